This design comes from an exercise in tuning for small area, a short achievable clock period and few clock cycles per item on the open sky130 flow, not from production work.
Function was checked by simulation only, so behaviour that the tests miss may differ from the original.
Runs are listed by start time; runs that overlapped did not see each other's results, and the first one shown may already differ from the original design.
The series may have gaps, and a smaller design here may also do less where the tests do not look.
No activity file was given, so power comes from the tool's default toggle rates.

**design/flow/run.sh**
```bash
#!/bin/bash
# synth_recipe.tcl (not shown) runs the flow's synth.tcl, then flattens the netlist and writes it again
# the make line also repeats each setting of config.mk as NAME=value (left out here)
make -C /OpenROAD-flow-scripts/flow DESIGN_CONFIG=/design/flow/config.mk WORK_HOME=/design/flow/orfs CLKGATE_MAP_FILE= SYNTH_SCRIPT=/design/flow/synth_recipe.tcl finish
```
**design/flow/config.mk**
```make
export PLATFORM = sky130hd
export DESIGN_NAME = fltr_sched
export DESIGN_NICKNAME = fltr_sched
export VERILOG_FILES = /design/flow/design.v
export SDC_FILE = /design/flow/constraint.sdc
export NUM_CORES = 4
export LEC_CHECK = 0
export CAP_MARGIN = 20
export CORE_MARGIN = 2
export CORE_UTILIZATION = 40
export SLEW_MARGIN = 20
```
**design/flow/constraint.sdc**
```tcl
create_clock -name core_clock -period 11.0 [get_ports {clk}]
set_input_delay 2.2000 -clock core_clock [delete_from_list [all_inputs] [get_ports {clk}]]
set_output_delay 2.2000 -clock core_clock [all_outputs]
set_load 0.01 [all_outputs]
```
**design/flow/design.v**
```verilog
module fltr_sched #(
   parameter int unsigned NCH  = 4,
   parameter int unsigned TAPS = 4,
   parameter int unsigned DW   = 16,
   parameter int unsigned CW   = 16,
   parameter int unsigned OW   = 32
) (
   input  logic                     clk,
   input  logic                     rst_n,
   input  logic [NCH-1:0]           req_vld,
   input  logic [NCH*DW-1:0]        req_data,
   output logic [NCH-1:0]           req_rdy,
   input  logic                     cfg_we,
   input  logic [$clog2(TAPS)-1:0]  cfg_addr,
   input  logic [CW-1:0]            cfg_coef,
   output logic                     cfg_busy,
   output logic                     out_vld,
   input  logic                     out_rdy,
   output logic [$clog2(NCH)-1:0]   out_ch,
   output logic [OW-1:0]            out_data
);
   localparam int unsigned CHW = $clog2(NCH);
   localparam int unsigned KW  = $clog2(TAPS);
   localparam int unsigned PW  = DW + CW;
   localparam int unsigned AW  = PW + KW;
   localparam int unsigned SW  = (AW > OW) ? AW : OW;
   localparam logic [1:0] IDLE = 2'd0;
   localparam logic [1:0] MAC  = 2'd1;
   localparam logic [1:0] OUT  = 2'd2;
   localparam logic signed [SW-1:0] SAT_MAX = {{(SW-OW+1){1'b0}}, {(OW-1){1'b1}}};
   localparam logic signed [SW-1:0] SAT_MIN = {{(SW-OW+1){1'b1}}, {(OW-1){1'b0}}};
   logic [1:0]             state_q, state_d;
   logic [NCH-1:0][TAPS-1:0][DW-1:0] dly_q, dly_d;
   logic [TAPS-1:0][CW-1:0]          coef_q, coef_d;
   logic signed [AW-1:0]   acc_q, acc_d;
   logic [KW-1:0]          tap_q, tap_d;
   logic [CHW-1:0]         last_q, last_d;
   logic [CHW-1:0]         ch_q, ch_d;
   logic                   vld_q, vld_d;
   logic [OW-1:0]          data_q, data_d;
   logic                   busy_q, busy_d;
   logic                   gnt_vld;
   logic [CHW-1:0]         gnt_ch;
   logic                   hs;
   logic signed [PW-1:0]   prod;
   logic signed [AW-1:0]   acc_sum;
   logic signed [SW-1:0]   acc_ext;
   logic [OW-1:0]          acc_sat;
   always_comb begin
      logic [CHW-1:0] idx;
      gnt_vld = 1'b0;
      gnt_ch  = last_q;
      idx     = '0;
      for (int unsigned n = 1; n <= NCH; n++) begin
         idx = CHW'((32'(last_q) + n) % NCH);
         if (!gnt_vld && req_vld[idx]) begin
            gnt_vld = 1'b1;
            gnt_ch  = idx;
         end
      end
   end
   assign hs      = (state_q == IDLE) && gnt_vld;
   assign req_rdy = hs ? (NCH'(1'b1) << gnt_ch) : '0;
   assign prod    = $signed(coef_q[tap_q]) * $signed(dly_q[ch_q][tap_q]);
   assign acc_sum = acc_q + AW'(prod);
   assign acc_ext = SW'(acc_sum);
   assign acc_sat = (acc_ext > SAT_MAX) ? SAT_MAX[OW-1:0] :
                    (acc_ext < SAT_MIN) ? SAT_MIN[OW-1:0] : acc_ext[OW-1:0];
   always_comb begin
      state_d = state_q;
      dly_d   = dly_q;
      coef_d  = coef_q;
      acc_d   = acc_q;
      tap_d   = tap_q;
      last_d  = last_q;
      ch_d    = ch_q;
      vld_d   = vld_q;
      data_d  = data_q;
      case (state_q)
         IDLE: begin
            if (cfg_we && (32'(cfg_addr) < TAPS)) coef_d[cfg_addr] = cfg_coef;
            if (hs) begin
               for (int unsigned k = TAPS - 1; k > 0; k--) dly_d[gnt_ch][k] = dly_q[gnt_ch][k-1];
               dly_d[gnt_ch][0] = req_data[32'(gnt_ch)*DW +: DW];
               acc_d   = '0;
               tap_d   = '0;
               last_d  = gnt_ch;
               ch_d    = gnt_ch;
               state_d = MAC;
            end
         end
         MAC: begin
            acc_d = acc_sum;
            tap_d = tap_q + KW'(1);
            if (tap_q == KW'(TAPS - 1)) begin
               state_d = OUT;
               vld_d   = 1'b1;
               data_d  = acc_sat;
            end
         end
         OUT: begin
            if (out_rdy) begin
               vld_d   = 1'b0;
               state_d = IDLE;
            end
         end
         default: state_d = IDLE;
      endcase
      busy_d = (state_d != IDLE);
   end
   always_ff @(posedge clk or negedge rst_n) begin
      if (!rst_n) begin
         state_q <= IDLE;
         dly_q   <= '0;
         coef_q  <= '0;
         acc_q   <= '0;
         tap_q   <= '0;
         last_q  <= CHW'(NCH - 1);
         ch_q    <= '0;
         vld_q   <= 1'b0;
         data_q  <= '0;
         busy_q  <= 1'b0;
      end else begin
         state_q <= state_d;
         dly_q   <= dly_d;
         coef_q  <= coef_d;
         acc_q   <= acc_d;
         tap_q   <= tap_d;
         last_q  <= last_d;
         ch_q    <= ch_d;
         vld_q   <= vld_d;
         data_q  <= data_d;
         busy_q  <= busy_d;
      end
   end
   assign cfg_busy = busy_q;
   assign out_vld  = vld_q;
   assign out_ch   = ch_q;
   assign out_data = data_q;
endmodule
```
==> results of run 1 <==
## path summary, 6_finish.rpt
check / endpoint / cells after the start / slack [ns]
min reg2reg: data_q[31] / 2 / 0.48
max: data_q[2] / 21 / 1.52
min in group asynchronous: dly_q[70] / 1 / 1.56
max in group asynchronous: acc_q[5] / 3 / 7.18
min: data_q[31] / 2 / 0.48
max reg2reg: data_q[2] / 21 / 1.52
## through the flow
stage	instances	cell area [µm²]
6_report	3584	33500
4_1_cts	3582	33500
3_3_place_gp	3499	31900
3_5_place_dp	3499	31900
5_1_grt	3584	33500
2_1_floorplan	2515	29500
## registers in the layout, summed over array words and instances, names as in the netlist
signal	count
dly_q	256
tap_q	2
data_q	32
busy_q	1
vld_q	1
coef_q	64
ch_q	2
state_q	2
acc_q	34
last_q	2
## area by class of cell
type | count | share of cell area
Antenna cell | 2 | 0.000149
Clock buffer | 55 | 0.0362
Clock inverter | 28 | 0.0122
Inverter | 351 | 0.0393
Multi-Input combinational cell | 1623 | 0.531
Sequential cell | 396 | 0.296
Tap cell | 959 | 0.0358
Timing Repair Buffer | 170 | 0.0486
## synth_stat cells (all sizes together) (12+ instances only)
library cell,count
a21oi,28
nand2,181
inv,351
xnor2,27
nand3,12
a221o,31
dfrtp,394
o21a,22
mux2,26
mux4,134
buf,40
nand2b,14
ha,114
mux2i,26
a22o,336
fa,305
clkbuf,105
nor2,181
and2,22
o21ai,66
a211oi,14
## routing by layer
metal / track usage / routed length, µm
met5: 0 / 0
met4: 0.0713 / 2660
met3: 0.0303 / 4570
met2: 0.372 / 39700
met1: 0.301 / 33600
## worst min-delay path, cell delays in order, from the launching register on
cell and delay [ns]:
dfrtp_1 0.34, nand2_1 0.05, o21ai_0 0.06
## cell families after synthesis
kind of cell               count (synthesis)
AOI/OAI and AO/OA                        531
xor gates and xnor gates                  36
adders and majority gates                419
buffers and inverters                    496
DFF                                      396
muxes                                    186
and+or+nand+nor                          451
==> results.txt, run 1 <==
- Crit path time final: 9.48 ns
- Top Ports: 130
- Skew final: 0.0362 ns
- Post-synth EDFFs: 0
- Area contributors post-synth: dfrtp_1, fa_1, mux4_2
- Total GRT Usage: 0.222
- Adder-Cell Fraction of Synth Area: 0.255
- Mean Syn Cell Area: 11.7 µm²
- CP Capture Type: register
- Final nets: 3096
- Die height: 276 µm
- Sum of buffers and inverters on the critical path: 4
- CP Max Fanout: 68
- Most common cell after layout, fill and taps aside: dfrtp_1
- Clk slew on worst S/H paths: 0.06 ns
- Hold Crit Class: register to register
- Layout overhead on the synthesized area: 13.5%
- Slew Limit Fails: 0
- XOR/XNOR Fraction of Synth Area: 0.0112
- Number of library cell types mapped by synthesis: 68
- Max-cap violations: 0
- Core Box Area: 73000 µm²
- Cell Rows: 99
- Postcts setup bufs: 0
- Setup_tns: 0 ns
- Post-synthesis simple-gate area fraction: 0.0652
- CTS tree: done
- Die width: 276 µm
- Most frequent cells in the layout: dfrtp_1, inv_1, a22o_1
- Largest net degree at the start of global routing: 180
- Final setup violation count: 0
- Die ar.: 76000 µm²
- H-tree depth: 2
- Worst hold start: data_q[31]
- Num CTS Buffers: 45
- Post-synth top area share: 0.334
- Crit-path slowest cell: dfrtp_4
- Dominant cell type by area after synthesis: dfrtp_1
- 1st-iter DRT viols: 1668
- Number of global-route vias before repair: 23.0k
- Critical Path Start: tap_q[1]
- Post-synthesis async set-or-reset flop share: 1.00
- CTS Sinks: 396
- Max Fclk: 105 MHz
- Worst r2r src: tap_q[1]
- Post-CTS Hold Buffers: 0
- Via count: 20.9k
- # fillers: 6508
- WL per Instance: 22.5 µm
- Seq/Total Area, Yosys: 0.336
- Final hold viol count: 0
- Initial antenna violation count: 2
- WS Path Type: register to register
- Resized Gates After CTS: 0
- Antenna Violating Nets Remaining: 0
- Complex-gate fraction of the synthesized area: 0.147
- Pre-CTS WS: 1.51 ns
- Post-synth top flop: dfrtp_1
- RSZ-0062 raised after global routing: no
- Status: timing/DRC/antenna clean
- YS warnings: 1
- Area occupied by multi-input gates: 17800 µm²
- WHS: 0.484 ns
- Mux share of post-synthesis cell area: 0.121
- Vias per cell: 5.83
- Mapped cell area: 29500 µm²
- Crit path top cell by count: fa_1
- Starting density of the core: 0.405
- HPWL after detailed placement: 55.7 mm
- Share of layout cells above drive strength 1: 0.121
- Slew headroom: 0.231
- Reg area: 9920 µm²
- Grt total ovfl: 0
- Synth Register Bits: 396
- Final WL: 80.5 mm
- Root cell of the clock tree: clkbuf_16
- Max incr delay on CP: 1.09 ns
- CTS Buffer Depth: 3
- Cells after Synth: 2515
- Slew @ Worst Pin: 1.15 ns
- I/O Buffers: 129
- Main combinational cell family by area after synthesis: adder cells
- Critical Path AT: 10.01 ns
- DRC: 0
- CP delay by family, top: adder cells
- Setup crit start kind: register
- Initial DRT Pass Iterations: 6
- Fin crit share: 0.862
- First-pass GRT wire length: 132 mm
- Layout Utilization: 0.459
- Worst Slack Setup Final: 1.52 ns
- Worst EP required: 11.53 ns
- Clock Latency Late Sink: 0.61 ns
- Crit path cell chain: mux2_2, o21ai_0, nor2_1, fa_1, fa_1, inv_1, fa_1, inv_1, fa_1, fa_1, inv_1, fa_1, inv_1, ha_1, a21o_1, a21o_1, a221o_1, a22oi_1, nand3_1, a21oi_4, a221o_1
- Final GP Congestion: 0.861
Testbench counts, summed over its fixed seeds: cycles 12,288, items 2,048.
Power of run 1 is left out: the tool's default activity adds up to more than one toggle a clock period on the data nets, which glitch-free logic cannot reach.
--- run 2: outline of the changes from run 1 ---
design/flow/design.v: 140 -> 1771 lines; modules unchanged: 0
  fltr_sched: edited, 140 -> 1763 lines, shown in part
  fltr_fa: new, 4 lines
  fltr_ha: new, 4 lines
==> module fltr_sched, changes in run 2, first 46 of 1851 lines <==
@@ -19,122 +19,1745 @@
    output logic [$clog2(NCH)-1:0]   out_ch,
    output logic [OW-1:0]            out_data
 );
-   localparam int unsigned CHW = $clog2(NCH);
-   localparam int unsigned KW  = $clog2(TAPS);
-   localparam int unsigned PW  = DW + CW;
-   localparam int unsigned AW  = PW + KW;
-   localparam int unsigned SW  = (AW > OW) ? AW : OW;
-   localparam logic [1:0] IDLE = 2'd0;
-   localparam logic [1:0] MAC  = 2'd1;
-   localparam logic [1:0] OUT  = 2'd2;
-   localparam logic signed [SW-1:0] SAT_MAX = {{(SW-OW+1){1'b0}}, {(OW-1){1'b1}}};
-   localparam logic signed [SW-1:0] SAT_MIN = {{(SW-OW+1){1'b1}}, {(OW-1){1'b0}}};
-   logic [1:0]             state_q, state_d;
-   logic [NCH-1:0][TAPS-1:0][DW-1:0] dly_q, dly_d;
-   logic [TAPS-1:0][CW-1:0]          coef_q, coef_d;
-   logic signed [AW-1:0]   acc_q, acc_d;
-   logic [KW-1:0]          tap_q, tap_d;
-   logic [CHW-1:0]         last_q, last_d;
-   logic [CHW-1:0]         ch_q, ch_d;
-   logic                   vld_q, vld_d;
-   logic [OW-1:0]          data_q, data_d;
-   logic                   busy_q, busy_d;
-   logic                   gnt_vld;
-   logic [CHW-1:0]         gnt_ch;
-   logic                   hs;
-   logic signed [PW-1:0]   prod;
-   logic signed [AW-1:0]   acc_sum;
-   logic signed [SW-1:0]   acc_ext;
-   logic [OW-1:0]          acc_sat;
+   logic [1:0]        last_q;
+   logic [3:0][15:0]  coef_q;
+   logic [3:0][2:0][15:0] hist_q;    
+   logic [3:0][1:0]   cnt_q;         
+   logic [15:0]       x_q;
+   logic              c_vld_q;
+   logic [1:0]        c_ch_q;
+   logic              o_vld_q;
+   logic [1:0]        o_ch_q;
+   logic [31:0]       o_data_q;
+   logic [3:0] gnt;
+   logic [1:0] gnt_ch;
    always_comb begin
-      logic [CHW-1:0] idx;
-      gnt_vld = 1'b0;
==> module fltr_fa as of run 2 <==
module fltr_fa (input logic a, input logic b, input logic c, output logic s, output logic co);
   assign s  = a ^ b ^ c;
   assign co = (a & b) | (a & c) | (b & c);
endmodule
==> module fltr_ha as of run 2 <==
module fltr_ha (input logic a, input logic b, output logic s, output logic co);
   assign s  = a ^ b;
   assign co = a & b;
endmodule
--- a/design/flow/config.mk
+++ b/design/flow/config.mk
@@ -9,3 +9,5 @@
 export CORE_MARGIN = 2
 export CORE_UTILIZATION = 40
 export SLEW_MARGIN = 20
+export SYNTH_HIERARCHICAL = 1
+export SYNTH_MINIMUM_KEEP_SIZE = 0
==> run 2 against run 1 <==
  * Synthesized area rose by 36%
  * Wire length is 86% higher
  * Global-route usage increased by 6.6 points
  * Die area up 35%
  * Critical path depth rose by 2
  * Utilization decreased by 1.6 points
  * Critical endpoint is now o_data_q[3]
  * Largest cell class unchanged
==> results.txt, run 2 <==
- Status: timing/DRC/antenna clean
- Antenna Violating Nets Remaining: 0
- Mean Syn Cell Area: 10.2 µm²
- R2R Path End: o_data_q[3]
- CTS Buffer Depth: 3
- Most common cell after layout, fill and taps aside: a22oi_1
- Slew headroom: 0.219
- I/O Buffers: 129
- Crit path cell chain: buf_4, ha_1, and3_1, buf_4, a22oi_1, nand2_1, a22oi_1, xnor2_1, fa_1, fa_1, fa_1, fa_1, fa_1, fa_1, fa_1, ha_1, a21o_1, a311o_1, o21ai_2, o211ai_1, a211o_1, a21oi_4, o21ai_1
- Post-synth top flop: edfxtp_1
- Most frequent cells in the layout: a22oi_1, fa_1, xnor2_1
- Post-synthesis async set-or-reset flop share: 0.238
- H-tree depth: 2
- Clk slew on worst S/H paths: 0.06 ns
- Share of layout cells above drive strength 1: 0.0826
- Final WL: 150 mm
- Hold Crit Class: register to register
- Critical Path AT: 10.32 ns
- Synth top cells by count: a22oi_1, fa_1, xnor2_1
- Initial antenna violation count: 1
- CTS tree: done
- Post-synth EDFFs: 244
- Most common cell in the synthesized netlist: a22oi_1
- Post-CTS Hold Buffers: 0
- Slew Limit Fails: 0
- Number of global-route vias before repair: 32.8k
- Setup_tns: 0 ns
- RSZ-0062 raised after global routing: no
- Final GP Congestion: 0.978
- YS warnings: 7
- Seq/Total Area, Yosys: 0.230
- Max incr delay on CP: 0.76 ns
- First-pass GRT wire length: 222 mm
- Num CTS Buffers: 40
- Hold path depth: 2
- Cells after Synth: 3936
- Final setup violation count: 0
- Largest regs: hist_q (192), coef_q (64), o_data_q (32)
- Crit path time final: 10.01 ns
- # fillers: 9449
- Setup crit start kind: register
- Reg2reg path depth: 23
- Initial DRT Pass Iterations: 6
- Die ar.: 103000 µm²
- Total GRT Usage: 0.289
- Hold Path Sink: coef_q[14]
- WS Path Type: register to register
- Final nets: 4599
- Final hold viol count: 0
- Skew final: 0.0513 ns
- Number of library cell types mapped by synthesis: 70
- Crit-path slowest cell: and3_1
- Core Box Area: 99700 µm²
- Setup slack, reg-to-reg: 0.99 ns
- Mapped cell area: 40100 µm²
- Die height: 321 µm
- Grt total ovfl: 0
- Die width: 321 µm
- Area contributors post-synth: fa_1, edfxtp_1, a22oi_1
- CTS Sinks: 320
- Max reg flops: 192
- Diode count: 0
- Crit path top cell by count: fa_1
- Largest net degree at the start of global routing: 73
- Worst r2r src: c_ch_q[0]
- Post-synth top area share: 0.259
- Max Fclk: 99.9 MHz
- Max-cap violations: 0
- Postcts setup bufs: 0
- Synth Register Bits: 320
- WL per Instance: 28.8 µm
- Worst EP required: 11.31 ns
- Worst hold start: coef_q[14]
- CP Capture Type: register
- Root cell of the clock tree: clkbuf_16
- Top Ports: 130
- Layout overhead on the synthesized area: 10.2%
- Slew @ Worst Pin: 1.17 ns
- Via count: 32.9k
- DRC: 0
- CP Max Fanout: 42
- Cell Rows: 116
- Starting density of the core: 0.402
- Clock Latency Late Sink: 0.65 ns
- Resized Gates After CTS: 0
- Fin crit share: 0.910
- Vias per cell: 6.31
- Largest Register: hist_q
- HPWL after detailed placement: 111 mm
- 1st-iter DRT viols: 4117
- Dominant cell type by area after synthesis: fa_1
run 2: cell types whose count changed after synthesis, sizes merged, moves of 214 or more:
cell / before / now
a22oi: 1 / 549
xnor2: 27 / 467
dfrtp: 394 / 74
edfxtp: 0 / 244
a22o: 336 / 108
fa: 305 / 519
run 2: modules after synthesis (local to each module, per instance):
module      cell area [µm²]  copies in the design  flip-flops and latches  cells inside
fltr_sched            29400                     1                     320          3388
fltr_ha                12.5                    30                       0             1
fltr_fa                20.0                   518                       0             1
run 2: worst max-delay path by stage:
stage	to	start	slack, ns	cells past startpoint
floorplan	o_data_q[22]	c_ch_q[0]	2.00	31
global placement	o_data_q[30]	c_ch_q[0]	1.26	25
detailed placement	o_data_q[26]	c_ch_q[1]	1.18	23
CTS	o_data_q[3]	c_ch_q[1]	1.16	22
global route	o_data_q[16]	c_ch_q[0]	0.59	24
finish	o_data_q[3]	c_ch_q[0]	0.99	23
run 2: area by class of cell:
| class | count | area (µm²) | area share |
|---|---|---|---|
| multi-input cells | 3046 | 28900 | 0.653 |
| well taps | 1298 | 1620 | 0.0367 |
| clock inverters | 24 | 348 | 0.00787 |
| clock buffers | 48 | 1060 | 0.0240 |
| flip-flops and latches | 320 | 9230 | 0.209 |
| inverters | 208 | 786 | 0.0178 |
| repair buffers | 265 | 2310 | 0.0522 |
run 2: cell families (layout without fill, tap and decap cells):
| logic type | after synthesis | count (layout) | synth area share |
|---|---|---|---|
| AND/OR/NAND/NOR | 588 | 588 | 0.0621 |
| AO/OA/AOI/OAI | 1189 | 1189 | 0.206 |
| other | 1 | 8 | 0.0000935 |
| flip-flops | 320 | 320 | 0.230 |
| buffers and inverters | 577 | 545 | 0.0549 |
| XOR/XNOR | 511 | 511 | 0.112 |
| multiplexers | 122 | 122 | 0.0425 |
| adder cells (fa/ha/maj) | 628 | 628 | 0.293 |
run 2: per-stage QoR:
stage          cell area (µm²)   util  cells  hold slack [ns]  worst slack, ns
6_report                 44200  0.443   5209            0.542            0.993
5_1_grt                  44200  0.443   5209            0.567            0.587
4_1_cts                  44200  0.443   5209            0.550             1.16
3_5_place_dp             42800  0.429   5137            0.536             1.18
3_3_place_gp             42800  0.429   5137            0.519             1.26
2_1_floorplan            40100      -   3943            0.477             2.00
run 2: worst max-delay path, delay by kind of cell (launching register included):
| family | cells | cell delay [ns] |
|---|---|---|
| flops | 1 | 0.37 |
| compound gates | 9 | 2.62 |
| buf+inv | 2 | 0.84 |
| simple gates | 2 | 1.43 |
| xor+xnor | 1 | 0.20 |
| fa+ha+maj | 9 | 4.16 |
run 2: metal layers:
layer  vias up  track usage  wire [µm]
met5         -            0         24
met4         4        0.111       6100
met3       377       0.0837      18100
met2      2116        0.441      66100
met1     16500        0.387      59500
li1      13900            -          -
Testbench counts for the RTL of run 2, summed over its fixed seeds: cycles 2,064, items 2,048.
Power of run 2 is left out for the same reason.
==> run 3: too many edits to list; what changed since run 2 <==
design/flow/design.v: 1771 -> 1770 lines; modules unchanged: 2
  fltr_sched: edited, 1763 -> 1762 lines, shown in part
==> module fltr_sched, changes in run 3, first 55 of 1407 lines <==
@@ -23,12 +23,12 @@
    logic [3:0][15:0]  coef_q;
    logic [3:0][2:0][15:0] hist_q;    
    logic [3:0][1:0]   cnt_q;         
-   logic [15:0]       x_q;
-   logic              c_vld_q;
-   logic [1:0]        c_ch_q;
+   logic [3:0][15:0]  op_q;          
+   logic              a_vld_q;
+   logic [1:0]        a_ch_q;
    logic              o_vld_q;
    logic [1:0]        o_ch_q;
-   logic [31:0]       o_data_q;
+   logic [33:0]       o_acc_q;
    logic [3:0] gnt;
    logic [1:0] gnt_ch;
    always_comb begin
@@ -44,25 +44,22 @@
          end
       end
    end
-   logic out_move, acc_ok, hs, c_done;
+   logic out_move, acc_ok, hs;
    assign out_move = !o_vld_q || out_rdy;
-   assign acc_ok   = !c_vld_q || out_move;
+   assign acc_ok   = !a_vld_q || out_move;
    assign hs       = acc_ok && (req_vld != 4'b0);
-   assign c_done   = c_vld_q && out_move;
    assign req_rdy  = acc_ok ? gnt : 4'b0;
-   logic [15:0] x_d;
+   logic [3:0][15:0] op_d;
    always_comb begin
-      x_d = '0;
-      for (int c = 0; c < 4; c++) if (gnt[c]) x_d = x_d | req_data[16*c +: 16];
-   end
-   logic [3:0][15:0] d;    
-   always_comb begin
-      d    = '0;
-      d[0] = x_q;
-      for (int c = 0; c < 4; c++)
+      op_d = '0;
+      for (int c = 0; c < 4; c++) begin
+         if (gnt[c]) op_d[0] = op_d[0] | req_data[16*c +: 16];
          for (int k = 1; k < 4; k++)
-            if (c_ch_q == 2'(c) && cnt_q[c] >= 2'(k)) d[k] = d[k] | hist_q[c][k-1];
+            if (gnt[c] && cnt_q[c] >= 2'(k)) op_d[k] = op_d[k] | hist_q[c][k-1];
+      end
    end
+   logic [3:0][15:0] d;
+   assign d = op_q;
    logic [3:0][7:0] bone, btwo, bneg;
    always_comb begin
       for (int k = 0; k < 4; k++)
@@ -713,145 +710,145 @@
    wire fs34, fc34;
--- a/design/flow/config.mk
+++ b/design/flow/config.mk
@@ -8,6 +8,7 @@
 export CAP_MARGIN = 20
 export CORE_MARGIN = 2
 export CORE_UTILIZATION = 40
+export SETUP_SLACK_MARGIN = 5
 export SLEW_MARGIN = 20
 export SYNTH_HIERARCHICAL = 1
 export SYNTH_MINIMUM_KEEP_SIZE = 0
==> run 3 against run 2 <==
  * Via count rose by 6.1%
  * Global-route usage rose by 2.7 points
  * Utilization rose by 6.4 points
  * Still clean on timing, DRC and antenna
  * Largest cell class unchanged
==> results.txt, run 3 <==
- Post-synth top area share: 0.259
- Core Box Area: 99900 µm²
- Setup_tns: 0 ns
- Initial DRT Pass Iterations: 9
- Clk slew on worst S/H paths: 0.06 ns
- Slew headroom: 0.186
- Initial antenna violation count: 7
- RSZ-0062 raised after global routing: yes
- Inst Count DP: 5106
- Met2 global-route usage: 0.469
- Final nets: 4946
- HPWL after detailed placement: 111 mm
- Setup slack, reg-to-reg: 3.90 ns
- CP Capture Type: register
- Diode count: 0
- Post-CTS Hold Buffers: 0
- WS Path Type: register to register
- CTS Buffer Depth: 3
- Starting density of the core: 0.402
- Number of library cell types mapped by synthesis: 68
- Crit path time final: 7.10 ns
- Top Ports: 130
- I/O Buffers: 129
- Grt total ovfl: 0
- Final WL: 166 mm
- Die height: 321 µm
- Antenna Violating Nets Remaining: 0
- Fin crit share: 0.645
- Largest Register: hist_q
- Die ar.: 103000 µm²
- 1st-iter DRT viols: 4664
- Skew final: 0.0464 ns
- Largest regs: hist_q (192), coef_q (64), op_q (64)
- Dominant cell type by area after synthesis: fa_1
- Number of global-route vias before repair: 34.0k
- Via count: 34.9k
- Max Fclk: 141 MHz
- Max-cap violations: 0
- Post-synthesis async set-or-reset flop share: 0.205
- CP Max Fanout: 5
- Final non-filler cell total: 5565
- Area contributors post-synth: fa_1, edfxtp_1, xnor2_1
- WL per Instance: 29.9 µm
- Vias per cell: 6.27
- Layout overhead on the synthesized area: 26.2%
- Status: timing/DRC/antenna clean
- Routing usage on met1: 0.409
- Final hold viol count: 0
- Most frequent cells in the layout: xnor2_1, fa_1, a22oi_1
- # fillers: 8911
- Slew @ Worst Pin: 1.22 ns
- H-tree depth: 2
- Total GRT Usage: 0.316
- Setup crit start kind: register
- Largest net degree at the start of global routing: 149
- Synth top cells by count: fa_1, xnor2_1, a22oi_1
- Root cell of the clock tree: clkbuf_16
- Clock Latency Late Sink: 0.66 ns
- Mean Syn Cell Area: 10.3 µm²
- Share of layout cells above drive strength 1: 0.233
- DRC: 0
- First-pass GRT wire length: 237 mm
- Most common cell after layout, fill and taps aside: xnor2_1
- Worst EP required: 11.36 ns
- Num CTS Buffers: 46
- Final GP Congestion: 1.00
- Post-synth EDFFs: 294
- Critical Path AT: 7.46 ns
- Top Usage Layer GRT: met2
- Cell Rows: 116
- CTS Sinks: 370
- Mapped cell area: 40100 µm²
- Grt met3 use: 0.0848
- YS warnings: 7
- Seq/Total Area, Yosys: 0.267
- Hold Crit Class: register to register
- Final setup violation count: 0
- Max reg flops: 192
- Post-synth top flop: edfxtp_1
- Most common cell in the synthesized netlist: fa_1
- CTS tree: done
- Die width: 321 µm
- Synth Register Bits: 370
- Cells after Synth: 3907
- Slew Limit Fails: 0
run 3: cell count changes after synthesis, sizes merged, moves of 58 or more:
cell,before,now
clkbuf,309,243
nand2b,11,96
o22ai,114,193
a22o,108,50
nand3,8,70
a22oi,549,436
mux2i,69,5
run 3: logic make-up (layout without fill, tap and decap cells):
family | Yosys count | after routing | synth area share
adder cells (fa/ha/maj) | 627 | 627 | 0.292
AO/OA/AOI/OAI | 1109 | 1109 | 0.192
XOR/XNOR | 509 | 509 | 0.111
flip-flops | 370 | 370 | 0.267
multiplexers | 13 | 13 | 0.00386
buffers and inverters | 577 | 928 | 0.0558
other | 1 | 8 | 0.0000934
AND/OR/NAND/NOR | 701 | 703 | 0.0771
run 3: area by class of cell:
| cell class | instances | area [µm²] | share of cell area |
|---|---|---|---|
| multi-input combinational | 2969 | 29400 | 0.581 |
| sequential | 370 | 10800 | 0.213 |
| timing repair buffer | 580 | 5950 | 0.117 |
| tap | 1298 | 1620 | 0.0321 |
| inverter | 260 | 1320 | 0.0261 |
| clock buffer | 62 | 1260 | 0.0249 |
| clock inverter | 24 | 279 | 0.00551 |
| timing repair inverter | 2 | 15.0 | 0.000296 |
run 3: what timing repair did:
action	in CTS	in global routing
resized for setup	435	158
setup endpoints to repair	41	27
hold endpoints to repair	0	0
gates cloned	10	1
setup buffers	305	56
pin swaps	94	123
run 3: per-stage QoR:
stage               hold slack (ns)  area [µm²]  setup WS [ns]   util
finish                        0.533       50700           3.90  0.507
global route                  0.533       50700           3.78  0.507
CTS                           0.531       49500           4.04  0.496
detailed placement            0.527       43100           3.35  0.432
global placement              0.517       43100           3.40  0.432
floorplan                     0.400       41100           4.09      -
run 3: routing by layer:
| layer | wire length [µm] | up-vias | share of wire |
|---|---|---|---|
| li1 | - | 14500 | - |
| met1 | 62300 | 17400 | 0.37 |
| met2 | 71300 | 2350 | 0.43 |
| met3 | 19200 | 633 | 0.12 |
| met4 | 13500 | 8 | 0.081 |
| met5 | 56 | - | 0.00034 |
run 3: per-module statistics from Yosys, one instance, submodules excluded:
module | cell area (µm²) | copies in the design | flip-flops and latches | cells
fltr_sched | 29400 | 1 | 370 | 3359
fltr_fa | 20.0 | 518 | 0 | 1
fltr_ha | 12.5 | 30 | 0 | 1
run 3: worst paths after layout:
check / from / to / cells past startpoint
setup / recovery: coef_q[19] / o_acc_q[29] / 25
hold / removal: hist_q[25] / op_q[41] / 2
setup reg to reg: coef_q[19] / o_acc_q[29] / 25
hold reg to reg: hist_q[25] / op_q[41] / 2
max in group asynchronous: rst_n / coef_q[55] / 2
min in group asynchronous: rst_n / cnt_q[5] / 1
run 3: worst max-delay path, stage by stage, from the launching register on:
cell and delay [ns]:
dfrtp_2 0.43, buf_12 0.14, nor2_1 0.13, nand2_1 0.13
o21ai_4 0.13, buf_8 0.17, a22oi_2 0.06, xnor2_1 0.16
fa_2 0.38, fa_2 0.46, fa_2 0.42, fa_1 0.55
fa_1 0.47, fa_2 0.36, fa_1 0.53, fa_1 0.45
ha_4 0.30, o211ai_1 0.08, buf_4 0.16, a211oi_2 0.26
o21a_1 0.20, nor2_4 0.05, o21bai_4 0.22, o211ai_1 0.26
a21oi_1 0.13, xnor2_1 0.15
Testbench counts for the RTL of run 3, summed over its fixed seeds: cycles 2,064, items 2,048.
Power of run 3 is left out for the same reason.
==> run 4: changes to the inputs <==
--- a/design/flow/design.v
+++ b/design/flow/design.v
@@ -20,7 +20,7 @@
    output logic [OW-1:0]            out_data
 );
    logic [1:0]        last_q;
-   logic [3:0][15:0]  coef_q;
+   logic [3:0][7:0]   bone, btwo, bneg;    
    logic [3:0][2:0][15:0] hist_q;    
    logic [3:0][1:0]   cnt_q;         
    logic [3:0][15:0]  op_q;          
@@ -28,22 +28,27 @@
    logic [1:0]        a_ch_q;
    logic              o_vld_q;
    logic [1:0]        o_ch_q;
-   logic [33:0]       o_acc_q;
-   logic [3:0] gnt;
-   logic [1:0] gnt_ch;
+   logic [33:0]       o_ra_q, o_rb_q;
+   logic [3:0][3:0] hp;
    always_comb begin
-      logic [1:0] idx;
-      gnt    = '0;
-      gnt_ch = last_q;
-      for (int n = 3; n >= 0; n--) begin
-         idx = last_q + 2'(n + 1);
-         if (req_vld[idx]) begin
-            gnt      = '0;
-            gnt[idx] = 1'b1;
-            gnt_ch   = idx;
+      for (int g = 0; g < 4; g++) begin
+         logic seen;
+         hp[g] = '0;
+         seen  = 1'b0;
+         for (int n = 1; n < 4; n++) begin
+            logic [1:0] idx;
+            idx = last_q + 2'(n);
+            if (idx == 2'(g)) seen = 1'b1;
+            if (!seen) hp[g][idx] = 1'b1;
          end
       end
    end
+   logic [3:0] gnt;
+   logic [1:0] gnt_ch;
+   always_comb begin
+      for (int g = 0; g < 4; g++) gnt[g] = req_vld[g] && ((req_vld & hp[g]) == 4'b0);
+      gnt_ch = {gnt[3] | gnt[2], gnt[3] | gnt[1]};
+   end
    logic out_move, acc_ok, hs;
    assign out_move = !o_vld_q || out_rdy;
    assign acc_ok   = !a_vld_q || out_move;
@@ -60,26 +65,18 @@
    end
    logic [3:0][15:0] d;
    assign d = op_q;
-   logic [3:0][7:0] bone, btwo, bneg;
+   logic [7:0] wone, wtwo, wneg;
    always_comb begin
-      for (int k = 0; k < 4; k++)
-         for (int j = 0; j < 8; j++) begin
-            logic b2, b1, b0;
-            b2 = coef_q[k][2*j+1];
-            b1 = coef_q[k][2*j];
-            b0 = (j == 0) ? 1'b0 : coef_q[k][2*j-1];
-            bone[k][j] = b1 ^ b0;
-            btwo[k][j] = (b2 & !b1 & !b0) | (!b2 & b1 & b0);
-            bneg[k][j] = b2 & !(b1 & b0);
-         end
+      for (int j = 0; j < 8; j++) begin
+         logic b2, b1, b0;
+         b2 = cfg_coef[2*j+1];
+         b1 = cfg_coef[2*j];
+         b0 = (j == 0) ? 1'b0 : cfg_coef[2*j-1];
+         wone[j] = b1 ^ b0;
+         wtwo[j] = (b2 & !b1 & !b0) | (!b2 & b1 & b0);
+         wneg[j] = b2 & !(b1 & b0);
+      end
    end
-   logic [3:0][7:0] bp1, bn1, bp2, bn2;
-   logic [3:0][15:0] dn;
-   assign dn = ~d;
-   assign bp1 = bone & ~bneg;
-   assign bn1 = bone & bneg;
-   assign bp2 = btwo & ~bneg;
-   assign bn2 = btwo & bneg;
    wire pp0_0_0 = ((bone[0][0] & d[0][0])) ^ bneg[0][0];
    wire pp0_0_1 = ((bone[0][0] & d[0][1]) | (btwo[0][0] & d[0][0])) ^ bneg[0][0];
    wire pp0_0_2 = ((bone[0][0] & d[0][2]) | (btwo[0][0] & d[0][1])) ^ bneg[0][0];
@@ -624,7 +621,6 @@
    wire pp3_7_14 = ((bone[3][7] & d[3][14]) | (btwo[3][7] & d[3][13])) ^ bneg[3][7];
    wire pp3_7_15 = ((bone[3][7] & d[3][15]) | (btwo[3][7] & d[3][14])) ^ bneg[3][7];
    wire pp3_7_16 = ~(((bone[3][7] & d[3][15]) | (btwo[3][7] & d[3][15])) ^ bneg[3][7]);
-   logic [33:0] acc;
    wire fs1, fc1;
    fltr_fa u_fs1 (.a(bneg[0][6]), .b(bneg[1][6]), .c(bneg[2][6]), .s(fs1), .co(fc1));
    wire fs2, fc2;
@@ -1723,19 +1719,26 @@
    fltr_fa u_fs518 (.a(hs29), .b(fc457), .c(fc487), .s(fs518), .co(fc518));
    wire [33:0] row_a = {1'b1, fc518, fc517, fc516, fc515, fc514, fc513, fc512, fc511, fc510, fc509, fc508, fc507, fc506, fc505, fc504, fc503, fc502, fc501, fc500, fc499, fc498, fc497, fc496, fc495, fc494, fc493, fc492, fc491, fc490, fc489, fc488, hc30, hs30};
    wire [33:0] row_b = {1'b0, hc29, fs518, fs517, fs516, fs515, fs514, fs513, fs512, fs511, fs510, fs509, fs508, fs507, fs506, fs505, fs504, fs503, fs502, fs501, fs500, fs499, fs498, fs497, fs496, fs495, fs494, fs493, fs492, fs491, fs490, fs489, fs488, fs399};
-   assign acc = row_a + row_b;
+   logic [33:0] o_sum;
    logic [31:0] sat;
-   assign sat = (o_acc_q[33:31] == 3'b000 || o_acc_q[33:31] == 3'b111) ? o_acc_q[31:0] :
-                o_acc_q[33] ? 32'h8000_0000 : 32'h7FFF_FFFF;
+   assign o_sum = o_ra_q + o_rb_q;
+   assign sat = (o_sum[33:31] == 3'b000 || o_sum[33:31] == 3'b111) ? o_sum[31:0] :
+                o_sum[33] ? 32'h8000_0000 : 32'h7FFF_FFFF;
    always_ff @(posedge clk or negedge rst_n) begin
       if (!rst_n) begin
          last_q  <= 2'd3;
-         coef_q  <= '0;
+         bone    <= '0;
+         btwo    <= '0;
+         bneg    <= '0;
          cnt_q   <= '0;
          a_vld_q <= 1'b0;
          o_vld_q <= 1'b0;
       end else begin
-         if (cfg_we && !a_vld_q) coef_q[cfg_addr] <= cfg_coef;
+         if (cfg_we && !a_vld_q) begin
+            bone[cfg_addr] <= wone;
+            btwo[cfg_addr] <= wtwo;
+            bneg[cfg_addr] <= wneg;
+         end
          if (hs) begin
             last_q <= gnt_ch;
             if (cnt_q[gnt_ch] != 2'd3) cnt_q[gnt_ch] <= cnt_q[gnt_ch] + 2'd1;
@@ -1752,7 +1755,8 @@
       end
       if (out_move) begin
          o_ch_q  <= a_ch_q;
-         o_acc_q <= acc;
+         o_ra_q  <= row_a;
+         o_rb_q  <= row_b;
       end
    end
    assign cfg_busy = a_vld_q;
==> run 4 against run 3 <==
  * Fmax increased by 19%
  * Synthesized cell count increased by 2.6%
  * Clock skew decreased by 0.0052 ns
  * Highest routed layer unchanged
  * Wire length increased by 3.6%
  * Setup slack improved by 1.1 ns
  * Largest cell class unchanged
  * Die area increased by 7.8%
  * Critical endpoint is now out_data[28]
  * Synthesized area increased by 7.9%
==> results.txt, run 4 <==
- Status: timing/DRC/antenna clean
- Final nets: 4570
- RSZ-0062 raised after global routing: yes
- Diode count: 0
- Most frequent cells in the layout: a22oi_1, xnor2_1, fa_1
- Cells after Synth: 4009
- Root cell of the clock tree: clkbuf_16
- Cell Rows: 120
- Hold Crit Class: register to register
- CP Max Fanout: 8
- Num CTS Buffers: 50
- HPWL after detailed placement: 119 mm
- Post-synth top area share: 0.240
- First-pass GRT wire length: 249 mm
- CTS Buffer Depth: 3
- Largest Register: hist_q
- Initial antenna violation count: 1
- XOR/XNOR Fraction of Synth Area: 0.115
- Area contributors post-synth: fa_1, edfxtp_1, xnor2_1
- Critical Path AT: 3.78 ns
- Synth Register Bits: 434
- Die ar.: 111000 µm²
- Die width: 333 µm
- Worst EP required: 8.80 ns
- WL per Instance: 32.4 µm
- Adder-Cell Fraction of Synth Area: 0.265
- Main combinational cell family by area after synthesis: adder cells
- Power density over the cells: 353 nW/µm²
- H-tree depth: 2
- Slew headroom: 0.0682
- Die height: 333 µm
- Clk slew on worst S/H paths: 0.06 ns
- Static leakage: 0.0177 µW
- Slew @ Worst Pin: 1.39 ns
- Complex-gate fraction of the synthesized area: 0.227
- CTS tree: done
- Final setup violation count: 0
- Max-cap violations: 0
- Seq/Total Area, Yosys: 0.288
- Starting density of the core: 0.404
- WS Path Type: register to output port
- 1st-iter DRT viols: 4963
- Dominant cell type by area after synthesis: fa_1
- Max Fclk: 167 MHz
- Number of global-route vias before repair: 35.2k
- Top Ports: 130
- Max reg flops: 192
- I/O Buffers: 129
- Layout Utilization: 0.446
- Slew Limit Fails: 0
- Most common cell in the synthesized netlist: a22oi_1
- Setup_tns: 0 ns
- Final WL: 172 mm
- Post-synthesis simple-gate area fraction: 0.0515
- Most common cell after layout, fill and taps aside: a22oi_1
- Largest net degree at the start of global routing: 77
- Grt total ovfl: 0
- Vias per cell: 6.66
- Initial DRT Pass Iterations: 6
- Clock Latency Late Sink: 0.68 ns
- # fillers: 10.1k
- Antenna Violating Nets Remaining: 0
- Post-synth EDFFs: 326
- Largest regs: hist_q (192), op_q (64)
- Share of layout cells above drive strength 1: 0.0866
- Mean Syn Cell Area: 10.8 µm²
- Crit path time final: 5.98 ns
- CP Capture Type: output port
- Fin crit share: 0.544
- CTS Sinks: 434
- Setup crit start kind: register
- Layout overhead on the synthesized area: 10.3%
- Via count: 35.4k
- Post-synth top flop: edfxtp_1
- Peak supply drop: 0.328 mV
- Area occupied by multi-input gates: 29200 µm²
- DRC: 0
- Reg area: 12500 µm²
- YS warnings: 7
- Total GRT Usage: 0.304
- Synth top cells by count: a22oi_1, xnor2_1, fa_1
- Number of library cell types mapped by synthesis: 76
- Mux share of post-synthesis cell area: 0.00629
- Final GP Congestion: 1.01
- Final hold viol count: 0
- Mapped cell area: 43300 µm²
- Post-synthesis async set-or-reset flop share: 0.249
- Core Box Area: 107000 µm²
- Skew final: 0.0412 ns
==> run 4: cell types whose count changed in the layout (fill, tap and decap cells not counted), sizes merged, moves of 55 or more <==
cell,before,now
nand2,370,299
a221o,0,55
a22oi,436,538
o2bb2ai,1,81
a22o,50,117
o22ai,193,12
nand2b,98,15
inv,254,43
buf,456,140
a21oi,42,142
==> run 4: per-module statistics from Yosys, one instance, submodules excluded <==
module,cells,flops+latches
fltr_sched,3461,434
fltr_fa,1,0
fltr_ha,1,0
==> run 4: path summary, 6_finish.rpt <==
kind | end | start | slack (ns) | depth (start not counted)
setup / recovery | out_data[28] | o_ra_q[0] | 5.02 | 15
hold / removal | o_ch_q[0] | a_ch_q[0] | 0.47 | 0
setup reg to reg | o_rb_q[18] | op_q[1] | 5.26 | 10
hold reg to reg | o_ch_q[0] | a_ch_q[0] | 0.47 | 0
max in group asynchronous | bone[20] | rst_n | 8.00 | 2
min in group asynchronous | cnt_q[5] | rst_n | 1.54 | 1
==> run 4: area by class of cell <==
cell class | count | share of cell area
clock inverters | 30 | 0.00895
clock buffers | 63 | 0.0290
multi-input cells | 3075 | 0.611
repair buffers | 269 | 0.0493
well taps | 1403 | 0.0367
inverters | 43 | 0.00345
flip-flops and latches | 434 | 0.261
==> run 4: routing by layer <==
| layer | share of wire | GRT usage |
|---|---|---|
| met3 | 0.13 | 0.0884 |
| met4 | 0.062 | 0.159 |
| met2 | 0.43 | 0.458 |
| met1 | 0.38 | 0.396 |
| met5 | 0.000075 | 0 |
==> run 4: kinds of logic after synthesis <==
logic type,count (synthesis)
fa+ha+maj,607
xor+xnor,570
mux,27
buf+inv,507
compound gates,1347
flops,434
simple gates,516
other cells,1
==> run 4: critical path, cell delays in order, from the launching register on <==
cell	delay, ns
edfxtp_1	0.34
ha_2	0.20
inv_2	0.04
fa_2	0.34
nor2b_2	0.16
o31ai_2	0.08
a31o_2	0.25
a211oi_4	0.45
o31a_1	0.20
o211ai_1	0.09
buf_4	0.17
a21oi_4	0.16
buf_6	0.17
buf_16	0.14
a21oi_1	0.04
dlygate4sd2_1	0.28
==> run 4: through the flow <==
stage          hold slack, ns  setup WS (ns)  std cells  area [µm²]  total power [µW]
6_report                0.465           5.02       5317       47800             16900
5_1_grt                 0.476           4.93       5317       47800             18200
4_1_cts                 0.466           5.02       5311       47800             16800
3_5_place_dp            0.450           3.46       5205       45500             14800
3_3_place_gp            0.445           3.54       5205       45500             14500
2_1_floorplan           0.400           3.78       4016       43400             10900
==> run 4: repair_timing <==
item | CTS | global route
resized for setup | 101 | 64
setup buffers | 10 | 5
cloned | 3 | 1
hold buffers | 0 | 0
pin swaps | 14 | 5
setup endpoints to repair | 161 | 66
==> run 4: report_power, final <==
| part | switching (µW) | internal (µW) |
|---|---|---|
| clock network | 784 | 1090 |
| logic | 6510 | 4670 |
| registers | 764 | 3070 |
| total | 8060 | 8840 |
Testbench counts for the RTL of run 4, summed over its fixed seeds: cycles 2,064, items 2,048.
==> run 5: changes to the inputs <==
--- a/design/flow/design.v
+++ b/design/flow/design.v
@@ -1719,6 +1719,7 @@
    fltr_fa u_fs518 (.a(hs29), .b(fc457), .c(fc487), .s(fs518), .co(fc518));
    wire [33:0] row_a = {1'b1, fc518, fc517, fc516, fc515, fc514, fc513, fc512, fc511, fc510, fc509, fc508, fc507, fc506, fc505, fc504, fc503, fc502, fc501, fc500, fc499, fc498, fc497, fc496, fc495, fc494, fc493, fc492, fc491, fc490, fc489, fc488, hc30, hs30};
    wire [33:0] row_b = {1'b0, hc29, fs518, fs517, fs516, fs515, fs514, fs513, fs512, fs511, fs510, fs509, fs508, fs507, fs506, fs505, fs504, fs503, fs502, fs501, fs500, fs499, fs498, fs497, fs496, fs495, fs494, fs493, fs492, fs491, fs490, fs489, fs488, fs399};
+   assign acc = row_a + row_b;
    logic [33:0] o_sum;
    logic [31:0] sat;
    assign o_sum = o_ra_q + o_rb_q;
@@ -1739,20 +1740,20 @@
             btwo[cfg_addr] <= wtwo;
             bneg[cfg_addr] <= wneg;
          end
-         if (hs) begin
-            last_q <= gnt_ch;
-            if (cnt_q[gnt_ch] != 2'd3) cnt_q[gnt_ch] <= cnt_q[gnt_ch] + 2'd1;
-         end
+         if (hs) last_q <= gnt_ch;
+         for (int c = 0; c < 4; c++)
+            if (hs && gnt[c] && cnt_q[c] != 2'd3) cnt_q[c] <= cnt_q[c] + 2'd1;
          if (acc_ok) a_vld_q <= hs;
          if (out_move) o_vld_q <= a_vld_q;
       end
    end
    always_ff @(posedge clk) begin
-      if (hs) begin
+      if (acc_ok) begin
          op_q   <= op_d;
          a_ch_q <= gnt_ch;
-         hist_q[gnt_ch] <= {hist_q[gnt_ch][1:0], op_d[0]};
       end
+      for (int c = 0; c < 4; c++)
+         if (hs && gnt[c]) hist_q[c] <= {hist_q[c][1:0], req_data[16*c +: 16]};
       if (out_move) begin
          o_ch_q  <= a_ch_q;
          o_ra_q  <= row_a;
==> design/flow/flow/run.sh (new file) <==
#!/bin/bash
# Standard synthesis and layout; the only change is a larger setup slack margin for
# ORFS's repair_timing steps, so the layout is optimised beyond the 11 ns constraint.
set -uo pipefail
MARGIN=6.0
bash standard.sh synth > synth.log 2>&1 || { tail -50 synth.log; exit 1; }
bash standard.sh SETUP_SLACK_MARGIN=$MARGIN finish > layout.log 2>&1 || { tail -50 layout.log; exit 1; }
==> design/flow/standard.sh (new file) <==
#!/bin/bash
# synth_recipe.tcl (not shown) runs the flow's synth.tcl, then flattens the netlist and writes it again
# the make line also repeats each setting of config.mk as NAME=value (left out here)
make -C /OpenROAD-flow-scripts/flow DESIGN_CONFIG=/design/flow/config.mk WORK_HOME=/design/flow/orfs CLKGATE_MAP_FILE= SYNTH_SCRIPT=/design/flow/synth_recipe.tcl "${@:-finish}"
--- a/design/flow/config.mk
+++ b/design/flow/config.mk
@@ -8,7 +8,6 @@
 export CAP_MARGIN = 20
 export CORE_MARGIN = 2
 export CORE_UTILIZATION = 40
-export SETUP_SLACK_MARGIN = 5
 export SLEW_MARGIN = 20
 export SYNTH_HIERARCHICAL = 1
 export SYNTH_MINIMUM_KEEP_SIZE = 0
removed: design/flow/run.sh
==> run 5 against run 4 <==
  * Clock skew fell by 0.020 ns
  * First-iteration DRC count decreased by 22%
  * Synthesized cell count shrank 19%
  * Critical path type unchanged
  * Largest cell class unchanged
==> results.txt, run 5 <==
- Status: timing/DRC/antenna clean
- YS warnings: 8
- Top Usage Layer GRT: met2
- RSZ-0062 raised after global routing: yes
- Number of global-route vias before repair: 28.9k
- Top Ports: 130
- Max Fclk: 171 MHz
- WL per Instance: 29.6 µm
- Critical Path AT: 3.65 ns
- Initial antenna violation count: 1
- Die height: 315 µm
- Synth top cells by count: a22oi_1, xnor2_1, fa_1
- Sum of buffers and inverters on the critical path: 4
- Cells after Synth: 3254
- Max-cap violations: 0
- 1st-iter DRT viols: 3861
- Diode count: 0
- Post-synth top flop: edfxtp_1
- Share of layout cells above drive strength 1: 0.195
- Setup crit start kind: register
- CP delay by family, top: compound AO/OA/AOI/OAI gates
- Post-synth EDFFs: 326
- Seq/Total Area, Yosys: 0.324
- Routing usage on met1: 0.368
- WHS: 0.422 ns
- Crit path time final: 5.85 ns
- CTS tree: done
- Root cell of the clock tree: clkbuf_16
- HPWL after detailed placement: 95.0 mm
- Mean Syn Cell Area: 11.9 µm²
- CP Capture Type: output port
- H-tree depth: 2
- WS Path Type: register to output port
- Core Box Area: 95300 µm²
- Num CTS Buffers: 46
- Starting density of the core: 0.405
- Crit-path slowest cell: a211o_4
- Crit path cell chain: ha_2, inv_2, fa_2, nand2b_4, a21o_1, a211o_4, a211oi_4, o21ai_2, xnor2_4, buf_6, o21ai_4, buf_12, a21oi_2, dlygate4sd2_1
- Clock Latency Late Sink: 0.63 ns
- Grt total ovfl: 0
- Slew @ Worst Pin: 1.21 ns
- Worst EP required: 8.80 ns
- Die ar.: 99000 µm²
- Largest net degree at the start of global routing: 67
- Final GP Congestion: 0.984
- Post-synthesis async set-or-reset flop share: 0.249
- Largest Register: hist_q
- Max incr delay on CP: 0.36 ns
- Max reg flops: 192
- Hold Crit Class: register to register
- Total GRT Usage: 0.278
- Final WL: 140 mm
- Die width: 315 µm
- Dominant cell type by area after synthesis: fa_1
- Vias per cell: 6.09
- Slew headroom: 0.189
- Mapped cell area: 38600 µm²
- Cell Rows: 113
- Most frequent cells in the layout: a22oi_1, xnor2_1, fa_1
- Area contributors post-synth: fa_1, edfxtp_1, xnor2_1
- Synth Register Bits: 434
- I/O Buffers: 129
- Post-synth top area share: 0.269
- Final setup violation count: 0
- Clk slew on worst S/H paths: 0.06 ns
- Antenna Violating Nets Remaining: 0
- Number of library cell types mapped by synthesis: 62
- CTS Sinks: 434
- Met2 global-route usage: 0.410
- Layout Utilization: 0.478
- DRC: 0
- Skew final: 0.0214 ns
- Initial DRT Pass Iterations: 6
- First-pass GRT wire length: 201 mm
- Post-CTS Hold Buffers: 0
- Layout overhead on the synthesized area: 18.0%
- Grt met3 use: 0.100
- Largest regs: hist_q (192), op_q (64)
- Final hold viol count: 0
- CP Max Fanout: 12
- Via count: 28.8k
- Most common cell in the synthesized netlist: a22oi_1
- Most common cell after layout, fill and taps aside: a22oi_1
- Final nets: 4126
- Fin crit share: 0.532
- Slew Limit Fails: 0
- Setup_tns: 0 ns
- CTS Buffer Depth: 3
-- run 5: worst paths after layout --
kind | startpoint | to | slack [ns] | cells past startpoint
min in group asynchronous | rst_n | a_vld_q | 1.62 | 1
worst min register to register | a_ch_q[0] | o_ch_q[0] | 0.42 | 0
worst max register to register | btwo[5] | o_rb_q[17] | 6.02 | 11
worst max-delay path | o_ra_q[0] | out_data[20] | 5.15 | 14
worst min-delay path | a_ch_q[0] | o_ch_q[0] | 0.42 | 0
max in group asynchronous | rst_n | bone[5] | 7.87 | 2
-- run 5: layout make-up --
| cell class | instances | area [µm²] |
|---|---|---|
| tap | 1265 | 1580 |
| clock inverter | 26 | 293 |
| multi-input combinational | 2434 | 25300 |
| timing repair buffer | 480 | 4420 |
| clock buffer | 59 | 1200 |
| inverter | 27 | 119 |
| fill | 8628 | 49800 |
| sequential | 434 | 12600 |
-- run 5: timing repair --
| item | CTS | global route |
|---|---|---|
| pin swaps | 41 | 57 |
| setup buffers | 201 | 64 |
| gates cloned | 8 | 1 |
| resized for setup | 268 | 138 |
| endpoints found under the setup margin | 63 | 60 |
-- run 5: Yosys stat by module (local to each module, per instance) --
module | flops+latches | cell area (µm²) | cells | copies in the design
fltr_sched | 434 | 27800 | 2706 | 1
fltr_fa | 0 | 20.0 | 1 | 518
fltr_ha | 0 | 12.5 | 1 | 30
-- run 5: logic make-up (layout without fill, tap and decap cells) --
family | Yosys count | after routing | synth area share
other cells | 1 | 8 | 0.0000972
buf+inv | 399 | 592 | 0.0395
fa+ha+maj | 613 | 613 | 0.300
flops | 434 | 434 | 0.324
xor+xnor | 578 | 578 | 0.131
simple gates | 318 | 321 | 0.0364
compound gates | 911 | 914 | 0.169
-- run 5: stage by stage --
| step | setup slack (ns) | instances | instance area (µm²) |
|---|---|---|---|
| 3_3_place_gp | 4.34 | 4366 | 40800 |
| 5_1_grt | 5.01 | 4725 | 45500 |
| 6_report | 5.15 | 4725 | 45500 |
| 3_5_place_dp | 4.33 | 4366 | 40800 |
| 4_1_cts | 5.08 | 4660 | 44600 |
| 2_1_floorplan | 5.64 | 3261 | 38700 |
-- run 5: per-layer routing --
layer / up-vias / share of wire / routed length (µm)
met5: - / 0.00011 / 16
met4: 2 / 0.053 / 7480
met1: 14500 / 0.39 / 54500
met3: 374 / 0.13 / 18200
met2: 2008 / 0.43 / 59800
li1: 11900 / - / -
-- run 5: worst register-to-register path: stages (launching register included) --
cell	delay, ns
dfrtp_4	0.54
buf_4	0.17
a22oi_2	0.23
xnor2_2	0.10
fa_2	0.36
fa_2	0.41
fa_1	0.56
fa_2	0.53
fa_1	0.53
fa_2	0.35
fa_2	0.53
fa_1	0.40
Testbench counts for the RTL of run 5, summed over its fixed seeds: cycles 2,064, items 2,048.
Power of run 5 is not shown: the default activity estimate is doubtful for this run.
==> run 6: changes to the inputs <==
--- a/design/flow/design.v
+++ b/design/flow/design.v
@@ -1720,11 +1720,38 @@
    wire [33:0] row_a = {1'b1, fc518, fc517, fc516, fc515, fc514, fc513, fc512, fc511, fc510, fc509, fc508, fc507, fc506, fc505, fc504, fc503, fc502, fc501, fc500, fc499, fc498, fc497, fc496, fc495, fc494, fc493, fc492, fc491, fc490, fc489, fc488, hc30, hs30};
    wire [33:0] row_b = {1'b0, hc29, fs518, fs517, fs516, fs515, fs514, fs513, fs512, fs511, fs510, fs509, fs508, fs507, fs506, fs505, fs504, fs503, fs502, fs501, fs500, fs499, fs498, fs497, fs496, fs495, fs494, fs493, fs492, fs491, fs490, fs489, fs488, fs399};
    assign acc = row_a + row_b;
-   logic [33:0] o_sum;
+   logic [30:0] pg_g, pg_p;
+   logic [30:0] gl [0:5];
+   logic [30:0] pl [0:5];
+   assign pg_g = o_ra_q[30:0] & o_rb_q[30:0];
+   assign pg_p = o_ra_q[30:0] ^ o_rb_q[30:0];
+   assign gl[0] = pg_g;
+   assign pl[0] = pg_p;
+   for (genvar l = 0; l < 5; l++) begin : g_ks
+      for (genvar i = 0; i < 31; i++) begin : g_bit
+         if (i >= (1 << l)) begin : g_op
+            assign gl[l+1][i] = gl[l][i] | (pl[l][i] & gl[l][i - (1 << l)]);
+            assign pl[l+1][i] = pl[l][i] & pl[l][i - (1 << l)];
+         end else begin : g_pass
+            assign gl[l+1][i] = gl[l][i];
+            assign pl[l+1][i] = pl[l][i];
+         end
+      end
+   end
+   logic [31:0] cy;           
+   assign cy = {gl[5], 1'b0};
+   logic [30:0] s_lo;
+   assign s_lo = pg_p ^ cy[30:0];
+   logic [2:0] s_hi0, s_hi1;
+   assign s_hi0 = o_ra_q[33:31] + o_rb_q[33:31];
+   assign s_hi1 = o_ra_q[33:31] + o_rb_q[33:31] + 3'd1;
+   logic ovf0, ovf1, ovf, sgn;
+   assign ovf0 = !(s_hi0 == 3'b000 || s_hi0 == 3'b111);
+   assign ovf1 = !(s_hi1 == 3'b000 || s_hi1 == 3'b111);
+   assign ovf  = cy[31] ? ovf1 : ovf0;
+   assign sgn  = cy[31] ? s_hi1[2] : s_hi0[2];
    logic [31:0] sat;
-   assign o_sum = o_ra_q + o_rb_q;
-   assign sat = (o_sum[33:31] == 3'b000 || o_sum[33:31] == 3'b111) ? o_sum[31:0] :
-                o_sum[33] ? 32'h8000_0000 : 32'h7FFF_FFFF;
+   assign sat = ovf ? {sgn, {31{!sgn}}} : {cy[31] ? s_hi1[0] : s_hi0[0], s_lo};
    always_ff @(posedge clk or negedge rst_n) begin
       if (!rst_n) begin
          last_q  <= 2'd3;
==> design/flow/flow/run.sh (replaced) <==
#!/bin/bash
# Standard synthesis (bash standard.sh synth) and the standard layout, with a larger
# setup slack margin for ORFS's repair_timing steps so the layout is optimised beyond the
# 11 ns constraint. Logs: synth.log, layout.log (ORFS's per-step logs are under orfs/logs).
set -uo pipefail
MARGIN=6.0
bash standard.sh synth > synth.log 2>&1 || { tail -50 synth.log; exit 1; }
bash standard.sh SETUP_SLACK_MARGIN=$MARGIN "BUFFER_PORTS_ARGS=-buffer_cell sky130_fd_sc_hd__buf_4" REMOVE_ABC_BUFFERS=1 finish > layout.log 2>&1 || { tail -50 layout.log; exit 1; }
--- a/design/flow/config.mk
+++ b/design/flow/config.mk
@@ -7,7 +7,7 @@
 export LEC_CHECK = 0
 export CAP_MARGIN = 20
 export CORE_MARGIN = 2
-export CORE_UTILIZATION = 40
+export CORE_UTILIZATION = 60
 export SLEW_MARGIN = 20
 export SYNTH_HIERARCHICAL = 1
 export SYNTH_MINIMUM_KEEP_SIZE = 0
==> run 6 against run 5 <==
  * Critical path depth fell by 1
  * Cell area fell by 2.5%
  * Still clean
  * Highest routed layer unchanged
  * Setup slack improved by 0.0087 ns
  * Wire length rose by 3.8%
==> results.txt, run 6 <==
- H-tree depth: 2
- CP Capture Type: output port
- Initial antenna violation count: 4
- Grt met3 use: 0.168
- Hold Path Sink: o_ch_q[0]
- Max reg flops: 192
- YS warnings: 10
- Final WL: 145 mm
- Routing usage on met1: 0.536
- Via count: 30.4k
- DRC: 0
- WL per Instance: 34.4 µm
- Core Box Area: 63200 µm²
- Setup slack, reg-to-reg: 6.01 ns
- Power density over the cells: 353 nW/µm²
- Clk slew on worst S/H paths: 0.06 ns
- Synth top cells by count: a22oi_1, xnor2_1, fa_1
- Final non-filler cell total: 4229
- Slew @ Worst Pin: 1.05 ns
- Skew final: 0.0420 ns
- Seq/Total Area, Yosys: 0.325
- Number of global-route vias before repair: 31.6k
- Die width: 257 µm
- Cell Rows: 92
- Final setup violation count: 0
- HPWL after detailed placement: 93.2 mm
- CTS tree: done
- Critical Path AT: 3.64 ns
- CTS Sinks: 434
- Post-DP Area: 39800 µm²
- Die ar.: 66100 µm²
- Post-synth top area share: 0.271
- Setup crit start kind: register
- RSZ-0062 raised after global routing: yes
- Final nets: 4050
- Top Usage Layer GRT: met2
- Final hold viol count: 0
- Peak supply drop: 0.322 mV
- Clock Latency Late Sink: 0.63 ns
- Num CTS Buffers: 45
- Slew headroom: 0.301
- Static leakage: 0.0170 µW
- Mean Syn Cell Area: 11.9 µm²
- Total GRT Usage: 0.436
- Largest net degree at the start of global routing: 70
- Final Cell Area: 44400 µm²
- WHS: 0.422 ns
- Inst Count DP: 3933
- Reg2reg path depth: 9
- I/O Buffers: 129
- CTS Buffer Depth: 3
- Max-cap violations: 0
- Diode count: 0
- Status: timing/DRC/antenna clean
- 1st-iter DRT viols: 4539
- Worst EP required: 8.80 ns
- Initial DRT Pass Iterations: 9
- Largest regs: hist_q (192), op_q (64)
- Worst r2r src: bone[15]
- Post-synth EDFFs: 326
- # fillers: 4462
- Post-CTS Hold Buffers: 0
- Final GP Congestion: 1.02
- Most common cell in the synthesized netlist: a22oi_1
- Hold Crit Class: register to register
- Cells after Synth: 3233
- R2R Path End: o_rb_q[19]
- Met2 global-route usage: 0.649
- Setup_tns: 0 ns
- Slew Limit Fails: 0
- Starting density of the core: 0.609
- Worst hold start: a_ch_q[0]
- Die height: 257 µm
- Root cell of the clock tree: clkbuf_16
- Reg area: 12600 µm²
- Largest Register: hist_q
- First-pass GRT wire length: 208 mm
- Fin crit share: 0.531
- CP Max Fanout: 7
- Crit path time final: 5.84 ns
- Synth Register Bits: 434
- Most frequent cells in the layout: a22oi_1, xnor2_1, fa_1
- Vias per cell: 7.19
- Number of library cell types mapped by synthesis: 63
- Layout Utilization: 0.703
- Grt total ovfl: 0
- WS Path Type: register to output port
- Most common cell after layout, fill and taps aside: a22oi_1
- Layout overhead on the synthesized area: 15.4%
- Share of layout cells above drive strength 1: 0.213
- Mapped cell area: 38500 µm²
- Dominant cell type by area after synthesis: fa_1
- Area contributors post-synth: fa_1, edfxtp_1, xnor2_1
- Area occupied by multi-input gates: 25200 µm²
- Hold path depth: 0
- Post-synthesis async set-or-reset flop share: 0.249
- Max Fclk: 171 MHz
- Antenna Violating Nets Remaining: 0
- Post-synth top flop: edfxtp_1
- Top Ports: 130
==> run 6: cell type report <==
class	count	share of cell area
Clock inverter	27	0.00547
Clock buffer	56	0.0274
Inverter	23	0.00200
Multi-Input combinational cell	2419	0.568
Tap cell	846	0.0238
Timing Repair Buffer	424	0.0893
Sequential cell	434	0.284
==> run 6: kinds of logic (layout without fill, tap and decap cells) <==
family	after synthesis	in the layout	share of synthesized area
adders and majority gates	613	613	0.301
AOI/OAI and AO/OA	892	894	0.165
xor gates and xnor gates	576	576	0.131
buffers and inverters	393	530	0.0399
other	1	8	0.0000975
and+or+nand+nor	324	328	0.0378
DFF	434	434	0.325
==> run 6: worst max-delay path, stage by stage, from the launching register on <==
cell and delay [ns]:
edfxtp_1 0.44, ha_4 0.30, o211ai_1 0.24, o21ai_2 0.12, o2111ai_2 0.27, nand3_4 0.17
a21bo_4 0.28, or2_4 0.25, nor2_4 0.13, buf_6 0.14, a21oi_4 0.09, clkbuf_16 0.23
o21ai_1 0.17, buf_4 0.15
==> run 6: where the power goes <==
part	internal (µW)	leakage, µW	switching, µW
Clock	823	0.000720	687
Sequential	2840	0.00448	253
Combinational	4890	0.0118	6190
Total	8550	0.0170	7130
==> run 6: routing by layer <==
metal	share of wire	up-vias	routed length, µm
met5	0.00075	-	109
met3	0.15	818	21500
li1	-	11700	-
met2	0.44	2818	63500
met4	0.077	6	11100
met1	0.34	15100	49000
==> run 6: through the flow <==
stage	power, µW	worst slack, ns
detailed placement	12800	5.08
CTS	15100	5.09
finish	15700	5.16
floorplan	9340	4.10
global placement	12300	5.09
global route	16900	5.06
==> run 6: timing repair <==
item	in CTS	in global routing
cloned	7	1
setup buffers	185	20
pin swaps	53	53
setup endpoints to repair	64	57
gates resized for setup	200	116
==> run 6: how the worst max path moves through the flow <==
stage | depth (start not counted) | slack (ns) | to | startpoint
after floorplan | 3 | 4.10 | req_rdy[0] | out_rdy
after global placement | 6 | 5.09 | req_rdy[0] | req_vld[3]
after detailed placement | 6 | 5.08 | req_rdy[0] | req_vld[3]
after CTS | 13 | 5.09 | out_data[28] | o_rb_q[0]
after global routing | 13 | 5.06 | out_data[12] | o_ra_q[2]
final | 13 | 5.16 | out_data[2] | o_ra_q[2]
==> run 6: modules after synthesis, one instance, submodules excluded <==
module	flops+latches	cell area, µm²	cells
fltr_fa	0	20.0	1
fltr_ha	0	12.5	1
fltr_sched	434	27700	2685
Testbench counts for the RTL of run 6, summed over its fixed seeds: cycles 2,064, items 2,048.
==> run 7: changes to the inputs <==
--- a/design/flow/flow/run.sh
+++ b/design/flow/flow/run.sh
@@ -5,4 +5,4 @@
 set -uo pipefail
 MARGIN=6.0
 bash standard.sh synth > synth.log 2>&1 || { tail -50 synth.log; exit 1; }
-bash standard.sh SETUP_SLACK_MARGIN=$MARGIN "BUFFER_PORTS_ARGS=-buffer_cell sky130_fd_sc_hd__buf_4" REMOVE_ABC_BUFFERS=1 finish > layout.log 2>&1 || { tail -50 layout.log; exit 1; }
+bash standard.sh SETUP_SLACK_MARGIN=$MARGIN  finish > layout.log 2>&1 || { tail -50 layout.log; exit 1; }
--- a/design/flow/config.mk
+++ b/design/flow/config.mk
@@ -7,7 +7,7 @@
 export LEC_CHECK = 0
 export CAP_MARGIN = 20
 export CORE_MARGIN = 2
-export CORE_UTILIZATION = 60
+export CORE_UTILIZATION = 40
 export SLEW_MARGIN = 20
 export SYNTH_HIERARCHICAL = 1
 export SYNTH_MINIMUM_KEEP_SIZE = 0
==> run 7 against run 6 <==
  * Setup slack worse by 0.050 ns
  * Clock skew down 0.0049 ns
  * Still clean on timing, DRC and antenna
  * Utilization decreased by 22 points
  * Flip-flop and latch count is the same
  * Highest routed layer unchanged
==> results.txt, run 7 <==
- Slew headroom: 0.261
- Clk slew on worst S/H paths: 0.06 ns
- Top Ports: 130
- Slew Limit Fails: 0
- Hold Path Sink: o_ch_q[0]
- Largest Register: hist_q
- CTS Sinks: 434
- Clock Latency Late Sink: 0.64 ns
- Number of library cell types mapped by synthesis: 63
- Layout overhead on the synthesized area: 18.9%
- Largest regs: hist_q (192), op_q (64)
- Max-cap violations: 0
- Hold path depth: 0
- Largest net degree at the start of global routing: 67
- Final hold viol count: 0
- Post-synthesis async set-or-reset flop share: 0.249
- CTS Buffer Depth: 3
- Most common cell after layout, fill and taps aside: a22oi_1
- Synth top cells by count: a22oi_1, xnor2_1, fa_1
- Final non-filler cell total: 4688
- CP Max Fanout: 7
- Most common cell in the synthesized netlist: a22oi_1
- WS Path Type: register to output port
- Inst Count DP: 4349
- Dominant cell type by area after synthesis: fa_1
- CTS tree: done
- R2R Path End: o_rb_q[18]
- Worst r2r src: bone[11]
- Mapped cell area: 38500 µm²
- RSZ-0062 raised after global routing: yes
- YS warnings: 10
- Worst hold start: a_ch_q[0]
- Grt total ovfl: 0
- Final nets: 4090
- Setup crit start kind: register
- Worst EP required: 8.80 ns
- CP Capture Type: output port
- Crit path time final: 5.89 ns
- Vias per cell: 6.16
- WL per Instance: 30.7 µm
- Total GRT Usage: 0.285
- Final setup violation count: 0
- Setup slack, reg-to-reg: 5.97 ns
- Num CTS Buffers: 46
- Initial antenna violation count: 4
- Root cell of the clock tree: clkbuf_16
- Fin crit share: 0.536
- Die width: 314 µm
- Cells after Synth: 3233
- Final WL: 144 mm
- H-tree depth: 2
- Synth Register Bits: 434
- Core Box Area: 95200 µm²
- Antenna Violating Nets Remaining: 0
- Post-synth top area share: 0.271
- Area contributors post-synth: fa_1, edfxtp_1, xnor2_1
- Setup_tns: 0 ns
- Max reg flops: 192
- 1st-iter DRT viols: 3933
- DRC: 0
- HPWL after detailed placement: 95.1 mm
- Critical Path AT: 3.69 ns
- Most frequent cells in the layout: a22oi_1, xnor2_1, fa_1
- Slew @ Worst Pin: 1.10 ns
- Status: timing/DRC/antenna clean
- Hold Crit Class: register to register
- Number of global-route vias before repair: 29.1k
- First-pass GRT wire length: 205 mm
- Share of layout cells above drive strength 1: 0.205
- Reg2reg path depth: 11
- Starting density of the core: 0.404
- Cell Rows: 113
- I/O Buffers: 129
- Via count: 28.9k
- Die height: 314 µm
- Post-synth EDFFs: 326
- Skew final: 0.0371 ns
- Mean Syn Cell Area: 11.9 µm²
- Seq/Total Area, Yosys: 0.325
- Final GP Congestion: 1.01
- Post-synth top flop: edfxtp_1
- Die ar.: 98700 µm²
- Initial DRT Pass Iterations: 8
- Max Fclk: 170 MHz
run 7: cell count changes in the layout (fill, tap and decap cells not counted), moves of 10 or more:
cell / delta
buf_12: -14
buf_2: +28
buf_4: -73
clkdlybuf4s50_1: +87
fa_1: -10
fa_2: +10
ha_4: +16
run 7: area by class of cell:
type                            count  area, µm²
Timing Repair Buffer              463       4340
Inverter                           23        104
Fill cell                        8416      49400
Tap cell                         1265       1580
Sequential cell                   434      12600
Clock inverter                     23        332
Antenna cell                        2       5.00
Clock buffer                       59       1270
Multi-Input combinational cell   2419      25500
run 7: kinds of logic (layout without fill, tap and decap cells):
logic type               after synthesis  count (layout)  share of synthesized area
AO/OA/AOI/OAI                        892             895                      0.165
adder cells (fa/ha/maj)              613             613                      0.301
XOR/XNOR                             576             576                      0.131
flip-flops                           434             434                      0.325
buffers and inverters                393             568                     0.0399
AND/OR/NAND/NOR                      324             327                     0.0378
other                                  1              10                  0.0000975
run 7: critical path, stage by stage, from the launching register on:
cell and delay [ns]:
edfxtp_1 0.44, ha_4 0.27, a211oi_2 0.24, o21ai_2 0.11
o2111ai_2 0.21, nand3_2 0.19, a21bo_4 0.29, or2_4 0.26
nor2_4 0.16, buf_6 0.12, buf_6 0.08, buf_6 0.08
buf_6 0.10, or2_4 0.20, buf_6 0.13, o21ai_2 0.04
buf_2 0.14
run 7: layer usage:
| metal | vias to the layer above | track usage | share of wire |
|---|---|---|---|
| met1 | 14600 | 0.371 | 0.38 |
| met4 | 6 | 0.120 | 0.050 |
| li1 | 11700 | - | - |
| met5 | - | 0.0102 | 0.0012 |
| met3 | 449 | 0.115 | 0.14 |
| met2 | 2129 | 0.422 | 0.43 |
run 7: what timing repair did:
item	in CTS	in global routing
gates cloned	9	2
setup buffers	193	51
gates resized for setup	317	203
pin swaps	47	101
hold buffers	0	0
endpoints found under the setup margin	63	63
run 7: per-stage QoR:
stage	setup WS, ns	utilization	hold slack [ns]	area (µm²)
floorplan	5.64	-	0.400	38500
global placement	4.18	0.427	0.415	40600
detailed placement	4.17	0.427	0.408	40600
CTS	5.02	0.469	0.424	44600
global route	5.03	0.481	0.426	45700
finish	5.11	0.481	0.423	45700
run 7: how the worst max path moves through the flow:
stage,cells after the start,end,from
after floorplan,3,req_rdy[0],out_rdy
after global placement,6,req_rdy[2],out_rdy
after detailed placement,6,req_rdy[2],out_rdy
after CTS,13,out_data[28],o_ra_q[0]
after global routing,16,out_data[3],o_ra_q[1]
final,16,out_data[3],o_ra_q[1]
run 7: per-module statistics from Yosys, one instance, submodules excluded:
| module | flops+latches | times used |
|---|---|---|
| fltr_sched | 434 | 1 |
| fltr_ha | 0 | 30 |
| fltr_fa | 0 | 518 |
Power of run 7 is not shown: the default activity estimate is doubtful for this run.
==> run 8: too many edits to list; what changed since run 7 <==
design/flow/design.v: 1802 -> 1811 lines; modules unchanged: 2
  fltr_sched: edited, 1794 -> 1798 lines, shown in part
  fltr_pg: new, 5 lines
==> module fltr_sched, changes in run 8, first 31 of 1356 lines <==
@@ -706,145 +706,145 @@
    wire fs34, fc34;
    fltr_fa u_fs34 (.a(pp0_2_8), .b(pp0_3_6), .c(pp0_4_4), .s(fs34), .co(fc34));
    wire fs35, fc35;
-   fltr_fa u_fs35 (.a(pp0_5_2), .b(pp0_6_0), .c(pp1_0_12), .s(fs35), .co(fc35));
+   fltr_fa u_fs35 (.a(pp0_5_2), .b(pp0_6_0), .c(fs1), .s(fs35), .co(fc35));
    wire fs36, fc36;
-   fltr_fa u_fs36 (.a(pp1_1_10), .b(pp1_2_8), .c(pp1_3_6), .s(fs36), .co(fc36));
+   fltr_fa u_fs36 (.a(fs2), .b(pp1_0_12), .c(pp1_1_10), .s(fs36), .co(fc36));
    wire fs37, fc37;
-   fltr_fa u_fs37 (.a(pp1_4_4), .b(pp1_5_2), .c(pp1_6_0), .s(fs37), .co(fc37));
+   fltr_fa u_fs37 (.a(pp1_2_8), .b(pp1_3_6), .c(pp1_4_4), .s(fs37), .co(fc37));
    wire fs38, fc38;
-   fltr_fa u_fs38 (.a(pp2_0_12), .b(pp2_1_10), .c(pp2_2_8), .s(fs38), .co(fc38));
+   fltr_fa u_fs38 (.a(pp1_5_2), .b(pp1_6_0), .c(pp2_0_12), .s(fs38), .co(fc38));
    wire fs39, fc39;
-   fltr_fa u_fs39 (.a(pp2_3_6), .b(pp2_4_4), .c(pp2_5_2), .s(fs39), .co(fc39));
+   fltr_fa u_fs39 (.a(pp2_1_10), .b(pp2_2_8), .c(pp2_3_6), .s(fs39), .co(fc39));
    wire fs40, fc40;
-   fltr_fa u_fs40 (.a(pp2_6_0), .b(pp3_0_12), .c(pp3_1_10), .s(fs40), .co(fc40));
+   fltr_fa u_fs40 (.a(pp2_4_4), .b(pp2_5_2), .c(pp2_6_0), .s(fs40), .co(fc40));
    wire hs9, hc9;
-   fltr_ha u_hs9 (.a(pp3_2_8), .b(pp3_3_6), .s(hs9), .co(hc9));
+   fltr_ha u_hs9 (.a(pp3_0_12), .b(pp3_1_10), .s(hs9), .co(hc9));
    wire fs41, fc41;
    fltr_fa u_fs41 (.a(pp0_3_7), .b(pp0_4_5), .c(pp0_5_3), .s(fs41), .co(fc41));
    wire fs42, fc42;
-   fltr_fa u_fs42 (.a(pp0_6_1), .b(pp1_0_13), .c(pp1_1_11), .s(fs42), .co(fc42));
+   fltr_fa u_fs42 (.a(pp0_6_1), .b(fc1), .c(fc2), .s(fs42), .co(fc42));
    wire fs43, fc43;
-   fltr_fa u_fs43 (.a(pp1_2_9), .b(pp1_3_7), .c(pp1_4_5), .s(fs43), .co(fc43));
==> module fltr_pg as of run 8 <==
module fltr_pg (input logic gh, input logic ph, input logic gl, input logic pl,
                output logic g, output logic p);
   assign g = gh | (ph & gl);
   assign p = ph & pl;
endmodule
--- a/design/flow/flow/run.sh
+++ b/design/flow/flow/run.sh
@@ -5,4 +5,4 @@
 set -uo pipefail
 MARGIN=6.0
 bash standard.sh synth > synth.log 2>&1 || { tail -50 synth.log; exit 1; }
-bash standard.sh SETUP_SLACK_MARGIN=$MARGIN  finish > layout.log 2>&1 || { tail -50 layout.log; exit 1; }
+bash standard.sh SETUP_SLACK_MARGIN=$MARGIN "BUFFER_PORTS_ARGS=-buffer_cell sky130_fd_sc_hd__buf_4" finish > layout.log 2>&1 || { tail -50 layout.log; exit 1; }
==> run 8 against run 7 <==
  * Non-clock buffer count is 58 lower
  * Critical path depth down 9
  * Still clean on timing, DRC and antenna
  * Register-to-register slack worse by 0.26 ns
  * Fmax rose by 8.7%
  * Utilization shrank 0.53 points
  * Clock skew is 0.014 ns lower
  * Count of clock-buffer cells in the layout up 4
  * First-iteration DRC count fell by 11%
  * Synthesized area up 1.6%
==> results.txt, run 8 <==
- WHS: 0.419 ns
- Starting density of the core: 0.404
- Worst r2r src: op_q[9]
- Most common cell after layout, fill and taps aside: xnor2_1
- Largest Register: hist_q
- Antenna Violating Nets Remaining: 0
- Final hold viol count: 0
- Num CTS Buffers: 47
- I/O Buffers: 129
- Vias per cell: 6.12
- Final WL: 138 mm
- Pint: 8890 µW
- Final setup violation count: 0
- Top Ports: 130
- Diode count: 0
- Reg2reg path depth: 12
- Max reg flops: 192
- Slew headroom: 0.200
- Die height: 317 µm
- Initial antenna violation count: 2
- Power density over the cells: 344 nW/µm²
- Die ar.: 100000 µm²
- Setup crit start kind: primary input
- Final nets: 4050
- Clk network pwr share: 0.100
- Critical Path AT: 3.22 ns
- Cell Rows: 114
- Most frequent cells in the layout: xnor2_1, a22oi_1, fa_1
- Mean Syn Cell Area: 12.0 µm²
- Status: timing/DRC/antenna clean
- Largest net degree at the start of global routing: 70
- First-pass GRT wire length: 200 mm
- Final GP Congestion: 0.989
- Largest regs: hist_q (192), op_q (64)
- Peak supply drop: 0.260 mV
- CTS Sinks: 434
- Setup slack, reg-to-reg: 5.71 ns
- Crit path time final: 5.42 ns
- Die width: 317 µm
- Post-CTS Hold Buffers: 0
- Setup_tns: 0 ns
- Layout overhead on the synthesized area: 17.6%
- CP Max Fanout: 5
- Number of global-route vias before repair: 29.6k
- Clk slew on worst S/H paths: 0.06 ns
- Root cell of the clock tree: clkbuf_16
- CP Capture Type: output port
- Hold Crit Class: register to register
- Share of layout cells above drive strength 1: 0.235
- Slew Limit Fails: 0
- H-tree depth: 2
- Mapped cell area: 39100 µm²
- # fillers: 8665
- Clock Latency Late Sink: 0.61 ns
- Flop pwr share: 0.193
- Max-cap violations: 0
- WS Path Type: primary input to output port
- Combinational power share: 0.706
- Worst hold start: a_ch_q[1]
- Slew @ Worst Pin: 1.19 ns
- Via count: 28.5k
- Static leakage: 0.0177 µW
- Skew final: 0.0233 ns
- Hold path depth: 0
- Initial DRT Pass Iterations: 7
- Hold Path Sink: o_ch_q[1]
- CTS tree: done
- Worst EP required: 8.80 ns
- Max Fclk: 185 MHz
- R2R Path End: o_rb_q[19]
- Fin crit share: 0.493
- YS warnings: 11
- CTS Buffer Depth: 3
- WL per Instance: 29.7 µm
- Total GRT Usage: 0.274
- Grt total ovfl: 0
- DRC: 0
- 1st-iter DRT viols: 3516
- HPWL after detailed placement: 96.3 mm
- RSZ-0062 raised after global routing: yes
- Cells after Synth: 3246
- Switch share: 0.438
- Net Switching: 6940 µW
- Core Box Area: 96700 µm²
[run 8: final cells by class]
class	count	area (µm²)	share of cell area
Clock inverter	25	287	0.00623
Inverter	54	210	0.00457
Tap cell	1276	1600	0.0347
Multi-Input combinational cell	2404	26300	0.572
Timing Repair Buffer	405	3740	0.0814
Sequential cell	434	12600	0.273
Clock buffer	63	1260	0.0274
[run 8: per-layer routing]
layer	routed length, µm	GRT usage	vias to the layer above
li1	-	-	11700
met1	52300	0.351	14500
met2	62800	0.436	1903
met3	16700	0.0835	391
met4	6410	0.103	2
met5	16	0	-
[run 8: repair_timing]
action / 4_1_cts / 5_1_grt
cloned: 10 / 0
setup endpoints to repair: 64 / 67
setup buffers: 131 / 46
gates resized for setup: 217 / 125
pin swaps: 73 / 86
[run 8: worst max-delay path: stages]
cell	delay, ns
buf_12	0.11
o21ai_2	0.09
o211ai_1	0.13
buf_6	0.14
or2_4	0.25
nor3_2	0.16
buf_4	0.14
[run 8: worst max path at each step]
stage | from | endpoint | slack [ns]
after global placement | req_vld[1] | req_rdy[3] | 4.88
after floorplan | out_rdy | req_rdy[0] | 4.97
after detailed placement | req_vld[1] | req_rdy[3] | 4.88
final | req_vld[0] | req_rdy[3] | 5.58
after global routing | req_vld[0] | req_rdy[2] | 5.53
after CTS | req_vld[0] | req_rdy[3] | 5.56
[run 8: power by group through the flow]
stage | clock network, µW | logic [µW] | registers, µW
after detailed placement | 0 | 9570 | 3260
after floorplan | 0 | 6480 | 2860
after global routing | 1670 | 12500 | 3090
after CTS | 1610 | 10600 | 3150
after global placement | 0 | 9340 | 3250
final | 1590 | 11200 | 3060
[run 8: stage by stage]
step / std cells / area [µm²] / utilization / setup slack (ns) / total power, µW
3_3_place_gp: 4385 / 41100 / 0.425 / 4.88 / 12600
2_1_floorplan: 3253 / 39300 / - / 4.97 / 9340
5_1_grt: 4661 / 46000 / 0.475 / 5.53 / 17200
6_report: 4661 / 46000 / 0.475 / 5.58 / 15800
4_1_cts: 4614 / 45000 / 0.465 / 5.56 / 15400
3_5_place_dp: 4385 / 41100 / 0.425 / 4.88 / 12800
Testbench counts for the RTL of run 8, summed over its fixed seeds: cycles 2,064, items 2,048.
==> run 9: changes to the inputs <==
--- a/design/flow/design.v
+++ b/design/flow/design.v
@@ -19,7 +19,6 @@
    output logic [$clog2(NCH)-1:0]   out_ch,
    output logic [OW-1:0]            out_data
 );
-   logic [1:0]        last_q;
    logic [3:0][7:0]   bone, btwo, bneg;    
    logic [3:0][2:0][15:0] hist_q;    
    logic [3:0][1:0]   cnt_q;         
@@ -29,26 +28,23 @@
    logic              o_vld_q;
    logic [1:0]        o_ch_q;
    logic [33:0]       o_ra_q, o_rb_q;
-   logic [3:0][3:0] hp;
-   always_comb begin
-      for (int g = 0; g < 4; g++) begin
-         logic seen;
-         hp[g] = '0;
-         seen  = 1'b0;
-         for (int n = 1; n < 4; n++) begin
-            logic [1:0] idx;
-            idx = last_q + 2'(n);
-            if (idx == 2'(g)) seen = 1'b1;
-            if (!seen) hp[g][idx] = 1'b1;
-         end
-      end
-   end
+   logic [15:0] hp_q, hp_d;
+   function automatic logic [15:0] hp_for(input int last);
+      hp_for = '0;
+      for (int g = 0; g < 4; g++)
+         for (int h = 0; h < 4; h++)
+            if (((h - last + 7) % 4) < ((g - last + 7) % 4)) hp_for[4*g+h] = 1'b1;
+   endfunction
    logic [3:0] gnt;
    logic [1:0] gnt_ch;
    always_comb begin
-      for (int g = 0; g < 4; g++) gnt[g] = req_vld[g] && ((req_vld & hp[g]) == 4'b0);
+      for (int g = 0; g < 4; g++) gnt[g] = req_vld[g] && ((req_vld & hp_q[4*g +: 4]) == 4'b0);
       gnt_ch = {gnt[3] | gnt[2], gnt[3] | gnt[1]};
    end
+   always_comb begin
+      hp_d = '0;
+      for (int c = 0; c < 4; c++) if (gnt[c]) hp_d = hp_d | hp_for(c);
+   end
    logic out_move, acc_ok, hs;
    assign out_move = !o_vld_q || out_rdy;
    assign acc_ok   = !a_vld_q || out_move;
@@ -1758,7 +1754,7 @@
    assign sat  = cy[31] ? sat1 : sat0;
    always_ff @(posedge clk or negedge rst_n) begin
       if (!rst_n) begin
-         last_q  <= 2'd3;
+         hp_q    <= hp_for(3);
          bone    <= '0;
          btwo    <= '0;
          bneg    <= '0;
@@ -1771,7 +1767,7 @@
             btwo[cfg_addr] <= wtwo;
             bneg[cfg_addr] <= wneg;
          end
-         if (hs) last_q <= gnt_ch;
+         if (hs) hp_q <= hp_d;
          for (int c = 0; c < 4; c++)
             if (hs && gnt[c] && cnt_q[c] != 2'd3) cnt_q[c] <= cnt_q[c] + 2'd1;
          if (acc_ok) a_vld_q <= hs;
--- a/design/flow/flow/run.sh
+++ b/design/flow/flow/run.sh
@@ -5,4 +5,4 @@
 set -uo pipefail
 MARGIN=6.0
 bash standard.sh synth > synth.log 2>&1 || { tail -50 synth.log; exit 1; }
-bash standard.sh SETUP_SLACK_MARGIN=$MARGIN "BUFFER_PORTS_ARGS=-buffer_cell sky130_fd_sc_hd__buf_4" finish > layout.log 2>&1 || { tail -50 layout.log; exit 1; }
+bash standard.sh SETUP_SLACK_MARGIN=$MARGIN "BUFFER_PORTS_ARGS=-buffer_cell sky130_fd_sc_hd__buf_4" REMOVE_ABC_BUFFERS=1 finish > layout.log 2>&1 || { tail -50 layout.log; exit 1; }
--- a/design/flow/config.mk
+++ b/design/flow/config.mk
@@ -7,7 +7,7 @@
 export LEC_CHECK = 0
 export CAP_MARGIN = 20
 export CORE_MARGIN = 2
-export CORE_UTILIZATION = 40
+export CORE_UTILIZATION = 60
 export SLEW_MARGIN = 20
 export SYNTH_HIERARCHICAL = 1
 export SYNTH_MINIMUM_KEEP_SIZE = 0
==> run 9 against run 8 <==
  * Utilization up 22 points
  * Critical path depth up 4
  * Via count up 13%
  * Die area down 31%
  * Clock skew up 0.011 ns
  * Register-to-register slack better by 0.02 ns
  * Sequential share of layout area up 0.16 points
  * Largest power group unchanged
  * Highest routed layer is now met4
==> results.txt, run 9 <==
- HPWL after detailed placement: 98.6 mm
- Combinational power share: 0.716
- CP Capture Type: output port
- Core Box Area: 66800 µm²
- Slew Limit Fails: 0
- Static leakage: 0.0181 µW
- First-pass GRT wire length: 224 mm
- Most common cell after layout, fill and taps aside: xnor2_1
- Max-cap violations: 0
- Mean Syn Cell Area: 11.9 µm²
- Largest net degree at the start of global routing: 70
- H-tree depth: 2
- Crit-path slowest cell: edfxtp_1
- Clock Latency Late Sink: 0.62 ns
- Slew headroom: 0.213
- Most frequent cells in the layout: xnor2_1, a22oi_1, fa_1
- Worst path depth: 11
- Cell Rows: 95
- Max Fclk: 185 MHz
- Final nets: 4135
- Crit path cell chain: ha_4, a21o_4, a21o_1, a21o_1, a21o_1, a21o_4, mux2i_4, buf_12, clkbuf_16, a21oi_2, buf_4
- Peak supply drop: 0.566 mV
- Largest Register: hist_q
- 1st-iter DRT viols: 4464
- Layout overhead on the synthesized area: 15.9%
- Share of layout cells above drive strength 1: 0.234
- WS Path Type: register to output port
- Skew final: 0.0346 ns
- Area occupied by multi-input gates: 27000 µm²
- Sum of buffers and inverters on the critical path: 3
- Pint: 8970 µW
- Fin crit share: 0.492
- CP delay by family, top: compound AO/OA/AOI/OAI gates
- Hold Crit Class: register to register
- Final setup violation count: 0
- Final non-filler cell total: 4351
- Final GP Congestion: 1.01
- Final hold viol count: 0
- Vias per cell: 7.39
- Reg area: 12800 µm²
- Final WL: 155 mm
- Max incr delay on CP: 0.44 ns
- YS warnings: 11
- Die width: 263 µm
- Setup crit start kind: register
- Initial antenna violation count: 2
- Initial DRT Pass Iterations: 9
- Cells after Synth: 3384
- Slew @ Worst Pin: 1.18 ns
- Inst Count DP: 4069
- Largest regs: hist_q (192), op_q (64)
- Total GRT Usage: 0.443
- Mapped cell area: 40300 µm²
- I/O Buffers: 129
- CTS tree: done
- Post-CTS Hold Buffers: 0
- Grt total ovfl: 0
- Via count: 32.2k
- Crit path time final: 5.41 ns
- Critical Path AT: 3.21 ns
- Antenna Violating Nets Remaining: 0
- Num CTS Buffers: 46
- CTS Sinks: 444
- Starting density of the core: 0.603
- Clk slew on worst S/H paths: 0.07 ns
- CP Max Fanout: 8
- Number of global-route vias before repair: 33.3k
- WL per Instance: 35.6 µm
- Power density over the cells: 349 nW/µm²
- Worst EP required: 8.80 ns
- Hold path depth: 0
- Crit path top cell by count: a21o_1
- # fillers: 4674
- Top Ports: 130
- Switch share: 0.450
- Reg2reg path depth: 12
- Die ar.: 69300 µm²
- Clk network pwr share: 0.096
- DRC: 0
- CTS Buffer Depth: 3
- Die height: 263 µm
- Net Switching: 7350 µW
- Setup_tns: 0 ns
- Flop pwr share: 0.188
- RSZ-0062 raised after global routing: yes
- Status: timing/DRC/antenna clean
- Root cell of the clock tree: clkbuf_16
- Max reg flops: 192
run 9: power groups by stage:
stage	Combinational [µW]	Sequential, µW	Clock [µW]
2_1_floorplan	6180	3150	0
3_3_place_gp	9590	3190	0
3_5_place_dp	9910	3210	0
4_1_cts	10900	3100	1570
5_1_grt	12600	3100	1640
6_report	11700	3080	1560
run 9: metrics by stage:
step	power [µW]	area, µm²	util	worst slack (ns)	hold slack, ns
global route	17400	46700	0.699	5.57	0.424
detailed placement	13100	41500	0.621	4.94	0.407
finish	16300	46700	0.699	5.59	0.415
CTS	15600	45700	0.684	5.62	0.415
global placement	12800	41500	0.621	4.93	0.424
floorplan	9340	38600	-	3.35	0.400
run 9: routing by layer:
metal | vias to the layer above | routed length [µm] | track usage
li1 | 12400 | - | -
met1 | 16100 | 51400 | 0.531
met2 | 2936 | 69600 | 0.682
met3 | 804 | 21000 | 0.150
met4 | 0 | 12900 | 0.301
met5 | - | 0 | 0
run 9: area by class of cell:
class                           count  share of cell area
Inverter                           20             0.00171
Clock inverter                     23             0.00538
Antenna cell                        1           0.0000536
Sequential cell                   444               0.275
Timing Repair Buffer              415              0.0892
Multi-Input combinational cell   2512               0.579
Tap cell                          873              0.0234
Clock buffer                       63              0.0264
run 9: final timing paths:
| path | startpoint | to | slack [ns] |
|---|---|---|---|
| worst max register to register | op_q[12] | o_rb_q[17] | 5.73 |
| max in group asynchronous | rst_n | bone[6] | 7.89 |
| worst max-delay path | o_ra_q[8] | out_data[14] | 5.59 |
| worst min-delay path | a_ch_q[0] | o_ch_q[0] | 0.41 |
| min in group asynchronous | rst_n | bneg[25] | 1.63 |
| worst min register to register | a_ch_q[0] | o_ch_q[0] | 0.41 |
run 9: what timing repair did:
item,4_1_cts,5_1_grt
gates cloned,21,2
gates resized for setup,292,129
setup buffers,130,40
pin swaps,109,115
endpoints found under the setup margin,69,68
Testbench counts for the RTL of run 9, summed over its fixed seeds: cycles 2,064, items 2,048.
==> run 10: changes to the inputs <==
--- a/design/flow/design.v
+++ b/design/flow/design.v
@@ -27,7 +27,7 @@
    logic [1:0]        a_ch_q;
    logic              o_vld_q;
    logic [1:0]        o_ch_q;
-   logic [33:0]       o_ra_q, o_rb_q;
+   logic [33:0]       o_p_q, o_g_q;
    logic [15:0] hp_q, hp_d;
    function automatic logic [15:0] hp_for(input int last);
       hp_for = '0;
@@ -1716,8 +1716,8 @@
    wire [33:0] row_a = {1'b1, fc518, fc517, fc516, fc515, fc514, fc513, fc512, fc511, fc510, fc509, fc508, fc507, fc506, fc505, fc504, fc503, fc502, fc501, fc500, fc499, fc498, fc497, fc496, fc495, fc494, fc493, fc492, fc491, fc490, fc489, fc488, hc30, hs30};
    wire [33:0] row_b = {1'b0, hc29, fs518, fs517, fs516, fs515, fs514, fs513, fs512, fs511, fs510, fs509, fs508, fs507, fs506, fs505, fs504, fs503, fs502, fs501, fs500, fs499, fs498, fs497, fs496, fs495, fs494, fs493, fs492, fs491, fs490, fs489, fs488, hs28};
    logic [33:0] op_, og_;
-   assign op_ = o_ra_q ^ o_rb_q;
-   assign og_ = o_ra_q & o_rb_q;
+   assign op_ = o_p_q;
+   assign og_ = o_g_q;
    logic [30:0] gl [0:5];
    logic [30:0] pl [0:5];
    assign gl[0] = og_[30:0];
@@ -1783,8 +1783,8 @@
          if (hs && gnt[c]) hist_q[c] <= {hist_q[c][1:0], req_data[16*c +: 16]};
       if (out_move) begin
          o_ch_q  <= a_ch_q;
-         o_ra_q  <= row_a;
-         o_rb_q  <= row_b;
+         o_p_q   <= row_a ^ row_b;
+         o_g_q   <= row_a & row_b;
       end
    end
    assign cfg_busy = a_vld_q;
==> run 10 against run 9 <==
  * Worst hold slack better by 0.016 ns
  * Fmax shrank 1.4%
  * Via count grew 0.81%
  * Utilization is 0.28 points lower
  * Critical path type is now register to register
  * Highest routed layer is now met5
==> results.txt, run 10 <==
- Max Fclk: 182 MHz
- CTS Sinks: 444
- CTS tree: done
- WL per Instance: 36.8 µm
- Fin crit share: 0.499
- Final hold viol count: 0
- Mean Syn Cell Area: 11.9 µm²
- Final nets: 4144
- Initial antenna violation count: 3
- Worst hold start: a_ch_q[1]
- Post-CTS Hold Buffers: 0
- Final WL: 160 mm
- Status: timing/DRC/antenna clean
- Root cell of the clock tree: clkbuf_16
- Cell Rows: 95
- Hold Path Sink: o_ch_q[1]
- # fillers: 4729
- Critical Path AT: 5.87 ns
- Die ar.: 69300 µm²
- Starting density of the core: 0.603
- Hold path depth: 0
- Final setup violation count: 0
- Cells after Synth: 3396
- Num CTS Buffers: 48
- YS warnings: 11
- WS Path Type: register to register
- R2R Path End: o_p_q[16]
- I/O Buffers: 129
- Layout overhead on the synthesized area: 15.5%
- Setup_tns: 0 ns
- Skew final: 0.0364 ns
- DRC: 0
- Total GRT Usage: 0.460
- Clk slew on worst S/H paths: 0.07 ns
- Share of layout cells above drive strength 1: 0.225
- Via count: 32.4k
- 1st-iter DRT viols: 4932
- Top Ports: 130
- Reg2reg path depth: 10
- Sum of buffers and inverters on the critical path: 0
- Number of global-route vias before repair: 33.3k
- Clock Latency Late Sink: 0.63 ns
- Core Box Area: 66800 µm²
- Worst EP required: 11.38 ns
- Most common cell after layout, fill and taps aside: xnor2_1
- Die width: 263 µm
- Grt total ovfl: 0
- Slew Limit Fails: 0
- Hold Crit Class: register to register
- Mapped cell area: 40300 µm²
- RSZ-0062 raised after global routing: yes
- Largest net degree at the start of global routing: 76
- Slew headroom: 0.239
- Max reg flops: 192
- Crit path cell chain: xnor2_1, fa_2, fa_2, fa_2, fa_1, fa_1, fa_1, fa_2, fa_1, ha_2
- Vias per cell: 7.43
- Worst r2r src: bneg[4]
- Largest regs: hist_q (192), op_q (64)
- Max incr delay on CP: 0.65 ns
- Most frequent cells in the layout: xnor2_1, a22oi_1, fa_1
- Setup slack, reg-to-reg: 5.51 ns
- CP delay by family, top: adder cells
- HPWL after detailed placement: 103 mm
- Largest Register: hist_q
- Slew @ Worst Pin: 1.14 ns
- Crit path time final: 5.49 ns
- CP Capture Type: register
- Initial DRT Pass Iterations: 6
- First-pass GRT wire length: 230 mm
- CTS Buffer Depth: 3
- Crit-path slowest cell: dfrtp_4
- Max-cap violations: 0
- Antenna Violating Nets Remaining: 0
- H-tree depth: 2
- Final GP Congestion: 1.02
- Die height: 263 µm
- Setup crit start kind: register
- CP Max Fanout: 19
[run 10: how the worst max path moves through the flow]
stage,start,end,cells past startpoint
6_report,bneg[4],o_p_q[16],10
2_1_floorplan,req_vld[1],hist_q[100],3
3_3_place_gp,req_vld[3],req_rdy[3],6
4_1_cts,op_q[9],o_p_q[18],11
3_5_place_dp,req_vld[3],req_rdy[3],6
5_1_grt,bone[0],o_p_q[16],11
[run 10: per-layer routing]
layer	up-vias	global-route usage	wire length (µm)	part of all wire
met2	2935	0.709	72200	0.45
li1	12400	-	-	-
met4	2	0.303	13200	0.082
met5	-	0	14	0.000087
met1	16300	0.557	53600	0.33
met3	783	0.148	21400	0.13
[run 10: worst register-to-register path: stages (launching register included)]
cell,delay [ns]
dfrtp_4,0.65
xnor2_1,0.39
fa_2,0.58
fa_2,0.56
fa_2,0.45
fa_1,0.43
fa_1,0.41
fa_1,0.55
fa_2,0.46
fa_1,0.51
ha_2,0.27
[run 10: what timing repair did]
| item | in CTS | in global routing |
|---|---|---|
| resized for setup | 216 | 163 |
| gates cloned | 21 | 0 |
| pin swaps | 59 | 111 |
| setup buffers | 90 | 65 |
| setup endpoints to repair | 77 | 75 |
[run 10: layout make-up]
class	instances	area [µm²]	area share
Antenna cell	1	2.50	0.0000538
Clock buffer	73	1390	0.0298
Clock inverter	17	228	0.00489
Inverter	16	62.6	0.00134
Multi-Input combinational cell	2533	26900	0.577
Sequential cell	444	12800	0.276
Tap cell	873	1090	0.0235
Timing Repair Buffer	405	4050	0.0870
[run 10: per-stage QoR]
stage          cell area (µm²)  hold slack, ns  utilization  worst slack, ns  instances
6_report                 46500           0.431        0.697             5.51       4362
5_1_grt                  46500           0.450        0.697             5.45       4361
4_1_cts                  45300           0.431        0.678             5.52       4295
3_5_place_dp             41600           0.409        0.622             4.90       4094
3_3_place_gp             41600           0.410        0.622             4.93       4094
2_1_floorplan            38600           0.400            -             3.16       2988
Testbench counts for the RTL of run 10, summed over its fixed seeds: cycles 2,064, items 2,048.
Power of run 10 is not shown: the default activity estimate is doubtful for this run.
--- run 11: outline of the changes from run 10 ---
design/flow/design.v: 1807 -> 1830 lines; modules unchanged: 3
  fltr_sched: edited, 1794 -> 1811 lines, shown in part
  fltr_g: new, 3 lines
  fltr_sel4: new, 3 lines
==> module fltr_sched, changes in run 11, first 44 of 1385 lines <==
@@ -27,7 +27,7 @@
    logic [1:0]        a_ch_q;
    logic              o_vld_q;
    logic [1:0]        o_ch_q;
-   logic [33:0]       o_p_q, o_g_q;
+   logic [33:0]       o_ra_q, o_rb_q;
    logic [15:0] hp_q, hp_d;
    function automatic logic [15:0] hp_for(input int last);
       hp_for = '0;
@@ -50,13 +50,23 @@
    assign acc_ok   = !a_vld_q || out_move;
    assign hs       = acc_ok && (req_vld != 4'b0);
    assign req_rdy  = acc_ok ? gnt : 4'b0;
-   logic [3:0][15:0] op_d;
+   logic [3:0][3:0] osel;      
    always_comb begin
-      op_d = '0;
       for (int c = 0; c < 4; c++) begin
-         if (gnt[c]) op_d[0] = op_d[0] | req_data[16*c +: 16];
-         for (int k = 1; k < 4; k++)
-            if (gnt[c] && cnt_q[c] >= 2'(k)) op_d[k] = op_d[k] | hist_q[c][k-1];
+         osel[0][c] = gnt[c];
+         for (int k = 1; k < 4; k++) osel[k][c] = gnt[c] && cnt_q[c] >= 2'(k);
+      end
+   end
+   logic [3:0][15:0] op_d;
+   for (genvar k = 0; k < 4; k++) begin : g_opk
+      for (genvar i = 0; i < 16; i++) begin : g_opi
+         if (k == 0) begin : g_x
+            fltr_sel4 u_sel (.s(osel[k]), .d({req_data[48+i], req_data[32+i], req_data[16+i], req_data[i]}),
+                             .y(op_d[k][i]));
+         end else begin : g_h
+            fltr_sel4 u_sel (.s(osel[k]), .d({hist_q[3][k-1][i], hist_q[2][k-1][i], hist_q[1][k-1][i], hist_q[0][k-1][i]}),
+                             .y(op_d[k][i]));
+         end
       end
    end
    logic [3:0][15:0] d;
@@ -702,145 +712,145 @@
    wire fs34, fc34;
    fltr_fa u_fs34 (.a(pp0_2_8), .b(pp0_3_6), .c(pp0_4_4), .s(fs34), .co(fc34));
    wire fs35, fc35;
-   fltr_fa u_fs35 (.a(pp0_5_2), .b(pp0_6_0), .c(fs1), .s(fs35), .co(fc35));
+   fltr_fa u_fs35 (.a(pp0_5_2), .b(pp0_6_0), .c(pp1_0_12), .s(fs35), .co(fc35));
==> module fltr_g as of run 11 <==
module fltr_g (input logic gh, input logic ph, input logic gl, output logic g);
   assign g = gh | (ph & gl);
endmodule
==> module fltr_sel4 as of run 11 <==
module fltr_sel4 (input logic [3:0] s, input logic [3:0] d, output logic y);
   assign y = |(s & d);
endmodule
--- a/design/flow/config.mk
+++ b/design/flow/config.mk
@@ -8,6 +8,8 @@
 export CAP_MARGIN = 20
 export CORE_MARGIN = 2
 export CORE_UTILIZATION = 60
+export CTS_CLUSTER_DIAMETER = 100
+export CTS_CLUSTER_SIZE = 24
 export SLEW_MARGIN = 20
 export SYNTH_HIERARCHICAL = 1
 export SYNTH_MINIMUM_KEEP_SIZE = 0
==> run 11 against run 10 <==
  * Cell count down 2.0%
  * Wire length down 13%
  * Clock skew up 0.0026 ns
  * Register-to-register slack better by 0.53 ns
  * Sequential share of layout area up 1.3 points
  * Worst hold slack better by 0.012 ns
  * Synthesized area down 2.4%
  * Largest cell class unchanged
  * Highest routed layer unchanged
==> results.txt, run 11 <==
- Status: timing/DRC/antenna clean
- Area contributors post-synth: fa_1, edfxtp_1, xnor2_1
- Root cell of the clock tree: clkbuf_16
- Peak supply drop: 0.238 mV
- HPWL after detailed placement: 99.1 mm
- Largest net degree at the start of global routing: 69
- Die ar.: 67600 µm²
- Final WL: 140 mm
- Antenna Violating Nets Remaining: 0
- Hold Crit Class: register to register
- Post-synth top area share: 0.265
- Slew @ Worst Pin: 1.13 ns
- Inst Count DP: 3996
- I/O Buffers: 129
- Seq/Total Area, Yosys: 0.324
- Static leakage: 0.0179 µW
- Worst EP required: 8.80 ns
- Most frequent cells in the layout: a22oi_1, xnor2_1, fa_1
- Crit path time final: 5.34 ns
- RSZ-0062 raised after global routing: yes
- Share of layout cells above drive strength 1: 0.199
- Final setup violation count: 0
- Final non-filler cell total: 4275
- Final GP Congestion: 1.01
- Most common cell in the synthesized netlist: a22oi_1
- Cells after Synth: 3257
- Setup_tns: 0 ns
- Final nets: 4098
- Max Fclk: 187 MHz
- Starting density of the core: 0.608
- Top Ports: 130
- Cell Rows: 93
- Num CTS Buffers: 24
- Core Box Area: 64700 µm²
- CTS Buffer Depth: 3
- Post-synth EDFFs: 326
- Die width: 260 µm
- Power density over the cells: 269 nW/µm²
- Mean Syn Cell Area: 12.1 µm²
- Via count: 29.7k
- Synth Register Bits: 444
- Most common cell after layout, fill and taps aside: a22oi_1
- Max reg flops: 192
- Grt total ovfl: 0
- Layout overhead on the synthesized area: 13.2%
- Slew Limit Fails: 0
- Vias per cell: 6.94
- Number of global-route vias before repair: 30.7k
- Mapped cell area: 39300 µm²
- Setup crit start kind: register
- Fin crit share: 0.486
- Clk slew on worst S/H paths: 0.09 ns
- Initial antenna violation count: 1
- Max-cap violations: 0
- YS warnings: 11
- Skew final: 0.0390 ns
- Clock Latency Late Sink: 0.64 ns
- WL per Instance: 32.6 µm
- Critical Path AT: 3.14 ns
- Final hold viol count: 0
- DRC: 0
- CP Capture Type: output port
- Worst Slack Setup Final: 5.66 ns
- Total GRT Usage: 0.414
- H-tree depth: 1
- CTS tree: done
- Dominant cell type by area after synthesis: fa_1
- WHS: 0.443 ns
- Largest Register: hist_q
- Number of library cell types mapped by synthesis: 49
- Slew headroom: 0.246
- Post-CTS Hold Buffers: 0
- Largest regs: hist_q (192), op_q (64)
- Synth top cells by count: a22oi_1, xnor2_1, fa_1
- WS Path Type: register to output port
- 1st-iter DRT viols: 4428
- Initial DRT Pass Iterations: 8
- Pre-CTS WS: 5.32 ns
- Post-synth top flop: edfxtp_1
- CP Max Fanout: 8
- First-pass GRT wire length: 203 mm
- Post-synthesis async set-or-reset flop share: 0.266
- CTS Sinks: 444
- Die height: 260 µm
run 11: worst paths after layout:
check	slack (ns)	end	startpoint	cells past startpoint
max	5.66	out_data[13]	o_ra_q[30]	11
min	0.44	o_ch_q[0]	a_ch_q[0]	0
max reg2reg	6.04	o_rb_q[17]	op_q[13]	11
min reg2reg	0.44	o_ch_q[0]	a_ch_q[0]	0
max in group asynchronous	7.95	btwo[6]	rst_n	2
min in group asynchronous	1.61	hp_q[3]	rst_n	1
run 11: kinds of logic (layout without fill, tap and decap cells):
logic type,after synthesis,count (layout),synth area share
other,1,9,0.0000953
DFF,444,444,0.324
muxes,5,5,0.00140
adders and majority gates,607,607,0.292
AOI/OAI and AO/OA,934,934,0.176
buffers and inverters,374,529,0.0369
xor gates and xnor gates,578,578,0.129
and+or+nand+nor,314,314,0.0409
run 11: per-stage QoR:
step,total power (µW),util,cell area [µm²]
6_report,12000,0.689,44500
2_1_floorplan,7480,-,38100
3_5_place_dp,10100,0.630,40800
5_1_grt,12900,0.688,44500
4_1_cts,11700,0.680,44000
3_3_place_gp,9860,0.630,40800
run 11: layout make-up:
cell class | count | area [µm²]
inverter | 36 | 140
fill | 4623 | 20200
sequential | 444 | 12900
clock inverter | 10 | 125
clock buffer | 34 | 638
timing repair buffer | 449 | 3770
tap | 855 | 1070
antenna | 1 | 2.50
multi-input combinational | 2446 | 25900
run 11: Yosys stat by module (local to each module, per instance):
module | cells inside | area (µm²)
fltr_sched | 2296 | 25900
fltr_fa | 1 | 20.0
fltr_sel4 | 3 | 18.8
fltr_pg | 2 | 13.8
fltr_ha | 1 | 12.5
fltr_g | 1 | 7.51
run 11: repair_timing:
item / 4_1_cts / 5_1_grt
endpoints found under the setup margin: 64 / 202
gates resized for setup: 146 / 87
setup buffers: 205 / 28
pin swaps: 33 / 34
run 11: power by group:
group          total, µW  leakage [µW]  internal, µW  switching [µW]
clock network       1000      0.000369           435             569
registers           2820       0.00460          2540             280
logic               8170        0.0129          3730            4440
run 11: worst max-delay path: stages (launching register included):
cell and delay [ns]:
edfxtp_1 0.44, ha_4 0.32, a21o_4 0.26, a21o_1 0.16
a21o_1 0.19, a21o_1 0.20, a21o_1 0.19, a211o_1 0.27
o31ai_4 0.07, buf_6 0.18, a31oi_1 0.07, buf_4 0.16
run 11: metal layers:
metal | routed length [µm] | track usage | up-vias
met3 | 18600 | 0.149 | 553
met5 | 63 | 0.00570 | -
li1 | - | - | 11900
met1 | 49500 | 0.525 | 15000
met2 | 63200 | 0.649 | 2240
met4 | 8130 | 0.171 | 4
Testbench counts for the RTL of run 11, summed over its fixed seeds: cycles 2,064, items 2,048.
==> run 12: changes to the inputs <==
--- a/design/flow/config.mk
+++ b/design/flow/config.mk
@@ -13,3 +13,4 @@
 export SLEW_MARGIN = 20
 export SYNTH_HIERARCHICAL = 1
 export SYNTH_MINIMUM_KEEP_SIZE = 0
+export TNS_END_PERCENT = 5
==> run 12 against run 11 <==
  * Via count shrank 1.3%
  * Setup slack lost 0.025 ns
  * Die area is the same
  * Power shrank 1.4%
  * Synthesized cell count is the same
  * Utilization shrank 0.98 points
  * Sequential power is essentially flat
  * Fmax shrank 0.47%
  * First-iteration DRC count shrank 9.5%
  * Worst hold slack lost 0.0026 ns
==> results.txt, run 12 <==
- H-tree depth: 1
- Slew @ Worst Pin: 1.09 ns
- Synth top cells by count: a22oi_1, xnor2_1, fa_1
- Vias per cell: 6.95
- First-pass GRT wire length: 197 mm
- RSZ-0062 raised after global routing: yes
- Core Box Area: 64700 µm²
- Max Fclk: 186 MHz
- DRC: 0
- Die ar.: 67600 µm²
- Switch share: 0.441
- Via count: 29.3k
- Fin crit share: 0.488
- Inst Count DP: 3996
- Layout overhead on the synthesized area: 11.6%
- Initial DRT Pass Iterations: 8
- Final setup violation count: 0
- Complex-gate fraction of the synthesized area: 0.176
- XOR/XNOR Fraction of Synth Area: 0.129
- Critical Path AT: 3.17 ns
- Post-synthesis async set-or-reset flop share: 0.266
- Most frequent cells in the layout: a22oi_1, xnor2_1, fa_1
- Largest Register: hist_q
- Most common cell after layout, fill and taps aside: a22oi_1
- Initial antenna violation count: 2
- Cells after Synth: 3257
- Skew final: 0.0445 ns
- Most common cell in the synthesized netlist: a22oi_1
- Crit path time final: 5.37 ns
- Crit path top cell by count: a21o_1
- Mapped cell area: 39300 µm²
- Worst EP required: 8.80 ns
- Area contributors post-synth: fa_1, edfxtp_1, xnor2_1
- Number of library cell types mapped by synthesis: 49
- Mux share of post-synthesis cell area: 0.00140
- Mean Syn Cell Area: 12.1 µm²
- Synth Register Bits: 444
- YS warnings: 11
- HPWL after detailed placement: 99.1 mm
- WS Path Type: register to output port
- CP delay by family, top: compound AO/OA/AOI/OAI gates
- Final WL: 136 mm
- 1st-iter DRT viols: 4008
- Starting density of the core: 0.608
- Slew headroom: 0.269
- Static leakage: 0.0176 µW
- Top Ports: 130
- Final GP Congestion: 1.01
- Die width: 260 µm
- Peak supply drop: 0.229 mV
- Final non-filler cell total: 4212
- Net Switching: 5220 µW
- Pint: 6610 µW
- Antenna Violating Nets Remaining: 0
- CTS tree: done
- Power density over the cells: 269 nW/µm²
- Max-cap violations: 0
- Grt total ovfl: 0
- Met3 wire len: 18.4 mm
- Max incr delay on CP: 0.43 ns
- Root cell of the clock tree: clkbuf_16
- Largest net degree at the start of global routing: 69
- Hold Crit Class: register to register
- Post-CTS Hold Buffers: 0
- Largest regs: hist_q (192), op_q (64)
- Post-synth top area share: 0.265
- Flop pwr share: 0.237
- Sum of buffers and inverters on the critical path: 2
- Die height: 260 µm
- Share of layout cells above drive strength 1: 0.171
- Combinational power share: 0.678
- Clock Latency Late Sink: 0.63 ns
- Power after layout: 11800 µW
- Seq/Total Area, Yosys: 0.324
- CTS Sinks: 444
- Metal-1 WL: 48.7 mm
- Total GRT Usage: 0.402
- Worst Slack Setup Final: 5.63 ns
- Final hold viol count: 0
- Metal2 WL: 61.1 mm
- Post-synth top flop: edfxtp_1
- Layout Utilization: 0.679
- Final nets: 4034
- Pre-CTS WS: 5.32 ns
- Top sig layer: met4
- Clk network pwr share: 0.085
- Clk slew on worst S/H paths: 0.09 ns
- Crit-path slowest cell: edfxtp_1
- Cell Rows: 93
- WL per Instance: 32.2 µm
- Num CTS Buffers: 24
- Max reg flops: 192
- Dominant cell type by area after synthesis: fa_1
- Slew Limit Fails: 0
- Adder-Cell Fraction of Synth Area: 0.292
- CTS Buffer Depth: 3
- Crit path cell chain: ha_4, a21o_4, a21o_1, a21o_1, a21o_1, a21o_1, a211o_1, o31ai_4, buf_6, a31oi_1, buf_4
- Setup crit start kind: register
- Status: timing/DRC/antenna clean
- CP Capture Type: output port
- Post-synthesis simple-gate area fraction: 0.0409
- Main combinational cell family by area after synthesis: adder cells
- Number of global-route vias before repair: 29.6k
- Post-synth EDFFs: 326
- I/O Buffers: 129
- Setup_tns: 0 ns
- CP Max Fanout: 8
[run 12: cell types whose count changed in the layout (fill, tap and decap cells not counted), moves of 5 or more]
| cell | previous run | this run |
|---|---|---|
| and2_4 | 7 | 2 |
| buf_12 | 30 | 39 |
| and2_1 | 87 | 92 |
| fa_1 | 495 | 508 |
| fa_2 | 25 | 12 |
| a22oi_2 | 17 | 5 |
| a22oi_1 | 595 | 607 |
| buf_4 | 408 | 336 |
| ha_4 | 28 | 21 |
[run 12: worst paths after layout]
path                            start      endpoint  slack [ns]  cells past startpoint
hold / removal              a_ch_q[0]     o_ch_q[0]        0.44                      0
setup / recovery           o_ra_q[28]  out_data[13]        5.63                     11
min in group asynchronous       rst_n      bone[26]        1.61                      1
setup reg to reg             bone[27]    o_rb_q[19]        5.79                     10
hold reg to reg             a_ch_q[0]     o_ch_q[0]        0.44                      0
max in group asynchronous       rst_n       btwo[7]        7.96                      2
[run 12: power groups by stage]
stage	logic (µW)	registers (µW)	clock network (µW)
6_report	8020	2810	1000
5_1_grt	8820	2830	1070
4_1_cts	7430	2990	1010
3_5_place_dp	7140	3000	0
3_3_place_gp	6870	2990	0
2_1_floorplan	4610	2880	0
[run 12: what timing repair did]
action | in CTS | in global routing
gates resized for setup | 72 | 90
setup endpoints to repair | 64 | 65
setup buffers | 25 | 144
pin swaps | 26 | 13
[run 12: worst register-to-register path: stages, from the launching register on]
cell and delay [ns]:
dfrtp_1 0.78, buf_4 0.33, a22oi_1 0.12, xnor2_1 0.19, fa_1 0.54, fa_1 0.52, fa_1 0.64, fa_1 0.48
fa_1 0.42, fa_1 0.52, fa_1 0.41
[run 12: Yosys stat by module (local to each module, per instance)]
module / flops+latches / times used / cells / cell area, µm²
fltr_pg: 0 / 94 / 2 / 13.8
fltr_ha: 0 / 30 / 1 / 12.5
fltr_g: 0 / 33 / 1 / 7.51
fltr_sel4: 0 / 64 / 3 / 18.8
fltr_sched: 444 / 1 / 2296 / 25900
fltr_fa: 0 / 518 / 1 / 20.0
[run 12: layout make-up]
| cell class | count | area (µm²) |
|---|---|---|
| repair buffers | 385 | 3380 |
| flip-flops and latches | 444 | 12900 |
| clock inverters | 10 | 125 |
| well taps | 855 | 1070 |
| fillers | 4700 | 20800 |
| clock buffers | 34 | 638 |
| multi-input cells | 2446 | 25700 |
| inverters | 36 | 135 |
| diodes | 2 | 5.00 |
[run 12: kinds of logic (layout without fill, tap and decap cells)]
family / after synthesis / count (layout)
AO/OA/AOI/OAI: 934 / 934
adder cells (fa/ha/maj): 607 / 607
XOR/XNOR: 578 / 578
flip-flops: 444 / 444
buffers and inverters: 374 / 465
AND/OR/NAND/NOR: 314 / 314
multiplexers: 5 / 5
other: 1 / 10
[run 12: stage by stage]
stage                     hold WS [ns]  cell area, µm²
after global placement           0.431           40800
after global routing             0.464           43900
after CTS                        0.454           42100
after floorplan                  0.400           38100
final                            0.441           43900
after detailed placement         0.426           40800
[run 12: metal layers]
layer | vias up | track usage
li1 | 11700 | -
met1 | 14800 | 0.519
met5 | - | 0
met2 | 2267 | 0.622
met4 | 0 | 0.167
met3 | 495 | 0.139
==> run 13: changes to the inputs <==
--- a/design/flow/design.v
+++ b/design/flow/design.v
@@ -1725,24 +1725,35 @@
    fltr_fa u_fs518 (.a(hs29), .b(fc457), .c(fc487), .s(fs518), .co(fc518));
    wire [33:0] row_a = {1'b1, fc518, fc517, fc516, fc515, fc514, fc513, fc512, fc511, fc510, fc509, fc508, fc507, fc506, fc505, fc504, fc503, fc502, fc501, fc500, fc499, fc498, fc497, fc496, fc495, fc494, fc493, fc492, fc491, fc490, fc489, fc488, hc30, hs30};
    wire [33:0] row_b = {1'b0, hc29, fs518, fs517, fs516, fs515, fs514, fs513, fs512, fs511, fs510, fs509, fs508, fs507, fs506, fs505, fs504, fs503, fs502, fs501, fs500, fs499, fs498, fs497, fs496, fs495, fs494, fs493, fs492, fs491, fs490, fs489, fs488, fs399};
-   logic [33:0] op_, og_;
+   logic [33:0] op_;
+   logic [33:31] og_;
    assign op_ = o_ra_q ^ o_rb_q;
-   assign og_ = o_ra_q & o_rb_q;
+   assign og_ = o_ra_q[33:31] & o_rb_q[33:31];
    logic [30:0] gl [0:5];
    logic [30:0] pl [0:5];
-   assign gl[0] = og_[30:0];
-   assign pl[0] = op_[30:0];
+   for (genvar i = 0; i < 31; i++) begin : g_pg0
+      fltr_pg0 u_pg0 (.a(o_ra_q[i]), .b(o_rb_q[i]), .g(gl[0][i]), .p(pl[0][i]));
+   end
    for (genvar l = 0; l < 5; l++) begin : g_ks
       for (genvar i = 0; i < 31; i++) begin : g_bit
          if (i >= (2 << l)) begin : g_op
-            fltr_pg u_pg (.gh(gl[l][i]), .ph(pl[l][i]), .gl(gl[l][i - (1 << l)]),
-                          .pl(pl[l][i - (1 << l)]), .g(gl[l+1][i]), .p(pl[l+1][i]));
+            if (l % 2 == 0) begin : g_n
+               fltr_pgn u_pg (.gh(gl[l][i]), .ph(pl[l][i]), .gl(gl[l][i - (1 << l)]),
+                              .pl(pl[l][i - (1 << l)]), .g(gl[l+1][i]), .p(pl[l+1][i]));
+            end else begin : g_t
+               fltr_pgt u_pg (.gh(gl[l][i]), .ph(pl[l][i]), .gl(gl[l][i - (1 << l)]),
+                              .pl(pl[l][i - (1 << l)]), .g(gl[l+1][i]), .p(pl[l+1][i]));
+            end
          end else if (i >= (1 << l)) begin : g_gop
-            fltr_g u_g (.gh(gl[l][i]), .ph(pl[l][i]), .gl(gl[l][i - (1 << l)]), .g(gl[l+1][i]));
+            if (l % 2 == 0) begin : g_n
+               fltr_gn u_g (.gh(gl[l][i]), .ph(pl[l][i]), .gl(gl[l][i - (1 << l)]), .g(gl[l+1][i]));
+            end else begin : g_t
+               fltr_gt u_g (.gh(gl[l][i]), .ph(pl[l][i]), .gl(gl[l][i - (1 << l)]), .g(gl[l+1][i]));
+            end
             assign pl[l+1][i] = 1'b0;
          end else begin : g_pass
-            assign gl[l+1][i] = gl[l][i];
-            assign pl[l+1][i] = pl[l][i];
+            assign gl[l+1][i] = ~gl[l][i];
+            assign pl[l+1][i] = 1'b0;
          end
       end
    end
@@ -1766,7 +1777,7 @@
    assign sat1 = ovf1 ? {s_hi1[2], {31{!s_hi1[2]}}} : {s_hi1[0], s_lo};
    logic [3:0] c31;
    for (genvar m = 0; m < 4; m++) begin : g_c31
-      fltr_g u_g (.gh(gl[4][30]), .ph(pl[4][30]), .gl(gl[4][14]), .g(c31[m]));
+      fltr_gn u_g (.gh(gl[4][30]), .ph(pl[4][30]), .gl(gl[4][14]), .g(c31[m]));
       assign sat[8*m +: 8] = c31[m] ? sat1[8*m +: 8] : sat0[8*m +: 8];
    end
    always_ff @(posedge clk or negedge rst_n) begin
@@ -1809,13 +1820,25 @@
    assign out_ch   = o_ch_q;
    assign out_data = sat;
 endmodule
-module fltr_pg (input logic gh, input logic ph, input logic gl, input logic pl,
-                output logic g, output logic p);
-   assign g = gh | (ph & gl);
-   assign p = ph & pl;
+module fltr_pg0 (input logic a, input logic b, output logic g, output logic p);
+   assign g = !(a && b);
+   assign p = !(a || b);
+endmodule
+module fltr_pgn (input logic gh, input logic ph, input logic gl, input logic pl,
+                 output logic g, output logic p);
+   assign g = !(gh && (ph || gl));
+   assign p = !(ph || pl);
+endmodule
+module fltr_gn (input logic gh, input logic ph, input logic gl, output logic g);
+   assign g = !(gh && (ph || gl));
+endmodule
+module fltr_pgt (input logic gh, input logic ph, input logic gl, input logic pl,
+                 output logic g, output logic p);
+   assign g = !(gh || (ph && gl));
+   assign p = !(ph && pl);
 endmodule
-module fltr_g (input logic gh, input logic ph, input logic gl, output logic g);
-   assign g = gh | (ph & gl);
+module fltr_gt (input logic gh, input logic ph, input logic gl, output logic g);
+   assign g = !(gh || (ph && gl));
 endmodule
 module fltr_sel4 (input logic [3:0] s, input logic [3:0] d, output logic y);
    assign y = |(s & d);
==> run 13 against run 12 <==
  * Highest routed layer unchanged
  * Power grew 5.4%
  * Count of clock-buffer cells in the layout shrank 2
  * Critical path type is now register to register
  * Cell count grew 2.7%
  * Global-route usage grew 1.3 points
  * Critical endpoint is now o_rb_q[23]
==> results.txt, run 13 <==
- Final nets: 4113
- Initial DRT Pass Iterations: 8
- Power after layout: 12500 µW
- 1st-iter DRT viols: 4165
- R2R Path End: o_rb_q[23]
- Final hold viol count: 0
- WS Path Type: register to register
- Num CTS Buffers: 25
- Layout overhead on the synthesized area: 11.3%
- Cell Rows: 94
- Max Fclk: 189 MHz
- Layout Utilization: 0.672
- Largest regs: hist_q (192), op_q (64)
- Setup_tns: 0 ns
- Largest net degree at the start of global routing: 67
- Setup crit start kind: register
- Root cell of the clock tree: clkbuf_16
- HPWL after detailed placement: 99.3 mm
- Fin crit share: 0.482
- Status: timing/DRC/antenna clean
- Hold path depth: 0
- I/O Buffers: 129
- DRC: 0
- Core Box Area: 65400 µm²
- Number of global-route vias before repair: 31.2k
- CTS Buffer Depth: 3
- Crit path time final: 5.30 ns
- Largest Register: hist_q
- Final WL: 141 mm
- Vias per cell: 6.98
- Top Ports: 130
- WL per Instance: 32.5 µm
- Max-cap violations: 0
- First-pass GRT wire length: 204 mm
- YS warnings: 11
- Setup slack, reg-to-reg: 5.70 ns
- Grt total ovfl: 0
- Hold Crit Class: register to register
- RSZ-0062 raised after global routing: yes
- Initial antenna violation count: 0
- Mapped cell area: 39500 µm²
- Peak supply drop: 0.211 mV
- Clock Latency Late Sink: 0.63 ns
- Worst Setup EP: o_rb_q[23]
- Starting density of the core: 0.604
- H-tree depth: 1
- Most frequent cells in the layout: a22oi_1, xnor2_1, fa_1
- Critical Path AT: 5.65 ns
- Most common cell after layout, fill and taps aside: a22oi_1
- Static leakage: 0.0167 µW
- Share of layout cells above drive strength 1: 0.194
- Die width: 261 µm
- Power density over the cells: 284 nW/µm²
- Worst r2r src: op_q[39]
- Die height: 261 µm
- Final non-filler cell total: 4326
- CP Capture Type: register
- Slew @ Worst Pin: 1.15 ns
- Cells after Synth: 3407
- Critical Path Start: op_q[39]
- Final setup violation count: 0
- Mean Syn Cell Area: 11.6 µm²
- CTS tree: done
- CP Max Fanout: 16
- Inst Count DP: 4131
- Max reg flops: 192
- Slew Limit Fails: 0
- Final GP Congestion: 1.03
- Die ar.: 67900 µm²
- Reg2reg path depth: 9
- Clk slew on worst S/H paths: 0.10 ns
- Antenna Violating Nets Remaining: 0
- CTS Sinks: 444
- Skew final: 0.0469 ns
- Slew headroom: 0.231
- Worst EP required: 11.35 ns
- Post-CTS Hold Buffers: 0
- Via count: 30.2k
- Total GRT Usage: 0.415
run 13: cell types whose count changed in the layout (fill, tap and decap cells not counted), sizes merged, moves of 8 or more:
cell     delta
ha         -31
xnor2      +20
nand2     +138
a21o      -121
a31oi      -29
o2bb2ai    -30
nor2       +99
xor2       +11
buf        -32
and2       -86
a21oi     +113
inv         -8
o21ai      +94
run 13: timing repair:
action,4_1_cts,5_1_grt
endpoints found under the setup margin,59,65
gates resized for setup,159,65
pin swaps,26,27
setup buffers,129,24
run 13: how the worst min path moves through the flow:
stage / from / end / slack, ns
after global placement: a_ch_q[1] / o_ch_q[1] / 0.41
after CTS: a_ch_q[0] / o_ch_q[0] / 0.44
final: a_ch_q[0] / o_ch_q[0] / 0.44
after detailed placement: a_ch_q[0] / o_ch_q[0] / 0.42
after floorplan: a_ch_q[0] / o_ch_q[0] / 0.40
after global routing: a_ch_q[0] / o_ch_q[0] / 0.45
run 13: worst max-delay path, cell delays in order, from the launching register on:
cell and delay, ns:
edfxtp_1 1.10, a22oi_1 0.27, xnor2_1 0.33, fa_1 0.49, fa_1 0.45, fa_1 0.49
fa_1 0.45, fa_1 0.52, fa_1 0.53, fa_1 0.40
run 13: layout make-up:
cell class,count,area [µm²]
timing repair buffer,352,3030
clock inverter,9,165
clock buffer,32,652
fill,4967,21500
antenna,1,2.50
multi-input combinational,2596,26100
sequential,444,12800
tap,864,1080
inverter,28,105
run 13: routing by layer:
layer	GRT usage	share of wire	vias up
li1	-	-	12000
met1	0.510	0.35	15000
met2	0.655	0.46	2508
met3	0.148	0.13	627
met4	0.202	0.061	0
met5	0	0	-
run 13: where the power goes:
part / switching [µW] / total [µW] / internal (µW)
clock network: 586 / 1060 / 476
registers: 476 / 3010 / 2530
logic: 4790 / 8400 / 3620
total: 5850 / 12500 / 6620
run 13: metrics by stage:
step | area [µm²] | hold slack [ns] | setup WS (ns)
finish | 43900 | 0.443 | 5.70
global route | 43900 | 0.455 | 5.69
CTS | 43400 | 0.442 | 5.82
detailed placement | 40700 | 0.416 | 4.81
global placement | 40700 | 0.406 | 4.85
floorplan | 38100 | 0.400 | 5.54
Testbench counts for the RTL of run 13, summed over its fixed seeds: cycles 2,064, items 2,048.
==> run 14: changes to the inputs <==
--- a/design/flow/design.v
+++ b/design/flow/design.v
@@ -49,7 +49,12 @@
    assign out_move = !o_vld_q || out_rdy;
    assign acc_ok   = !a_vld_q || out_move;
    assign hs       = acc_ok && (req_vld != 4'b0);
-   assign req_rdy  = acc_ok ? gnt : 4'b0;
+   logic stall_q;    
+   assign stall_q = a_vld_q && o_vld_q;
+   for (genvar g = 0; g < 4; g++) begin : g_rdy
+      fltr_rdy u_rdy (.vg(req_vld[g]), .v(req_vld), .m(hp_q[4*g +: 4]), .stall(stall_q),
+                      .ordy(out_rdy), .rdy(req_rdy[g]));
+   end
    logic [3:0][3:0] osel;      
    always_comb begin
       for (int c = 0; c < 4; c++) begin
@@ -1772,13 +1777,19 @@
    logic ovf0, ovf1;
    assign ovf0 = !(s_hi0 == 3'b000 || s_hi0 == 3'b111);
    assign ovf1 = !(s_hi1 == 3'b000 || s_hi1 == 3'b111);
-   logic [31:0] sat0, sat1, sat;
-   assign sat0 = ovf0 ? {s_hi0[2], {31{!s_hi0[2]}}} : {s_hi0[0], s_lo};
-   assign sat1 = ovf1 ? {s_hi1[2], {31{!s_hi1[2]}}} : {s_hi1[0], s_lo};
+   logic [31:0] sat;
    logic [3:0] c31;
    for (genvar m = 0; m < 4; m++) begin : g_c31
       fltr_gn u_g (.gh(gl[4][30]), .ph(pl[4][30]), .gl(gl[4][14]), .g(c31[m]));
-      assign sat[8*m +: 8] = c31[m] ? sat1[8*m +: 8] : sat0[8*m +: 8];
+   end
+   for (genvar i = 0; i < 32; i++) begin : g_out
+      if (i < 31) begin : g_lo
+         fltr_omux u_om (.c(c31[i / 8]), .s0(s_lo[i]), .o0(ovf0), .k0(!s_hi0[2]),
+                         .s1(s_lo[i]), .o1(ovf1), .k1(!s_hi1[2]), .y(sat[i]));
+      end else begin : g_hi
+         fltr_omux u_om (.c(c31[i / 8]), .s0(s_hi0[0]), .o0(ovf0), .k0(s_hi0[2]),
+                         .s1(s_hi1[0]), .o1(ovf1), .k1(s_hi1[2]), .y(sat[i]));
+      end
    end
    always_ff @(posedge clk or negedge rst_n) begin
       if (!rst_n) begin
@@ -1840,6 +1851,14 @@
 module fltr_gt (input logic gh, input logic ph, input logic gl, output logic g);
    assign g = !(gh || (ph && gl));
 endmodule
+module fltr_rdy (input logic vg, input logic [3:0] v, input logic [3:0] m, input logic stall,
+                 input logic ordy, output logic rdy);
+   assign rdy = vg && ((v & m) == 4'b0) && (!stall || ordy);
+endmodule
+module fltr_omux (input logic c, input logic s0, input logic o0, input logic k0,
+                  input logic s1, input logic o1, input logic k1, output logic y);
+   assign y = c ? (o1 ? k1 : s1) : (o0 ? k0 : s0);
+endmodule
 module fltr_sel4 (input logic [3:0] s, input logic [3:0] d, output logic y);
    assign y = |(s & d);
 endmodule
==> run 14 against run 13 <==
  * Still clean
  * Register-to-register slack gained 0.11 ns
  * Worst hold slack lost 0.014 ns
  * Cell count grew 2.4%
  * Sequential share of layout area shrank 0.79 points
  * Non-clock buffer count grew 70
  * Count of clock-buffer cells in the layout grew 5
  * Synthesized area grew 1.5%
  * Die area grew 1.5%
  * Fmax grew 2.1%
  * Utilization grew 1.4 points
  * Critical path type unchanged
  * Largest power group unchanged
==> results.txt, run 14 <==
- Setup_tns: 0 ns
- Worst EP required: 11.36 ns
- Reg2reg path depth: 10
- Hold Crit Class: register to register
- Via count: 30.8k
- Max incr delay on CP: 0.61 ns
- Largest net degree at the start of global routing: 70
- Worst Slack Setup Final: 5.81 ns
- First-pass GRT wire length: 209 mm
- DRC: 0
- Largest regs: hist_q (192), op_q (64)
- Skew final: 0.0476 ns
- CTS Sinks: 444
- Top Ports: 130
- Mean Syn Cell Area: 11.7 µm²
- Die width: 262 µm
- Layout overhead on the synthesized area: 12.9%
- Num CTS Buffers: 25
- CP Capture Type: register
- Largest Register: hist_q
- Critical Path Start: bone[3]
- Critical Path AT: 5.54 ns
- Clock Latency Late Sink: 0.64 ns
- CTS Buffer Depth: 3
- Final nets: 4212
- Number of global-route vias before repair: 31.7k
- Total GRT Usage: 0.415
- # fillers: 4858
- Root cell of the clock tree: clkbuf_16
- WL per Instance: 32.6 µm
- Max reg flops: 192
- Initial DRT Pass Iterations: 8
- Core Box Area: 66000 µm²
- Crit path time final: 5.19 ns
- Starting density of the core: 0.608
- H-tree depth: 1
- HPWL after detailed placement: 101 mm
- I/O Buffers: 129
- Crit path cell chain: a22oi_1, xnor2_1, fa_1, fa_1, fa_1, fa_2, fa_1, fa_1, fa_1, fa_1
- Pre-CTS WS: 5.46 ns
- Power density over the cells: 285 nW/µm²
- Slew @ Worst Pin: 1.26 ns
- Static leakage: 0.0176 µW
- Slew headroom: 0.154
- Clk slew on worst S/H paths: 0.11 ns
- Cell Rows: 94
- Max-cap violations: 0
- Fin crit share: 0.471
- Grt total ovfl: 0
- 1st-iter DRT viols: 4472
- Share of layout cells above drive strength 1: 0.215
- Peak supply drop: 0.221 mV
- Slew Limit Fails: 0
- Post-CTS Hold Buffers: 0
- Diode count: 0
- WS Path Type: register to register
- Final Cell Area: 45300 µm²
- Setup slack, reg-to-reg: 5.81 ns
- Worst r2r src: bone[3]
- Hold Path Sink: o_ch_q[1]
- Cells after Synth: 3415
- Max Fclk: 193 MHz
- Most common cell after layout, fill and taps aside: a22oi_1
- Setup crit start kind: register
- Post-DP Area: 41600 µm²
- Worst hold start: a_ch_q[1]
- Die height: 262 µm
- Hold path depth: 0
- Initial antenna violation count: 0
- Vias per cell: 6.95
- Power after layout: 12900 µW
- Final GP Congestion: 1.03
- Final setup violation count: 0
- Final WL: 144 mm
- YS warnings: 11
- Final hold viol count: 0
- Mapped cell area: 40100 µm²
- Crit-path slowest cell: dfrtp_4
- Antenna Violating Nets Remaining: 0
- Status: timing/DRC/antenna clean
- CP Max Fanout: 18
- RSZ-0062 raised after global routing: yes
- Most frequent cells in the layout: a22oi_1, xnor2_1, fa_1
- Die ar.: 68900 µm²
- Crit path top cell by count: fa_1
- CTS tree: done
- R2R Path End: o_rb_q[18]
-- run 14: timing repair --
| action | CTS | global route |
|---|---|---|
| cloned | 1 | 2 |
| endpoints found under the setup margin | 63 | 63 |
| pin swaps | 28 | 36 |
| resized for setup | 158 | 76 |
| setup buffers | 149 | 53 |
-- run 14: final cells by class --
type / count / area (µm²) / area share
multi-input cells: 2620 / 26700 / 0.589
flip-flops and latches: 444 / 12800 / 0.284
repair buffers: 422 / 3760 / 0.0831
well taps: 864 / 1080 / 0.0239
clock buffers: 37 / 671 / 0.0148
clock inverters: 9 / 133 / 0.00293
inverters: 31 / 124 / 0.00274
repair inverters: 1 / 7.51 / 0.000166
-- run 14: worst max-delay path by stage --
stage | to | slack, ns | cells after the start
floorplan | out_data[0] | 4.36 | 8
global placement | o_rb_q[19] | 5.64 | 10
detailed placement | out_data[1] | 5.46 | 10
CTS | out_data[26] | 5.90 | 12
global route | out_data[18] | 5.74 | 11
finish | o_rb_q[18] | 5.81 | 10
-- run 14: layer usage --
metal / track usage / share of wire / vias up
li1: - / - / 12300
met1: 0.511 / 0.34 / 15400
met2: 0.652 / 0.45 / 2501
met3: 0.143 / 0.14 / 625
met4: 0.213 / 0.068 / 0
met5: 0 / 0 / -
-- run 14: critical path: cells and delay by family (launching register included) --
kind / cells / cell delay, ns
fa+ha+maj: 8 / 3.90
flops: 1 / 0.61
compound gates: 1 / 0.25
xor+xnor: 1 / 0.12
-- run 14: report_power, final --
group	leakage, µW	switching (µW)	total, µW	internal, µW
logic	0.0126	5090	9040	3950
registers	0.00461	295	2810	2520
clock network	0.000377	595	1040	446
-- run 14: per-stage QoR --
step | instances | util | hold slack [ns]
2_1_floorplan | 3095 | - | 0.400
3_3_place_gp | 4175 | 0.630 | 0.405
3_5_place_dp | 4177 | 0.630 | 0.408
4_1_cts | 4373 | 0.674 | 0.431
5_1_grt | 4428 | 0.686 | 0.443
6_report | 4428 | 0.686 | 0.429
Testbench counts for the RTL of run 14, summed over its fixed seeds: cycles 2,064, items 2,048.
==> run 15: changes to the inputs <==
--- a/design/flow/design.v
+++ b/design/flow/design.v
@@ -1777,19 +1777,13 @@
    logic ovf0, ovf1;
    assign ovf0 = !(s_hi0 == 3'b000 || s_hi0 == 3'b111);
    assign ovf1 = !(s_hi1 == 3'b000 || s_hi1 == 3'b111);
-   logic [31:0] sat;
+   logic [31:0] sat0, sat1, sat;
+   assign sat0 = ovf0 ? {s_hi0[2], {31{!s_hi0[2]}}} : {s_hi0[0], s_lo};
+   assign sat1 = ovf1 ? {s_hi1[2], {31{!s_hi1[2]}}} : {s_hi1[0], s_lo};
    logic [3:0] c31;
    for (genvar m = 0; m < 4; m++) begin : g_c31
       fltr_gn u_g (.gh(gl[4][30]), .ph(pl[4][30]), .gl(gl[4][14]), .g(c31[m]));
-   end
-   for (genvar i = 0; i < 32; i++) begin : g_out
-      if (i < 31) begin : g_lo
-         fltr_omux u_om (.c(c31[i / 8]), .s0(s_lo[i]), .o0(ovf0), .k0(!s_hi0[2]),
-                         .s1(s_lo[i]), .o1(ovf1), .k1(!s_hi1[2]), .y(sat[i]));
-      end else begin : g_hi
-         fltr_omux u_om (.c(c31[i / 8]), .s0(s_hi0[0]), .o0(ovf0), .k0(s_hi0[2]),
-                         .s1(s_hi1[0]), .o1(ovf1), .k1(s_hi1[2]), .y(sat[i]));
-      end
+      assign sat[8*m +: 8] = c31[m] ? sat1[8*m +: 8] : sat0[8*m +: 8];
    end
    always_ff @(posedge clk or negedge rst_n) begin
       if (!rst_n) begin
@@ -1855,10 +1849,6 @@
                  input logic ordy, output logic rdy);
    assign rdy = vg && ((v & m) == 4'b0) && (!stall || ordy);
 endmodule
-module fltr_omux (input logic c, input logic s0, input logic o0, input logic k0,
-                  input logic s1, input logic o1, input logic k1, output logic y);
-   assign y = c ? (o1 ? k1 : s1) : (o0 ? k0 : s0);
-endmodule
 module fltr_sel4 (input logic [3:0] s, input logic [3:0] d, output logic y);
    assign y = |(s & d);
 endmodule
==> run 15 against run 14 <==
  * Cell area down 1.8%
  * Critical endpoint is now out_data[29]
  * Still clean
  * Die area down 1.1%
  * Largest cell class unchanged
  * Critical path depth up 1
  * Global-route usage down 0.25 points
  * Via count down 2.1%
  * Synthesized cell count up 0.41%
  * Power down 2.7%
  * Wire length down 2.9%
  * Flip-flop and latch count unchanged
  * Cell count down 0.88%
  * Count of clock-buffer cells in the layout unchanged
==> results.txt, run 15 <==
- Final nets: 4173
- Grt total ovfl: 0
- Share of layout cells above drive strength 1: 0.213
- Antenna Violating Nets Remaining: 0
- Most frequent cells in the layout: a22oi_1, xnor2_1, fa_1
- Slew Limit Fails: 0
- RSZ-0062 raised after global routing: yes
- Inst Count DP: 4147
- Peak supply drop: 0.212 mV
- WS Path Type: register to output port
- Final setup violation count: 0
- Die width: 261 µm
- Largest net degree at the start of global routing: 80
- Worst Slack Setup Final: 5.88 ns
- Pint: 6670 µW
- Hold Crit Class: register to register
- Combinational power share: 0.694
- Num CTS Buffers: 23
- Worst EP required: 8.80 ns
- Setup slack, reg-to-reg: 5.90 ns
- Max Fclk: 195 MHz
- Cells after Synth: 3429
- Layout overhead on the synthesized area: 12.1%
- Die ar.: 68100 µm²
- Top Ports: 130
- Slew headroom: 0.262
- CTS tree: done
- Largest Register: hist_q
- Largest regs: hist_q (192), op_q (64)
- Final WL: 140 mm
- Clock Latency Late Sink: 0.63 ns
- Max-cap violations: 0
- Setup_tns: 0 ns
- I/O Buffers: 129
- Final GP Congestion: 0.977
- Power density over the cells: 282 nW/µm²
- Static leakage: 0.0169 µW
- DRC: 0
- Post-CTS Hold Buffers: 0
- Initial antenna violation count: 1
- Number of global-route vias before repair: 31.2k
- Setup crit start kind: register
- Total GRT Usage: 0.412
- First-pass GRT wire length: 203 mm
- Net Switching: 5880 µW
- Final non-filler cell total: 4389
- Starting density of the core: 0.604
- Max reg flops: 192
- Mapped cell area: 39600 µm²
- Layout Utilization: 0.677
- Slew @ Worst Pin: 1.10 ns
- Die height: 261 µm
- Fin crit share: 0.466
- Final hold viol count: 0
- Core Box Area: 65600 µm²
- Root cell of the clock tree: clkbuf_16
- CP Max Fanout: 3
- Flop pwr share: 0.229
- 1st-iter DRT viols: 3747
- Switch share: 0.469
- Vias per cell: 6.87
- HPWL after detailed placement: 101 mm
- CTS Sinks: 444
- Status: timing/DRC/antenna clean
- YS warnings: 11
- Clk network pwr share: 0.077
- Critical Path AT: 2.92 ns
- H-tree depth: 1
- Skew final: 0.0471 ns
- Pre-CTS WS: 5.53 ns
- Mean Syn Cell Area: 11.6 µm²
- Via count: 30.2k
- CTS Buffer Depth: 3
- WL per Instance: 31.9 µm
- Initial DRT Pass Iterations: 8
- # fillers: 4917
- Crit path time final: 5.12 ns
- Cell Rows: 94
- CP Capture Type: output port
- Most common cell after layout, fill and taps aside: a22oi_1
- Clk slew on worst S/H paths: 0.10 ns
[run 15: layout make-up]
type / count / area (µm²) / area share
Antenna cell: 1 / 2.50 / 0.0000563
Clock buffer: 37 / 638 / 0.0144
Clock inverter: 5 / 65.1 / 0.00146
Inverter: 28 / 105 / 0.00236
Multi-Input combinational cell: 2622 / 26400 / 0.593
Sequential cell: 444 / 12900 / 0.289
Tap cell: 864 / 1080 / 0.0243
Timing Repair Buffer: 388 / 3340 / 0.0751
[run 15: worst paths after layout]
check	startpoint	endpoint	cells past startpoint
setup reg to reg	op_q[33]	o_rb_q[16]	9
setup / recovery	o_rb_q[5]	out_data[29]	11
hold reg to reg	a_ch_q[0]	o_ch_q[0]	0
min in group asynchronous	rst_n	bneg[4]	1
hold / removal	a_ch_q[0]	o_ch_q[0]	0
max in group asynchronous	rst_n	bneg[9]	3
[run 15: repair_timing]
item	in CTS	in global routing
resized for setup	229	59
setup buffers	168	30
pin swaps	40	26
endpoints found under the setup margin	66	64
[run 15: critical path, stage by stage (launching register included)]
cell      delay [ns]
edfxtp_1        0.46
nand2_2         0.13
o21ai_4         0.22
a21oi_2         0.11
o21ai_2         0.20
a21oi_4         0.07
o21ai_4         0.34
xnor2_1         0.18
xnor2_1         0.17
a21oi_1         0.11
a21oi_1         0.16
buf_4           0.14
[run 15: per-stage QoR]
step | hold slack, ns | power [µW] | cell area, µm²
floorplan | 0.400 | 7750 | 38300
finish | 0.433 | 12500 | 44500
global placement | 0.410 | 10300 | 40800
CTS | 0.435 | 12200 | 43900
global route | 0.444 | 13400 | 44500
detailed placement | 0.410 | 10600 | 40800
[run 15: power groups by stage]
stage          Sequential [µW]  Clock, µW  Combinational (µW)
6_report                  2870        971                8700
5_1_grt                   2900       1030                9480
4_1_cts                   2860        987                8380
3_5_place_dp              3060          0                7550
3_3_place_gp              3050          0                7290
2_1_floorplan             2900          0                4860
[run 15: per-layer routing]
metal | vias up | track usage | share of wire
li1 | 12200 | - | -
met1 | 15200 | 0.519 | 0.36
met2 | 2285 | 0.641 | 0.45
met3 | 482 | 0.150 | 0.14
met4 | 0 | 0.190 | 0.053
met5 | - | 0 | 0
Testbench counts for the RTL of run 15, summed over its fixed seeds: cycles 2,064, items 2,048.
==> run 16: changes to the inputs <==
--- a/design/flow/flow/run.sh
+++ b/design/flow/flow/run.sh
@@ -3,6 +3,6 @@
 # setup slack margin for ORFS's repair_timing steps so the layout is optimised beyond the
 # 11 ns constraint. Logs: synth.log, layout.log (ORFS's per-step logs are under orfs/logs).
 set -uo pipefail
-MARGIN=6.0
+MARGIN=5.75
 bash standard.sh synth > synth.log 2>&1 || { tail -50 synth.log; exit 1; }
 bash standard.sh SETUP_SLACK_MARGIN=$MARGIN "BUFFER_PORTS_ARGS=-buffer_cell sky130_fd_sc_hd__buf_4" REMOVE_ABC_BUFFERS=1 finish > layout.log 2>&1 || { tail -50 layout.log; exit 1; }
==> run 16 against run 15 <==
  * Combinational power fell by 4.7%
  * Non-clock buffer count fell by 68
  * Register-to-register slack got worse by 0.19 ns
  * Worst hold slack barely moved
  * Power fell by 3.2%
  * Global-route usage fell by 0.84 points
  * Critical path type is now register to register
  * Highest routed layer unchanged
==> results.txt, run 16 <==
- CTS tree: done
- Clock Latency Late Sink: 0.63 ns
- Setup_tns: 0 ns
- Max Fclk: 189 MHz
- Final non-filler cell total: 4320
- Status: timing/DRC/antenna clean
- Largest regs: hist_q (192), op_q (64)
- Fin crit share: 0.481
- Power density over the cells: 280 nW/µm²
- Crit-path slowest cell: dfrtp_1
- Slew headroom: 0.258
- Slew @ Worst Pin: 1.11 ns
- Final GP Congestion: 0.977
- H-tree depth: 1
- Die width: 261 µm
- Initial antenna violation count: 0
- CTS Buffer Depth: 3
- Final setup violation count: 0
- Critical Path AT: 5.65 ns
- Final WL: 138 mm
- Mean Syn Cell Area: 11.6 µm²
- Final Cell Area: 43300 µm²
- Diode count: 0
- Die ar.: 68100 µm²
- RSZ-0062 raised after global routing: yes
- CP Capture Type: register
- Number of global-route vias before repair: 30.2k
- Cell Rows: 94
- Most common cell after layout, fill and taps aside: a22oi_1
- Via count: 29.9k
- Post-CTS Hold Buffers: 0
- Sum of buffers and inverters on the critical path: 0
- I/O Buffers: 129
- Skew final: 0.0448 ns
- Grt total ovfl: 0
- WS Path Type: register to register
- Starting density of the core: 0.604
- Num CTS Buffers: 23
- Peak supply drop: 0.219 mV
- Hold Crit Class: register to register
- Clk slew on worst S/H paths: 0.11 ns
- DRC: 0
- Die height: 261 µm
- Mapped cell area: 39600 µm²
- Antenna Violating Nets Remaining: 0
- Largest net degree at the start of global routing: 80
- Worst Slack Setup Final: 5.71 ns
- Root cell of the clock tree: clkbuf_16
- CP delay by family, top: adder cells
- Top Ports: 130
- WL per Instance: 32.0 µm
- Cells after Synth: 3429
- Most frequent cells in the layout: a22oi_1, xnor2_1, fa_1
- WHS: 0.433 ns
- 1st-iter DRT viols: 3628
- Max reg flops: 192
- Vias per cell: 6.93
- CP Max Fanout: 17
- Layout overhead on the synthesized area: 9.34%
- YS warnings: 11
- Initial DRT Pass Iterations: 6
- Static leakage: 0.0164 µW
- Worst EP required: 11.36 ns
- First-pass GRT wire length: 199 mm
- Setup slack, reg-to-reg: 5.71 ns
- CTS Sinks: 444
- Crit path time final: 5.29 ns
- Pre-CTS WS: 5.53 ns
- Slew Limit Fails: 0
- Setup crit start kind: register
- Inst Count DP: 4147
- Total GRT Usage: 0.404
- Crit path cell chain: a22oi_1, xnor2_1, fa_1, fa_1, fa_1, fa_1, fa_1, fa_1, fa_1
- Crit path top cell by count: fa_1
- Final nets: 4105
- Max-cap violations: 0
- Max incr delay on CP: 1.01 ns
- Core Box Area: 65600 µm²
- Largest Register: hist_q
- Post-DP Area: 40800 µm²
- HPWL after detailed placement: 101 mm
- Final hold viol count: 0
- Share of layout cells above drive strength 1: 0.177
## run 16: final timing paths
path / cells past startpoint / to / startpoint
max reg2reg: 9 / o_rb_q[19] / btwo[26]
min reg2reg: 0 / o_ch_q[0] / a_ch_q[0]
min: 0 / o_ch_q[0] / a_ch_q[0]
max in group asynchronous: 2 / btwo[20] / rst_n
max: 9 / o_rb_q[19] / btwo[26]
min in group asynchronous: 1 / bneg[3] / rst_n
## run 16: per-stage QoR
stage,utilization,power (µW)
global route,0.660,13000
floorplan,-,7750
CTS,0.639,11700
finish,0.660,12100
detailed placement,0.622,10600
global placement,0.622,10300
## run 16: worst register-to-register path, delay by kind of cell (launching register included)
kind | cells | cell delay (ns)
xor+xnor | 1 | 0.28
flops | 1 | 1.01
fa+ha+maj | 7 | 3.47
compound gates | 1 | 0.28
## run 16: metal layers
metal / global-route usage / part of all wire / wire length [µm] / up-vias
met5: 0 / 0 / 0 / -
met4: 0.163 / 0.050 / 6960 / 0
met3: 0.144 / 0.14 / 18800 / 492
met2: 0.629 / 0.45 / 62500 / 2261
met1: 0.518 / 0.36 / 50000 / 15200
li1: - / - / - / 12000
## run 16: area by class of cell
class | count | area, µm²
clock buffer | 37 | 638
clock inverter | 5 | 65.1
fill | 5049 | 22300
inverter | 28 | 105
multi-input combinational | 2622 | 25900
sequential | 444 | 12800
tap | 864 | 1080
timing repair buffer | 320 | 2770
## run 16: report_power, final
group | internal (µW) | leakage (µW) | switching [µW]
combinational | 3520 | 0.0115 | 4770
sequential | 2510 | 0.00461 | 372
clock | 413 | 0.000337 | 559
## run 16: repair_timing
action,in CTS,in global routing
setup endpoints to repair,42,56
resized for setup,47,104
setup buffers,27,104
cloned,0,0
pin swaps,1,6
==> run 17: changes to the inputs <==
--- a/design/flow/flow/run.sh
+++ b/design/flow/flow/run.sh
@@ -3,6 +3,6 @@
 # setup slack margin for ORFS's repair_timing steps so the layout is optimised beyond the
 # 11 ns constraint. Logs: synth.log, layout.log (ORFS's per-step logs are under orfs/logs).
 set -uo pipefail
-MARGIN=5.75
+MARGIN=6.0
 bash standard.sh synth > synth.log 2>&1 || { tail -50 synth.log; exit 1; }
 bash standard.sh SETUP_SLACK_MARGIN=$MARGIN "BUFFER_PORTS_ARGS=-buffer_cell sky130_fd_sc_hd__buf_4" REMOVE_ABC_BUFFERS=1 finish > layout.log 2>&1 || { tail -50 layout.log; exit 1; }
--- a/design/flow/config.mk
+++ b/design/flow/config.mk
@@ -13,4 +13,4 @@
 export SLEW_MARGIN = 20
 export SYNTH_HIERARCHICAL = 1
 export SYNTH_MINIMUM_KEEP_SIZE = 0
-export TNS_END_PERCENT = 5
+export TNS_END_PERCENT = 15
==> run 17 against run 16 <==
  * Still clean
  * Wire length rose by 2.3%
  * Sequential share of layout area fell by 0.84 points
  * Die area did not move
  * Count of clock-buffer cells in the layout did not move
  * Power rose by 4.9%
  * Critical path depth did not move
  * Synthesized cell count did not move
  * Clock skew rose by 0.0015 ns
  * Cell area rose by 3.4%
  * Clock power barely moved
  * Fmax rose by 3.4%
  * Global-route usage rose by 1.1 points
  * Largest cell class unchanged
==> results.txt, run 17 <==
- Power density over the cells: 284 nW/µm²
- Peak supply drop: 0.210 mV
- Static leakage: 0.0170 µW
- Vias per cell: 6.88
- Mean Syn Cell Area: 11.6 µm²
- Slew @ Worst Pin: 1.10 ns
- Initial antenna violation count: 1
- Skew final: 0.0463 ns
- I/O Buffers: 129
- Mapped cell area: 39600 µm²
- Clk network pwr share: 0.076
- HPWL after detailed placement: 101 mm
- Root cell of the clock tree: clkbuf_16
- Setup_tns: 0 ns
- RSZ-0062 raised after global routing: yes
- Largest Register: hist_q
- Final hold viol count: 0
- YS warnings: 11
- Reg area: 12900 µm²
- Crit path top cell by count: o21ai_2
- Combinational power share: 0.699
- Sum of buffers and inverters on the critical path: 1
- Setup crit start kind: register
- First-pass GRT wire length: 205 mm
- Die ar.: 68100 µm²
- CP Capture Type: output port
- Net Switching: 5980 µW
- # fillers: 4836
- Switch share: 0.469
- Share of layout cells above drive strength 1: 0.226
- Hold Crit Class: register to register
- Status: timing/DRC/antenna clean
- Flop pwr share: 0.225
- Grt total ovfl: 0
- Diode count: 0
- Final setup violation count: 0
- Max-cap violations: 0
- Crit path cell chain: nor2_4, o21ai_2, a21oi_2, o21ai_2, a21oi_4, o21ai_2, or2_4, o221a_2, buf_4
- Antenna Violating Nets Remaining: 0
- CTS Buffer Depth: 3
- Die width: 261 µm
- Most frequent cells in the layout: a22oi_1, xnor2_1, fa_1
- WHS: 0.434 ns
- Cells after Synth: 3429
- Max reg flops: 192
- Critical Path AT: 2.91 ns
- Crit path time final: 5.11 ns
- Slew Limit Fails: 0
- Clk slew on worst S/H paths: 0.10 ns
- DRC: 0
- Final GP Congestion: 0.977
- CTS Sinks: 444
- Largest net degree at the start of global routing: 80
- WL per Instance: 32.1 µm
- Most common cell after layout, fill and taps aside: a22oi_1
- Cell Rows: 94
- CTS tree: done
- Starting density of the core: 0.604
- Largest regs: hist_q (192), op_q (64)
- Core Box Area: 65600 µm²
- Post-CTS Hold Buffers: 0
- Power after layout: 12700 µW
- Clock Latency Late Sink: 0.63 ns
- Final WL: 141 mm
- Crit-path slowest cell: edfxtp_1
- CP delay by family, top: compound AO/OA/AOI/OAI gates
- WS Path Type: register to output port
- Max Fclk: 196 MHz
- Slew headroom: 0.264
- Die height: 261 µm
- Via count: 30.3k
- Number of global-route vias before repair: 31.4k
- Fin crit share: 0.465
- Max incr delay on CP: 0.50 ns
- H-tree depth: 1
- Pint: 6760 µW
- Worst EP required: 8.80 ns
- Total GRT Usage: 0.415
- Final nets: 4192
- Top Ports: 130
- CP Max Fanout: 8
- Layout overhead on the synthesized area: 13.1%
- Initial DRT Pass Iterations: 8
- 1st-iter DRT viols: 3636
- Area occupied by multi-input gates: 26600 µm²
- Num CTS Buffers: 23
## run 17: cell types whose count changed in the layout (fill, tap and decap cells not counted), moves of 15 or more
cell	change
buf_4	+77
dfrtp_4	+22
nand2_1	-21
nand2_2	+21
nor2_1	-31
nor2_4	+26
o21ai_2	-15
o21ai_4	+18
## run 17: stage by stage
step / utilization / instance area [µm²] / worst slack (ns) / std cells
2_1_floorplan: - / 38300 / 5.86 / 3094
3_5_place_dp: 0.622 / 40800 / 5.53 / 4147
3_3_place_gp: 0.622 / 40800 / 5.57 / 4147
4_1_cts: 0.674 / 44200 / 5.96 / 4386
5_1_grt: 0.683 / 44800 / 5.79 / 4407
6_report: 0.683 / 44800 / 5.89 / 4407
## run 17: path summary, 6_finish.rpt
path                            start  slack, ns  cells after the start     endpoint
setup / recovery           o_ra_q[28]       5.89                      9  out_data[0]
hold / removal              a_ch_q[0]       0.43                      0    o_ch_q[0]
setup reg to reg             op_q[18]       5.95                      9   o_rb_q[16]
hold reg to reg             a_ch_q[0]       0.43                      0    o_ch_q[0]
max in group asynchronous       rst_n       8.25                      2      bneg[9]
min in group asynchronous       rst_n       1.56                      1      btwo[4]
## run 17: power groups by stage
stage | clock network, µW | registers, µW | logic [µW]
floorplan | 0 | 2900 | 4860
global placement | 0 | 3050 | 7290
detailed placement | 0 | 3060 | 7550
CTS | 987 | 2840 | 8430
global route | 1030 | 2890 | 9690
finish | 972 | 2860 | 8910
## run 17: layout make-up
cell class                      instances  area share
Multi-Input combinational cell       2622       0.592
Timing Repair Buffer                  407      0.0781
Sequential cell                       444       0.287
Tap cell                              864      0.0241
Clock buffer                           37      0.0142
Clock inverter                          5     0.00145
Inverter                               28     0.00234
## run 17: per-layer routing
layer	share of wire	vias up	routed length, µm	GRT usage
met5	0.000085	-	12	0
met4	0.056	2	7940	0.189
met3	0.14	518	19500	0.154
met2	0.45	2275	63900	0.647
met1	0.35	15300	50000	0.519
li1	-	12200	-	-
## run 17: repair_timing
item / CTS / global route
cloned: 0 / 0
endpoints found under the setup margin: 66 / 60
pin swaps: 42 / 50
gates resized for setup: 248 / 97
setup buffers: 197 / 21
==> run 18: changes to the inputs <==
--- a/design/flow/flow/run.sh
+++ b/design/flow/flow/run.sh
@@ -5,4 +5,4 @@
 set -uo pipefail
 MARGIN=6.0
 bash standard.sh synth > synth.log 2>&1 || { tail -50 synth.log; exit 1; }
-bash standard.sh SETUP_SLACK_MARGIN=$MARGIN "BUFFER_PORTS_ARGS=-buffer_cell sky130_fd_sc_hd__buf_4" REMOVE_ABC_BUFFERS=1 finish > layout.log 2>&1 || { tail -50 layout.log; exit 1; }
+bash standard.sh SETUP_SLACK_MARGIN=$MARGIN "BUFFER_PORTS_ARGS=-buffer_cell sky130_fd_sc_hd__buf_2" REMOVE_ABC_BUFFERS=1 finish > layout.log 2>&1 || { tail -50 layout.log; exit 1; }
--- a/design/flow/config.mk
+++ b/design/flow/config.mk
@@ -5,12 +5,12 @@
 export SDC_FILE = /design/flow/constraint.sdc
 export NUM_CORES = 4
 export LEC_CHECK = 0
-export CAP_MARGIN = 20
+export CAP_MARGIN = 10
 export CORE_MARGIN = 2
 export CORE_UTILIZATION = 60
 export CTS_CLUSTER_DIAMETER = 100
 export CTS_CLUSTER_SIZE = 24
-export SLEW_MARGIN = 20
+export SLEW_MARGIN = 10
 export SYNTH_HIERARCHICAL = 1
 export SYNTH_MINIMUM_KEEP_SIZE = 0
 export TNS_END_PERCENT = 15
==> run 18 against run 17 <==
  * Still clean
  * Sequential power about the same
  * Fmax decreased by 1.1%
  * Sequential share of layout area increased by 0.098 points
  * Power increased by 0.74%
  * Worst hold slack got worse by 0.0080 ns
  * Register-to-register slack got worse by 0.07 ns
  * Cell count decreased by 0.16%
  * Clock power increased by 12%
==> results.txt, run 18 <==
- Status: timing/DRC/antenna clean
- Layout overhead on the synthesized area: 12.6%
- Power after layout: 12800 µW
- Max incr delay on CP: 0.47 ns
- Die ar.: 68100 µm²
- H-tree depth: 1
- Mean Syn Cell Area: 11.6 µm²
- CP Capture Type: output port
- Number of global-route vias before repair: 31.1k
- Core Box Area: 65600 µm²
- 1st-iter DRT viols: 3689
- Top Ports: 130
- Via count: 30.1k
- CP delay by family, top: simple AND/OR/NAND/NOR gates
- YS warnings: 11
- Switch share: 0.475
- Final WL: 139 mm
- Initial DRT Pass Iterations: 8
- Worst r2r src: btwo[10]
- Skew final: 0.0628 ns
- Vias per cell: 6.84
- Worst hold start: hist_q[122]
- Slew headroom: 0.279
- Grt total ovfl: 0
- Clk network pwr share: 0.085
- Hold path depth: 0
- WL per Instance: 31.6 µm
- Clk slew on worst S/H paths: 0.09 ns
- Initial antenna violation count: 0
- Starting density of the core: 0.604
- Max-cap violations: 0
- Hold Path Sink: hist_q[138]
- Num CTS Buffers: 26
- Final hold viol count: 0
- Static leakage: 0.0169 µW
- Share of layout cells above drive strength 1: 0.225
- R2R Path End: o_rb_q[19]
- Root cell of the clock tree: clkbuf_16
- CTS tree: done
- Largest net degree at the start of global routing: 75
- Peak supply drop: 0.217 mV
- Crit path cell chain: nor2_4, nor2_2, nand2_1, nor2_2, nand2_1, o21ai_4, xnor2_1, xnor2_1, a21oi_1, a21oi_1, buf_2
- Most common cell after layout, fill and taps aside: a22oi_1
- Final GP Congestion: 0.971
- Setup crit start kind: register
- Hold Crit Class: register to register
- Setup slack, reg-to-reg: 5.88 ns
- Max reg flops: 192
- Worst EP required: 8.80 ns
- Largest Register: hist_q
- Setup_tns: 0 ns
- Max Fclk: 193 MHz
- Net Switching: 6100 µW
- Die height: 261 µm
- Fin crit share: 0.470
- Antenna Violating Nets Remaining: 0
- Clock Latency Late Sink: 0.65 ns
- Largest regs: hist_q (192), op_q (64)
- Crit-path slowest cell: edfxtp_1
- Reg2reg path depth: 10
- I/O Buffers: 129
- Flop pwr share: 0.224
- Pint: 6740 µW
- Crit path time final: 5.17 ns
- First-pass GRT wire length: 203 mm
- Cells after Synth: 3429
- WS Path Type: register to output port
- Slew @ Worst Pin: 1.08 ns
- Power density over the cells: 288 nW/µm²
- # fillers: 4813
- Critical Path AT: 2.97 ns
- Mapped cell area: 39600 µm²
- Most frequent cells in the layout: a22oi_1, xnor2_1, fa_1
- Final setup violation count: 0
- HPWL after detailed placement: 99.9 mm
- DRC: 0
- Sum of buffers and inverters on the critical path: 1
- Cell Rows: 94
- Slew Limit Fails: 0
- Final nets: 4181
- CP Max Fanout: 3
- CTS Sinks: 444
- CTS Buffer Depth: 3
- RSZ-0062 raised after global routing: yes
- Total GRT Usage: 0.409
- Die width: 261 µm
- Combinational power share: 0.691
[run 18: changes by cell type in the layout (fill, tap and decap cells not counted), moves of 9 or more]
| cell | delta |
|---|---|
| buf_4 | -134 |
| a21oi_2 | -10 |
| dfrtp_2 | +9 |
| buf_2 | +124 |
| nor2_2 | -10 |
| nor2_4 | +13 |
[run 18: timing repair]
action	in CTS	in global routing
setup buffers	170	32
pin swaps	42	71
hold buffers	0	0
hold endpoints to repair	0	0
gates resized for setup	233	131
gates cloned	0	0
endpoints found under the setup margin	66	58
[run 18: how the worst max path moves through the flow]
stage,startpoint,depth (start not counted),end
detailed placement,bneg[2],9,o_rb_q[17]
floorplan,req_vld[2],3,hist_q[144]
finish,o_rb_q[23],11,out_data[26]
CTS,o_ra_q[3],12,out_data[22]
global route,o_ra_q[20],12,out_data[28]
global placement,bneg[2],9,o_rb_q[17]
[run 18: cell type report]
class | count | area [µm²] | share of cell area
multi-input cells | 2622 | 26700 | 0.598
flip-flops and latches | 444 | 12900 | 0.288
repair buffers | 393 | 3020 | 0.0677
well taps | 864 | 1080 | 0.0242
clock buffers | 39 | 709 | 0.0159
clock inverters | 9 | 160 | 0.00359
inverters | 28 | 105 | 0.00236
diodes | 1 | 2.50 | 0.0000561
[run 18: layer usage]
metal | global-route usage | up-vias | share of wire
met5 | 0 | - | 0
met4 | 0.181 | 0 | 0.057
met3 | 0.150 | 527 | 0.13
met2 | 0.641 | 2256 | 0.45
met1 | 0.513 | 15100 | 0.36
li1 | - | 12200 | -
[run 18: power by group through the flow]
stage	Clock (µW)	Combinational (µW)	Sequential, µW
finish	1090	8870	2870
global route	1150	9620	2900
CTS	1100	8200	2820
detailed placement	0	7410	3030
global placement	0	7240	3010
floorplan	0	4860	2900
[run 18: per-stage QoR]
step                utilization  hold slack, ns  instance area [µm²]  setup slack, ns  instances
global placement          0.618           0.417                40500             5.55       4149
floorplan                     -           0.400                38300             5.86       3094
CTS                       0.667           0.438                43800             5.91       4367
finish                    0.680           0.426                44600             5.83       4400
detailed placement        0.618           0.426                40500             5.47       4149
global route              0.680           0.436                44600             5.74       4399
==> run 19: changes to the inputs <==
--- a/design/flow/flow/run.sh
+++ b/design/flow/flow/run.sh
@@ -5,4 +5,4 @@
 set -uo pipefail
 MARGIN=6.0
 bash standard.sh synth > synth.log 2>&1 || { tail -50 synth.log; exit 1; }
-bash standard.sh SETUP_SLACK_MARGIN=$MARGIN "BUFFER_PORTS_ARGS=-buffer_cell sky130_fd_sc_hd__buf_2" REMOVE_ABC_BUFFERS=1 finish > layout.log 2>&1 || { tail -50 layout.log; exit 1; }
+bash standard.sh SETUP_SLACK_MARGIN=$MARGIN "BUFFER_PORTS_ARGS=-buffer_cell sky130_fd_sc_hd__buf_1" REMOVE_ABC_BUFFERS=1 finish > layout.log 2>&1 || { tail -50 layout.log; exit 1; }
--- a/design/flow/config.mk
+++ b/design/flow/config.mk
@@ -5,12 +5,12 @@
 export SDC_FILE = /design/flow/constraint.sdc
 export NUM_CORES = 4
 export LEC_CHECK = 0
-export CAP_MARGIN = 10
+export CAP_MARGIN = 20
 export CORE_MARGIN = 2
 export CORE_UTILIZATION = 60
 export CTS_CLUSTER_DIAMETER = 100
 export CTS_CLUSTER_SIZE = 24
-export SLEW_MARGIN = 10
+export SLEW_MARGIN = 20
 export SYNTH_HIERARCHICAL = 1
 export SYNTH_MINIMUM_KEEP_SIZE = 0
 export TNS_END_PERCENT = 15
==> run 19 against run 18 <==
  * Clock skew shrank 0.029 ns
  * Setup slack improved by 0.022 ns
  * Sequential power hardly changed
  * Cell area fell by 0.26%
  * Critical endpoint is now out_data[27]
==> results.txt, run 19 <==
- Area occupied by multi-input gates: 26400 µm²
- Critical Path AT: 2.95 ns
- CP Max Fanout: 3
- WS Path Type: register to output port
- Crit path time final: 5.15 ns
- Status: timing/DRC/antenna clean
- Final WL: 141 mm
- Most common cell after layout, fill and taps aside: a22oi_1
- Final GP Congestion: 0.985
- Peak supply drop: 0.202 mV
- Initial antenna violation count: 1
- Skew final: 0.0342 ns
- Antenna Violating Nets Remaining: 0
- WL per Instance: 31.9 µm
- Worst hold start: a_ch_q[1]
- Worst EP required: 8.80 ns
- Setup crit start kind: register
- DRC: 0
- R2R Path End: o_rb_q[18]
- CTS Buffer Depth: 3
- Inst Count DP: 4156
- Max Fclk: 194 MHz
- YS warnings: 11
- I/O Buffers: 129
- Final nets: 4218
- Grt total ovfl: 0
- Post-DP Area: 40400 µm²
- CP Capture Type: output port
- Most frequent cells in the layout: a22oi_1, xnor2_1, fa_1
- Die ar.: 68100 µm²
- First-pass GRT wire length: 206 mm
- Setup slack, reg-to-reg: 5.86 ns
- HPWL after detailed placement: 101 mm
- Slew headroom: 0.299
- Reg area: 12900 µm²
- # fillers: 4896
- CTS Sinks: 444
- Largest regs: hist_q (192), op_q (64)
- Power density over the cells: 287 nW/µm²
- Core Box Area: 65600 µm²
- Hold Crit Class: register to register
- Setup_tns: 0 ns
- CTS tree: done
- Top Ports: 130
- Slew Limit Fails: 0
- Largest net degree at the start of global routing: 80
- Mapped cell area: 39600 µm²
- Max reg flops: 192
- Via count: 30.6k
- Worst r2r src: btwo[11]
- Pre-CTS WS: 5.49 ns
- Root cell of the clock tree: clkbuf_16
- Num CTS Buffers: 26
- Layout overhead on the synthesized area: 12.3%
- Layout Utilization: 0.678
- RSZ-0062 raised after global routing: yes
- Fin crit share: 0.468
- Vias per cell: 6.90
- Hold Path Sink: o_ch_q[1]
- Largest Register: hist_q
- Die height: 261 µm
- Final hold viol count: 0
- Cells after Synth: 3429
- Max-cap violations: 0
- Post-CTS Hold Buffers: 0
- Initial DRT Pass Iterations: 7
- Clk slew on worst S/H paths: 0.10 ns
- Final Cell Area: 44500 µm²
- Final non-filler cell total: 4438
- Number of global-route vias before repair: 31.7k
- Share of layout cells above drive strength 1: 0.196
- Reg2reg path depth: 10
- H-tree depth: 1
- Worst Slack Setup Final: 5.85 ns
- Static leakage: 0.0168 µW
- Slew @ Worst Pin: 1.05 ns
- 1st-iter DRT viols: 3849
- Clock Latency Late Sink: 0.63 ns
- Die width: 261 µm
- Starting density of the core: 0.604
- Total GRT Usage: 0.417
- Cell Rows: 94
- Final setup violation count: 0
- Mean Syn Cell Area: 11.6 µm²
- Hold path depth: 0
[run 19: timing repair]
action | 4_1_cts | 5_1_grt
gates resized for setup | 262 | 70
endpoints found under the setup margin | 64 | 57
pin swaps | 51 | 37
setup buffers | 214 | 18
[run 19: where the power goes]
group	internal, µW	leakage [µW]	switching (µW)
Combinational	3690	0.0118	5120
Clock	489	0.000410	614
Sequential	2510	0.00459	339
[run 19: worst max-delay path by stage]
stage,start,endpoint,slack (ns),cells past startpoint
after floorplan,req_vld[2],hist_q[144],5.86,3
after global placement,bneg[1],o_rb_q[18],5.48,9
after detailed placement,bneg[2],o_rb_q[18],5.49,9
after CTS,o_ra_q[1],out_data[28],5.92,11
after global routing,o_rb_q[5],out_data[29],5.72,12
final,o_rb_q[6],out_data[27],5.85,11
[run 19: worst max-delay path, stage by stage, from the launching register on]
cell and delay (ns):
edfxtp_1 0.48, nor2_4 0.23, o21ai_2 0.11, a21oi_2 0.22, o21ai_2 0.11, a21oi_4 0.24, o21ai_4 0.13, xnor2_1 0.15
xnor2_1 0.21, a21oi_1 0.10, a21oi_1 0.19, buf_2 0.16
[run 19: layout make-up]
cell class / count / share of cell area
multi-input combinational: 2622 / 0.593
sequential: 444 / 0.289
timing repair buffer: 430 / 0.0715
tap: 864 / 0.0243
clock buffer: 37 / 0.0155
clock inverter: 11 / 0.00410
inverter: 28 / 0.00236
antenna: 2 / 0.000112
[run 19: stage by stage]
stage | hold slack (ns) | total power, µW
2_1_floorplan | 0.400 | 7750
3_3_place_gp | 0.414 | 10200
3_5_place_dp | 0.412 | 10400
4_1_cts | 0.444 | 12300
5_1_grt | 0.452 | 13600
6_report | 0.434 | 12800
[run 19: per-layer routing]
layer	vias up	GRT usage	wire length, µm
met3	599	0.136	18400
met2	2419	0.646	63800
met4	0	0.220	9110
met5	-	0	0
li1	12300	-	-
met1	15400	0.528	50100
==> run 20: changes to the inputs <==
==> design/flow/flow/run.sh (replaced) <==
#!/bin/bash
# Standard synthesis (bash standard.sh synth) and the standard layout, with a larger
# setup slack margin for ORFS's repair_timing steps so the layout is optimised beyond the
# 11 ns constraint. Logs: synth.log, layout.log (ORFS's per-step logs are under orfs/logs).
set -uo pipefail
MARGIN=6.3
bash standard.sh synth > synth.log 2>&1 || { tail -50 synth.log; exit 1; }
bash standard.sh SETUP_SLACK_MARGIN=$MARGIN "BUFFER_PORTS_ARGS=-buffer_cell sky130_fd_sc_hd__buf_4" REMOVE_ABC_BUFFERS=1 finish > layout.log 2>&1 || { tail -50 layout.log; exit 1; }
==> run 20 against run 19 <==
  * Global-route usage increased by 0.19 points
  * Cell count is 0.43% higher
  * Clock power down 12%
  * Power increased by 1.9%
  * Synthesized cell count unchanged
  * Combinational power up 4.4%
  * Wire length increased by 1.0%
  * Critical path type unchanged
==> results.txt, run 20 <==
- Die ar.: 68100 µm²
- CTS tree: done
- WS Path Type: register to output port
- Area occupied by multi-input gates: 26800 µm²
- Total GRT Usage: 0.419
- RSZ-0062 raised after global routing: yes
- Num CTS Buffers: 23
- YS warnings: 11
- Clk slew on worst S/H paths: 0.10 ns
- Setup_tns: 0 ns
- Largest Register: hist_q
- Via count: 30.6k
- HPWL after detailed placement: 101 mm
- Fin crit share: 0.472
- Initial DRT Pass Iterations: 8
- Slew headroom: 0.229
- H-tree depth: 1
- Status: timing/DRC/antenna clean
- Mean Syn Cell Area: 11.6 µm²
- Slew Limit Fails: 0
- Final WL: 143 mm
- WL per Instance: 32.1 µm
- Final setup violation count: 0
- Final non-filler cell total: 4457
- Post-CTS Hold Buffers: 0
- Critical Path AT: 2.99 ns
- Power density over the cells: 285 nW/µm²
- Setup crit start kind: register
- CTS Sinks: 444
- Vias per cell: 6.87
- Final GP Congestion: 0.977
- Die height: 261 µm
- CP Max Fanout: 3
- Reg area: 12900 µm²
- Peak supply drop: 0.252 mV
- Initial antenna violation count: 0
- Final nets: 4241
- Post-DP Area: 40800 µm²
- Antenna Violating Nets Remaining: 0
- Max-cap violations: 0
- Number of global-route vias before repair: 31.8k
- Crit path time final: 5.19 ns
- Cells after Synth: 3429
- Final Cell Area: 45600 µm²
- Most frequent cells in the layout: a22oi_1, xnor2_1, fa_1
- Share of layout cells above drive strength 1: 0.252
- First-pass GRT wire length: 207 mm
- Core Box Area: 65600 µm²
- Inst Count DP: 4147
- Starting density of the core: 0.604
- Clock Latency Late Sink: 0.64 ns
- Die width: 261 µm
- Static leakage: 0.0173 µW
- Layout overhead on the synthesized area: 15.0%
- Setup slack, reg-to-reg: 5.97 ns
- CP Capture Type: output port
- Most common cell after layout, fill and taps aside: a22oi_1
- Max reg flops: 192
- 1st-iter DRT viols: 4155
- I/O Buffers: 129
- Mapped cell area: 39600 µm²
- Hold Crit Class: register to register
- Largest regs: hist_q (192), op_q (64)
- WHS: 0.434 ns
- Final hold viol count: 0
- # fillers: 4739
- Root cell of the clock tree: clkbuf_16
- Skew final: 0.0514 ns
- Worst EP required: 8.80 ns
- CTS Buffer Depth: 3
- Largest net degree at the start of global routing: 80
- Max Fclk: 192 MHz
- Cell Rows: 94
- DRC: 0
- Slew @ Worst Pin: 1.15 ns
- Top Ports: 130
- Grt total ovfl: 0
[run 20: layer usage]
| layer | global-route usage | share of wire |
|---|---|---|
| met1 | 0.523 | 0.36 |
| met2 | 0.658 | 0.46 |
| met3 | 0.153 | 0.13 |
| met4 | 0.192 | 0.055 |
| met5 | 0 | 0 |
[run 20: final timing paths]
check | cells after the start | from | endpoint
worst min-delay path | 0 | a_ch_q[0] | o_ch_q[0]
worst max-delay path | 12 | o_rb_q[3] | out_data[29]
worst max register to register | 11 | bone[1] | o_rb_q[20]
max in group asynchronous | 2 | rst_n | btwo[20]
min in group asynchronous | 1 | rst_n | bneg[3]
worst min register to register | 0 | a_ch_q[0] | o_ch_q[0]
[run 20: worst max-delay path, cell delays in order, from the launching register on]
cell      delay, ns
edfxtp_1       0.48
nor2_4         0.22
buf_6          0.13
nor2_4         0.04
a21oi_4        0.22
o21ai_4        0.11
a21oi_4        0.20
o21ai_4        0.15
xnor2_2        0.18
xnor2_2        0.24
nand2_1        0.11
a21oi_2        0.16
buf_4          0.14
[run 20: layout make-up]
class	instances	area share
flip-flops and latches	444	0.284
clock buffers	37	0.0140
multi-input cells	2622	0.588
clock inverters	5	0.00143
repair buffers	456	0.0868
well taps	864	0.0237
inverters	28	0.00231
diodes	1	0.0000549
[run 20: metrics by stage]
stage                      util  worst slack, ns  power [µW]
final                     0.694             5.81       13000
after global routing      0.694             5.71       13900
after CTS                 0.684             5.96       12400
after detailed placement  0.622             5.53       10600
after global placement    0.622             5.57       10300
after floorplan               -             5.86        7750
[run 20: power by group]
group          switching, µW  total, µW  internal, µW
sequential               332       2850          2520
combinational           5210       9190          3980
clock                    559        972           413
[run 20: repair_timing]
action                                  4_1_cts  5_1_grt
pin swaps                                    70       56
setup buffers                               244       23
resized for setup                           335      100
endpoints found under the setup margin       69       68
==> run 21: changes to the inputs <==
--- a/design/flow/flow/run.sh
+++ b/design/flow/flow/run.sh
@@ -3,6 +3,6 @@
 # setup slack margin for ORFS's repair_timing steps so the layout is optimised beyond the
 # 11 ns constraint. Logs: synth.log, layout.log (ORFS's per-step logs are under orfs/logs).
 set -uo pipefail
-MARGIN=6.3
+MARGIN=6.0
 bash standard.sh synth > synth.log 2>&1 || { tail -50 synth.log; exit 1; }
 bash standard.sh SETUP_SLACK_MARGIN=$MARGIN "BUFFER_PORTS_ARGS=-buffer_cell sky130_fd_sc_hd__buf_4" REMOVE_ABC_BUFFERS=1 finish > layout.log 2>&1 || { tail -50 layout.log; exit 1; }
--- a/design/flow/config.mk
+++ b/design/flow/config.mk
@@ -13,4 +13,4 @@
 export SLEW_MARGIN = 20
 export SYNTH_HIERARCHICAL = 1
 export SYNTH_MINIMUM_KEEP_SIZE = 0
-export TNS_END_PERCENT = 15
+export TNS_END_PERCENT = 30
==> run 21 against run 20 <==
  * Sequential power about the same
  * Die area unchanged
  * Largest cell class unchanged
  * Global-route usage down 0.43 points
  * Clock skew up 0.00057 ns
  * Cell count down 0.67%
  * Fmax up 2.0%
  * Via count down 0.59%
  * Non-clock buffer count down 29
==> results.txt, run 21 <==
- Status: timing/DRC/antenna clean
- Net Switching: 6000 µW
- Final GP Congestion: 0.977
- Total GRT Usage: 0.415
- CTS Sinks: 444
- Most frequent cells in the layout: a22oi_1, xnor2_1, fa_1
- Largest regs: hist_q (192), op_q (64)
- Max-cap violations: 0
- Switch share: 0.469
- Slew Limit Fails: 0
- R2R Path End: o_rb_q[23]
- Peak supply drop: 0.215 mV
- 1st-iter DRT viols: 3853
- Crit path top cell by count: nand2_1
- Layout overhead on the synthesized area: 13.9%
- Power density over the cells: 283 nW/µm²
- Clk network pwr share: 0.076
- Reg2reg path depth: 10
- Grt total ovfl: 0
- Hold path depth: 0
- I/O Buffers: 129
- Fin crit share: 0.463
- Initial DRT Pass Iterations: 8
- Worst EP required: 8.80 ns
- Flop pwr share: 0.223
- Final non-filler cell total: 4427
- Largest net degree at the start of global routing: 80
- Most common cell after layout, fill and taps aside: a22oi_1
- RSZ-0062 raised after global routing: yes
- Largest Register: hist_q
- Antenna Violating Nets Remaining: 0
- Static leakage: 0.0171 µW
- Clk slew on worst S/H paths: 0.10 ns
- CTS Buffer Depth: 3
- Cells after Synth: 3429
- Hold Path Sink: o_ch_q[0]
- Mapped cell area: 39600 µm²
- Max incr delay on CP: 0.47 ns
- # fillers: 4807
- Number of global-route vias before repair: 31.4k
- Inst Count DP: 4147
- Critical Path AT: 2.89 ns
- Skew final: 0.0519 ns
- Diode count: 0
- First-pass GRT wire length: 205 mm
- Via count: 30.4k
- WS Path Type: register to output port
- H-tree depth: 1
- WL per Instance: 32.0 µm
- Crit path time final: 5.09 ns
- Pint: 6800 µW
- Crit-path slowest cell: edfxtp_1
- Vias per cell: 6.87
- Max Fclk: 196 MHz
- Crit path cell chain: nor2_4, nor2_2, nand2_1, nor2_2, nand2_1, o21ai_2, xnor2_1, xnor2_1, nand2_1, a21oi_1, buf_4
- CTS tree: done
- Die width: 261 µm
- Final setup violation count: 0
- Num CTS Buffers: 23
- Hold Crit Class: register to register
- Initial antenna violation count: 1
- Setup slack, reg-to-reg: 5.99 ns
- Final hold viol count: 0
- Final WL: 142 mm
- DRC: 0
- Core Box Area: 65600 µm²
- Clock Latency Late Sink: 0.64 ns
- Die ar.: 68100 µm²
- Setup_tns: 0 ns
- Final nets: 4212
- Starting density of the core: 0.604
- Setup crit start kind: register
- Slew @ Worst Pin: 1.10 ns
- Max reg flops: 192
- Slew headroom: 0.263
- Combinational power share: 0.701
- Worst r2r src: btwo[2]
- Worst hold start: a_ch_q[0]
- Mean Syn Cell Area: 11.6 µm²
- Share of layout cells above drive strength 1: 0.237
- CP Max Fanout: 3
- CP Capture Type: output port
- Root cell of the clock tree: clkbuf_16
- HPWL after detailed placement: 101 mm
- YS warnings: 11
- Die height: 261 µm
- Top Ports: 130
- Cell Rows: 94
run 21: final cells by class:
type / instances / area [µm²] / area share
Timing Repair Buffer: 427 / 3690 / 0.0817
Tap cell: 864 / 1080 / 0.0239
Multi-Input combinational cell: 2622 / 26700 / 0.590
Inverter: 28 / 105 / 0.00233
Clock buffer: 37 / 638 / 0.0141
Clock inverter: 5 / 65.1 / 0.00144
Sequential cell: 444 / 12900 / 0.286
run 21: worst max path at each step:
stage | startpoint | to | slack (ns) | cells after the start
2_1_floorplan | req_vld[2] | hist_q[144] | 5.86 | 3
3_3_place_gp | bneg[0] | o_rb_q[18] | 5.57 | 9
3_5_place_dp | bneg[2] | o_rb_q[17] | 5.53 | 9
4_1_cts | req_vld[2] | req_rdy[1] | 5.96 | 4
5_1_grt | o_rb_q[7] | out_data[28] | 5.78 | 11
6_report | o_rb_q[7] | out_data[20] | 5.91 | 11
run 21: critical path: cells and delay by family (launching register included):
kind            cells  cell delay [ns]
simple gates        6             0.91
xor+xnor            2             0.34
compound gates      2             0.41
flops               1             0.47
buf+inv             1             0.14
run 21: layer usage:
layer	track usage	vias up	part of all wire
li1	-	12200	-
met1	0.519	15300	0.36
met2	0.647	2313	0.45
met3	0.154	525	0.14
met4	0.191	2	0.057
met5	0	-	0.000071
run 21: power by group through the flow:
stage / combinational [µW] / sequential (µW) / clock, µW
6_report: 8970 / 2850 / 973
5_1_grt: 9740 / 2880 / 1030
3_5_place_dp: 7550 / 3060 / 0
3_3_place_gp: 7290 / 3050 / 0
2_1_floorplan: 4860 / 2900 / 0
4_1_cts: 8460 / 2840 / 987
run 21: through the flow:
stage | utilization | total power [µW] | cell area, µm² | setup WS (ns) | hold slack [ns]
2_1_floorplan | - | 7750 | 38300 | 5.86 | 0.400
3_3_place_gp | 0.622 | 10300 | 40800 | 5.57 | 0.410
3_5_place_dp | 0.622 | 10600 | 40800 | 5.53 | 0.410
4_1_cts | 0.674 | 12300 | 44200 | 5.96 | 0.435
5_1_grt | 0.688 | 13600 | 45200 | 5.78 | 0.444
6_report | 0.688 | 12800 | 45200 | 5.91 | 0.433
run 21: timing repair:
action,in CTS,in global routing
hold buffers,0,0
setup endpoints to repair,66,60
resized for setup,257,126
setup buffers,197,41
pin swaps,48,64

==> static timing again, ports no longer ideal <==
In the flow no input, the clock included, has a driving cell. The finished layouts below were timed again as built, in two steps. Step 1 (the two cells are an assumption about what drives the block):
set clk [get_ports {clk}]
set_driving_cell -lib_cell sky130_fd_sc_hd__clkbuf_16 $clk
set_driving_cell -lib_cell sky130_fd_sc_hd__buf_2 [delete_from_list [all_inputs] $clk]
Step 2 also shifts input and output timing later by t, the mid clock arrival at the registers, as if the neighbouring blocks saw the same clock. Slacks: ideal ports / drivers / drivers and shift; pairs: ideal ports / drivers.
| run | shift t [ns] | setup slack, ns | worst hold slack (ns) | pins driven straight from the clock port |
|---|---|---|---|---|
| run 1 | 0.659 | 1.515 / 1.515 / 1.515 | 0.484 / 0.484 / 0.484 | 1 |
| run 2 | 0.690 | 0.993 / 0.993 / 0.993 | 0.542 / 0.542 / 0.542 | 1 |
| run 3 | 0.710 | 3.904 / 3.904 / 3.904 | 0.533 / 0.533 / 0.533 | 1 |
| run 4 | 0.726 | 5.018 / 4.955 / 4.497 | 0.465 / 0.465 / 0.465 | 1 |
| run 5 | 0.685 | 5.151 / 5.082 / 5.675 | 0.422 / 0.422 / 0.422 | 1 |
| run 6 | 0.671 | 5.159 / 5.093 / 5.658 | 0.422 / 0.422 / 0.422 | 1 |
| run 7 | 0.689 | 5.109 / 5.039 / 5.618 | 0.423 / 0.423 / 0.423 | 1 |
| run 8 | 0.667 | 5.580 / 5.534 / 5.534 | 0.419 / 0.419 / 0.419 | 1 |
| run 9 | 0.668 | 5.587 / 5.521 / 5.726 | 0.415 / 0.415 / 0.415 | 1 |
| run 10 | 0.675 | 5.508 / 5.508 / 5.508 | 0.431 / 0.431 / 0.431 | 1 |
| run 11 | 0.674 | 5.657 / 5.592 / 5.296 | 0.443 / 0.443 / 0.443 | 1 |
| run 12 | 0.674 | 5.631 / 5.567 / 5.685 | 0.441 / 0.441 / 0.441 | 1 |
| run 13 | 0.674 | 5.703 / 5.703 / 5.703 | 0.443 / 0.443 / 0.443 | 1 |
| run 14 | 0.688 | 5.814 / 5.795 / 5.814 | 0.429 / 0.429 / 0.429 | 1 |
| run 15 | 0.675 | 5.879 / 5.813 / 5.904 | 0.433 / 0.433 / 0.433 | 1 |
| run 16 | 0.673 | 5.712 / 5.712 / 5.712 | 0.433 / 0.433 / 0.433 | 1 |
| run 17 | 0.674 | 5.886 / 5.819 / 5.908 | 0.434 / 0.434 / 0.434 | 1 |
| run 18 | 0.685 | 5.829 / 5.760 / 5.878 | 0.426 / 0.426 / 0.426 | 1 |
| run 19 | 0.684 | 5.851 / 5.786 / 5.857 | 0.434 / 0.434 / 0.434 | 1 |
| run 20 | 0.672 | 5.805 / 5.744 / 5.910 | 0.434 / 0.434 / 0.434 | 1 |
| run 21 | 0.676 | 5.909 / 5.842 / 5.911 | 0.433 / 0.433 / 0.433 | 1 |
After both steps every run listed still meets setup and hold. For run 4, which loses most, drivers alone change the setup slack by -0.063 ns; drivers and shift together by -0.521 ns.
